What follows belongs to an exercise in optimizing a design on an open flow for small area and a short achievable clock period; a production flow would make more cautious choices.
RTL that was checked went through simulation tests only; none was proved equivalent to the original.
The runs stand in the order in which they began. Some may have run side by side, so a run need not build on the results above it, and the first need not be the original design.
The series may have gaps, and a smaller design here may also do less where the tests do not look.
Only the layout flow was run in runs 1 to 3, 5, 9 and 25; the RTL was not checked for function there.
Power is estimated from default activity; no workload was simulated.

<file path="config.mk">
export PLATFORM = sky130hd
export DESIGN_NAME = hard_drive_controller
export DESIGN_NICKNAME = hard_drive_controller
export VERILOG_FILES = /design/flow/design.v
export SDC_FILE = /design/flow/constraint.sdc
export NUM_CORES = 8
export LEC_CHECK = 0
export CAP_MARGIN = 40
export CORE_MARGIN = 2
export CORE_UTILIZATION = 30
export PLACE_DENSITY = 0.45
export SLEW_MARGIN = 20
</file>
<file path="constraint.sdc">
create_clock -name core_clock -period 5.5 [get_ports {clock}]
set_input_delay 1.1000 -clock core_clock [delete_from_list [all_inputs] [get_ports {clock}]]
set_output_delay 1.1000 -clock core_clock [all_outputs]
set_load 0.01 [all_outputs]
</file>
<file path="design.v">
module hard_drive_controller (
  input  logic        clock,
  input  logic        reset_n,
  input  logic        request,
  input  logic        write_enable,
  input  logic [6:0]  track,
  input  logic [13:0] sector,
  input  logic [31:0] data_write,
  output logic        ready,
  output logic        done,
  output logic        error,
  output logic [31:0] data_read,
  output logic [6:0]  head_track
);
  logic        ready_q, seek_q, acc1_q, acc2_q, done_q, err_q;
  logic [2:0]  seek_cnt;
  logic [2:0]  head_q;
  logic        lat_we;
  logic [6:0]  lat_idx;
  logic [31:0] lat_data;
  logic        accept, out_of_range;
  logic [2:0]  seek_dist;
  assign accept       = ready_q & request;
  assign out_of_range = (|track[6:3]) | (|sector[13:4]);
  assign seek_dist         = (track[2:0] >= head_q) ? (track[2:0] - head_q) : (head_q - track[2:0]);
  assign ready      = ready_q;
  assign done       = done_q;
  assign error      = err_q;
  assign head_track = {4'b0000, head_q};
  always_ff @(posedge clock or negedge reset_n) begin
    if (!reset_n) begin
      ready_q  <= 1'b1;
      seek_q   <= 1'b0;
      acc1_q   <= 1'b0;
      acc2_q   <= 1'b0;
      done_q   <= 1'b0;
      err_q    <= 1'b0;
      seek_cnt <= '0;
      head_q   <= '0;
    end else begin
      acc2_q <= acc1_q;
      done_q <= acc2_q | (accept & out_of_range);
      if (accept) begin
        ready_q  <= 1'b0;
        err_q    <= out_of_range;
        seek_q   <= ~out_of_range & (seek_dist != 3'd0);
        acc1_q   <= ~out_of_range & (seek_dist == 3'd0);
        seek_cnt <= seek_dist;
      end else begin
        if (done_q) ready_q <= 1'b1;
        if (seek_q) begin
          seek_cnt <= seek_cnt - 3'd1;
          if (seek_cnt == 3'd1) begin
            seek_q <= 1'b0;
            head_q <= lat_idx[6:4];
          end
        end
        acc1_q <= seek_q & (seek_cnt == 3'd1);
      end
    end
  end
  always_ff @(posedge clock) begin
    if (ready_q) begin
      lat_we   <= write_enable;
      lat_idx  <= {track[2:0], sector[3:0]};
      lat_data <= data_write;
    end
  end
  logic        ph;           
  logic        wr_pend;      
  logic [31:0] ring0 [64];
  logic [31:0] ring1 [64];
  logic        wr_now, wr_go;
  assign wr_now = acc2_q & lat_we;
  assign wr_go  = (wr_now & (lat_idx[0] ^ ph)) | wr_pend;
  always_ff @(posedge clock) begin
    ph      <= ~ph;
    wr_pend <= wr_now & ~(lat_idx[0] ^ ph);
  end
  for (genvar k = 0; k < 64; k++) begin : g_ring
    always_ff @(posedge clock) begin
      ring1[k] <= ring0[k];
      ring0[k] <= (wr_go && lat_idx[6:1] == 6'(k)) ? lat_data : ring1[k];
    end
  end
  logic [63:0] rsel0, rsel1;
  always_comb
    for (int k = 0; k < 64; k++) begin
      rsel0[k] = (lat_idx[6:1] == 6'(k)) & ~(lat_idx[0] ^ ph);
      rsel1[k] = (lat_idx[6:1] == 6'(k)) &  (lat_idx[0] ^ ph);
    end
  logic [31:0] rdata;
  always_comb begin
    rdata = '0;
    for (int k = 0; k < 64; k++)
      rdata = rdata | ({32{rsel0[k]}} & ring0[k]) | ({32{rsel1[k]}} & ring1[k]);
  end
  always_ff @(posedge clock or negedge reset_n) begin
    if (!reset_n)                data_read <= '0;
    else if (acc2_q && !lat_we)  data_read <= rdata;
  end
endmodule
</file>
<file path="run.sh">
#!/bin/bash
# synth_recipe.tcl (not shown) runs the flow's synth.tcl, then flattens the netlist and writes it again
# the make line also repeats each setting of config.mk as NAME=value (left out here)
make -C /OpenROAD-flow-scripts/flow DESIGN_CONFIG=/design/flow/config.mk WORK_HOME=/design/flow/orfs CLKGATE_MAP_FILE= SYNTH_SCRIPT=/design/flow/synth_recipe.tcl finish
</file>
==> impl_metrics.env, run 1 <==
export IMPL_status="failed layout checks"
export IMPL_violatedChecks="antenna rules"
export IMPL_slew_viol_final=0
export IMPL_floorplan_die_area_um2=466000
export IMPL_path_buf_inv=3
export IMPL_p_leak_nw=64.5
export IMPL_crit_reg2reg_launch="lat_idx[4]$_DFFE_PP_"
export IMPL_hold_class="reg -> reg"
export IMPL_globalRouteOverflowTotal=0
export IMPL_cts_buffers=453
export IMPL_required_ns=6.42
export IMPL_holdCritStartpoint="ring0[15][26]$_DFF_P_"
export IMPL_crit_arrival_ns=5.97
export IMPL_track_usage=0.445
export IMPL_die_h_um=683
export IMPL_fin_setup_tns_ns=0
export IMPL_nets=11565
export IMPL_cts_tree="built"
export IMPL_setup_viol=0
export IMPL_initial_core_util=0.301
export IMPL_final_common_cell="dfxtp_1"
export IMPL_rsz0062_at_grt="false"
export IMPL_synth_mux_area_frac=0.175
export IMPL_layout_min_cycle_time_ns=5.05
export IMPL_synth_edf_count=40
export IMPL_async_reset_ff_frac=0.0105
export IMPL_htreeDepth=5
export IMPL_finalHoldViolCount=0
export IMPL_wl_per_cell_um=59.1
export IMPL_syn_area_per_cell_um2=12.5
export IMPL_use_met1=0.551
export IMPL_synthAdderAreaFrac=0.000923
export IMPL_synthCells=11069
export IMPL_antenna_found_initial=274
export IMPL_startpoint_type="flip-flop"
export IMPL_cellPowerDensity_nw_per_um2=390
export IMPL_drt_first_pass_iters=10
export IMPL_crit_slowest_cell="nor4_2"
export IMPL_clk_path_buf_depth=4
export IMPL_crit_fanout=22
export IMPL_postCtsSetupBuffers=0
export IMPL_rows=249
export IMPL_coreArea_um2=460000
export IMPL_ir_worst_vdd_v=0.000301
export IMPL_p_int_mw=49.2
export IMPL_crit_type="reg -> reg"
export IMPL_finalPower_mw=66.4
export IMPL_drive_above_1_share=0.329
export IMPL_multi_input_area_um2=51700
export IMPL_vias_per_cell=6.89
export IMPL_finalCritPeriodShare=0.918
export IMPL_fin_worst_skew_ns=0.0823
export IMPL_ant_nets=2
export IMPL_seq_area_um2=84300
export IMPL_ctsResizeCount=0
export IMPL_crit_path_frequent_cell="buf_4"
export IMPL_vias=125959
export IMPL_ys_ff_latch=4182
export IMPL_use_met2=0.596
export IMPL_reg2reg_to="data_read[21]$_DFFE_PN0P_"
export IMPL_pwr_share_clk=0.482
export IMPL_ys_flop_type="dfxtp_1"
export IMPL_drcViolationCount=0
export IMPL_hold_depth=0
export IMPL_p_switching_mw=17.2
export IMPL_seqPwrFrac=0.459
export IMPL_comb_power_share=0.060
export IMPL_end_kind="flip-flop"
export IMPL_area_delta_synth_final_pct=22.9
export IMPL_cp_cell_sequence="buf_4, nand4bb_2, buf_12, nor3_4, buf_4, a22oi_1, nand4_1, or4_1, nor4_2, a41oi_1"
export IMPL_grtUsageMet3=0.189
export IMPL_timing_slew_headroom=0.283
export IMPL_synth_xor_area_frac=0.000371
export IMPL_layout_common_cells="dfxtp_1, mux2_2, a22oi_1"
export IMPL_grt_max_degree=69
export IMPL_fillerInstances=44263
export IMPL_io_pins=99
export IMPL_cp_startpoint="lat_idx[4]$_DFFE_PP_"
export IMPL_die_width_um=683
export IMPL_grt_pass1_wl_mm=1320
export IMPL_tightest_slew_ns=1.07
export IMPL_synth_cell_area_um2=138000
export IMPL_routed_wl_mm=1080
export IMPL_rrSetupSlack_ns=0.45
export IMPL_ys_warn_count=3
export IMPL_grt_busiest_layer="met2"
export IMPL_r2r_cells=10
export IMPL_synth_comb_area_leader="multiplexers"
export IMPL_grt_pass1_vias=110675
export IMPL_ctsRootBufferMaster="clkbuf_16"
export IMPL_clk_latency_ns=1.11
export IMPL_drt_iter0_markers=25430
export IMPL_clk_pin_slew_worst_paths_ns=0.06
export IMPL_p_sw_frac=0.259
export IMPL_path_delay_family="simple AND/OR/NAND/NOR gates"
export IMPL_placement_io_buffers=94
export IMPL_ys_types=86
export IMPL_max_stage_delay_ns=0.75
export IMPL_maxCapViolations=0
export IMPL_max_freq_mhz=198
export IMPL_synth_compound_area_frac=0.135
export IMPL_post_dp_hpwl_mm=711
export IMPL_min_to="ring1[15][26]$_DFF_P_"
export IMPL_clock_sinks=4182
export IMPL_synth_simple_gate_area_frac=0.0481
export IMPL_gp_congestion=1.04
export IMPL_ys_seq_area_frac=0.610
[kinds of logic after synthesis]
kind of cell | count (synthesis)
DFF | 4182
AOI/OAI and AO/OA | 2459
muxes | 2153
and+or+nand+nor | 1267
buffers and inverters | 993
adders and majority gates | 9
xor gates and xnor gates | 5
other | 1
[how the worst max path moves through the flow]
stage	endpoint	slack, ns	cells past startpoint
after floorplan	seek_q$_DFF_PN0_	2.83	9
final	data_read[21]$_DFFE_PN0P_	0.45	10
after detailed placement	data_read[12]$_DFFE_PN0P_	0.87	10
after global routing	data_read[21]$_DFFE_PN0P_	0.75	10
after global placement	data_read[12]$_DFFE_PN0P_	0.07	9
after CTS	data_read[12]$_DFFE_PN0P_	0.81	10
[stage by stage]
step	instance area [um2]	instances	util	hold WS, ns	setup slack [ns]
final	170000	18288	0.370	0.299	0.452
after global routing	169000	18046	0.369	0.313	0.747
after CTS	169000	17998	0.368	0.300	0.806
after detailed placement	154000	17181	0.335	0.331	0.869
after global placement	153000	17132	0.333	0.331	0.0715
after floorplan	138000	11072	-	0.323	2.83
[cell type report]
class / count / share of cell area
sequential: 4182 / 0.496
clock inverter: 147 / 0.0107
antenna: 279 / 0.00411
clock buffer: 669 / 0.0789
inverter: 11 / 0.000243
multi-input combinational: 5897 / 0.304
tap: 6149 / 0.0453
timing repair buffer: 954 / 0.0605
[sequential cells by signal (all words and copies together), names as in the netlist, 3 cells and up]
name and count:
seek_cnt 3, lat_idx 7, ring1 2048, data_read 32, lat_data 32, head_q 3
ring0 2048
[cell usage after synthesis (all sizes together) (11+ instances only)]
cell type | count | area, um2
dfxtp | 4098 | 82000
o21ai | 86 | 430
a21oi | 275 | 1380
or4 | 18 | 135
mux2i | 47 | 470
a221o | 20 | 200
a22o | 183 | 1600
a31oi | 79 | 494
nand4 | 159 | 995
a222oi | 139 | 1390
nor4 | 65 | 407
o2bb2ai | 11 | 96.3
mux2 | 2106 | 23700
nand3 | 191 | 956
a41oi | 19 | 166
o2111ai | 12 | 105
nand2 | 248 | 931
a22oi | 1012 | 7600
clkbuf | 464 | 1740
and4 | 22 | 193
a2111oi | 39 | 342
nor2 | 183 | 692
a32oi | 118 | 1030
nor2b | 15 | 93.8
buf | 518 | 2530
dfrtp | 43 | 1080
nor3 | 241 | 1280
a221oi | 196 | 1720
and3 | 45 | 282
o211ai | 26 | 195
edfxtp | 40 | 1200
o22ai | 91 | 569
a32o | 34 | 340
a31o | 12 | 105
a211oi | 47 | 353
[power groups by stage]
stage / clock network (mW) / registers [mW] / logic, mW
after floorplan: 0 / 31.1 / 1.13
after global placement: 0 / 31.1 / 3.54
after detailed placement: 0 / 31.1 / 3.59
after CTS: 31.8 / 30.4 / 3.60
after global routing: 33.0 / 30.4 / 3.67
final: 32.0 / 30.4 / 3.95
[timing repair]
item,4_1_cts,5_1_grt
endpoints found under the setup margin,0,0
endpoints found under the hold margin,1,0
hold buffers,1,0
[per-layer routing]
layer	vias to the layer above	part of all wire
met5	-	0.00090
met4	48	0.088
met3	3855	0.14
met2	13962	0.39
met1	65142	0.38
li1	42952	-
==> inputs of run 2 (changes only) <==
==> design.v (replaced) <==
module hard_drive_controller (
  input  logic        clock,
  input  logic        reset_n,
  input  logic        request,
  input  logic        write_enable,
  input  logic [6:0]  track,
  input  logic [13:0] sector,
  input  logic [31:0] data_write,
  output logic        ready,
  output logic        done,
  output logic        error,
  output logic [31:0] data_read,
  output logic [6:0]  head_track
);
  logic        busy_q, ready_q, seek_q, acc1_q, acc2_q, done_q, err_q;
  logic [2:0]  seek_cnt;
  logic [2:0]  head_q;
  logic        lat_we;
  logic [2:0]  lat_track;
  logic [31:0] lat_data;
  logic        accept, out_of_range;
  logic [2:0]  seek_dist;
  assign ready_q      = ~busy_q;
  assign accept       = ready_q & request;
  assign out_of_range = (|track[6:3]) | (|sector[13:4]);
  assign seek_dist         = (track[2:0] >= head_q) ? (track[2:0] - head_q) : (head_q - track[2:0]);
  assign ready      = ready_q;
  assign done       = done_q;
  assign error      = err_q;
  assign head_track = {4'b0000, head_q};
  always_ff @(posedge clock or negedge reset_n) begin
    if (!reset_n) begin
      busy_q   <= 1'b0;
      seek_q   <= 1'b0;
      acc1_q   <= 1'b0;
      acc2_q   <= 1'b0;
      done_q   <= 1'b0;
      err_q    <= 1'b0;
      seek_cnt <= '0;
      head_q   <= '0;
    end else begin
      acc2_q <= acc1_q;
      done_q <= acc2_q | (accept & out_of_range);
      if (accept) begin
        busy_q   <= 1'b1;
        err_q    <= out_of_range;
        seek_q   <= ~out_of_range & (seek_dist != 3'd0);
        acc1_q   <= ~out_of_range & (seek_dist == 3'd0);
        seek_cnt <= seek_dist;
      end else begin
        if (done_q) busy_q <= 1'b0;
        if (seek_q) begin
          seek_cnt <= seek_cnt - 3'd1;
          if (seek_cnt == 3'd1) begin
            seek_q <= 1'b0;
            head_q <= lat_track;
          end
        end
        acc1_q <= seek_q & (seek_cnt == 3'd1);
      end
    end
  end
  always_ff @(posedge clock) begin
    if (ready_q) begin
      lat_we   <= write_enable;
      lat_track <= track[2:0];
      lat_data <= data_write;
    end
  end
  localparam int NR = 43;
  logic [1:0]  ph3;          
  logic        ph2;          
  logic [31:0] rp0 [NR];
  logic [31:0] rp1 [NR];
  logic [31:0] rp2 [NR-1];
  always_ff @(posedge clock) begin
    ph3 <= (ph3 == 2'd2 || ph3 == 2'd3) ? 2'd0 : ph3 + 2'd1;
    ph2 <= ~ph2;
  end
  logic [2:0] ph3_oh;
  assign ph3_oh = {ph3 == 2'd2, ph3 == 2'd1, ph3 == 2'd0};
  for (genvar k = 0; k < NR; k++) begin : g_ring
    logic we;
    assign we = wr_hit & pend_ring[k];
    if (k < NR - 1) begin : g3
      always_ff @(posedge clock) begin
        rp1[k] <= rp0[k];
        rp2[k] <= rp1[k];
        rp0[k] <= we ? ~pend_data_n : rp2[k];
      end
    end else begin : g2
      always_ff @(posedge clock) begin
        rp1[k] <= rp0[k];
        rp0[k] <= we ? ~pend_data_n : rp1[k];
      end
    end
  end
  logic [NR-1:0] rd_ring;
  logic [2:0]    rd_pos3;
  logic [1:0]    rd_pos2;
  logic [6:0]    in_idx;
  logic [NR-1:0] in_ring;
  logic [2:0]    in_slot3;
  assign in_idx = {track[2:0], sector[3:0]};
  always_comb begin
    in_ring  = '0;
    in_slot3 = '0;
    for (int a = 0; a < 126; a++)
      if (in_idx == 7'(a)) begin
        in_ring[a / 3]   = 1'b1;
        in_slot3[a % 3]  = 1'b1;
      end
    if (in_idx[6:1] == 6'd63) in_ring[NR-1] = 1'b1;
  end
  logic [2:0] nx_pos3;
  always_comb
    for (int p = 0; p < 3; p++)
      nx_pos3[p] = (ph3_oh[0] & in_slot3[(p + 2) % 3]) |
                   (ph3_oh[1] & in_slot3[(p + 1) % 3]) |
                   (ph3_oh[2] & in_slot3[p]);
  always_ff @(posedge clock) begin
    if (ready_q) begin
      rd_ring <= in_ring;
      rd_pos3 <= nx_pos3;
      rd_pos2 <= (in_idx[0] ^ ~ph2) ? 2'b10 : 2'b01;
    end else begin
      rd_pos3 <= {rd_pos3[1:0], rd_pos3[2]};
      rd_pos2 <= {rd_pos2[0], rd_pos2[1]};
    end
  end
  logic          pend_v;       
  logic [1:0]    pend_t;       
  logic [NR-1:0] pend_ring;
  logic [31:0]   pend_data_n;  
  logic          wr_now, last_now, wr_hit;
  assign wr_now   = acc2_q & lat_we;
  assign last_now = rd_ring[NR-1] ? rd_pos2[1] : rd_pos3[2];
  assign wr_hit   = (wr_now & last_now) | (pend_v & pend_t[0]);
  always_ff @(posedge clock) begin
    pend_v <= (wr_now & ~last_now) | (pend_v & pend_t[1]);
    pend_t <= (wr_now & ~last_now) ? ((rd_ring[NR-1] | rd_pos3[1]) ? 2'b01 : 2'b10)
                                   : {1'b0, pend_t[1]};
    pend_ring   <= rd_ring;
    pend_data_n <= ~lat_data;
  end
  logic [NR-1:0] sel_ring;
  logic          at0;
  logic [31:0]   rd0, rd_stage;
  assign sel_ring = ready_q ? in_ring : rd_ring;
  assign at0 = ready_q ? (in_ring[NR-1] ? (in_idx[0] == ph2)
                                         : |(in_slot3 & {ph3_oh[1], ph3_oh[2], ph3_oh[0]}))
                       : (rd_ring[NR-1] ? rd_pos2[0] : rd_pos3[0]);
  always_comb begin
    rd0 = '0;
    for (int k = 0; k < NR; k++) rd0 = rd0 | ({32{sel_ring[k]}} & rp0[k]);
  end
  always_ff @(posedge clock)
    if (at0) rd_stage <= rd0;
  always_ff @(posedge clock or negedge reset_n) begin
    if (!reset_n)                data_read <= '0;
    else if (acc2_q && !lat_we)  data_read <= at0 ? rd0 : rd_stage;
  end
endmodule
--- a/config.mk
+++ b/config.mk
@@ -5,8 +5,10 @@
 export SDC_FILE = /design/flow/constraint.sdc
 export NUM_CORES = 8
 export LEC_CHECK = 0
-export CAP_MARGIN = 40
+export CAP_MARGIN = 10
 export CORE_MARGIN = 2
-export CORE_UTILIZATION = 30
-export PLACE_DENSITY = 0.45
+export CORE_UTILIZATION = 60
+export CTS_CLUSTER_DIAMETER = 80
+export CTS_CLUSTER_SIZE = 30
+export SETUP_SLACK_MARGIN = 3.0
 export SLEW_MARGIN = 20
==> impl_metrics.env, run 2 <==
export IMPL_ir_worst_vdd_v=0.000309
export IMPL_vias=77088
export IMPL_clock_sinks=4337
export IMPL_clk_latency_ns=0.90
export IMPL_synthTopCellsByArea="dfxtp_1, o21ai_0, nand2_1, a22oi_1, clkbuf_1"
export IMPL_ys_warn_count=4
export IMPL_startpoint_type="flip-flop"
export IMPL_synth_cell_area_um2=114000
export IMPL_synth_top_area_cell="dfxtp_1"
export IMPL_final_common_cell="dfxtp_1"
export IMPL_floorplan_die_area_um2=194000
export IMPL_drt_iter0_markers=12005
export IMPL_io_pins=99
export IMPL_ant_nets=0
export IMPL_status="complete, no violations"
export IMPL_initial_core_util=0.603
export IMPL_timing_slew_headroom=0.194
export IMPL_cellPowerDensity_nw_per_um2=363
export IMPL_die_h_um=441
export IMPL_fin_setup_tns_ns=0
export IMPL_crit_type="reg -> reg"
export IMPL_nets=9696
export IMPL_async_reset_ff_frac=0.0101
export IMPL_synth_most_common_cell="dfxtp_1"
export IMPL_reg_largest_list="rp0: 1376 flops, rp1: 1376 flops, rp2: 1344 flops"
export IMPL_wl_per_cell_um=34.3
export IMPL_finalHoldViolCount=0
export IMPL_clk_path_buf_depth=3
export IMPL_syn_area_per_cell_um2=12.1
export IMPL_antenna_found_initial=36
export IMPL_design_area_um2=130000
export IMPL_ctsRootBufferMaster="clkbuf_16"
export IMPL_drt_first_pass_iters=9
export IMPL_worst_slack_ns=2.15
export IMPL_required_ns=6.29
export IMPL_drcViolationCount=0
export IMPL_placement_io_buffers=94
export IMPL_routed_wl_mm=419
export IMPL_synth_top_area_frac=0.745
export IMPL_place_ws_ns=0.108
export IMPL_maxCapViolations=0
export IMPL_holdWs_ns=0.185
export IMPL_ctsHoldBuffers=0
export IMPL_globalRouteOverflowTotal=0
export IMPL_setup_viol=0
export IMPL_ys_flop_type="dfxtp_1"
export IMPL_layout_common_cells="dfxtp_1, nand2_1, o21ai_0"
export IMPL_fillerInstances=13881
export IMPL_ys_ff_latch=4337
export IMPL_track_usage=0.416
export IMPL_grt_pass1_wl_mm=561
export IMPL_grt_pass1_vias=70260
export IMPL_max_freq_mhz=298
export IMPL_synthCells=9450
export IMPL_dpl_instance_area_um2=119000
export IMPL_slew_viol_final=0
export IMPL_finalCritPeriodShare=0.610
export IMPL_area_delta_synth_final_pct=13.7
export IMPL_rsz0062_at_grt="true"
export IMPL_gp_congestion=0.956
export IMPL_rows=160
export IMPL_coreArea_um2=190000
export IMPL_crit_arrival_ns=4.14
export IMPL_hold_class="in -> async"
export IMPL_synth_edf_count=36
export IMPL_htreeDepth=4
export IMPL_fin_cells=12212
export IMPL_fin_worst_skew_ns=0.0587
export IMPL_dp_cells=11683
export IMPL_vias_per_cell=6.31
export IMPL_die_width_um=441
export IMPL_tightest_slew_ns=1.21
export IMPL_end_kind="flip-flop"
export IMPL_drive_above_1_share=0.125
export IMPL_post_dp_hpwl_mm=246
export IMPL_ys_types=81
export IMPL_grt_max_degree=65
export IMPL_crit_fanout=7
export IMPL_synth_common_cells="dfxtp_1, nand2_1, o21ai_0"
export IMPL_clk_pin_slew_worst_paths_ns=0.11
export IMPL_layout_min_cycle_time_ns=3.35
export IMPL_cts_tree="built"
export IMPL_ys_seq_area_frac=0.764
export IMPL_p_leak_nw=49.3
export IMPL_cts_buffers=166
[run 2: cell types whose count changed in the layout (fill, tap and decap cells not counted), moves of 284 or more]
cell       change
o21ai_0     +1302
clkbuf_16    -284
nand2_1     +1227
buf_4        -330
a22oi_1      -666
mux2_2      -1978
[run 2: cell families (layout without fill, tap and decap cells)]
kind of cell,Yosys count,after routing,synth area share
muxes,40,40,0.00387
AOI/OAI and AO/OA,2455,2458,0.136
xor gates and xnor gates,16,16,0.00122
buffers and inverters,684,903,0.0240
adders and majority gates,13,13,0.00155
and+or+nand+nor,1904,1911,0.0698
other,1,23,0.0000328
DFF,4337,4337,0.764
[run 2: area by class of cell]
cell class | count | area, um2 | area share
diodes | 19 | 47.5 | 0.000365
well taps | 2511 | 3140 | 0.0241
clock inverters | 13 | 181 | 0.00139
repair buffers | 628 | 7320 | 0.0563
multi-input cells | 4442 | 27300 | 0.210
inverters | 50 | 225 | 0.00173
flip-flops and latches | 4337 | 87500 | 0.672
clock buffers | 211 | 4470 | 0.0344
repair inverters | 1 | 8.76 | 0.0000673
[run 2: per-layer routing]
layer / up-vias / track usage / wire length [um]
met5: - / 0.00620 / 244
met4: 24 / 0.220 / 28300
met1: 37681 / 0.575 / 167000
met3: 1344 / 0.101 / 48000
li1: 32759 / - / -
met2: 5280 / 0.607 / 176000
[run 2: metrics by stage]
step | total power, mW | util
after floorplan | 32.4 | -
after global placement | 32.6 | 0.628
after detailed placement | 32.6 | 0.628
after CTS | 47.1 | 0.674
after global routing | 48.3 | 0.686
final | 47.3 | 0.686
[run 2: what timing repair did]
action | 4_1_cts | 5_1_grt
pin swaps | 112 | 146
resized for setup | 633 | 239
setup endpoints to repair | 1223 | 473
setup buffers | 164 | 89
cloned | 21 | 12
[run 2: path summary, 6_finish.rpt]
kind / endpoint / from / depth (start not counted) / slack, ns
max in group asynchronous: data_read[4]$_DFFE_PN0P_ / reset_n / 2 / 4.13
hold reg to reg: rp2[25][1]$_DFF_P_ / rp1[25][1]$_DFF_P_ / 0 / 0.32
hold / removal: head_q[2]$_DFFE_PN0P_ / reset_n / 1 / 0.18
setup / recovery: data_read[26]$_DFFE_PN0P_ / busy_q$_DFFE_PN0P_ / 11 / 2.15
setup reg to reg: data_read[26]$_DFFE_PN0P_ / busy_q$_DFFE_PN0P_ / 11 / 2.15
min in group core_clock: rp2[25][1]$_DFF_P_ / rp1[25][1]$_DFF_P_ / 0 / 0.32
[run 2: power by group]
part	switching, mW	internal [mW]
registers	0.0282	31.4
logic	0.349	0.233
clock network	9.39	5.85
total	9.76	37.5
[run 2: critical path, stage by stage, from the launching register on]
cell	delay (ns)
dfrtp_4	0.55
buf_4	0.17
clkbuf_16	0.16
buf_16	0.15
a32o_4	0.30
buf_12	0.16
a222oi_1	0.43
nand4_1	0.28
nor4_2	0.38
nand4_1	0.13
mux2_4	0.30
mux2_2	0.25
==> inputs of run 3 (changes only) <==
--- a/design.v
+++ b/design.v
@@ -20,11 +20,11 @@
   logic [31:0] lat_data;
   logic        accept, out_of_range;
   logic [2:0]  seek_dist;
-  assign ready_q      = ~busy_q;
+  assign ready_q      = ~(seek_q | acc1_q | acc2_q | done_q);
   assign accept       = ready_q & request;
   assign out_of_range = (|track[6:3]) | (|sector[13:4]);
   assign seek_dist         = (track[2:0] >= head_q) ? (track[2:0] - head_q) : (head_q - track[2:0]);
-  assign ready      = ready_q;
+  assign ready      = ~busy_q;
   assign done       = done_q;
   assign error      = err_q;
   assign head_track = {4'b0000, head_q};
@@ -144,20 +144,26 @@
     pend_data_n <= ~lat_data;
   end
   logic [NR-1:0] sel_ring;
-  logic          at0;
+  logic          at0, rd_at0;
   logic [31:0]   rd0, rd_stage;
   assign sel_ring = ready_q ? in_ring : rd_ring;
+  assign rd_at0   = rd_ring[NR-1] ? rd_pos2[0] : rd_pos3[0];
   assign at0 = ready_q ? (in_ring[NR-1] ? (in_idx[0] == ph2)
                                          : |(in_slot3 & {ph3_oh[1], ph3_oh[2], ph3_oh[0]}))
-                       : (rd_ring[NR-1] ? rd_pos2[0] : rd_pos3[0]);
+                       : rd_at0;
   always_comb begin
     rd0 = '0;
     for (int k = 0; k < NR; k++) rd0 = rd0 | ({32{sel_ring[k]}} & rp0[k]);
   end
   always_ff @(posedge clock)
     if (at0) rd_stage <= rd0;
+  logic        rd_load, rd_direct;
+  logic [31:0] rd_other;
+  assign rd_load   = acc2_q & ~lat_we;
+  assign rd_direct = rd_load & rd_at0;
+  assign rd_other  = rd_load ? rd_stage : data_read;
   always_ff @(posedge clock or negedge reset_n) begin
-    if (!reset_n)                data_read <= '0;
-    else if (acc2_q && !lat_we)  data_read <= at0 ? rd0 : rd_stage;
+    if (!reset_n) data_read <= '0;
+    else          data_read <= rd_direct ? rd0 : rd_other;
   end
 endmodule
==> impl_metrics.env, run 3 <==
export IMPL_clk_latency_ns=0.91
export IMPL_vias=87237
export IMPL_clock_sinks=4337
export IMPL_finalPower_mw=48.9
export IMPL_ant_nets=0
export IMPL_drcViolationCount=0
export IMPL_syn_area_per_cell_um2=11.7
export IMPL_post_dp_hpwl_mm=293
export IMPL_r2r_cells=11
export IMPL_synth_top_area_cell="dfxtp_1"
export IMPL_layout_common_cells="dfxtp_1, nand2_1, o21ai_0"
export IMPL_design_area_um2=135000
export IMPL_clk_path_buf_depth=3
export IMPL_area_delta_synth_final_pct=14.5
export IMPL_place_ws_ns=0.414
export IMPL_rows=162
export IMPL_vias_per_cell=6.69
export IMPL_drive_above_1_share=0.131
export IMPL_fin_setup_tns_ns=0
export IMPL_finalCritPeriodShare=0.724
export IMPL_synth_common_cells="dfxtp_1, nand2_1, o21ai_0"
export IMPL_synth_edf_count=68
export IMPL_timing_slew_headroom=0.0554
export IMPL_rsz0062_at_grt="true"
export IMPL_async_reset_ff_frac=0.0101
export IMPL_max_freq_mhz=251
export IMPL_reg_largest_list="rp0: 1376 flops, rp1: 1376 flops, rp2: 1344 flops"
export IMPL_slew_viol_final=0
export IMPL_startpoint_type="input pin"
export IMPL_maxCapViolations=0
export IMPL_synth_top_area_frac=0.717
export IMPL_htreeDepth=4
export IMPL_die_width_um=447
export IMPL_dpl_instance_area_um2=123000
export IMPL_placement_io_buffers=94
export IMPL_ys_flop_type="dfxtp_1"
export IMPL_synth_most_common_cell="dfxtp_1"
export IMPL_clk_pin_slew_worst_paths_ns=0.11
export IMPL_crit_arrival_ns=4.78
export IMPL_holdWs_ns=0.300
export IMPL_end_kind="flip-flop"
export IMPL_grt_max_degree=65
export IMPL_routed_wl_mm=493
export IMPL_ctsHoldBuffers=0
export IMPL_p_leak_nw=50.7
export IMPL_status="complete, no violations"
export IMPL_ys_ff_latch=4337
export IMPL_worst_slack_ns=1.52
export IMPL_initial_core_util=0.605
export IMPL_synthTopCellsByArea="dfxtp_1, o21ai_0, nand2_1, a22oi_1, clkbuf_1"
export IMPL_nets=10403
export IMPL_synth_cell_area_um2=118000
export IMPL_required_ns=6.29
export IMPL_antenna_found_initial=60
export IMPL_ys_types=86
export IMPL_cts_buffers=167
export IMPL_ir_worst_vdd_v=0.000325
export IMPL_gp_congestion=1.07
export IMPL_ctsRootBufferMaster="clkbuf_16"
export IMPL_io_pins=99
export IMPL_cellPowerDensity_nw_per_um2=362
export IMPL_die_h_um=447
export IMPL_wl_per_cell_um=37.8
export IMPL_cts_tree="built"
export IMPL_grt_pass1_vias=79599
export IMPL_layout_min_cycle_time_ns=3.98
export IMPL_fin_worst_skew_ns=0.0680
export IMPL_ys_seq_area_frac=0.743
export IMPL_setup_viol=0
export IMPL_crit_fanout=23
export IMPL_globalRouteOverflowTotal=0
export IMPL_finalHoldViolCount=0
export IMPL_ys_warn_count=4
export IMPL_crit_type="in -> reg"
export IMPL_hold_class="reg -> reg"
export IMPL_track_usage=0.465
export IMPL_drt_iter0_markers=15934
export IMPL_final_common_cell="dfxtp_1"
export IMPL_tightest_slew_ns=1.41
export IMPL_synthCells=10047
export IMPL_grt_pass1_wl_mm=642
export IMPL_hold_depth=0
export IMPL_drt_first_pass_iters=14
export IMPL_floorplan_die_area_um2=200000
export IMPL_coreArea_um2=195000
run 3: changes by cell type after synthesis, moves of 33 or more:
cell and delta:
a221oi_1 -33, a22o_1 -47, a22oi_1 +69, clkbuf_1 +81, nand2_1 +102, nand3_1 +49
nand4_1 -36, nor2_1 +40, o21ai_0 +82
run 3: path summary, 6_finish.rpt:
path                                                  end  slack (ns)           startpoint
worst max-delay path            data_read[25]$_DFFE_PN0P_        1.52            sector[2]
worst min-delay path                  rp2[20][11]$_DFF_P_        0.30  rp1[20][11]$_DFF_P_
worst max register to register  data_read[25]$_DFFE_PN0P_        1.55     done_q$_DFF_PN0_
worst min register to register        rp2[20][11]$_DFF_P_        0.30  rp1[20][11]$_DFF_P_
max in group asynchronous        data_read[0]$_DFFE_PN0P_        4.26              reset_n
min in group asynchronous           head_q[0]$_DFFE_PN0P_        0.38              reset_n
run 3: through the flow:
stage / cells / utilization
global route: 13017 / 0.692
floorplan: 10050 / -
detailed placement: 12435 / 0.632
global placement: 12435 / 0.632
CTS: 12901 / 0.682
finish: 13049 / 0.692
run 3: cell type report:
cell class              count  area, um2
repair buffers            765       8230
flip-flops and latches   4337      87800
clock buffers             205       4450
multi-input cells        5009      30700
fillers                 14042      60000
inverters                  52        225
well taps                2624       3280
repair inverters            1       8.76
clock inverters            19        343
diodes                     37       92.6
run 3: cell families (layout without fill, tap and decap cells):
kind of cell             Yosys count  after routing  synth area share
other                              1             41         0.0000318
AO/OA/AOI/OAI                   2768           2768             0.150
buffers and inverters            743           1042            0.0245
AND/OR/NAND/NOR                 2162           2201            0.0785
flip-flops                      4337           4337             0.743
multiplexers                       9              9          0.000816
XOR/XNOR                          14             14           0.00104
adder cells (fa/ha/maj)           13             13           0.00151
run 3: power by group:
part | total (mW) | leakage (nW) | switching (mW) | internal [mW]
Sequential | 31.7 | 35.3 | 0.171 | 31.6
Combinational | 1.74 | 13.1 | 1.22 | 0.522
Clock | 15.4 | 2.32 | 9.44 | 5.96
run 3: routing by layer:
layer / vias up / GRT usage / wire (um)
li1: 35473 / - / -
met1: 42347 / 0.593 / 179000
met2: 7216 / 0.647 / 196000
met3: 2159 / 0.185 / 71900
met4: 42 / 0.311 / 44200
met5: - / 0.0159 / 865
run 3: what timing repair did:
action / 4_1_cts / 5_1_grt
cloned: 39 / 22
setup buffers: 203 / 89
gates resized for setup: 693 / 158
pin swaps: 173 / 102
setup endpoints to repair: 1223 / 843
run 3: critical path, stage by stage:
cell and delay [ns]:
buf_8 0.21, buf_4 0.22, a211o_1 0.15, buf_4 0.22, nor3_2 0.16, a222oi_1 0.97, nand3_2 0.58, a221oi_2 0.34
nand3_1 0.11, or4_4 0.53, a21o_1 0.17
==> inputs of run 4 (changes only) <==
--- a/design.v
+++ b/design.v
@@ -20,11 +20,11 @@
   logic [31:0] lat_data;
   logic        accept, out_of_range;
   logic [2:0]  seek_dist;
-  assign ready_q      = ~(seek_q | acc1_q | acc2_q | done_q);
+  assign ready_q      = ~busy_q;
   assign accept       = ready_q & request;
   assign out_of_range = (|track[6:3]) | (|sector[13:4]);
   assign seek_dist         = (track[2:0] >= head_q) ? (track[2:0] - head_q) : (head_q - track[2:0]);
-  assign ready      = ~busy_q;
+  assign ready      = ready_q;
   assign done       = done_q;
   assign error      = err_q;
   assign head_track = {4'b0000, head_q};
@@ -143,27 +143,21 @@
     pend_ring   <= rd_ring;
     pend_data_n <= ~lat_data;
   end
-  logic [NR-1:0] sel_ring;
-  logic          at0, rd_at0;
-  logic [31:0]   rd0, rd_stage;
-  assign sel_ring = ready_q ? in_ring : rd_ring;
-  assign rd_at0   = rd_ring[NR-1] ? rd_pos2[0] : rd_pos3[0];
-  assign at0 = ready_q ? (in_ring[NR-1] ? (in_idx[0] == ph2)
-                                         : |(in_slot3 & {ph3_oh[1], ph3_oh[2], ph3_oh[0]}))
-                       : rd_at0;
+  logic [31:0] rd_p0, rd_p1, rd_p2, rd42, rdata;
   always_comb begin
-    rd0 = '0;
-    for (int k = 0; k < NR; k++) rd0 = rd0 | ({32{sel_ring[k]}} & rp0[k]);
+    rd_p0 = '0;
+    rd_p1 = '0;
+    rd_p2 = '0;
+    for (int k = 0; k < NR - 1; k++) begin
+      rd_p0 = rd_p0 | ({32{rd_ring[k]}} & rp0[k]);
+      rd_p1 = rd_p1 | ({32{rd_ring[k]}} & rp1[k]);
+      rd_p2 = rd_p2 | ({32{rd_ring[k]}} & rp2[k]);
+    end
+    rd42  = {32{rd_ring[NR-1]}} & (({32{rd_pos2[0]}} & rp0[NR-1]) | ({32{rd_pos2[1]}} & rp1[NR-1]));
+    rdata = ({32{rd_pos3[0]}} & rd_p0) | ({32{rd_pos3[1]}} & rd_p1) | ({32{rd_pos3[2]}} & rd_p2) | rd42;
   end
-  always_ff @(posedge clock)
-    if (at0) rd_stage <= rd0;
-  logic        rd_load, rd_direct;
-  logic [31:0] rd_other;
-  assign rd_load   = acc2_q & ~lat_we;
-  assign rd_direct = rd_load & rd_at0;
-  assign rd_other  = rd_load ? rd_stage : data_read;
   always_ff @(posedge clock or negedge reset_n) begin
-    if (!reset_n) data_read <= '0;
-    else          data_read <= rd_direct ? rd0 : rd_other;
+    if (!reset_n)                data_read <= '0;
+    else if (acc2_q && !lat_we)  data_read <= rdata;
   end
 endmodule
==> impl_metrics.env, run 4 <==
export IMPL_end_kind="output port"
export IMPL_die_h_um=461
export IMPL_crit_cells=3
export IMPL_max_freq_mhz=350
export IMPL_finalHoldViolCount=0
export IMPL_fillerInstances=15776
export IMPL_rows=167
export IMPL_clock_sinks=4305
export IMPL_ys_warn_count=4
export IMPL_placement_io_buffers=94
export IMPL_final_common_cell="dfxtp_1"
export IMPL_synthTopCellsByArea="dfxtp_1, a22oi_1, o21ai_0, nand2_1, a221oi_1"
export IMPL_io_pins=99
export IMPL_r2r_cells=7
export IMPL_routed_wl_mm=571
export IMPL_reg_largest_list="rp0: 1376 flops, rp1: 1376 flops, rp2: 1344 flops"
export IMPL_grt_busiest_layer="met2"
export IMPL_ys_flop_type="dfxtp_1"
export IMPL_endpoint="ready"
export IMPL_drt_iter0_markers=21945
export IMPL_grt_max_degree=98
export IMPL_use_met1=0.649
export IMPL_cp_cell_sequence="clkinvlp_4, buf_12, buf_6"
export IMPL_crit_slowest_cell="dfrtp_4"
export IMPL_synth_top_area_cell="dfxtp_1"
export IMPL_vias_per_cell=7.44
export IMPL_crit_type="reg -> out"
export IMPL_grt_pass1_wl_mm=728
export IMPL_initial_core_util=0.605
export IMPL_required_ns=4.40
export IMPL_coreArea_um2=207000
export IMPL_maxCapViolations=0
export IMPL_timing_slew_headroom=0.216
export IMPL_grt_pass1_vias=91708
export IMPL_rsz0062_at_grt="true"
export IMPL_finalCritPeriodShare=0.519
export IMPL_grtUsageMet3=0.155
export IMPL_synthCells=10954
export IMPL_crit_arrival_ns=1.76
export IMPL_max_stage_delay_ns=0.52
export IMPL_htreeDepth=4
export IMPL_clk_latency_ns=0.91
export IMPL_cts_tree="built"
export IMPL_track_usage=0.491
export IMPL_wl_per_cell_um=41.5
export IMPL_ys_types=76
export IMPL_slew_viol_final=0
export IMPL_ys_ff_latch=4305
export IMPL_hold_class="in -> async"
export IMPL_ys_seq_area_frac=0.695
export IMPL_async_reset_ff_frac=0.0102
export IMPL_use_met2=0.681
export IMPL_path_delay_family="flip-flops"
export IMPL_floorplan_die_area_um2=213000
export IMPL_drcViolationCount=0
export IMPL_cts_buffers=163
export IMPL_die_width_um=461
export IMPL_synth_common_cells="dfxtp_1, nand2_1, o21ai_0"
export IMPL_crit_reg2reg_launch="rd_ring[12]$_SDFFCE_PP1N_"
export IMPL_cp_startpoint="busy_q$_DFFE_PN0P_"
export IMPL_ant_nets=0
export IMPL_synth_most_common_cell="dfxtp_1"
export IMPL_clk_path_buf_depth=3
export IMPL_post_dp_hpwl_mm=270
export IMPL_ctsRootBufferMaster="clkbuf_16"
export IMPL_globalRouteOverflowTotal=0
export IMPL_fin_worst_skew_ns=0.0561
export IMPL_nets=10852
export IMPL_drt_first_pass_iters=9
export IMPL_vias=102311
export IMPL_status="complete, no violations"
export IMPL_tightest_slew_ns=1.17
export IMPL_drive_above_1_share=0.0836
export IMPL_layout_min_cycle_time_ns=2.86
export IMPL_syn_area_per_cell_um2=11.5
export IMPL_startpoint_type="flip-flop"
export IMPL_rrSetupSlack_ns=2.74
export IMPL_synth_cell_area_um2=125000
export IMPL_setup_viol=0
export IMPL_path_buf_inv=3
export IMPL_fin_setup_tns_ns=0
export IMPL_clk_pin_slew_worst_paths_ns=0.12
export IMPL_gp_congestion=0.924
export IMPL_crit_fanout=3
export IMPL_synth_top_area_frac=0.667
export IMPL_reg2reg_to="data_read[6]$_DFFE_PN0P_"
export IMPL_area_delta_synth_final_pct=10.7
export IMPL_antenna_found_initial=75
export IMPL_synth_edf_count=79
export IMPL_layout_common_cells="dfxtp_1, nand2_1, o21ai_0"
## run 4: cell count changes in the layout (fill, tap and decap cells not counted), sizes merged, moves of 77 or more
cell and change:
a22oi +589, o21ai -81, diode +77, o41ai +90, nand2 -140, a222oi -96, a221oi +349, nand4 +292
nand3 -92, a22o +344, buf -274
## run 4: worst min path at each step
stage,from,slack (ns),depth (start not counted),to
finish,reset_n,0.29,1,data_read[24]$_DFFE_PN0P_
global route,reset_n,0.29,1,data_read[24]$_DFFE_PN0P_
CTS,reset_n,0.27,1,data_read[27]$_DFFE_PN0P_
detailed placement,rp0[2][5]$_DFF_P_,0.34,0,rp1[2][5]$_DFF_P_
global placement,rp0[28][26]$_DFF_P_,0.33,0,rp1[28][26]$_DFF_P_
floorplan,rp0[10][30]$_DFF_P_,0.33,0,rp1[10][30]$_DFF_P_
## run 4: cell type report
class | count | area (um2) | area share
Sequential cell | 4305 | 87200 | 0.628
Multi-Input combinational cell | 5755 | 37100 | 0.267
Timing Repair Buffer | 506 | 5970 | 0.0430
Clock buffer | 223 | 4480 | 0.0323
Tap cell | 2788 | 3490 | 0.0251
Antenna cell | 114 | 285 | 0.00205
Inverter | 51 | 208 | 0.00150
Clock inverter | 9 | 171 | 0.00123
## run 4: layer usage
| metal | part of all wire | vias up |
|---|---|---|
| met3 | 0.17 | 2615 |
| met4 | 0.088 | 32 |
| met2 | 0.40 | 10608 |
| met1 | 0.35 | 49357 |
| met5 | 0.00038 | - |
| li1 | - | 39699 |
## run 4: cells by family (layout without fill, tap and decap cells)
| kind of cell | after synthesis | after routing | share of synthesized area |
|---|---|---|---|
| other | 1 | 118 | 0.0000299 |
| buffers and inverters | 960 | 789 | 0.0303 |
| AO/OA/AOI/OAI | 3644 | 3644 | 0.202 |
| multiplexers | 7 | 7 | 0.000568 |
| flip-flops | 4305 | 4305 | 0.695 |
| XOR/XNOR | 12 | 12 | 0.00117 |
| adder cells (fa/ha/maj) | 13 | 13 | 0.00142 |
| AND/OR/NAND/NOR | 2012 | 2075 | 0.0700 |
## run 4: worst reg2reg max path, cell delays in order, from the launching register on
cell	delay (ns)
edfxtp_1	0.43
buf_12	0.21
buf_16	0.72
buf_4	0.20
a221oi_1	0.37
nand4_1	0.14
o41ai_1	0.42
a41oi_1	0.16
## run 4: stage by stage
step           instances  worst slack [ns]  area, um2  hold WS [ns]  utilization
2_1_floorplan      10957              2.86     126000         0.331            -
3_3_place_gp       13145              1.37     129000         0.332        0.621
3_5_place_dp       13147              1.45     129000         0.336        0.621
4_1_cts            13550              2.60     137000         0.270        0.658
5_1_grt            13656              2.62     139000         0.293        0.668
6_report           13751              2.64     139000         0.286        0.670
## run 4: repair_timing
action,CTS,global route
gates cloned,62,34
hold buffers,0,0
setup endpoints to repair,1490,970
gates resized for setup,409,195
pin swaps,37,19
setup buffers,109,53
Power of run 4 is not shown: the default activity estimate is doubtful for this run.
==> inputs of run 5 (changes only) <==
--- a/design.v
+++ b/design.v
@@ -20,11 +20,11 @@
   logic [31:0] lat_data;
   logic        accept, out_of_range;
   logic [2:0]  seek_dist;
-  assign ready_q      = ~busy_q;
+  assign ready_q      = ~(seek_q | acc1_q | acc2_q | done_q);
   assign accept       = ready_q & request;
   assign out_of_range = (|track[6:3]) | (|sector[13:4]);
   assign seek_dist         = (track[2:0] >= head_q) ? (track[2:0] - head_q) : (head_q - track[2:0]);
-  assign ready      = ready_q;
+  assign ready      = ~busy_q;
   assign done       = done_q;
   assign error      = err_q;
   assign head_track = {4'b0000, head_q};
--- a/config.mk
+++ b/config.mk
@@ -7,8 +7,8 @@
 export LEC_CHECK = 0
 export CAP_MARGIN = 10
 export CORE_MARGIN = 2
-export CORE_UTILIZATION = 60
+export CORE_UTILIZATION = 50
 export CTS_CLUSTER_DIAMETER = 80
 export CTS_CLUSTER_SIZE = 30
-export SETUP_SLACK_MARGIN = 3.0
+export SETUP_SLACK_MARGIN = 2.9
 export SLEW_MARGIN = 20
==> impl_metrics.env, run 5 <==
export IMPL_synthAdderAreaFrac=0.00141
export IMPL_synth_most_common_cell="dfxtp_1"
export IMPL_finalPower_mw=49.8
export IMPL_ys_flop_type="dfxtp_1"
export IMPL_place_ws_ns=1.59
export IMPL_end_kind="flip-flop"
export IMPL_cp_cell_sequence="buf_12, buf_8, a22o_1, a221oi_1, nand4_1, o41ai_1, a41oi_1"
export IMPL_cellPowerDensity_nw_per_um2=362
export IMPL_worst_slack_ns=2.64
export IMPL_crit_arrival_ns=3.63
export IMPL_rsz0062_at_grt="true"
export IMPL_hold_class="reg -> reg"
export IMPL_ctsRootBufferMaster="clkbuf_16"
export IMPL_drt_iter0_markers=18933
export IMPL_clock_sinks=4305
export IMPL_fin_worst_skew_ns=0.0672
export IMPL_required_ns=6.27
export IMPL_drt_first_pass_iters=9
export IMPL_synth_top_area_cell="dfxtp_1"
export IMPL_ir_worst_vdd_v=0.000391
export IMPL_gp_congestion=0.917
export IMPL_clk_path_buf_depth=3
export IMPL_ant_nets=0
export IMPL_layout_common_cells="dfxtp_1, nand2_1, o21ai_1"
export IMPL_layout_min_cycle_time_ns=2.86
export IMPL_post_dp_hpwl_mm=269
export IMPL_synthTopCellsByArea="dfxtp_1, a22oi_1, o21ai_1, nand2_1, a221oi_1"
export IMPL_synth_top_area_frac=0.666
export IMPL_rows=184
export IMPL_reg_largest_list="rp0: 1376 flops, rp1: 1376 flops, rp2: 1344 flops"
export IMPL_fin_setup_tns_ns=0
export IMPL_holdWs_ns=0.321
export IMPL_tightest_slew_ns=1.16
export IMPL_ys_types=72
export IMPL_final_util=0.548
export IMPL_grt_max_degree=98
export IMPL_clk_pin_slew_worst_paths_ns=0.12
export IMPL_synth_compound_area_frac=0.202
export IMPL_ctsHoldBuffers=0
export IMPL_setup_viol=0
export IMPL_placement_io_buffers=94
export IMPL_floorplan_die_area_um2=255000
export IMPL_rrSetupSlack_ns=2.64
export IMPL_cts_tree="built"
export IMPL_wl_per_cell_um=40.0
export IMPL_drcViolationCount=0
export IMPL_slew_viol_final=0
export IMPL_ys_seq_area_frac=0.694
export IMPL_max_freq_mhz=349
export IMPL_nets=10731
export IMPL_synth_simple_gate_area_frac=0.0699
export IMPL_initial_core_util=0.501
export IMPL_crit_fanout=70
export IMPL_path_delay_family="compound AO/OA/AOI/OAI gates"
export IMPL_grt_pass1_vias=90739
export IMPL_globalRouteOverflowTotal=0
export IMPL_synth_cell_area_um2=126000
export IMPL_final_common_cell="dfxtp_1"
export IMPL_antenna_found_initial=49
export IMPL_finalHoldViolCount=0
export IMPL_crit_type="reg -> reg"
export IMPL_die_width_um=505
export IMPL_area_delta_synth_final_pct=9.41
export IMPL_crit_slowest_cell="buf_8"
export IMPL_synth_common_cells="dfxtp_1, nand2_1, o21ai_1"
export IMPL_status="complete, no violations"
export IMPL_async_reset_ff_frac=0.0102
export IMPL_max_stage_delay_ns=0.44
export IMPL_io_pins=99
export IMPL_timing_slew_headroom=0.225
export IMPL_synth_edf_count=79
export IMPL_synth_mux_area_frac=0.000587
export IMPL_path_buf_inv=2
export IMPL_finalCritPeriodShare=0.521
export IMPL_maxCapViolations=0
export IMPL_htreeDepth=4
export IMPL_startpoint_type="flip-flop"
export IMPL_clk_latency_ns=0.92
export IMPL_p_leak_nw=49.2
export IMPL_cts_buffers=169
export IMPL_track_usage=0.411
export IMPL_syn_area_per_cell_um2=11.5
export IMPL_ys_warn_count=4
export IMPL_die_h_um=505
export IMPL_grt_pass1_wl_mm=739
export IMPL_vias_per_cell=7.01
export IMPL_coreArea_um2=251000
export IMPL_drive_above_1_share=0.0679
export IMPL_routed_wl_mm=566
export IMPL_synth_comb_area_leader="compound AO/OA/AOI/OAI gates"
export IMPL_synth_xor_area_frac=0.000896
export IMPL_ys_ff_latch=4305
export IMPL_synthCells=10952
export IMPL_vias=99205
-- run 5: cell count changes after synthesis, sizes merged, moves of 10 or more --
cell | previous run | this run
clkbuf | 710 | 569
a22o | 491 | 504
buf | 199 | 341
a22oi | 1035 | 1018
nand4 | 378 | 368
-- run 5: through the flow --
stage	area (um2)	instances
after floorplan	126000	10955
after global placement	129000	13674
after detailed placement	129000	13676
after CTS	136000	14040
after global routing	137000	14110
final	137000	14147
-- run 5: cell families after synthesis --
group / Yosys count
simple gates: 2008
compound gates: 3645
buf+inv: 961
xor+xnor: 12
other cells: 1
fa+ha+maj: 13
flops: 4305
mux: 7
-- run 5: final cells by class --
class	count	area, um2
fill	21147	113000
clock buffer	223	4650
clock inverter	37	412
tap	3348	4190
sequential	4305	87200
antenna	49	123
multi-input combinational	5734	36200
timing repair buffer	400	4480
inverter	51	220
-- run 5: path summary, 6_finish.rpt --
check                                          start                        end  cells after the start
max reg2reg                rd_ring[34]$_SDFFCE_PP1N_  data_read[11]$_DFFE_PN0P_                      7
max in group asynchronous                    reset_n  data_read[10]$_DFFE_PN0P_                      2
min reg2reg                        rp1[9][2]$_DFF_P_          rp2[9][2]$_DFF_P_                      0
min                                rp1[9][2]$_DFF_P_          rp2[9][2]$_DFF_P_                      0
min in group asynchronous                    reset_n  data_read[28]$_DFFE_PN0P_                      1
max                        rd_ring[34]$_SDFFCE_PP1N_  data_read[11]$_DFFE_PN0P_                      7
-- run 5: worst reg2reg max path, stage by stage, from the launching register on --
cell and delay [ns]:
edfxtp_1 0.42, buf_12 0.21, buf_8 0.70, a22o_1 0.31
a221oi_1 0.43, nand4_1 0.15, o41ai_1 0.38, a41oi_1 0.15
-- run 5: power by group --
group	internal [mW]	total [mW]	switching (mW)
registers	31.3	31.5	0.157
logic	0.303	2.12	1.82
clock network	6.19	16.2	9.98
total	37.8	49.8	12.0
-- run 5: repair_timing --
action                     4_1_cts  5_1_grt
gates cloned                    38       15
pin swaps                       27       10
gates resized for setup        264       84
setup buffers                   66       43
setup endpoints to repair     1494      817
-- run 5: routing by layer --
layer	track usage	vias to the layer above	part of all wire
li1	-	39506	-
met4	0.254	28	0.071
met3	0.116	1964	0.14
met5	0.000938	-	0.00043
met1	0.549	48539	0.37
met2	0.589	9168	0.41
==> inputs of run 6 (changes only) <==
--- a/design.v
+++ b/design.v
@@ -81,7 +81,7 @@
   assign ph3_oh = {ph3 == 2'd2, ph3 == 2'd1, ph3 == 2'd0};
   for (genvar k = 0; k < NR; k++) begin : g_ring
     logic we;
-    assign we = wr_hit & pend_ring[k];
+    assign we = we_now[k] | (we_pend & pend_ring[k]);
     if (k < NR - 1) begin : g3
       always_ff @(posedge clock) begin
         rp1[k] <= rp0[k];
@@ -132,17 +132,27 @@
   logic [1:0]    pend_t;       
   logic [NR-1:0] pend_ring;
   logic [31:0]   pend_data_n;  
-  logic          wr_now, last_now, wr_hit;
+  logic          wr_now, last_now;
   assign wr_now   = acc2_q & lat_we;
   assign last_now = rd_ring[NR-1] ? rd_pos2[1] : rd_pos3[2];
-  assign wr_hit   = (wr_now & last_now) | (pend_v & pend_t[0]);
+  logic          pend_v_nx;
+  logic [1:0]    pend_t_nx;
+  assign pend_v_nx = (wr_now & ~last_now) | (pend_v & pend_t[1]);
+  assign pend_t_nx = (wr_now & ~last_now) ? ((rd_ring[NR-1] | rd_pos3[1]) ? 2'b01 : 2'b10)
+                                          : {1'b0, pend_t[1]};
   always_ff @(posedge clock) begin
-    pend_v <= (wr_now & ~last_now) | (pend_v & pend_t[1]);
-    pend_t <= (wr_now & ~last_now) ? ((rd_ring[NR-1] | rd_pos3[1]) ? 2'b01 : 2'b10)
-                                   : {1'b0, pend_t[1]};
+    pend_v      <= pend_v_nx;
+    pend_t      <= pend_t_nx;
     pend_ring   <= rd_ring;
     pend_data_n <= ~lat_data;
   end
+  logic [NR-1:0] we_now;
+  logic          we_pend;
+  always_ff @(posedge clock or negedge reset_n) begin
+    if (!reset_n) we_now <= '0;
+    else          we_now <= {NR{acc1_q & lat_we & (rd_ring[NR-1] ? rd_pos2[0] : rd_pos3[1])}} & rd_ring;
+  end
+  always_ff @(posedge clock) we_pend <= pend_v_nx & pend_t_nx[0];
   logic [31:0] rd_p0, rd_p1, rd_p2, rd42, rdata;
   always_comb begin
     rd_p0 = '0;
--- a/config.mk
+++ b/config.mk
@@ -7,8 +7,8 @@
 export LEC_CHECK = 0
 export CAP_MARGIN = 10
 export CORE_MARGIN = 2
-export CORE_UTILIZATION = 50
+export CORE_UTILIZATION = 60
 export CTS_CLUSTER_DIAMETER = 80
 export CTS_CLUSTER_SIZE = 30
-export SETUP_SLACK_MARGIN = 2.9
+export SETUP_SLACK_MARGIN = 3.0
 export SLEW_MARGIN = 20
==> impl_metrics.env, run 6 <==
export IMPL_timing_slew_headroom=-0.0166
export IMPL_ir_worst_vdd_v=0.000374
export IMPL_die_width_um=464
export IMPL_io_pins=99
export IMPL_floorplan_die_area_um2=215000
export IMPL_drt_iter0_markers=16211
export IMPL_tightest_slew_ns=1.52
export IMPL_crit_slowest_cell="dfrtp_2"
export IMPL_comb_power_share=0.052
export IMPL_cts_tree="built"
export IMPL_violatedChecks="capacitance limit, slew limit"
export IMPL_setup_viol=0
export IMPL_synth_edf_count=79
export IMPL_htreeDepth=4
export IMPL_holdWs_ns=0.272
export IMPL_syn_area_per_cell_um2=11.5
export IMPL_end_kind="output port"
export IMPL_layout_common_cells="dfxtp_1, nand2_1, o21ai_0"
export IMPL_grt_max_degree=87
export IMPL_design_area_um2=138000
export IMPL_ys_flop_type="dfxtp_1"
export IMPL_drt_first_pass_iters=8
export IMPL_maxCapViolations=1
export IMPL_reg_largest_list="rp0: 1376 flops, rp1: 1376 flops, rp2: 1344 flops"
export IMPL_ys_warn_count=4
export IMPL_cellPowerDensity_nw_per_um2=363
export IMPL_final_common_cell="dfxtp_1"
export IMPL_clk_path_buf_depth=3
export IMPL_path_buf_inv=1
export IMPL_r2r_cells=6
export IMPL_initial_core_util=0.605
export IMPL_hold_class="in -> async"
export IMPL_grt_pass1_vias=90068
export IMPL_finalCritPeriodShare=0.482
export IMPL_p_switching_mw=11.8
export IMPL_drcViolationCount=0
export IMPL_reg2reg_to="data_read[17]$_DFFE_PN0P_"
export IMPL_grt_pass1_wl_mm=676
export IMPL_ys_seq_area_frac=0.695
export IMPL_synth_top_area_frac=0.659
export IMPL_fin_worst_skew_ns=0.0506
export IMPL_layout_min_cycle_time_ns=2.65
export IMPL_vias=96386
export IMPL_rsz0062_at_grt="true"
export IMPL_worst_slack_ns=2.85
export IMPL_finalHoldViolCount=0
export IMPL_synthCells=11055
export IMPL_clock_sinks=4348
export IMPL_rows=168
export IMPL_gp_congestion=0.927
export IMPL_cp_cell_sequence="buf_6"
export IMPL_ys_ff_latch=4348
export IMPL_track_usage=0.436
export IMPL_area_delta_synth_final_pct=8.49
export IMPL_ys_types=65
export IMPL_rrSetupSlack_ns=2.87
export IMPL_path_delay_family="flip-flops"
export IMPL_fin_cells=13654
export IMPL_clk_latency_ns=0.89
export IMPL_crit_reg2reg_launch="rd_ring[11]$_SDFFCE_PP1N_"
export IMPL_dp_cells=13279
export IMPL_antenna_found_initial=24
export IMPL_slew_viol_final=11
export IMPL_seqPwrFrac=0.636
export IMPL_crit_type="reg -> out"
export IMPL_synthTopCellsByArea="dfxtp_1, a22oi_1, o21ai_0, nand2_1, a221oi_1"
export IMPL_crit_arrival_ns=1.55
export IMPL_p_sw_frac=0.236
export IMPL_fin_setup_tns_ns=0
export IMPL_ctsHoldBuffers=0
export IMPL_startpoint_type="flip-flop"
export IMPL_synth_cell_area_um2=127000
export IMPL_async_reset_ff_frac=0.0200
export IMPL_globalRouteOverflowTotal=0
export IMPL_status="failed layout checks"
export IMPL_clk_pin_slew_worst_paths_ns=0.12
export IMPL_max_stage_delay_ns=0.51
export IMPL_ant_nets=0
export IMPL_crit_fanout=2
export IMPL_cts_buffers=165
export IMPL_required_ns=4.40
export IMPL_dpl_instance_area_um2=131000
export IMPL_placement_io_buffers=94
export IMPL_coreArea_um2=210000
export IMPL_ctsRootBufferMaster="clkbuf_16"
export IMPL_synth_top_area_cell="dfxtp_1"
export IMPL_pwr_share_clk=0.311
export IMPL_max_freq_mhz=377
export IMPL_p_int_mw=38.2
export IMPL_p_leak_nw=55.7
export IMPL_wl_per_cell_um=37.1
export IMPL_post_dp_hpwl_mm=274
export IMPL_synth_most_common_cell="dfxtp_1"
export IMPL_die_h_um=464
export IMPL_nets=10823
export IMPL_routed_wl_mm=506
export IMPL_synth_common_cells="dfxtp_1, nand2_1, o21ai_0"
export IMPL_vias_per_cell=7.06
export IMPL_drive_above_1_share=0.0709
export IMPL_place_ws_ns=1.35
-- run 6: cell types whose count changed after synthesis, moves of 50 or more --
cell,before,now
buf_1,67,135
buf_2,265,14
o21ai_1,1381,0
nand2_1,1421,1371
o21ai_0,9,1359
clkbuf_1,569,766
a22oi_1,1018,967
-- run 6: through the flow --
stage               utilization  power [mW]
floorplan                     -        33.5
global placement          0.623        34.7
detailed placement        0.623        34.7
CTS                       0.649        49.5
global route              0.656        50.9
finish                    0.656        50.0
-- run 6: layout make-up --
cell class / count / area (um2)
Timing Repair Buffer: 446 / 4730
Multi-Input combinational cell: 5702 / 36100
Clock inverter: 14 / 156
Fill cell: 16191 / 72300
Inverter: 90 / 355
Clock buffer: 226 / 4550
Sequential cell: 4348 / 88300
Tap cell: 2805 / 3510
Antenna cell: 23 / 57.6
-- run 6: power by group through the flow --
stage	logic, mW	registers [mW]	clock network (mW)
2_1_floorplan	1.05	32.5	0
3_3_place_gp	2.16	32.6	0
3_5_place_dp	2.16	32.6	0
4_1_cts	2.27	31.8	15.4
5_1_grt	2.57	31.8	16.5
6_report	2.62	31.8	15.6
-- run 6: logic make-up after synthesis --
| group | synth area share |
|---|---|
| DFF | 0.695 |
| AOI/OAI and AO/OA | 0.199 |
| and+or+nand+nor | 0.0691 |
| buffers and inverters | 0.0302 |
| muxes | 0.00414 |
| adders and majority gates | 0.00140 |
| xor gates and xnor gates | 0.000759 |
| other | 0.0000295 |
-- run 6: metal layers --
layer,vias up,routed length [um],global-route usage
li1,39487,-,-
met1,47518,192000,0.601
met2,7766,214000,0.646
met3,1599,67000,0.0945
met4,16,32600,0.226
met5,-,158,0
-- run 6: timing repair --
item	in CTS	in global routing
pin swaps	10	17
hold endpoints to repair	0	0
gates resized for setup	278	154
setup endpoints to repair	487	134
cloned	2	18
setup buffers	58	33
-- run 6: how the worst max path moves through the flow --
stage / startpoint / end / slack [ns] / cells after the start
finish: data_read[8]$_DFFE_PN0P_ / data_read[8] / 2.85 / 1
global route: data_read[26]$_DFFE_PN0P_ / data_read[26] / 2.84 / 1
CTS: we_pend$_DFF_P_ / rp0[33][10]$_DFF_P_ / 2.71 / 3
detailed placement: sector[1] / rd_pos3[1]$_DFF_P_ / 1.35 / 9
global placement: sector[1] / rd_pos3[2]$_DFF_P_ / 1.29 / 8
floorplan: track[0] / seek_q$_DFF_PN0_ / 2.72 / 11
==> inputs of run 7 (changes only) <==
--- a/config.mk
+++ b/config.mk
@@ -7,7 +7,7 @@
 export LEC_CHECK = 0
 export CAP_MARGIN = 10
 export CORE_MARGIN = 2
-export CORE_UTILIZATION = 60
+export CORE_UTILIZATION = 55
 export CTS_CLUSTER_DIAMETER = 80
 export CTS_CLUSTER_SIZE = 30
 export SETUP_SLACK_MARGIN = 3.0
==> impl_metrics.env, run 7 <==
export IMPL_grt_pass1_vias=90010
export IMPL_max_freq_mhz=373
export IMPL_rows=176
export IMPL_multi_input_area_um2=36200
export IMPL_rsz0062_at_grt="true"
export IMPL_async_reset_ff_frac=0.0200
export IMPL_use_met1=0.581
export IMPL_placement_io_buffers=94
export IMPL_clock_sinks=4348
export IMPL_ys_types=65
export IMPL_fin_cells=13946
export IMPL_coreArea_um2=230000
export IMPL_ir_worst_vdd_v=0.000312
export IMPL_globalRouteOverflowTotal=0
export IMPL_dp_cells=13506
export IMPL_fin_setup_tns_ns=0
export IMPL_die_h_um=484
export IMPL_gp_congestion=0.924
export IMPL_crit_slowest_cell="dfrtp_2"
export IMPL_cp_cell_sequence="buf_6"
export IMPL_startpoint_type="flip-flop"
export IMPL_p_sw_frac=0.241
export IMPL_area_delta_synth_final_pct=9.80
export IMPL_finalCritPeriodShare=0.487
export IMPL_cts_tree="built"
export IMPL_ys_ff_latch=4348
export IMPL_vias=95681
export IMPL_synth_cell_area_um2=127000
export IMPL_max_stage_delay_ns=0.52
export IMPL_finalHoldViolCount=0
export IMPL_floorplan_die_area_um2=235000
export IMPL_io_pins=99
export IMPL_synthCells=11055
export IMPL_grt_max_degree=99
export IMPL_layout_common_cells="dfxtp_1, nand2_1, o21ai_0"
export IMPL_seq_area_um2=88300
export IMPL_use_met2=0.628
export IMPL_clk_pin_slew_worst_paths_ns=0.12
export IMPL_clk_latency_ns=0.92
export IMPL_fillerInstances=18672
export IMPL_ys_warn_count=4
export IMPL_synthTopCellsByArea="dfxtp_1, a22oi_1, o21ai_0, nand2_1, a221oi_1"
export IMPL_crit_arrival_ns=1.58
export IMPL_maxCapViolations=0
export IMPL_comb_power_share=0.055
export IMPL_drcViolationCount=0
export IMPL_syn_area_per_cell_um2=11.5
export IMPL_crit_fanout=3
export IMPL_initial_core_util=0.553
export IMPL_wl_per_cell_um=37.8
export IMPL_synth_common_cells="dfxtp_1, nand2_1, o21ai_0"
export IMPL_synth_top_area_cell="dfxtp_1"
export IMPL_setup_viol=0
export IMPL_drive_above_1_share=0.0799
export IMPL_nets=10875
export IMPL_hold_class="in -> async"
export IMPL_pwr_share_clk=0.318
export IMPL_die_width_um=484
export IMPL_cellPowerDensity_nw_per_um2=364
export IMPL_vias_per_cell=6.86
export IMPL_post_dp_hpwl_mm=282
export IMPL_synth_top_area_frac=0.659
export IMPL_reg_largest_list="rp0: 1376 flops, rp1: 1376 flops, rp2: 1344 flops"
export IMPL_p_switching_mw=12.3
export IMPL_final_util=0.607
export IMPL_ant_nets=0
export IMPL_end_kind="output port"
export IMPL_tightest_slew_ns=1.23
export IMPL_grt_busiest_layer="met2"
export IMPL_antenna_found_initial=29
export IMPL_htreeDepth=4
export IMPL_required_ns=4.40
export IMPL_p_int_mw=38.5
export IMPL_crit_type="reg -> out"
export IMPL_ys_flop_type="dfxtp_1"
export IMPL_track_usage=0.420
export IMPL_drt_first_pass_iters=6
export IMPL_drt_iter0_markers=15231
export IMPL_status="complete, no violations"
export IMPL_path_delay_family="flip-flops"
export IMPL_ys_seq_area_frac=0.695
export IMPL_grtUsageMet3=0.0862
export IMPL_routed_wl_mm=527
export IMPL_grt_pass1_wl_mm=703
export IMPL_timing_slew_headroom=0.177
export IMPL_ctsRootBufferMaster="clkbuf_16"
export IMPL_layout_min_cycle_time_ns=2.68
export IMPL_synth_most_common_cell="dfxtp_1"
export IMPL_p_leak_nw=56.5
export IMPL_slew_viol_final=0
export IMPL_final_common_cell="dfxtp_1"
export IMPL_synth_edf_count=79
export IMPL_path_buf_inv=1
export IMPL_cts_buffers=168
export IMPL_seqPwrFrac=0.627
export IMPL_clk_path_buf_depth=3
export IMPL_fin_worst_skew_ns=0.0528
==> run 7: cell counts after synthesis <==
No cell type changed its count.
==> run 7: final cells by class <==
type / count / share of cell area
sequential: 4348 / 0.633
multi-input combinational: 5699 / 0.260
timing repair buffer: 498 / 0.0405
clock buffer: 229 / 0.0328
tap: 3026 / 0.0272
clock inverter: 40 / 0.00348
inverter: 90 / 0.00250
antenna: 16 / 0.000287
==> run 7: final timing paths <==
path | startpoint | cells after the start | endpoint | slack, ns
worst max-delay path | data_read[30]$_DFFE_PN0P_ | 1 | data_read[30] | 2.82
worst min-delay path | reset_n | 1 | data_read[27]$_DFFE_PN0P_ | 0.22
worst max register to register | rd_ring[30]$_SDFFCE_PP1N_ | 6 | data_read[17]$_DFFE_PN0P_ | 2.90
worst min register to register | rp1[4][31]$_DFF_P_ | 0 | rp2[4][31]$_DFF_P_ | 0.32
max in group asynchronous | reset_n | 2 | data_read[11]$_DFFE_PN0P_ | 3.89
min in group core_clock | rp1[4][31]$_DFF_P_ | 0 | rp2[4][31]$_DFF_P_ | 0.32
==> run 7: through the flow <==
stage                     total power, mW  worst slack [ns]  hold slack (ns)  instance area, um2
final                                50.8              2.82            0.221              139000
after global routing                 51.7              2.82            0.210              139000
after CTS                            50.3              2.52            0.231              138000
after detailed placement             34.8              1.40            0.336              131000
after global placement               34.8              1.29            0.332              131000
after floorplan                      33.5              2.72            0.331              127000
==> run 7: what timing repair did <==
action,in CTS,in global routing
gates cloned,13,16
hold buffers,0,0
resized for setup,288,158
pin swaps,16,23
setup buffers,85,41
setup endpoints to repair,513,110
==> run 7: metal layers <==
metal  vias up  part of all wire
met5         -           0.00019
met4        14             0.062
met2      7129              0.42
met3      1438              0.12
li1      39611                 -
met1     47489              0.39
==> run 7: power groups by stage <==
stage	Clock (mW)	Combinational, mW	Sequential, mW
3_5_place_dp	0	2.19	32.6
4_1_cts	16.0	2.46	31.8
3_3_place_gp	0	2.20	32.6
5_1_grt	17.1	2.75	31.9
6_report	16.1	2.80	31.8
2_1_floorplan	0	1.05	32.5
==> run 7: logic make-up (layout without fill, tap and decap cells) <==
| kind of cell | Yosys count | after routing | share of synthesized area |
|---|---|---|---|
| xor+xnor | 11 | 11 | 0.000759 |
| simple gates | 1986 | 1986 | 0.0691 |
| other cells | 1 | 20 | 0.0000295 |
| flops | 4348 | 4348 | 0.695 |
| buf+inv | 1011 | 857 | 0.0302 |
| mux | 52 | 52 | 0.00414 |
| fa+ha+maj | 13 | 13 | 0.00140 |
| compound gates | 3633 | 3633 | 0.199 |
==> inputs of run 8 (changes only) <==
--- a/design.v
+++ b/design.v
@@ -153,21 +153,22 @@
     else          we_now <= {NR{acc1_q & lat_we & (rd_ring[NR-1] ? rd_pos2[0] : rd_pos3[1])}} & rd_ring;
   end
   always_ff @(posedge clock) we_pend <= pend_v_nx & pend_t_nx[0];
-  logic [31:0] rd_p0, rd_p1, rd_p2, rd42, rdata;
+  logic        p0, p2;
+  logic [31:0] rd_a, rd_b, rd01, rd_stage;
+  assign p0 = rd_ring[NR-1] ? rd_pos2[0] : rd_pos3[0];
+  assign p2 = ~rd_ring[NR-1] & rd_pos3[2];
   always_comb begin
-    rd_p0 = '0;
-    rd_p1 = '0;
-    rd_p2 = '0;
-    for (int k = 0; k < NR - 1; k++) begin
-      rd_p0 = rd_p0 | ({32{rd_ring[k]}} & rp0[k]);
-      rd_p1 = rd_p1 | ({32{rd_ring[k]}} & rp1[k]);
-      rd_p2 = rd_p2 | ({32{rd_ring[k]}} & rp2[k]);
+    rd_a = '0;
+    rd_b = '0;
+    for (int k = 0; k < NR; k++) begin
+      rd_a = rd_a | ({32{rd_ring[k]}} & rp0[k]);
+      rd_b = rd_b | ({32{rd_ring[k]}} & rp1[k]);
     end
-    rd42  = {32{rd_ring[NR-1]}} & (({32{rd_pos2[0]}} & rp0[NR-1]) | ({32{rd_pos2[1]}} & rp1[NR-1]));
-    rdata = ({32{rd_pos3[0]}} & rd_p0) | ({32{rd_pos3[1]}} & rd_p1) | ({32{rd_pos3[2]}} & rd_p2) | rd42;
+    rd01 = p0 ? rd_a : rd_b;
   end
+  always_ff @(posedge clock) rd_stage <= rd01;
   always_ff @(posedge clock or negedge reset_n) begin
     if (!reset_n)                data_read <= '0;
-    else if (acc2_q && !lat_we)  data_read <= rdata;
+    else if (acc2_q && !lat_we)  data_read <= p2 ? rd_stage : rd01;
   end
 endmodule
==> impl_metrics.env, run 8 <==
export IMPL_finalHoldViolCount=0
export IMPL_finalCritPeriodShare=0.484
export IMPL_path_delay_family="compound AO/OA/AOI/OAI gates"
export IMPL_synthTopCellsByArea="dfxtp_1, o21ai_0, nand2_1, a221oi_1, a22oi_1"
export IMPL_htreeDepth=4
export IMPL_maxCapViolations=0
export IMPL_ant_nets=0
export IMPL_async_reset_ff_frac=0.0199
export IMPL_hold_class="in -> async"
export IMPL_ys_flop_type="dfxtp_1"
export IMPL_fin_setup_tns_ns=0
export IMPL_ctsHoldBuffers=0
export IMPL_ctsRootBufferMaster="clkbuf_16"
export IMPL_antenna_found_initial=24
export IMPL_max_stage_delay_ns=0.44
export IMPL_synth_top_area_frac=0.701
export IMPL_crit_slowest_cell="edfxtp_1"
export IMPL_layout_min_cycle_time_ns=2.66
export IMPL_synth_most_common_cell="dfxtp_1"
export IMPL_endpoint="data_read[20]$_DFFE_PN0P_"
export IMPL_synthAdderAreaFrac=0.00148
export IMPL_crit_reg2reg_launch="rd_ring[39]$_SDFFCE_PP1N_"
export IMPL_synth_comb_area_leader="compound AO/OA/AOI/OAI gates"
export IMPL_io_pins=99
export IMPL_tightest_slew_ns=1.26
export IMPL_coreArea_um2=217000
export IMPL_grt_pass1_vias=77709
export IMPL_slew_viol_final=0
export IMPL_max_freq_mhz=376
export IMPL_crit_cells=8
export IMPL_routed_wl_mm=454
export IMPL_r2r_cells=8
export IMPL_drt_iter0_markers=11925
export IMPL_fin_worst_skew_ns=0.0586
export IMPL_vias_per_cell=6.37
export IMPL_seqPwrFrac=0.641
export IMPL_synth_xor_area_frac=0.000800
export IMPL_gp_congestion=0.845
export IMPL_ys_seq_area_frac=0.738
export IMPL_synth_simple_gate_area_frac=0.0715
export IMPL_wl_per_cell_um=35.1
export IMPL_clk_pin_slew_worst_paths_ns=0.12
export IMPL_p_int_mw=38.4
export IMPL_ys_types=67
export IMPL_drive_above_1_share=0.0888
export IMPL_ys_warn_count=4
export IMPL_drcViolationCount=0
export IMPL_worst_slack_ns=2.84
export IMPL_post_dp_hpwl_mm=226
export IMPL_ys_ff_latch=4380
export IMPL_clk_path_buf_depth=3
export IMPL_crit_arrival_ns=3.38
export IMPL_p_switching_mw=11.6
export IMPL_synthCells=10113
export IMPL_nets=10085
export IMPL_end_kind="flip-flop"
export IMPL_comb_power_share=0.047
export IMPL_synth_mux_area_frac=0.00370
export IMPL_rows=171
export IMPL_globalRouteOverflowTotal=0
export IMPL_fillerInstances=17489
export IMPL_crit_fanout=66
export IMPL_initial_core_util=0.554
export IMPL_startpoint_type="flip-flop"
export IMPL_grt_max_degree=67
export IMPL_synth_cell_area_um2=120000
export IMPL_cp_startpoint="rd_ring[39]$_SDFFCE_PP1N_"
export IMPL_pwr_share_clk=0.312
export IMPL_die_width_um=472
export IMPL_synth_common_cells="dfxtp_1, nand2_1, o21ai_0"
export IMPL_cp_cell_sequence="buf_12, a22o_1, a221oi_2, nand4_1, nor4_2, nor2_2, mux2i_1, o21ai_0"
export IMPL_area_delta_synth_final_pct=10.7
export IMPL_p_leak_nw=54.6
export IMPL_clock_sinks=4380
export IMPL_status="complete, no violations"
export IMPL_clk_latency_ns=0.89
export IMPL_path_buf_inv=1
export IMPL_crit_type="reg -> reg"
export IMPL_synth_compound_area_frac=0.158
export IMPL_cts_tree="built"
export IMPL_timing_slew_headroom=0.161
export IMPL_die_h_um=472
export IMPL_floorplan_die_area_um2=223000
export IMPL_track_usage=0.381
export IMPL_rrSetupSlack_ns=2.84
export IMPL_syn_area_per_cell_um2=11.9
export IMPL_grt_pass1_wl_mm=603
export IMPL_vias=82613
export IMPL_p_sw_frac=0.232
export IMPL_cellPowerDensity_nw_per_um2=375
export IMPL_ir_worst_vdd_v=0.000366
export IMPL_rsz0062_at_grt="true"
export IMPL_place_ws_ns=1.43
export IMPL_synth_edf_count=79
export IMPL_drt_first_pass_iters=8
export IMPL_synth_top_area_cell="dfxtp_1"
export IMPL_cts_buffers=167
export IMPL_reg2reg_to="data_read[20]$_DFFE_PN0P_"
export IMPL_reg_largest_list="rp0: 1376 flops, rp1: 1376 flops, rp2: 1344 flops"
export IMPL_setup_viol=0
export IMPL_required_ns=6.22
export IMPL_placement_io_buffers=94
export IMPL_layout_common_cells="dfxtp_1, nand2_1, o21ai_0"
export IMPL_final_common_cell="dfxtp_1"
run 8: changes by cell type in the layout (fill, tap and decap cells not counted), sizes merged, moves of 66 or more:
cell    change
nand4     -134
nand2      +78
a22oi     -485
a22o      -158
o41ai      -96
o21ai      +66
a221oi    -124
run 8: how the worst min path moves through the flow:
stage	depth (start not counted)	slack [ns]	from	endpoint
CTS	1	0.16	reset_n	data_read[8]$_DFFE_PN0P_
finish	1	0.16	reset_n	data_read[8]$_DFFE_PN0P_
global placement	0	0.33	rp0[37][1]$_DFF_P_	rp1[37][1]$_DFF_P_
floorplan	0	0.33	rp1[22][30]$_DFF_P_	rp2[22][30]$_DFF_P_
detailed placement	0	0.34	rp1[19][21]$_DFF_P_	rp2[19][21]$_DFF_P_
global route	1	0.16	reset_n	data_read[8]$_DFFE_PN0P_
run 8: kinds of logic after synthesis:
| logic type | count (synthesis) |
|---|---|
| xor+xnor | 11 |
| buf+inv | 793 |
| other cells | 1 |
| flops | 4380 |
| compound gates | 2872 |
| fa+ha+maj | 13 |
| simple gates | 1999 |
| mux | 44 |
run 8: timing repair:
action / in CTS / in global routing
setup endpoints to repair: 469 / 101
cloned: 15 / 16
pin swaps: 47 / 94
setup buffers: 67 / 71
gates resized for setup: 324 / 268
run 8: layout make-up:
type	instances	area [um2]	area share
Multi-Input combinational cell	4947	30300	0.227
Inverter	47	210	0.00158
Timing Repair Buffer	470	5470	0.0410
Tap cell	2854	3570	0.0268
Antenna cell	16	40.0	0.000300
Clock inverter	13	188	0.00141
Timing Repair inverter	2	25.0	0.000188
Sequential cell	4380	88900	0.667
Clock buffer	231	4540	0.0341
run 8: routing by layer:
metal / global-route usage / part of all wire / up-vias
met3: 0.0561 / 0.10 / 968
met1: 0.540 / 0.41 / 41409
met5: 0 / 0.000086 / -
met4: 0.157 / 0.051 / 6
met2: 0.588 / 0.44 / 4858
li1: - / - / 35372
run 8: power by group through the flow:
stage / Clock (mW) / Combinational, mW / Sequential (mW)
3_5_place_dp: 0 / 1.75 / 32.8
5_1_grt: 16.6 / 2.31 / 32.1
6_report: 15.6 / 2.36 / 32.0
4_1_cts: 15.6 / 1.98 / 32.0
2_1_floorplan: 0 / 0.744 / 32.7
3_3_place_gp: 0 / 1.75 / 32.8
run 8: through the flow:
| step | utilization | area (um2) | hold slack, ns | std cells | power, mW |
|---|---|---|---|---|---|
| after detailed placement | 0.574 | 125000 | 0.336 | 12530 | 34.5 |
| after floorplan | - | 121000 | 0.330 | 10116 | 33.4 |
| after CTS | 0.602 | 131000 | 0.157 | 12856 | 49.6 |
| after global placement | 0.573 | 125000 | 0.333 | 12527 | 34.5 |
| after global routing | 0.613 | 133000 | 0.165 | 12946 | 51.0 |
| final | 0.613 | 133000 | 0.164 | 12960 | 50.0 |
==> inputs of run 9 (changes only) <==
--- a/design.v
+++ b/design.v
@@ -154,17 +154,16 @@
   end
   always_ff @(posedge clock) we_pend <= pend_v_nx & pend_t_nx[0];
   logic        p0, p2;
-  logic [31:0] rd_a, rd_b, rd01, rd_stage;
+  logic [31:0] rd01, rd_stage;
   assign p0 = rd_ring[NR-1] ? rd_pos2[0] : rd_pos3[0];
   assign p2 = ~rd_ring[NR-1] & rd_pos3[2];
+  logic [NR-1:0] sel_a, sel_b;   
+  assign sel_a = rd_ring & {NR{p0}};
+  assign sel_b = rd_ring & {NR{~p0}};
   always_comb begin
-    rd_a = '0;
-    rd_b = '0;
-    for (int k = 0; k < NR; k++) begin
-      rd_a = rd_a | ({32{rd_ring[k]}} & rp0[k]);
-      rd_b = rd_b | ({32{rd_ring[k]}} & rp1[k]);
-    end
-    rd01 = p0 ? rd_a : rd_b;
+    rd01 = '0;
+    for (int k = 0; k < NR; k++)
+      rd01 = rd01 | ({32{sel_a[k]}} & rp0[k]) | ({32{sel_b[k]}} & rp1[k]);
   end
   always_ff @(posedge clock) rd_stage <= rd01;
   always_ff @(posedge clock or negedge reset_n) begin
==> impl_metrics.env, run 9 <==
export IMPL_status="complete, no violations"
export IMPL_ys_seq_area_frac=0.726
export IMPL_crit_fanout=7
export IMPL_ys_flop_type="dfxtp_1"
export IMPL_globalRouteOverflowTotal=0
export IMPL_rrSetupSlack_ns=2.47
export IMPL_hold_class="in -> async"
export IMPL_vias_per_cell=6.42
export IMPL_final_common_cell="dfxtp_1"
export IMPL_startpoint_type="flip-flop"
export IMPL_routed_wl_mm=486
export IMPL_ctsRootBufferMaster="clkbuf_16"
export IMPL_r2r_cells=12
export IMPL_die_width_um=476
export IMPL_htreeDepth=4
export IMPL_ir_worst_vdd_v=0.000307
export IMPL_tightest_slew_ns=1.18
export IMPL_synthTopCellsByArea="dfxtp_1, o21ai_0, nand2_1, a22oi_1, a222oi_1"
export IMPL_wl_per_cell_um=35.6
export IMPL_reg_largest_list="rp0: 1376 flops, rp1: 1376 flops, rp2: 1344 flops"
export IMPL_synth_most_common_cell="dfxtp_1"
export IMPL_rsz0062_at_grt="true"
export IMPL_placement_io_buffers=94
export IMPL_final_util=0.617
export IMPL_initial_core_util=0.552
export IMPL_drcViolationCount=0
export IMPL_floorplan_die_area_um2=226000
export IMPL_coreArea_um2=222000
export IMPL_cts_tree="built"
export IMPL_finalCritPeriodShare=0.550
export IMPL_ys_warn_count=4
export IMPL_finalHoldViolCount=0
export IMPL_syn_area_per_cell_um2=11.6
export IMPL_cellPowerDensity_nw_per_um2=369
export IMPL_ant_nets=0
export IMPL_fin_worst_skew_ns=0.0384
export IMPL_required_ns=6.26
export IMPL_p_leak_nw=51.7
export IMPL_clk_path_buf_depth=3
export IMPL_synth_cell_area_um2=122000
export IMPL_synthCells=10586
export IMPL_nets=10648
export IMPL_worst_slack_ns=2.47
export IMPL_antenna_found_initial=38
export IMPL_grt_pass1_wl_mm=657
export IMPL_synth_top_area_cell="dfxtp_1"
export IMPL_clk_pin_slew_worst_paths_ns=0.11
export IMPL_async_reset_ff_frac=0.0199
export IMPL_drive_above_1_share=0.103
export IMPL_end_kind="flip-flop"
export IMPL_reg2reg_to="data_read[3]$_DFFE_PN0P_"
export IMPL_area_delta_synth_final_pct=11.7
export IMPL_place_ws_ns=1.45
export IMPL_layout_common_cells="dfxtp_1, nand2_1, o21ai_0"
export IMPL_drt_iter0_markers=16478
export IMPL_gp_congestion=0.906
export IMPL_grt_max_degree=65
export IMPL_maxCapViolations=0
export IMPL_dpl_instance_area_um2=127000
export IMPL_synth_common_cells="dfxtp_1, nand2_1, o21ai_0"
export IMPL_clk_latency_ns=0.89
export IMPL_ys_ff_latch=4380
export IMPL_timing_slew_headroom=0.210
export IMPL_drt_first_pass_iters=9
export IMPL_grt_pass1_vias=81694
export IMPL_rows=173
export IMPL_track_usage=0.416
export IMPL_max_freq_mhz=330
export IMPL_fin_setup_tns_ns=0
export IMPL_clock_sinks=4380
export IMPL_design_area_um2=137000
export IMPL_io_pins=99
export IMPL_synth_edf_count=79
export IMPL_crit_type="reg -> reg"
export IMPL_die_h_um=476
export IMPL_layout_min_cycle_time_ns=3.03
export IMPL_ys_types=84
export IMPL_vias=87526
export IMPL_crit_reg2reg_launch="rd_ring[42]$_DFFE_PN_"
export IMPL_post_dp_hpwl_mm=272
export IMPL_cts_buffers=168
export IMPL_setup_viol=0
export IMPL_slew_viol_final=0
export IMPL_crit_arrival_ns=3.79
export IMPL_synth_top_area_frac=0.689
[run 9: worst max-delay path, stage by stage (launching register included)]
cell,delay [ns]
edfxtp_1,0.43
buf_6,0.16
mux2i_4,0.23
buf_12,0.21
buf_16,0.15
buf_8,0.12
buf_12,0.15
and2_4,0.26
a221o_1,0.42
nor4_2,0.17
nand4_1,0.15
a222oi_1,0.37
inv_1,0.08
[run 9: worst max-delay path by stage]
| stage | startpoint | to | slack [ns] |
|---|---|---|---|
| after floorplan | track[2] | rd_pos3[0]$_DFF_P_ | 2.79 |
| after global placement | track[0] | rd_pos3[0]$_DFF_P_ | 1.37 |
| after detailed placement | rd_ring[42]$_DFFE_PN_ | data_read[6]$_DFFE_PN0P_ | 1.45 |
| after CTS | rd_ring[42]$_DFFE_PN_ | data_read[4]$_DFFE_PN0P_ | 2.54 |
| after global routing | rd_ring[42]$_DFFE_PN_ | data_read[4]$_DFFE_PN0P_ | 2.40 |
| final | rd_ring[42]$_DFFE_PN_ | data_read[3]$_DFFE_PN0P_ | 2.47 |
[run 9: area by class of cell]
class                      count  area [um2]
fill                       17883       84900
antenna                       11        27.5
clock buffer                 223        4620
sequential                  4380       89000
timing repair buffer         615        7080
clock inverter                19         268
inverter                      56         230
multi-input combinational   5357       31900
tap                         2975        3720
[run 9: cell families (layout without fill, tap and decap cells)]
logic type | count (synthesis) | count (layout) | share of synthesized area
DFF | 4380 | 4380 | 0.726
AOI/OAI and AO/OA | 2883 | 2883 | 0.155
and+or+nand+nor | 2364 | 2364 | 0.0816
buffers and inverters | 858 | 913 | 0.0278
muxes | 76 | 82 | 0.00688
adders and majority gates | 13 | 13 | 0.00145
xor gates and xnor gates | 11 | 11 | 0.000787
other | 1 | 15 | 0.0000306
[run 9: power by group]
part / internal [mW] / switching [mW]
combinational: 0.627 / 1.90
clock: 6.16 / 9.75
sequential: 31.9 / 0.0974
total: 38.7 / 11.8
[run 9: layer usage]
metal  GRT usage  vias to the layer above  part of all wire
met5           0                        -           0.00027
met4       0.189                       18             0.054
met3      0.0950                     1082              0.12
met2       0.602                     5972              0.42
met1       0.594                    43471              0.40
li1            -                    36983                 -
[run 9: timing repair]
| action | 4_1_cts | 5_1_grt |
|---|---|---|
| pin swaps | 75 | 81 |
| setup endpoints to repair | 464 | 119 |
| gates cloned | 23 | 9 |
| hold buffers | 0 | 0 |
| setup buffers | 148 | 58 |
| gates resized for setup | 517 | 151 |
[run 9: per-stage QoR]
stage	std cells	power [mW]	hold slack, ns
2_1_floorplan	10589	33.5	0.324
3_3_place_gp	13140	34.7	0.328
3_5_place_dp	13145	34.7	0.331
4_1_cts	13558	50.1	0.268
5_1_grt	13628	51.4	0.285
6_report	13636	50.5	0.285
==> inputs of run 10 (changes only) <==
--- a/design.v
+++ b/design.v
@@ -154,16 +154,17 @@
   end
   always_ff @(posedge clock) we_pend <= pend_v_nx & pend_t_nx[0];
   logic        p0, p2;
-  logic [31:0] rd01, rd_stage;
+  logic [31:0] rd_a, rd_b, rd01, rd_stage;
   assign p0 = rd_ring[NR-1] ? rd_pos2[0] : rd_pos3[0];
   assign p2 = ~rd_ring[NR-1] & rd_pos3[2];
-  logic [NR-1:0] sel_a, sel_b;   
-  assign sel_a = rd_ring & {NR{p0}};
-  assign sel_b = rd_ring & {NR{~p0}};
   always_comb begin
-    rd01 = '0;
-    for (int k = 0; k < NR; k++)
-      rd01 = rd01 | ({32{sel_a[k]}} & rp0[k]) | ({32{sel_b[k]}} & rp1[k]);
+    rd_a = '0;
+    rd_b = '0;
+    for (int k = 0; k < NR; k++) begin
+      rd_a = rd_a | ({32{rd_ring[k]}} & rp0[k]);
+      rd_b = rd_b | ({32{rd_ring[k]}} & rp1[k]);
+    end
+    rd01 = p0 ? rd_a : rd_b;
   end
   always_ff @(posedge clock) rd_stage <= rd01;
   always_ff @(posedge clock or negedge reset_n) begin
--- a/config.mk
+++ b/config.mk
@@ -10,5 +10,5 @@
 export CORE_UTILIZATION = 55
 export CTS_CLUSTER_DIAMETER = 80
 export CTS_CLUSTER_SIZE = 30
-export SETUP_SLACK_MARGIN = 3.0
+export SETUP_SLACK_MARGIN = 3.3
 export SLEW_MARGIN = 20
==> impl_metrics.env, run 10 <==
export IMPL_final_common_cell="dfxtp_1"
export IMPL_ys_types=67
export IMPL_track_usage=0.425
export IMPL_htreeDepth=4
export IMPL_die_width_um=472
export IMPL_r2r_cells=13
export IMPL_cts_tree="built"
export IMPL_coreArea_um2=217000
export IMPL_status="complete, no violations"
export IMPL_clk_latency_ns=0.91
export IMPL_hold_class="in -> async"
export IMPL_die_h_um=472
export IMPL_crit_type="reg -> out"
export IMPL_p_sw_frac=0.237
export IMPL_ir_worst_vdd_v=0.000342
export IMPL_startpoint_type="flip-flop"
export IMPL_finalHoldViolCount=0
export IMPL_tightest_slew_ns=1.05
export IMPL_grt_pass1_vias=79324
export IMPL_post_dp_hpwl_mm=225
export IMPL_fin_setup_tns_ns=0
export IMPL_max_freq_mhz=374
export IMPL_synth_cell_area_um2=120000
export IMPL_initial_core_util=0.554
export IMPL_max_stage_delay_ns=0.52
export IMPL_synth_edf_count=79
export IMPL_timing_slew_headroom=0.297
export IMPL_fin_cells=13072
export IMPL_layout_common_cells="dfxtp_1, nand2_1, o21ai_0"
export IMPL_synth_common_cells="dfxtp_1, nand2_1, o21ai_0"
export IMPL_drt_first_pass_iters=8
export IMPL_drcViolationCount=0
export IMPL_cellPowerDensity_nw_per_um2=375
export IMPL_layout_min_cycle_time_ns=2.68
export IMPL_grt_max_degree=67
export IMPL_reg2reg_to="data_read[11]$_DFFE_PN0P_"
export IMPL_pwr_share_clk=0.314
export IMPL_synthTopCellsByArea="dfxtp_1, o21ai_0, nand2_1, a221oi_1, a22oi_1"
export IMPL_rsz0062_at_grt="true"
export IMPL_wl_per_cell_um=37.2
export IMPL_cts_buffers=168
export IMPL_p_switching_mw=12.0
export IMPL_floorplan_die_area_um2=223000
export IMPL_ant_nets=0
export IMPL_crit_reg2reg_launch="rd_ring[42]$_DFFE_PN_"
export IMPL_async_reset_ff_frac=0.0199
export IMPL_setup_viol=0
export IMPL_drive_above_1_share=0.102
export IMPL_rrSetupSlack_ns=2.86
export IMPL_synth_top_area_frac=0.701
export IMPL_grt_pass1_wl_mm=657
export IMPL_p_leak_nw=55.8
export IMPL_rows=171
export IMPL_nets=10185
export IMPL_routed_wl_mm=487
export IMPL_synth_top_area_cell="dfxtp_1"
export IMPL_maxCapViolations=0
export IMPL_required_ns=4.40
export IMPL_cp_cell_sequence="buf_6"
export IMPL_drt_iter0_markers=14117
export IMPL_globalRouteOverflowTotal=0
export IMPL_io_pins=99
export IMPL_synth_most_common_cell="dfxtp_1"
export IMPL_fin_worst_skew_ns=0.0464
export IMPL_placement_io_buffers=94
export IMPL_p_int_mw=38.8
export IMPL_holdWs_ns=0.0384
export IMPL_crit_fanout=2
export IMPL_vias=85334
export IMPL_path_buf_inv=1
export IMPL_ys_warn_count=4
export IMPL_area_delta_synth_final_pct=12.6
export IMPL_dp_cells=12526
export IMPL_ys_seq_area_frac=0.738
export IMPL_ctsHoldBuffers=0
export IMPL_syn_area_per_cell_um2=11.9
export IMPL_clk_path_buf_depth=3
export IMPL_ys_flop_type="dfxtp_1"
export IMPL_comb_power_share=0.056
export IMPL_clock_sinks=4380
export IMPL_ctsRootBufferMaster="clkbuf_16"
export IMPL_gp_congestion=0.865
export IMPL_end_kind="output port"
export IMPL_antenna_found_initial=41
export IMPL_vias_per_cell=6.53
export IMPL_ys_ff_latch=4380
export IMPL_clk_pin_slew_worst_paths_ns=0.12
export IMPL_slew_viol_final=0
export IMPL_synthCells=10113
export IMPL_finalCritPeriodShare=0.487
export IMPL_reg_largest_list="rp0: 1376 flops, rp1: 1376 flops, rp2: 1344 flops"
export IMPL_crit_slowest_cell="dfrtp_2"
export IMPL_crit_arrival_ns=1.58
export IMPL_seqPwrFrac=0.630
export IMPL_path_delay_family="flip-flops"
## run 10: power groups by stage
stage	sequential [mW]	clock, mW	combinational [mW]
detailed placement	32.7	0	1.76
CTS	32.0	15.8	2.58
finish	32.0	16.0	2.84
global route	32.0	17.0	2.75
global placement	32.7	0	1.76
floorplan	32.7	0	0.744
## run 10: repair_timing
action / in CTS / in global routing
gates resized for setup: 550 / 141
pin swaps: 126 / 76
setup buffers: 176 / 42
setup endpoints to repair: 589 / 210
gates cloned: 52 / 3
hold endpoints to repair: 0 / 0
## run 10: cell families (layout without fill, tap and decap cells)
kind of cell / after synthesis / in the layout / synth area share
flip-flops: 4380 / 4380 / 0.738
AO/OA/AOI/OAI: 2872 / 2874 / 0.158
AND/OR/NAND/NOR: 1999 / 1999 / 0.0715
buffers and inverters: 793 / 870 / 0.0258
multiplexers: 44 / 46 / 0.00370
adder cells (fa/ha/maj): 13 / 13 / 0.00148
XOR/XNOR: 11 / 11 / 0.000800
other: 1 / 25 / 0.0000311
## run 10: how the worst max path moves through the flow
stage | start | endpoint | depth (start not counted)
floorplan | track[0] | seek_q$_DFF_PN0_ | 11
global placement | sector[3] | rd_pos3[0]$_DFF_P_ | 8
detailed placement | sector[3] | rd_pos3[2]$_DFF_P_ | 9
CTS | data_read[9]$_DFFE_PN0P_ | data_read[9] | 1
global route | rd_ring[42]$_DFFE_PN_ | data_read[3]$_DFFE_PN0P_ | 12
finish | data_read[12]$_DFFE_PN0P_ | data_read[12] | 1
## run 10: through the flow
step	power (mW)	worst slack, ns	area (um2)	util
floorplan	33.4	2.73	121000	-
CTS	50.4	2.83	134000	0.618
global placement	34.5	1.29	125000	0.573
finish	50.8	2.82	136000	0.624
detailed placement	34.5	1.37	125000	0.574
global route	51.8	2.78	135000	0.623
## run 10: per-layer routing
| metal | up-vias | wire, um | track usage |
|---|---|---|---|
| li1 | 35628 | - | - |
| met1 | 42738 | 193000 | 0.582 |
| met2 | 5796 | 207000 | 0.625 |
| met3 | 1158 | 56000 | 0.0998 |
| met4 | 14 | 29800 | 0.228 |
| met5 | - | 84 | 0 |
## run 10: cell type report
| type | instances | area, um2 |
|---|---|---|
| Inverter | 47 | 213 |
| Antenna cell | 21 | 52.6 |
| Multi-Input combinational cell | 4947 | 30600 |
| Tap cell | 2854 | 3570 |
| Timing Repair Buffer | 569 | 7270 |
| Clock buffer | 228 | 4590 |
| Timing Repair inverter | 2 | 25.0 |
| Clock inverter | 24 | 332 |
| Fill cell | 17214 | 81800 |
| Sequential cell | 4380 | 88900 |
==> inputs of run 11 (changes only) <==
--- a/config.mk
+++ b/config.mk
@@ -10,5 +10,5 @@
 export CORE_UTILIZATION = 55
 export CTS_CLUSTER_DIAMETER = 80
 export CTS_CLUSTER_SIZE = 30
-export SETUP_SLACK_MARGIN = 3.3
+export SETUP_SLACK_MARGIN = 2.4
 export SLEW_MARGIN = 20
==> impl_metrics.env, run 11 <==
export IMPL_status="complete, no violations"
export IMPL_gp_congestion=0.869
export IMPL_ys_warn_count=4
export IMPL_globalRouteOverflowTotal=0
export IMPL_ys_seq_area_frac=0.738
export IMPL_end_kind="output port"
export IMPL_crit_type="reg -> out"
export IMPL_synth_top_area_cell="dfxtp_1"
export IMPL_layout_min_cycle_time_ns=3.08
export IMPL_antenna_found_initial=16
export IMPL_finalCritPeriodShare=0.559
export IMPL_rrSetupSlack_ns=2.47
export IMPL_area_delta_synth_final_pct=7.70
export IMPL_crit_fanout=2
export IMPL_initial_core_util=0.554
export IMPL_rows=171
export IMPL_vias=80324
export IMPL_crit_arrival_ns=1.98
export IMPL_htreeDepth=4
export IMPL_startpoint_type="flip-flop"
export IMPL_timing_slew_headroom=0.171
export IMPL_cts_buffers=168
export IMPL_max_stage_delay_ns=0.59
export IMPL_drcViolationCount=0
export IMPL_routed_wl_mm=422
export IMPL_clock_sinks=4380
export IMPL_die_h_um=472
export IMPL_endpoint="data_read[13]"
export IMPL_clk_latency_ns=0.87
export IMPL_finalPower_mw=49.6
export IMPL_synth_edf_count=79
export IMPL_ctsRootBufferMaster="clkbuf_16"
export IMPL_required_ns=4.40
export IMPL_grt_max_degree=75
export IMPL_coreArea_um2=217000
export IMPL_synth_most_common_cell="dfxtp_1"
export IMPL_path_buf_inv=1
export IMPL_cp_cell_sequence="clkdlybuf4s50_1"
export IMPL_grt_pass1_wl_mm=588
export IMPL_track_usage=0.369
export IMPL_path_delay_family="buffers and inverters"
export IMPL_maxCapViolations=0
export IMPL_reg_largest_list="rp0: 1376 flops, rp1: 1376 flops, rp2: 1344 flops"
export IMPL_vias_per_cell=6.28
export IMPL_ir_worst_vdd_v=0.000358
export IMPL_finalHoldViolCount=0
export IMPL_syn_area_per_cell_um2=11.9
export IMPL_crit_cells=1
export IMPL_ys_types=67
export IMPL_synth_cell_area_um2=120000
export IMPL_drt_first_pass_iters=8
export IMPL_layout_common_cells="dfxtp_1, nand2_1, o21ai_0"
export IMPL_ys_ff_latch=4380
export IMPL_fin_worst_skew_ns=0.0346
export IMPL_r2r_cells=7
export IMPL_synth_top_area_frac=0.701
export IMPL_max_freq_mhz=325
export IMPL_ant_nets=0
export IMPL_synthCells=10113
export IMPL_final_common_cell="dfxtp_1"
export IMPL_drt_iter0_markers=11145
export IMPL_crit_reg2reg_launch="rd_ring[41]$_SDFFCE_PP1N_"
export IMPL_tightest_slew_ns=1.24
export IMPL_floorplan_die_area_um2=223000
export IMPL_setup_viol=0
export IMPL_reg2reg_to="data_read[5]$_DFFE_PN0P_"
export IMPL_clk_pin_slew_worst_paths_ns=0.11
export IMPL_nets=9921
export IMPL_placement_io_buffers=94
export IMPL_grt_pass1_vias=76234
export IMPL_rsz0062_at_grt="false"
export IMPL_clk_path_buf_depth=3
export IMPL_synth_common_cells="dfxtp_1, nand2_1, o21ai_0"
export IMPL_synthTopCellsByArea="dfxtp_1, o21ai_0, nand2_1, a221oi_1, a22oi_1"
export IMPL_cts_tree="built"
export IMPL_cellPowerDensity_nw_per_um2=382
export IMPL_ys_flop_type="dfxtp_1"
export IMPL_io_pins=99
export IMPL_die_width_um=472
export IMPL_fin_setup_tns_ns=0
export IMPL_slew_viol_final=0
export IMPL_p_leak_nw=52.9
export IMPL_crit_slowest_cell="clkdlybuf4s50_1"
export IMPL_async_reset_ff_frac=0.0199
export IMPL_cp_startpoint="data_read[13]$_DFFE_PN0P_"
export IMPL_hold_class="in -> async"
export IMPL_wl_per_cell_um=33.0
export IMPL_post_dp_hpwl_mm=226
export IMPL_drive_above_1_share=0.0505
run 11: cell count changes in the layout (fill, tap and decap cells not counted), moves of 16 or more:
cell             before   now
buf_4               250   166
clkdlybuf4s50_1      48    88
o21ai_1              25     0
buf_12               75    47
buf_6                85     2
nor4_1               27    75
nor4_2               48     1
a221oi_1            291   434
a221oi_4             16     0
bufbuf_16            17     0
o21ai_0            1400  1425
buf_16               54     1
buf_2                21     0
a221oi_2            127     0
run 11: worst min path at each step:
stage	endpoint	slack (ns)	cells after the start
after floorplan	rp2[22][30]$_DFF_P_	0.33	0
after global placement	rp2[27][31]$_DFF_P_	0.33	0
after detailed placement	rp1[15][5]$_DFF_P_	0.33	0
after CTS	data_read[8]$_DFFE_PN0P_	0.1	1
after global routing	data_read[8]$_DFFE_PN0P_	0.11	1
final	data_read[8]$_DFFE_PN0P_	0.13	1
run 11: cell families (layout without fill, tap and decap cells):
| family | after synthesis | in the layout | share of synthesized area |
|---|---|---|---|
| DFF | 4380 | 4380 | 0.738 |
| AOI/OAI and AO/OA | 2872 | 2872 | 0.158 |
| and+or+nand+nor | 1999 | 1999 | 0.0715 |
| buffers and inverters | 793 | 603 | 0.0258 |
| muxes | 44 | 44 | 0.00370 |
| adders and majority gates | 13 | 13 | 0.00148 |
| xor gates and xnor gates | 11 | 11 | 0.000800 |
| other | 1 | 12 | 0.0000311 |
run 11: timing repair:
| item | CTS | global route |
|---|---|---|
| setup endpoints to repair | 12 | 29 |
| pin swaps | 1 | 0 |
| hold buffers | 0 | 0 |
| setup buffers | 0 | 12 |
| gates resized for setup | 16 | 9 |
run 11: cell type report:
| cell class | instances | area, um2 |
|---|---|---|
| diodes | 8 | 20.0 |
| clock buffers | 224 | 4560 |
| clock inverters | 21 | 273 |
| fillers | 17777 | 87700 |
| inverters | 47 | 193 |
| multi-input cells | 4943 | 28900 |
| flip-flops and latches | 4380 | 88900 |
| well taps | 2854 | 3570 |
| repair buffers | 311 | 3200 |
run 11: per-stage QoR:
step / setup WS [ns] / std cells / utilization / hold WS (ns) / area, um2
global placement: 1.06 / 12520 / 0.573 / 0.333 / 125000
CTS: 2.35 / 12767 / 0.596 / 0.0992 / 130000
finish: 2.42 / 12788 / 0.597 / 0.126 / 130000
global route: 2.40 / 12783 / 0.596 / 0.108 / 130000
detailed placement: 1.05 / 12522 / 0.573 / 0.334 / 125000
floorplan: 2.43 / 10116 / - / 0.330 / 120000
run 11: worst register-to-register path, delay by kind of cell, from the launching register on:
family	cells	cell delay [ns]
AOI/OAI and AO/OA	2	0.76
and+or+nand+nor	3	0.63
muxes	1	0.14
DFF	1	0.78
buffers and inverters	1	0.61
run 11: layer usage:
metal  wire length, um  vias to the layer above  track usage
li1                  -                    34989            -
met4             15500                        4        0.118
met5                27                        -            0
met3             34300                      707       0.0541
met2            189000                     3953        0.579
met1            183000                    40671        0.527
run 11: power by group:
| group | internal, mW | leakage [nW] | switching (mW) |
|---|---|---|---|
| Sequential | 31.9 | 37.0 | 0.108 |
| Clock | 6.09 | 2.34 | 9.63 |
| Combinational | 0.321 | 13.6 | 1.50 |
==> inputs of run 12 (changes only) <==
--- a/config.mk
+++ b/config.mk
@@ -10,5 +10,5 @@
 export CORE_UTILIZATION = 55
 export CTS_CLUSTER_DIAMETER = 80
 export CTS_CLUSTER_SIZE = 30
-export SETUP_SLACK_MARGIN = 2.4
+export SETUP_SLACK_MARGIN = 2.6
 export SLEW_MARGIN = 20
==> impl_metrics.env, run 12 <==
export IMPL_status="complete, no violations"
export IMPL_synth_common_cells="dfxtp_1, nand2_1, o21ai_0"
export IMPL_pwr_share_clk=0.315
export IMPL_wl_per_cell_um=33.0
export IMPL_drt_first_pass_iters=6
export IMPL_fillerInstances=17735
export IMPL_synthCells=10113
export IMPL_die_width_um=472
export IMPL_ant_nets=0
export IMPL_maxCapViolations=0
export IMPL_slew_viol_final=0
export IMPL_p_int_mw=38.2
export IMPL_p_switching_mw=11.2
export IMPL_synth_edf_count=79
export IMPL_die_h_um=472
export IMPL_startpoint_type="flip-flop"
export IMPL_finalCritPeriodShare=0.515
export IMPL_layout_common_cells="dfxtp_1, nand2_1, o21ai_0"
export IMPL_ys_warn_count=4
export IMPL_p_leak_nw=53.2
export IMPL_holdWs_ns=0.269
export IMPL_async_reset_ff_frac=0.0199
export IMPL_drive_above_1_share=0.0515
export IMPL_crit_arrival_ns=1.73
export IMPL_cts_tree="built"
export IMPL_synthTopCellsByArea="dfxtp_1, o21ai_0, nand2_1, a221oi_1, a22oi_1"
export IMPL_seq_area_um2=88900
export IMPL_clk_pin_slew_worst_paths_ns=0.12
export IMPL_multi_input_area_um2=29000
export IMPL_ctsRootBufferMaster="clkbuf_16"
export IMPL_placement_io_buffers=94
export IMPL_floorplan_die_area_um2=223000
export IMPL_ir_worst_vdd_v=0.000315
export IMPL_synth_cell_area_um2=120000
export IMPL_finalHoldViolCount=0
export IMPL_end_kind="output port"
export IMPL_design_area_um2=130000
export IMPL_synth_compound_area_frac=0.158
export IMPL_syn_area_per_cell_um2=11.9
export IMPL_rsz0062_at_grt="true"
export IMPL_io_pins=99
export IMPL_max_stage_delay_ns=0.54
export IMPL_final_util=0.597
export IMPL_synth_top_area_frac=0.701
export IMPL_clock_sinks=4380
export IMPL_reg_largest_list="rp0: 1376 flops, rp1: 1376 flops, rp2: 1344 flops"
export IMPL_ys_flop_type="dfxtp_1"
export IMPL_seqPwrFrac=0.647
export IMPL_synth_simple_gate_area_frac=0.0715
export IMPL_initial_core_util=0.554
export IMPL_coreArea_um2=217000
export IMPL_synth_mux_area_frac=0.00370
export IMPL_area_delta_synth_final_pct=7.74
export IMPL_synth_top_area_cell="dfxtp_1"
export IMPL_timing_slew_headroom=0.172
export IMPL_crit_fanout=2
export IMPL_synth_comb_area_leader="compound AO/OA/AOI/OAI gates"
export IMPL_ctsHoldBuffers=0
export IMPL_rrSetupSlack_ns=2.69
export IMPL_ys_types=67
export IMPL_final_common_cell="dfxtp_1"
export IMPL_vias=80116
export IMPL_fin_cells=12799
export IMPL_clk_path_buf_depth=3
export IMPL_cts_buffers=167
export IMPL_track_usage=0.370
export IMPL_cp_cell_sequence="clkdlybuf4s50_1"
export IMPL_fin_worst_skew_ns=0.0392
export IMPL_grt_max_degree=67
export IMPL_drcViolationCount=0
export IMPL_crit_type="reg -> out"
export IMPL_vias_per_cell=6.26
export IMPL_antenna_found_initial=16
export IMPL_required_ns=4.40
export IMPL_routed_wl_mm=423
export IMPL_path_buf_inv=1
export IMPL_dp_cells=12527
export IMPL_post_dp_hpwl_mm=224
export IMPL_grt_pass1_vias=76445
export IMPL_p_sw_frac=0.227
export IMPL_gp_congestion=0.859
export IMPL_globalRouteOverflowTotal=0
export IMPL_clk_latency_ns=0.87
export IMPL_cellPowerDensity_nw_per_um2=381
export IMPL_rows=171
export IMPL_synth_xor_area_frac=0.000800
export IMPL_dpl_instance_area_um2=125000
export IMPL_synth_most_common_cell="dfxtp_1"
export IMPL_ys_seq_area_frac=0.738
export IMPL_tightest_slew_ns=1.24
export IMPL_htreeDepth=4
export IMPL_drt_iter0_markers=11058
export IMPL_max_freq_mhz=353
export IMPL_fin_setup_tns_ns=0
export IMPL_layout_min_cycle_time_ns=2.83
export IMPL_hold_class="in -> async"
export IMPL_crit_slowest_cell="clkdlybuf4s50_1"
export IMPL_setup_viol=0
export IMPL_nets=9932
export IMPL_comb_power_share=0.038
export IMPL_ys_ff_latch=4380
export IMPL_synthAdderAreaFrac=0.00148
export IMPL_grt_pass1_wl_mm=587
export IMPL_path_delay_family="buffers and inverters"
run 12: layer usage:
| metal | wire (um) | up-vias | global-route usage |
|---|---|---|---|
| met4 | 18200 | 2 | 0.137 |
| li1 | - | 35035 | - |
| met3 | 35000 | 754 | 0.0579 |
| met5 | 14 | - | 0 |
| met1 | 180000 | 40351 | 0.519 |
| met2 | 190000 | 3974 | 0.581 |
run 12: what timing repair did:
action,4_1_cts,5_1_grt
setup endpoints to repair,78,17
hold endpoints to repair,0,0
gates resized for setup,62,15
pin swaps,1,1
setup buffers,8,8
gates cloned,3,0
run 12: final timing paths:
| kind | end | cells past startpoint | start |
|---|---|---|---|
| min reg2reg | rp1[23][2]$_DFF_P_ | 0 | rp0[23][2]$_DFF_P_ |
| min in group core_clock | rp1[23][2]$_DFF_P_ | 0 | rp0[23][2]$_DFF_P_ |
| max reg2reg | data_read[31]$_DFFE_PN0P_ | 8 | rd_ring[21]$_SDFFCE_PP1N_ |
| max | error | 1 | err_q$_DFFE_PN0P_ |
| min | data_read[3]$_DFFE_PN0P_ | 1 | reset_n |
| max in group asynchronous | head_q[1]$_DFFE_PN0P_ | 2 | reset_n |
run 12: through the flow:
step / power, mW / setup WS [ns]
after floorplan: 33.4 / 2.61
after global placement: 34.5 / 1.28
after detailed placement: 34.5 / 1.34
after CTS: 49.4 / 2.57
after global routing: 50.5 / 2.58
final: 49.4 / 2.67
run 12: cells by family after synthesis:
| group | count (synthesis) |
|---|---|
| buffers and inverters | 793 |
| flip-flops | 4380 |
| adder cells (fa/ha/maj) | 13 |
| AND/OR/NAND/NOR | 1999 |
| other | 1 |
| multiplexers | 44 |
| AO/OA/AOI/OAI | 2872 |
| XOR/XNOR | 11 |
run 12: layout make-up:
type | count | area share
Inverter | 47 | 0.00146
Timing Repair Buffer | 320 | 0.0254
Multi-Input combinational cell | 4944 | 0.223
Timing Repair inverter | 2 | 0.000135
Clock inverter | 17 | 0.00168
Sequential cell | 4380 | 0.686
Clock buffer | 225 | 0.0347
Tap cell | 2854 | 0.0275
Antenna cell | 10 | 0.000193
run 12: power groups by stage:
| stage | Clock (mW) | Sequential (mW) | Combinational (mW) |
|---|---|---|---|
| after floorplan | 0 | 32.7 | 0.739 |
| after global placement | 0 | 32.7 | 1.77 |
| after detailed placement | 0 | 32.7 | 1.77 |
| after CTS | 15.6 | 32.0 | 1.79 |
| after global routing | 16.6 | 32.0 | 1.86 |
| final | 15.6 | 32.0 | 1.87 |
==> inputs of run 13 (changes only) <==
--- a/config.mk
+++ b/config.mk
@@ -10,5 +10,5 @@
 export CORE_UTILIZATION = 55
 export CTS_CLUSTER_DIAMETER = 80
 export CTS_CLUSTER_SIZE = 30
-export SETUP_SLACK_MARGIN = 2.6
+export SETUP_SLACK_MARGIN = 2.85
 export SLEW_MARGIN = 20
==> impl_metrics.env, run 13 <==
export IMPL_status="complete, no violations"
export IMPL_synth_comb_area_leader="compound AO/OA/AOI/OAI gates"
export IMPL_synth_most_common_cell="dfxtp_1"
export IMPL_tightest_slew_ns=1.18
export IMPL_path_buf_inv=1
export IMPL_synth_top_area_cell="dfxtp_1"
export IMPL_drive_above_1_share=0.0611
export IMPL_timing_slew_headroom=0.213
export IMPL_p_int_mw=38.3
export IMPL_dp_cells=12514
export IMPL_drt_iter0_markers=10952
export IMPL_grt_busiest_layer="met2"
export IMPL_rrSetupSlack_ns=2.84
export IMPL_grt_pass1_wl_mm=588
export IMPL_synth_compound_area_frac=0.158
export IMPL_synth_mux_area_frac=0.00370
export IMPL_clk_pin_slew_worst_paths_ns=0.11
export IMPL_reg2reg_to="rp0[37][19]$_DFF_P_"
export IMPL_fillerInstances=17785
export IMPL_place_ws_ns=1.43
export IMPL_vias=80479
export IMPL_fin_worst_skew_ns=0.0594
export IMPL_ys_warn_count=4
export IMPL_io_pins=99
export IMPL_comb_power_share=0.038
export IMPL_floorplan_die_area_um2=223000
export IMPL_fin_setup_tns_ns=0
export IMPL_startpoint_type="flip-flop"
export IMPL_gp_congestion=0.850
export IMPL_ant_nets=0
export IMPL_ys_flop_type="dfxtp_1"
export IMPL_fin_cells=12831
export IMPL_synth_edf_count=79
export IMPL_ys_ff_latch=4380
export IMPL_p_switching_mw=11.3
export IMPL_ys_types=67
export IMPL_rows=171
export IMPL_synthAdderAreaFrac=0.00148
export IMPL_grt_max_degree=70
export IMPL_cts_buffers=167
export IMPL_placement_io_buffers=94
export IMPL_hold_class="in -> async"
export IMPL_post_dp_hpwl_mm=221
export IMPL_required_ns=4.40
export IMPL_nets=9952
export IMPL_pwr_share_clk=0.317
export IMPL_synth_common_cells="dfxtp_1, nand2_1, o21ai_0"
export IMPL_crit_slowest_cell="dfrtp_2"
export IMPL_slew_viol_final=0
export IMPL_syn_area_per_cell_um2=11.9
export IMPL_synth_top_area_frac=0.701
export IMPL_layout_min_cycle_time_ns=2.69
export IMPL_routed_wl_mm=422
export IMPL_wl_per_cell_um=32.9
export IMPL_r2r_cells=4
export IMPL_rsz0062_at_grt="true"
export IMPL_coreArea_um2=217000
export IMPL_finalHoldViolCount=0
export IMPL_antenna_found_initial=10
export IMPL_clk_path_buf_depth=3
export IMPL_globalRouteOverflowTotal=0
export IMPL_max_freq_mhz=372
export IMPL_crit_type="reg -> out"
export IMPL_max_stage_delay_ns=0.53
export IMPL_cp_startpoint="data_read[9]$_DFFE_PN0P_"
export IMPL_vias_per_cell=6.27
export IMPL_crit_arrival_ns=1.59
export IMPL_reg_largest_list="rp0: 1376 flops, rp1: 1376 flops, rp2: 1344 flops"
export IMPL_finalCritPeriodShare=0.489
export IMPL_clk_latency_ns=0.89
export IMPL_maxCapViolations=0
export IMPL_die_h_um=472
export IMPL_cellPowerDensity_nw_per_um2=381
export IMPL_end_kind="output port"
export IMPL_track_usage=0.370
export IMPL_seqPwrFrac=0.644
export IMPL_drt_first_pass_iters=8
export IMPL_clock_sinks=4380
export IMPL_ctsHoldBuffers=0
export IMPL_ir_worst_vdd_v=0.000361
export IMPL_layout_common_cells="dfxtp_1, nand2_1, o21ai_0"
export IMPL_cp_cell_sequence="buf_6"
export IMPL_synthCells=10113
export IMPL_p_sw_frac=0.228
export IMPL_worst_slack_ns=2.81
export IMPL_path_delay_family="flip-flops"
export IMPL_synthTopCellsByArea="dfxtp_1, o21ai_0, nand2_1, a221oi_1, a22oi_1"
export IMPL_async_reset_ff_frac=0.0199
export IMPL_die_width_um=472
export IMPL_grt_pass1_vias=76236
export IMPL_p_leak_nw=53.3
export IMPL_crit_reg2reg_launch="we_pend$_DFF_P_"
export IMPL_ctsRootBufferMaster="clkbuf_16"
export IMPL_use_met2=0.573
export IMPL_grtUsageMet3=0.0564
export IMPL_htreeDepth=4
export IMPL_area_delta_synth_final_pct=8.12
export IMPL_use_met1=0.528
export IMPL_crit_fanout=2
export IMPL_initial_core_util=0.554
export IMPL_cts_tree="built"
export IMPL_synth_cell_area_um2=120000
export IMPL_drcViolationCount=0
export IMPL_final_common_cell="dfxtp_1"
export IMPL_ys_seq_area_frac=0.738
export IMPL_setup_viol=0
export IMPL_synth_simple_gate_area_frac=0.0715
export IMPL_synth_xor_area_frac=0.000800
[run 13: cell families after synthesis]
logic type,Yosys count
fa+ha+maj,13
xor+xnor,11
mux,44
buf+inv,793
other cells,1
compound gates,2872
simple gates,1999
flops,4380
[run 13: final cells by class]
type / instances / area, um2 / area share
Timing Repair inverter: 2 / 17.5 / 0.000135
Clock inverter: 21 / 280 / 0.00215
Multi-Input combinational cell: 4945 / 29200 / 0.224
Sequential cell: 4380 / 88900 / 0.683
Inverter: 47 / 210 / 0.00161
Timing Repair Buffer: 339 / 3380 / 0.0260
Clock buffer: 237 / 4600 / 0.0353
Tap cell: 2854 / 3570 / 0.0274
Antenna cell: 6 / 15.0 / 0.000115
[run 13: power by group through the flow]
| stage | clock network, mW | logic [mW] | registers [mW] |
|---|---|---|---|
| floorplan | 0 | 0.744 | 32.7 |
| global placement | 0 | 1.76 | 32.7 |
| detailed placement | 0 | 1.76 | 32.7 |
| CTS | 15.8 | 1.82 | 32.0 |
| global route | 16.8 | 1.90 | 32.0 |
| finish | 15.7 | 1.90 | 32.0 |
[run 13: repair_timing]
action,CTS,global route
setup buffers,32,15
resized for setup,210,46
pin swaps,8,11
setup endpoints to repair,243,90
gates cloned,4,2
[run 13: layer usage]
layer	share of wire	wire length (um)	vias to the layer above
met5	0	0	-
met4	0.040	17000	0
met3	0.088	37200	722
met2	0.45	188000	4192
met1	0.43	180000	40513
li1	-	-	35052
[run 13: worst max path at each step]
stage	endpoint	cells past startpoint
after detailed placement	rd_pos3[2]$_DFF_P_	8
after CTS	data_read[9]	1
after global routing	data_read[30]$_DFFE_PN0P_	10
after floorplan	seek_q$_DFF_PN0_	11
final	data_read[9]	1
after global placement	rd_pos3[2]$_DFF_P_	8
[run 13: through the flow]
stage          utilization  total power, mW  cell area [um2]  hold slack (ns)
2_1_floorplan            -             33.4           121000            0.330
3_3_place_gp         0.573             34.5           125000            0.332
3_5_place_dp         0.573             34.5           125000            0.336
4_1_cts              0.597             49.6           130000            0.125
5_1_grt              0.599             50.7           130000            0.140
6_report             0.599             49.6           130000            0.165
==> inputs of run 14 (changes only) <==
--- a/config.mk
+++ b/config.mk
@@ -5,9 +5,9 @@
 export SDC_FILE = /design/flow/constraint.sdc
 export NUM_CORES = 8
 export LEC_CHECK = 0
-export CAP_MARGIN = 10
+export CAP_MARGIN = 20
 export CORE_MARGIN = 2
-export CORE_UTILIZATION = 55
+export CORE_UTILIZATION = 60
 export CTS_CLUSTER_DIAMETER = 80
 export CTS_CLUSTER_SIZE = 30
 export SETUP_SLACK_MARGIN = 2.85
==> impl_metrics.env, run 14 <==
export IMPL_status="complete, no violations"
export IMPL_clock_sinks=4380
export IMPL_ant_nets=0
export IMPL_htreeDepth=4
export IMPL_timing_slew_headroom=0.134
export IMPL_fin_worst_skew_ns=0.0483
export IMPL_ir_worst_vdd_v=0.000342
export IMPL_drt_first_pass_iters=8
export IMPL_antenna_found_initial=11
export IMPL_floorplan_die_area_um2=204000
export IMPL_reg2reg_to="rp0[32][27]$_DFF_P_"
export IMPL_synth_cell_area_um2=120000
export IMPL_post_dp_hpwl_mm=223
export IMPL_clk_pin_slew_worst_paths_ns=0.11
export IMPL_clk_latency_ns=0.88
export IMPL_syn_area_per_cell_um2=11.9
export IMPL_synthCells=10113
export IMPL_ys_warn_count=4
export IMPL_crit_type="reg -> reg"
export IMPL_ctsHoldBuffers=0
export IMPL_synth_mux_area_frac=0.00370
export IMPL_ys_seq_area_frac=0.738
export IMPL_io_pins=99
export IMPL_endpoint="rp0[32][27]$_DFF_P_"
export IMPL_synthTopCellsByArea="dfxtp_1, o21ai_0, nand2_1, a221oi_1, a22oi_1"
export IMPL_drt_iter0_markers=11600
export IMPL_ys_ff_latch=4380
export IMPL_vias_per_cell=6.42
export IMPL_p_leak_nw=53.3
export IMPL_dp_cells=12330
export IMPL_rrSetupSlack_ns=2.78
export IMPL_cts_buffers=166
export IMPL_final_util=0.652
export IMPL_initial_core_util=0.603
export IMPL_ctsRootBufferMaster="clkbuf_16"
export IMPL_reg_largest_list="rp0: 1376 flops, rp1: 1376 flops, rp2: 1344 flops"
export IMPL_tightest_slew_ns=1.30
export IMPL_wl_per_cell_um=33.3
export IMPL_cp_startpoint="we_pend$_DFF_P_"
export IMPL_r2r_cells=4
export IMPL_globalRouteOverflowTotal=0
export IMPL_finalHoldViolCount=0
export IMPL_rsz0062_at_grt="true"
export IMPL_layout_min_cycle_time_ns=2.72
export IMPL_grt_pass1_wl_mm=583
export IMPL_synth_simple_gate_area_frac=0.0715
export IMPL_synthAdderAreaFrac=0.00148
export IMPL_cellPowerDensity_nw_per_um2=380
export IMPL_final_common_cell="dfxtp_1"
export IMPL_vias=81072
export IMPL_synth_xor_area_frac=0.000800
export IMPL_max_freq_mhz=368
export IMPL_finalPower_mw=49.5
export IMPL_rows=164
export IMPL_synth_most_common_cell="dfxtp_1"
export IMPL_hold_class="in -> async"
export IMPL_synth_top_area_frac=0.701
export IMPL_maxCapViolations=0
export IMPL_startpoint_type="flip-flop"
export IMPL_place_ws_ns=1.51
export IMPL_placement_io_buffers=94
export IMPL_finalCritPeriodShare=0.495
export IMPL_worst_slack_ns=2.78
export IMPL_synth_comb_area_leader="compound AO/OA/AOI/OAI gates"
export IMPL_crit_arrival_ns=3.45
export IMPL_drive_above_1_share=0.0601
export IMPL_ys_types=67
export IMPL_grt_pass1_vias=77252
export IMPL_routed_wl_mm=420
export IMPL_coreArea_um2=200000
export IMPL_end_kind="flip-flop"
export IMPL_async_reset_ff_frac=0.0199
export IMPL_synth_edf_count=79
export IMPL_layout_common_cells="dfxtp_1, nand2_1, o21ai_0"
export IMPL_crit_fanout=28
export IMPL_fin_setup_tns_ns=0
export IMPL_fin_cells=12628
export IMPL_synth_common_cells="dfxtp_1, nand2_1, o21ai_0"
export IMPL_gp_congestion=0.861
export IMPL_setup_viol=0
export IMPL_area_delta_synth_final_pct=8.06
export IMPL_ys_flop_type="dfxtp_1"
export IMPL_required_ns=6.23
export IMPL_die_width_um=452
export IMPL_slew_viol_final=0
export IMPL_drcViolationCount=0
export IMPL_clk_path_buf_depth=3
export IMPL_nets=9965
export IMPL_crit_reg2reg_launch="we_pend$_DFF_P_"
export IMPL_track_usage=0.400
export IMPL_die_h_um=452
export IMPL_cts_tree="built"
export IMPL_synth_top_area_cell="dfxtp_1"
export IMPL_synth_compound_area_frac=0.158
export IMPL_grt_max_degree=88
run 14: cell counts after synthesis:
Identical to the previous run, type by type.
run 14: timing repair:
action                     in CTS  in global routing
resized for setup             195                 55
cloned                          3                  3
setup buffers                  35                 12
pin swaps                       5                  9
setup endpoints to repair     216                106
run 14: kinds of logic (layout without fill, tap and decap cells):
group | after synthesis | count (layout)
adder cells (fa/ha/maj) | 13 | 13
AO/OA/AOI/OAI | 2872 | 2874
AND/OR/NAND/NOR | 1999 | 2000
buffers and inverters | 793 | 640
XOR/XNOR | 11 | 11
multiplexers | 44 | 44
flip-flops | 4380 | 4380
other | 1 | 10
run 14: area by class of cell:
class | instances | area, um2
clock buffers | 231 | 4590
fillers | 15504 | 69600
inverters | 47 | 210
flip-flops and latches | 4380 | 88900
clock inverters | 8 | 148
repair buffers | 352 | 3710
multi-input cells | 4946 | 29200
repair inverters | 2 | 20.0
diodes | 6 | 15.0
well taps | 2656 | 3320
run 14: power breakdown:
group          leakage [nW]  total, mW  internal (mW)  switching (mW)
clock network          2.28       15.5           5.98            9.54
registers              37.0       32.0           31.9          0.0807
logic                  14.1       1.95          0.368            1.58
total                  53.3       49.5           38.3            11.2
run 14: how the worst min path moves through the flow:
| stage | start | to | slack [ns] |
|---|---|---|---|
| after CTS | reset_n | data_read[8]$_DFFE_PN0P_ | 0.27 |
| final | reset_n | data_read[8]$_DFFE_PN0P_ | 0.27 |
| after global routing | reset_n | data_read[8]$_DFFE_PN0P_ | 0.28 |
| after detailed placement | rp0[9][16]$_DFF_P_ | rp1[9][16]$_DFF_P_ | 0.34 |
| after global placement | rp0[21][22]$_DFF_P_ | rp1[21][22]$_DFF_P_ | 0.33 |
| after floorplan | rp1[22][30]$_DFF_P_ | rp2[22][30]$_DFF_P_ | 0.33 |
run 14: routing by layer:
layer | part of all wire | global-route usage
met3 | 0.096 | 0.0714
met5 | 0 | 0
met4 | 0.045 | 0.165
met1 | 0.42 | 0.564
met2 | 0.44 | 0.610
run 14: per-stage QoR:
| step | cell area [um2] | hold slack, ns |
|---|---|---|
| 4_1_cts | 130000 | 0.272 |
| 3_5_place_dp | 125000 | 0.336 |
| 6_report | 130000 | 0.272 |
| 5_1_grt | 130000 | 0.284 |
| 2_1_floorplan | 121000 | 0.330 |
| 3_3_place_gp | 124000 | 0.332 |
run 14: critical path, cell delays in order (launching register included):
cell,delay [ns]
dfxtp_4,0.54
buf_4,0.35
a21oi_4,0.79
buf_4,0.68
o21ai_0,0.18
==> inputs of run 15 (changes only) <==
--- a/design.v
+++ b/design.v
@@ -74,8 +74,15 @@
   logic [31:0] rp1 [NR];
   logic [31:0] rp2 [NR-1];
   always_ff @(posedge clock) begin
-    ph3 <= (ph3 == 2'd2 || ph3 == 2'd3) ? 2'd0 : ph3 + 2'd1;
-    ph2 <= ~ph2;
+    case (ph3)
+      2'd0:    ph3 <= 2'd1;
+      2'd1:    ph3 <= 2'd2;
+      default: ph3 <= 2'd0;
+    endcase
+    case (ph2)
+      1'b0:    ph2 <= 1'b1;
+      default: ph2 <= 1'b0;
+    endcase
   end
   logic [2:0] ph3_oh;
   assign ph3_oh = {ph3 == 2'd2, ph3 == 2'd1, ph3 == 2'd0};
--- a/config.mk
+++ b/config.mk
@@ -5,10 +5,10 @@
 export SDC_FILE = /design/flow/constraint.sdc
 export NUM_CORES = 8
 export LEC_CHECK = 0
-export CAP_MARGIN = 20
+export CAP_MARGIN = 10
 export CORE_MARGIN = 2
-export CORE_UTILIZATION = 60
+export CORE_UTILIZATION = 55
 export CTS_CLUSTER_DIAMETER = 80
 export CTS_CLUSTER_SIZE = 30
-export SETUP_SLACK_MARGIN = 2.85
+export SETUP_SLACK_MARGIN = 2.75
 export SLEW_MARGIN = 20
==> impl_metrics.env, run 15 <==
export IMPL_initial_core_util=0.554
export IMPL_ys_types=78
export IMPL_cts_tree="built"
export IMPL_wl_per_cell_um=33.2
export IMPL_clk_path_buf_depth=3
export IMPL_antenna_found_initial=14
export IMPL_track_usage=0.374
export IMPL_startpoint_type="flip-flop"
export IMPL_synth_common_cells="dfxtp_1, nand2_1, o21ai_0"
export IMPL_layout_min_cycle_time_ns=2.74
export IMPL_finalCritPeriodShare=0.498
export IMPL_vias_per_cell=6.30
export IMPL_seqPwrFrac=0.642
export IMPL_placement_io_buffers=94
export IMPL_maxCapViolations=0
export IMPL_synthTopCellsByArea="dfxtp_1, o21ai_0, nand2_1, a22oi_1, a221oi_1"
export IMPL_synth_most_common_cell="dfxtp_1"
export IMPL_worst_slack_ns=2.76
export IMPL_synthCells=10146
export IMPL_floorplan_die_area_um2=223000
export IMPL_violatedChecks="antenna rules"
export IMPL_ir_worst_vdd_v=0.000390
export IMPL_end_kind="flip-flop"
export IMPL_place_ws_ns=1.08
export IMPL_drt_first_pass_iters=6
export IMPL_async_reset_ff_frac=0.0199
export IMPL_clk_latency_ns=0.88
export IMPL_slew_viol_final=0
export IMPL_p_int_mw=38.5
export IMPL_tightest_slew_ns=1.15
export IMPL_fin_worst_skew_ns=0.0478
export IMPL_drcViolationCount=0
export IMPL_ant_nets=1
export IMPL_grt_pass1_vias=77542
export IMPL_synth_top_area_cell="dfxtp_1"
export IMPL_final_util=0.600
export IMPL_ys_flop_type="dfxtp_1"
export IMPL_nets=9986
export IMPL_synth_edf_count=79
export IMPL_fin_setup_tns_ns=0
export IMPL_p_sw_frac=0.230
export IMPL_cellPowerDensity_nw_per_um2=383
export IMPL_globalRouteOverflowTotal=0
export IMPL_io_pins=99
export IMPL_reg_largest_list="rp0: 1376 flops, rp1: 1376 flops, rp2: 1344 flops"
export IMPL_layout_common_cells="dfxtp_1, nand2_1, o21ai_0"
export IMPL_finalPower_mw=50.0
export IMPL_p_switching_mw=11.5
export IMPL_synth_cell_area_um2=121000
export IMPL_pwr_share_clk=0.314
export IMPL_crit_type="reg -> reg"
export IMPL_comb_power_share=0.044
export IMPL_drt_iter0_markers=10795
export IMPL_syn_area_per_cell_um2=11.9
export IMPL_crit_arrival_ns=3.46
export IMPL_final_common_cell="dfxtp_1"
export IMPL_status="failed layout checks"
export IMPL_setup_viol=0
export IMPL_post_dp_hpwl_mm=228
export IMPL_ctsRootBufferMaster="clkbuf_16"
export IMPL_timing_slew_headroom=0.234
export IMPL_ys_seq_area_frac=0.737
export IMPL_synth_top_area_frac=0.699
export IMPL_design_area_um2=131000
export IMPL_grt_pass1_wl_mm=595
export IMPL_gp_congestion=0.840
export IMPL_vias=81036
export IMPL_area_delta_synth_final_pct=8.27
export IMPL_ys_ff_latch=4380
export IMPL_cts_buffers=167
export IMPL_drive_above_1_share=0.0599
export IMPL_grt_max_degree=72
export IMPL_die_h_um=472
export IMPL_clk_pin_slew_worst_paths_ns=0.11
export IMPL_p_leak_nw=53.1
export IMPL_coreArea_um2=218000
export IMPL_hold_class="in -> async"
export IMPL_max_freq_mhz=365
export IMPL_htreeDepth=4
export IMPL_ys_warn_count=4
export IMPL_rows=171
export IMPL_finalHoldViolCount=0
export IMPL_rsz0062_at_grt="true"
export IMPL_die_width_um=472
export IMPL_crit_fanout=66
export IMPL_clock_sinks=4380
export IMPL_dpl_instance_area_um2=125000
export IMPL_required_ns=6.22
export IMPL_routed_wl_mm=428
## run 15: changes by cell type after synthesis, moves of 5 or more
cell / previous run / this run
buf_4: 5 / 14
nor2b_1: 7 / 14
buf_6: 1 / 7
or3b_2: 1 / 6
a221oi_1: 434 / 385
clkbuf_1: 642 / 637
a22o_1: 370 / 321
clkbuf_8: 8 / 0
nand3_1: 64 / 10
a22oi_1: 482 / 579
buf_1: 78 / 71
nand4_1: 213 / 262
buf_2: 12 / 26
nand2_1: 1449 / 1443
## run 15: through the flow
step / cells / hold slack, ns
2_1_floorplan: 10149 / 0.330
3_3_place_gp: 12566 / 0.333
3_5_place_dp: 12567 / 0.336
4_1_cts: 12845 / 0.129
5_1_grt: 12858 / 0.137
6_report: 12870 / 0.149
## run 15: layout make-up
| cell class | instances | area, um2 |
|---|---|---|
| diodes | 15 | 37.5 |
| clock buffers | 231 | 4640 |
| clock inverters | 19 | 221 |
| fillers | 17699 | 87000 |
| inverters | 47 | 193 |
| multi-input cells | 4967 | 29300 |
| flip-flops and latches | 4380 | 88900 |
| well taps | 2854 | 3570 |
| repair buffers | 357 | 3640 |
## run 15: per-layer routing
metal  GRT usage  share of wire
met5           0              0
met3      0.0528          0.083
met1       0.536           0.43
met2       0.583           0.45
met4       0.131          0.041
## run 15: timing repair
action / in CTS / in global routing
setup endpoints to repair: 243 / 126
setup buffers: 26 / 9
pin swaps: 5 / 2
hold buffers: 0 / 0
resized for setup: 122 / 51
gates cloned: 2 / 1
hold endpoints to repair: 0 / 0
## run 15: power by group through the flow
stage,registers [mW],logic [mW],clock network [mW]
after global routing,32.1,2.20,16.8
final,32.1,2.21,15.7
after CTS,32.1,2.09,15.7
after global placement,32.8,2.01,0
after floorplan,32.8,0.888,0
after detailed placement,32.8,2.01,0
## run 15: path summary, 6_finish.rpt
| check | start | to | slack [ns] | cells past startpoint |
|---|---|---|---|---|
| hold reg to reg | rp1[0][2]$_DFF_P_ | rp2[0][2]$_DFF_P_ | 0.32 | 0 |
| hold / removal | reset_n | data_read[2]$_DFFE_PN0P_ | 0.15 | 1 |
| setup / recovery | rd_ring[9]$_SDFFCE_PP1N_ | data_read[28]$_DFFE_PN0P_ | 2.76 | 8 |
| max in group asynchronous | reset_n | data_read[15]$_DFFE_PN0P_ | 4.29 | 2 |
| setup reg to reg | rd_ring[9]$_SDFFCE_PP1N_ | data_read[28]$_DFFE_PN0P_ | 2.76 | 8 |
| min in group core_clock | rp1[0][2]$_DFF_P_ | rp2[0][2]$_DFF_P_ | 0.32 | 0 |
## run 15: cells by family (layout without fill, tap and decap cells)
| family | Yosys count | after routing | share of synthesized area |
|---|---|---|---|
| and+or+nand+nor | 2003 | 2003 | 0.0727 |
| buffers and inverters | 803 | 654 | 0.0262 |
| AOI/OAI and AO/OA | 2895 | 2896 | 0.158 |
| other | 1 | 19 | 0.0000311 |
| DFF | 4380 | 4380 | 0.737 |
| muxes | 41 | 41 | 0.00344 |
| adders and majority gates | 9 | 9 | 0.00106 |
| xor gates and xnor gates | 14 | 14 | 0.00108 |
## run 15: critical path, cell delays in order (launching register included)
cell	delay, ns
edfxtp_1	0.42
buf_12	0.24
a22o_1	0.40
a221oi_1	0.38
nand4_1	0.21
nor4_1	0.32
nor2_1	0.10
mux2i_1	0.13
o21ai_0	0.09
==> inputs of run 16 (changes only) <==
--- a/config.mk
+++ b/config.mk
@@ -7,8 +7,8 @@
 export LEC_CHECK = 0
 export CAP_MARGIN = 10
 export CORE_MARGIN = 2
-export CORE_UTILIZATION = 55
+export CORE_UTILIZATION = 53
 export CTS_CLUSTER_DIAMETER = 80
 export CTS_CLUSTER_SIZE = 30
-export SETUP_SLACK_MARGIN = 2.75
+export SETUP_SLACK_MARGIN = 2.85
 export SLEW_MARGIN = 20
==> impl_metrics.env, run 16 <==
export IMPL_end_kind="flip-flop"
export IMPL_synth_edf_count=79
export IMPL_drive_above_1_share=0.0782
export IMPL_startpoint_type="flip-flop"
export IMPL_synth_top_area_cell="dfxtp_1"
export IMPL_place_ws_ns=1.17
export IMPL_cts_tree="built"
export IMPL_crit_slowest_cell="a22o_1"
export IMPL_layout_min_cycle_time_ns=2.78
export IMPL_maxCapViolations=0
export IMPL_ys_warn_count=4
export IMPL_fin_cells=13096
export IMPL_ys_seq_area_frac=0.737
export IMPL_drcViolationCount=0
export IMPL_vias=82351
export IMPL_rsz0062_at_grt="true"
export IMPL_final_common_cell="dfxtp_1"
export IMPL_vias_per_cell=6.29
export IMPL_synth_cell_area_um2=121000
export IMPL_area_delta_synth_final_pct=9.76
export IMPL_max_stage_delay_ns=0.45
export IMPL_fin_setup_tns_ns=0
export IMPL_floorplan_die_area_um2=231000
export IMPL_gp_congestion=0.874
export IMPL_track_usage=0.364
export IMPL_met3_wirelength_mm=44.7
export IMPL_io_pins=99
export IMPL_post_dp_hpwl_mm=231
export IMPL_reg_largest_list="rp0: 1376 flops, rp1: 1376 flops, rp2: 1344 flops"
export IMPL_drt_met1_wl_mm=184
export IMPL_synth_most_common_cell="dfxtp_1"
export IMPL_endpoint="data_read[13]$_DFFE_PN0P_"
export IMPL_placement_io_buffers=94
export IMPL_crit_type="reg -> reg"
export IMPL_slew_viol_final=0
export IMPL_syn_area_per_cell_um2=11.9
export IMPL_crit_arrival_ns=3.50
export IMPL_worst_slack_ns=2.72
export IMPL_grt_max_degree=88
export IMPL_hold_class="in -> async"
export IMPL_p_leak_nw=53.9
export IMPL_ys_ff_latch=4380
export IMPL_ys_types=78
export IMPL_clk_latency_ns=0.91
export IMPL_htreeDepth=4
export IMPL_synthTopCellsByArea="dfxtp_1, o21ai_0, nand2_1, a22oi_1, a221oi_1"
export IMPL_required_ns=6.22
export IMPL_rows=175
export IMPL_clk_path_buf_depth=3
export IMPL_wl_per_cell_um=33.7
export IMPL_routed_wl_mm=441
export IMPL_die_h_um=481
export IMPL_crit_reg2reg_launch="rd_ring[37]$_SDFFCE_PP1N_"
export IMPL_coreArea_um2=227000
export IMPL_synthCells=10146
export IMPL_tightest_slew_ns=1.20
export IMPL_synth_top_area_frac=0.699
export IMPL_fin_worst_skew_ns=0.0514
export IMPL_ctsRootBufferMaster="clkbuf_16"
export IMPL_ys_flop_type="dfxtp_1"
export IMPL_clock_sinks=4380
export IMPL_grt_pass1_wl_mm=600
export IMPL_status="complete, no violations"
export IMPL_antenna_found_initial=24
export IMPL_grt_pass1_vias=78231
export IMPL_timing_slew_headroom=0.200
export IMPL_finalHoldViolCount=0
export IMPL_cts_buffers=168
export IMPL_dp_cells=12738
export IMPL_max_freq_mhz=360
export IMPL_nets=10064
export IMPL_fillerInstances=18716
export IMPL_ir_worst_vdd_v=0.000398
export IMPL_drt_first_pass_iters=9
export IMPL_globalRouteOverflowTotal=0
export IMPL_ctsHoldBuffers=0
export IMPL_ant_nets=0
export IMPL_cp_startpoint="rd_ring[37]$_SDFFCE_PP1N_"
export IMPL_initial_core_util=0.532
export IMPL_cellPowerDensity_nw_per_um2=382
export IMPL_drt_iter0_markers=12275
export IMPL_r2r_cells=8
export IMPL_layout_common_cells="dfxtp_1, nand2_1, o21ai_0"
export IMPL_cp_cell_sequence="buf_12, a22o_1, a221oi_1, nand4_1, nor4_2, nor2_1, mux2i_2, o21ai_0"
export IMPL_crit_fanout=48
export IMPL_routed_top_layer="met4"
export IMPL_finalCritPeriodShare=0.505
export IMPL_final_util=0.584
export IMPL_clk_pin_slew_worst_paths_ns=0.11
export IMPL_rrSetupSlack_ns=2.72
export IMPL_synth_common_cells="dfxtp_1, nand2_1, o21ai_0"
export IMPL_setup_viol=0
export IMPL_die_width_um=481
export IMPL_wl_met2_mm=191
export IMPL_async_reset_ff_frac=0.0199
export IMPL_reg2reg_to="data_read[13]$_DFFE_PN0P_"
## run 16: cell counts after synthesis
Identical to the previous run, type by type.
## run 16: per-stage QoR
stage	hold slack [ns]	area (um2)	power, mW
4_1_cts	0.230	131000	50.3
3_3_place_gp	0.333	125000	34.9
5_1_grt	0.262	132000	51.7
3_5_place_dp	0.336	125000	34.9
2_1_floorplan	0.330	121000	33.6
6_report	0.224	132000	50.6
## run 16: logic make-up after synthesis
logic type / share of synthesized area
AO/OA/AOI/OAI: 0.158
XOR/XNOR: 0.00108
adder cells (fa/ha/maj): 0.00106
buffers and inverters: 0.0262
flip-flops: 0.737
multiplexers: 0.00344
other: 0.0000311
AND/OR/NAND/NOR: 0.0727
## run 16: repair_timing
action | 4_1_cts | 5_1_grt
setup endpoints to repair | 248 | 64
gates cloned | 5 | 9
pin swaps | 11 | 74
setup buffers | 62 | 23
gates resized for setup | 226 | 148
hold endpoints to repair | 0 | 0
## run 16: cell type report
cell class,count,area (um2),share of cell area
Clock buffer,227,4670,0.0353
Timing Repair Buffer,433,4540,0.0343
Tap cell,3009,3760,0.0284
Multi-Input combinational cell,4968,29900,0.226
Inverter,47,211,0.00160
Clock inverter,21,324,0.00245
Sequential cell,4380,88900,0.672
Antenna cell,11,27.5,0.000208
## run 16: worst min path at each step
stage	from	to	slack [ns]
after floorplan	rp1[2][30]$_DFF_P_	rp2[2][30]$_DFF_P_	0.33
after global placement	rp1[17][15]$_DFF_P_	rp2[17][15]$_DFF_P_	0.33
after detailed placement	rp1[31][31]$_DFF_P_	rp2[31][31]$_DFF_P_	0.34
after CTS	reset_n	data_read[2]$_DFFE_PN0P_	0.23
after global routing	reset_n	data_read[2]$_DFFE_PN0P_	0.26
final	reset_n	data_read[2]$_DFFE_PN0P_	0.22
## run 16: critical path, delay by kind of cell (launching register included)
kind,cells,cell delay [ns]
buffers and inverters,1,0.20
DFF,1,0.44
and+or+nand+nor,3,0.55
muxes,1,0.26
AOI/OAI and AO/OA,3,0.85
## run 16: metal layers
layer / global-route usage / up-vias
met5: 0 / -
met4: 0.146 / 0
met3: 0.0625 / 850
met2: 0.548 / 4675
met1: 0.522 / 41402
li1: - / 35424
## run 16: report_power, final
part	switching, mW	internal, mW	leakage [nW]
Combinational	1.95	0.598	14.5
Sequential	0.0942	32.0	37.0
Clock	9.72	6.24	2.41
==> inputs of run 17 (changes only) <==
--- a/config.mk
+++ b/config.mk
@@ -7,7 +7,7 @@
 export LEC_CHECK = 0
 export CAP_MARGIN = 10
 export CORE_MARGIN = 2
-export CORE_UTILIZATION = 53
+export CORE_UTILIZATION = 55
 export CTS_CLUSTER_DIAMETER = 80
 export CTS_CLUSTER_SIZE = 30
 export SETUP_SLACK_MARGIN = 2.85
==> impl_metrics.env, run 17 <==
export IMPL_fin_worst_skew_ns=0.0611
export IMPL_startpoint_type="flip-flop"
export IMPL_synth_top_area_cell="dfxtp_1"
export IMPL_max_stage_delay_ns=0.71
export IMPL_ant_nets=0
export IMPL_max_freq_mhz=370
export IMPL_synth_top_area_frac=0.699
export IMPL_post_dp_hpwl_mm=233
export IMPL_layout_min_cycle_time_ns=2.70
export IMPL_crit_arrival_ns=3.43
export IMPL_ys_ff_latch=4380
export IMPL_cellPowerDensity_nw_per_um2=384
export IMPL_maxCapViolations=0
export IMPL_ys_warn_count=4
export IMPL_reg_largest_list="rp0: 1376 flops, rp1: 1376 flops, rp2: 1344 flops"
export IMPL_grt_pass1_vias=77652
export IMPL_cts_tree="built"
export IMPL_setup_viol=0
export IMPL_routed_wl_mm=432
export IMPL_ir_worst_vdd_v=0.000368
export IMPL_finalPower_mw=50.2
export IMPL_clock_sinks=4380
export IMPL_vias=81847
export IMPL_holdWs_ns=0.274
export IMPL_synth_common_cells="dfxtp_1, nand2_1, o21ai_0"
export IMPL_path_buf_inv=2
export IMPL_drt_iter0_markers=11429
export IMPL_globalRouteOverflowTotal=0
export IMPL_grt_max_degree=72
export IMPL_end_kind="flip-flop"
export IMPL_synth_most_common_cell="dfxtp_1"
export IMPL_status="complete, no violations"
export IMPL_die_h_um=472
export IMPL_initial_core_util=0.554
export IMPL_crit_type="reg -> reg"
export IMPL_gp_congestion=0.852
export IMPL_rows=171
export IMPL_final_common_cell="dfxtp_1"
export IMPL_nets=10012
export IMPL_ctsRootBufferMaster="clkbuf_16"
export IMPL_ctsHoldBuffers=0
export IMPL_fin_setup_tns_ns=0
export IMPL_drcViolationCount=0
export IMPL_htreeDepth=4
export IMPL_drt_first_pass_iters=8
export IMPL_r2r_cells=4
export IMPL_clk_latency_ns=0.89
export IMPL_multi_input_area_um2=29400
export IMPL_clk_pin_slew_worst_paths_ns=0.12
export IMPL_finalHoldViolCount=0
export IMPL_ys_flop_type="dfxtp_1"
export IMPL_coreArea_um2=218000
export IMPL_track_usage=0.377
export IMPL_syn_area_per_cell_um2=11.9
export IMPL_crit_reg2reg_launch="we_pend$_DFF_P_"
export IMPL_antenna_found_initial=21
export IMPL_required_ns=6.23
export IMPL_synth_cell_area_um2=121000
export IMPL_ys_seq_area_frac=0.737
export IMPL_slew_viol_final=0
export IMPL_async_reset_ff_frac=0.0199
export IMPL_fillerInstances=17771
export IMPL_rsz0062_at_grt="true"
export IMPL_ys_types=78
export IMPL_floorplan_die_area_um2=223000
export IMPL_synthCells=10146
export IMPL_grt_pass1_wl_mm=600
export IMPL_drive_above_1_share=0.0653
export IMPL_crit_fanout=44
export IMPL_clk_path_buf_depth=3
export IMPL_fin_cells=12890
export IMPL_rrSetupSlack_ns=2.80
export IMPL_synth_edf_count=79
export IMPL_hold_class="in -> async"
export IMPL_wl_per_cell_um=33.5
export IMPL_timing_slew_headroom=0.183
export IMPL_p_leak_nw=53.3
export IMPL_synthTopCellsByArea="dfxtp_1, o21ai_0, nand2_1, a22oi_1, a221oi_1"
export IMPL_path_delay_family="buffers and inverters"
export IMPL_crit_slowest_cell="a21oi_4"
export IMPL_tightest_slew_ns=1.23
export IMPL_placement_io_buffers=94
export IMPL_layout_common_cells="dfxtp_1, nand2_1, o21ai_0"
export IMPL_dp_cells=12575
export IMPL_cts_buffers=168
export IMPL_reg2reg_to="rp0[32][14]$_DFF_P_"
export IMPL_area_delta_synth_final_pct=8.48
export IMPL_vias_per_cell=6.35
export IMPL_seq_area_um2=88900
export IMPL_cp_cell_sequence="buf_4, a21oi_4, buf_6, o21ai_0"
export IMPL_die_width_um=472
export IMPL_finalCritPeriodShare=0.492
export IMPL_io_pins=99
run 17: repair_timing:
item | in CTS | in global routing
pin swaps | 4 | 3
resized for setup | 220 | 43
setup endpoints to repair | 294 | 75
gates cloned | 4 | 1
hold endpoints to repair | 0 | 0
setup buffers | 42 | 8
run 17: through the flow:
step	setup WS, ns	area, um2	utilization
floorplan	2.72	121000	-
global placement	1.28	125000	0.574
detailed placement	1.31	125000	0.575
CTS	2.75	131000	0.600
global route	2.71	131000	0.601
finish	2.80	131000	0.601
run 17: layout make-up:
class,count,share of cell area
antenna,9,0.000172
inverter,47,0.00162
multi-input combinational,4969,0.224
sequential,4380,0.680
clock buffer,231,0.0359
timing repair inverter,1,0.0000669
tap,2854,0.0273
clock inverter,20,0.00223
timing repair buffer,379,0.0286
run 17: worst reg2reg max path, stage by stage (launching register included):
cell	delay, ns
dfxtp_4	0.55
buf_4	0.43
a21oi_4	0.71
buf_6	0.63
o21ai_0	0.26
run 17: per-layer routing:
metal / track usage / routed length, um / up-vias
li1: - / - / 35280
met1: 0.542 / 184000 / 41468
met4: 0.128 / 16500 / 2
met5: 0 / 13 / -
met3: 0.0526 / 38300 / 734
met2: 0.587 / 193000 / 4363
run 17: worst max-delay path by stage:
| stage | depth (start not counted) | startpoint | end |
|---|---|---|---|
| after CTS | 9 | rd_ring[28]$_SDFFCE_PP1N_ | data_read[17]$_DFFE_PN0P_ |
| after global routing | 9 | rd_ring[28]$_SDFFCE_PP1N_ | data_read[17]$_DFFE_PN0P_ |
| after floorplan | 11 | track[0] | seek_q$_DFF_PN0_ |
| after detailed placement | 9 | track[2] | rd_pos3[1]$_DFF_P_ |
| after global placement | 9 | track[2] | rd_pos3[1]$_DFF_P_ |
| final | 4 | we_pend$_DFF_P_ | rp0[32][14]$_DFF_P_ |
run 17: kinds of logic (layout without fill, tap and decap cells):
kind of cell,count (synthesis),count (layout),synth area share
simple gates,2003,2003,0.0727
flops,4380,4380,0.737
other cells,1,13,0.0000311
mux,41,41,0.00344
fa+ha+maj,9,9,0.00106
xor+xnor,14,14,0.00108
compound gates,2895,2898,0.158
buf+inv,803,678,0.0262
run 17: where the power goes:
part / internal [mW] / leakage, nW / switching [mW]
logic: 0.470 / 13.9 / 1.74
registers: 32.0 / 37.0 / 0.101
clock network: 6.17 / 2.41 / 9.73
==> inputs of run 18 (changes only) <==
--- a/config.mk
+++ b/config.mk
@@ -12,3 +12,4 @@
 export CTS_CLUSTER_SIZE = 30
 export SETUP_SLACK_MARGIN = 2.85
 export SLEW_MARGIN = 20
+export TNS_END_PERCENT = 30
==> impl_metrics.env, run 18 <==
export IMPL_final_util=0.604
export IMPL_synthTopCellsByArea="dfxtp_1, o21ai_0, nand2_1, a22oi_1, a221oi_1"
export IMPL_ys_warn_count=4
export IMPL_finalHoldViolCount=0
export IMPL_r2r_cells=8
export IMPL_slew_viol_final=0
export IMPL_grt_pass1_vias=77260
export IMPL_synth_edf_count=79
export IMPL_hold_class="in -> async"
export IMPL_fin_setup_tns_ns=0
export IMPL_startpoint_type="flip-flop"
export IMPL_synthCells=10146
export IMPL_required_ns=6.24
export IMPL_grt_max_degree=67
export IMPL_ys_seq_area_frac=0.737
export IMPL_rsz0062_at_grt="true"
export IMPL_floorplan_die_area_um2=223000
export IMPL_placement_io_buffers=94
export IMPL_gp_congestion=0.863
export IMPL_synth_cell_area_um2=121000
export IMPL_maxCapViolations=0
export IMPL_ys_flop_type="dfxtp_1"
export IMPL_end_kind="flip-flop"
export IMPL_syn_area_per_cell_um2=11.9
export IMPL_io_pins=99
export IMPL_fillerInstances=17576
export IMPL_ys_ff_latch=4380
export IMPL_synth_most_common_cell="dfxtp_1"
export IMPL_synth_top_area_cell="dfxtp_1"
export IMPL_cts_buffers=166
export IMPL_fin_cells=12921
export IMPL_seq_area_um2=88900
export IMPL_htreeDepth=4
export IMPL_initial_core_util=0.554
export IMPL_place_ws_ns=1.27
export IMPL_coreArea_um2=218000
export IMPL_synth_common_cells="dfxtp_1, nand2_1, o21ai_0"
export IMPL_antenna_found_initial=22
export IMPL_clk_latency_ns=0.91
export IMPL_crit_fanout=66
export IMPL_routed_wl_mm=437
export IMPL_setup_viol=0
export IMPL_rrSetupSlack_ns=2.75
export IMPL_track_usage=0.375
export IMPL_multi_input_area_um2=29500
export IMPL_crit_reg2reg_launch="rd_ring[10]$_SDFFCE_PP1N_"
export IMPL_tightest_slew_ns=1.24
export IMPL_status="complete, no violations"
export IMPL_design_area_um2=131000
export IMPL_globalRouteOverflowTotal=0
export IMPL_ir_worst_vdd_v=0.000352
export IMPL_drt_first_pass_iters=6
export IMPL_reg2reg_to="data_read[9]$_DFFE_PN0P_"
export IMPL_post_dp_hpwl_mm=231
export IMPL_ctsHoldBuffers=0
export IMPL_cellPowerDensity_nw_per_um2=381
export IMPL_fin_worst_skew_ns=0.0366
export IMPL_reg_largest_list="rp0: 1376 flops, rp1: 1376 flops, rp2: 1344 flops"
export IMPL_p_leak_nw=53.6
export IMPL_crit_arrival_ns=3.50
export IMPL_clk_path_buf_depth=3
export IMPL_layout_common_cells="dfxtp_1, nand2_1, o21ai_0"
export IMPL_nets=10049
export IMPL_endpoint="data_read[9]$_DFFE_PN0P_"
export IMPL_area_delta_synth_final_pct=8.98
export IMPL_die_width_um=472
export IMPL_clock_sinks=4380
export IMPL_crit_type="reg -> reg"
export IMPL_dpl_instance_area_um2=125000
export IMPL_ant_nets=0
export IMPL_cts_tree="built"
export IMPL_layout_min_cycle_time_ns=2.75
export IMPL_finalCritPeriodShare=0.500
export IMPL_ys_types=78
export IMPL_die_h_um=472
export IMPL_grt_pass1_wl_mm=593
export IMPL_drt_iter0_markers=11336
export IMPL_finalPower_mw=50.0
export IMPL_max_freq_mhz=363
export IMPL_final_common_cell="dfxtp_1"
export IMPL_drive_above_1_share=0.0709
export IMPL_wl_per_cell_um=33.8
export IMPL_ctsRootBufferMaster="clkbuf_16"
export IMPL_dp_cells=12584
export IMPL_cp_startpoint="rd_ring[10]$_SDFFCE_PP1N_"
export IMPL_timing_slew_headroom=0.169
export IMPL_rows=171
export IMPL_async_reset_ff_frac=0.0199
export IMPL_worst_slack_ns=2.75
export IMPL_clk_pin_slew_worst_paths_ns=0.11
export IMPL_drcViolationCount=0
export IMPL_vias=81310
export IMPL_synth_top_area_frac=0.699
export IMPL_vias_per_cell=6.29
export IMPL_holdWs_ns=0.289
-- run 18: cell counts after synthesis --
Identical to the previous run, type by type.
-- run 18: repair_timing --
action	4_1_cts	5_1_grt
cloned	5	9
pin swaps	3	22
gates resized for setup	217	69
setup endpoints to repair	277	256
endpoints found under the hold margin	0	0
setup buffers	42	28
-- run 18: cell families after synthesis --
kind of cell               synth area share
AOI/OAI and AO/OA                     0.158
xor gates and xnor gates            0.00108
adders and majority gates           0.00106
buffers and inverters                0.0262
DFF                                   0.737
muxes                               0.00344
other                             0.0000311
and+or+nand+nor                      0.0727
-- run 18: how the worst min path moves through the flow --
stage,end,slack (ns)
3_5_place_dp,rp2[18][4]$_DFF_P_,0.34
3_3_place_gp,rp1[26][31]$_DFF_P_,0.33
4_1_cts,data_read[6]$_DFFE_PN0P_,0.26
5_1_grt,data_read[2]$_DFFE_PN0P_,0.27
2_1_floorplan,rp2[2][30]$_DFF_P_,0.33
6_report,data_read[2]$_DFFE_PN0P_,0.29
-- run 18: layout make-up --
class,count,area share
clock buffer,217,0.0334
sequential,4380,0.677
antenna,12,0.000228
multi-input combinational,4969,0.225
timing repair buffer,419,0.0338
inverter,47,0.00147
tap,2854,0.0272
clock inverter,23,0.00257
-- run 18: power by group --
part	internal (mW)	leakage (nW)	switching, mW
registers	32.0	37.0	0.103
logic	0.554	14.3	1.89
clock network	5.84	2.29	9.68
total	38.4	53.6	11.7
-- run 18: worst max-delay path: stages (launching register included) --
cell      delay [ns]
edfxtp_1        0.42
buf_12          0.23
a22o_1          0.44
a221oi_1        0.35
nand4_1         0.15
nor4_1          0.28
nor2_1          0.13
mux2i_1         0.15
o21ai_0         0.10
-- run 18: per-layer routing --
| layer | routed length, um | global-route usage | part of all wire | up-vias |
|---|---|---|---|---|
| met4 | 18300 | 0.137 | 0.042 | 8 |
| met5 | 49 | 0 | 0.00011 | - |
| li1 | - | - | - | 35377 |
| met3 | 42100 | 0.0667 | 0.096 | 769 |
| met1 | 183000 | 0.530 | 0.42 | 40759 |
| met2 | 193000 | 0.578 | 0.44 | 4397 |
==> inputs of run 19 (changes only) <==
--- a/config.mk
+++ b/config.mk
@@ -10,6 +10,5 @@
 export CORE_UTILIZATION = 55
 export CTS_CLUSTER_DIAMETER = 80
 export CTS_CLUSTER_SIZE = 30
-export SETUP_SLACK_MARGIN = 2.85
+export SETUP_SLACK_MARGIN = 2.95
 export SLEW_MARGIN = 20
-export TNS_END_PERCENT = 30
==> impl_metrics.env, run 19 <==
export IMPL_clk_path_buf_depth=3
export IMPL_synth_cell_area_um2=121000
export IMPL_vias=83121
export IMPL_r2r_cells=8
export IMPL_status="complete, no violations"
export IMPL_ys_seq_area_frac=0.737
export IMPL_crit_slowest_cell="dfrtp_2"
export IMPL_nets=10071
export IMPL_floorplan_die_area_um2=223000
export IMPL_hold_class="in -> async"
export IMPL_clk_pin_slew_worst_paths_ns=0.11
export IMPL_grt_pass1_wl_mm=594
export IMPL_rrSetupSlack_ns=2.82
export IMPL_wl_per_cell_um=35.4
export IMPL_cp_cell_sequence="buf_6"
export IMPL_synth_most_common_cell="dfxtp_1"
export IMPL_crit_reg2reg_launch="rd_ring[28]$_SDFFCE_PP1N_"
export IMPL_die_width_um=472
export IMPL_reg2reg_to="data_read[3]$_DFFE_PN0P_"
export IMPL_synthCells=10146
export IMPL_end_kind="output port"
export IMPL_syn_area_per_cell_um2=11.9
export IMPL_routed_wl_mm=458
export IMPL_p_leak_nw=54.2
export IMPL_timing_slew_headroom=0.233
export IMPL_finalHoldViolCount=0
export IMPL_track_usage=0.373
export IMPL_synthTopCellsByArea="dfxtp_1, o21ai_0, nand2_1, a22oi_1, a221oi_1"
export IMPL_coreArea_um2=218000
export IMPL_cellPowerDensity_nw_per_um2=380
export IMPL_path_buf_inv=1
export IMPL_area_delta_synth_final_pct=9.96
export IMPL_required_ns=4.40
export IMPL_startpoint_type="flip-flop"
export IMPL_globalRouteOverflowTotal=0
export IMPL_rows=171
export IMPL_cts_tree="built"
export IMPL_htreeDepth=4
export IMPL_placement_io_buffers=94
export IMPL_fin_setup_tns_ns=0
export IMPL_max_freq_mhz=373
export IMPL_rsz0062_at_grt="true"
export IMPL_reg_largest_list="rp0: 1376 flops, rp1: 1376 flops, rp2: 1344 flops"
export IMPL_ir_worst_vdd_v=0.000372
export IMPL_gp_congestion=0.848
export IMPL_cts_buffers=167
export IMPL_drive_above_1_share=0.0798
export IMPL_setup_viol=0
export IMPL_design_area_um2=133000
export IMPL_drcViolationCount=0
export IMPL_ant_nets=0
export IMPL_fillerInstances=17412
export IMPL_slew_viol_final=0
export IMPL_routed_top_layer="met5"
export IMPL_ctsHoldBuffers=0
export IMPL_drt_iter0_markers=13762
export IMPL_clk_latency_ns=0.91
export IMPL_vias_per_cell=6.42
export IMPL_antenna_found_initial=35
export IMPL_drt_met1_wl_mm=186
export IMPL_clock_sinks=4380
export IMPL_path_delay_family="flip-flops"
export IMPL_ctsRootBufferMaster="clkbuf_16"
export IMPL_crit_fanout=2
export IMPL_initial_core_util=0.554
export IMPL_finalCritPeriodShare=0.488
export IMPL_ys_flop_type="dfxtp_1"
export IMPL_grt_pass1_vias=77643
export IMPL_final_common_cell="dfxtp_1"
export IMPL_synth_top_area_frac=0.699
export IMPL_layout_min_cycle_time_ns=2.68
export IMPL_tightest_slew_ns=1.15
export IMPL_crit_type="reg -> out"
export IMPL_fin_worst_skew_ns=0.0505
export IMPL_ys_warn_count=4
export IMPL_wl_met2_mm=201
export IMPL_grt_max_degree=67
export IMPL_io_pins=99
export IMPL_synth_common_cells="dfxtp_1, nand2_1, o21ai_0"
export IMPL_drt_first_pass_iters=7
export IMPL_ys_types=78
export IMPL_dpl_instance_area_um2=125000
export IMPL_max_stage_delay_ns=0.51
export IMPL_maxCapViolations=0
export IMPL_synth_top_area_cell="dfxtp_1"
export IMPL_met3_wirelength_mm=50.0
export IMPL_ys_ff_latch=4380
export IMPL_synth_edf_count=79
export IMPL_async_reset_ff_frac=0.0199
export IMPL_crit_arrival_ns=1.58
export IMPL_layout_common_cells="dfxtp_1, nand2_1, o21ai_0"
export IMPL_post_dp_hpwl_mm=226
export IMPL_die_h_um=472
[run 19: metal layers]
metal,GRT usage,vias to the layer above
li1,-,35411
met1,0.533,41738
met2,0.582,5072
met3,0.0531,892
met4,0.132,8
met5,0,-
[run 19: worst max path at each step]
| stage | start | endpoint | depth (start not counted) |
|---|---|---|---|
| 4_1_cts | sector[3] | rd_pos3[2]$_DFF_P_ | 9 |
| 5_1_grt | rd_ring[35]$_SDFFCE_PP1N_ | data_read[0]$_DFFE_PN0P_ | 9 |
| 2_1_floorplan | track[0] | seek_q$_DFF_PN0_ | 11 |
| 3_5_place_dp | sector[3] | rd_pos3[2]$_DFF_P_ | 9 |
| 3_3_place_gp | sector[3] | rd_pos3[1]$_DFF_P_ | 9 |
| 6_report | data_read[23]$_DFFE_PN0P_ | data_read[23] | 1 |
[run 19: cell families after synthesis]
logic type | Yosys count | share of synthesized area
flip-flops | 4380 | 0.737
AO/OA/AOI/OAI | 2895 | 0.158
AND/OR/NAND/NOR | 2003 | 0.0727
buffers and inverters | 803 | 0.0262
multiplexers | 41 | 0.00344
XOR/XNOR | 14 | 0.00108
adder cells (fa/ha/maj) | 9 | 0.00106
other | 1 | 0.0000311
[run 19: timing repair]
| action | 4_1_cts | 5_1_grt |
|---|---|---|
| gates cloned | 6 | 28 |
| setup buffers | 48 | 44 |
| pin swaps | 10 | 51 |
| resized for setup | 256 | 194 |
| setup endpoints to repair | 310 | 84 |
[run 19: layout make-up]
type                            instances  area (um2)  share of cell area
Multi-Input combinational cell       4968       30000               0.226
Clock buffer                          227        4570              0.0345
Clock inverter                         20         229             0.00173
Inverter                               47         211             0.00159
Tap cell                             2854        3570              0.0269
Timing Repair inverter                  1        8.76           0.0000660
Antenna cell                           10        25.0            0.000189
Sequential cell                      4380       88900               0.671
Timing Repair Buffer                  440        5050              0.0381
[run 19: through the flow]
stage                     total power [mW]  utilization  std cells  hold slack [ns]  setup WS [ns]
final                                 50.4        0.609      12947            0.211           2.82
after global routing                  51.4        0.609      12940            0.220           2.79
after CTS                             49.9        0.601      12865            0.200           2.75
after detailed placement              34.9        0.576      12564            0.336           1.28
after global placement                34.8        0.575      12557            0.332           1.25
after floorplan                       33.6            -      10149            0.330           2.72
[run 19: power by group]
| group | switching, mW | internal, mW | total [mW] |
|---|---|---|---|
| Clock | 9.70 | 5.97 | 15.7 |
| Sequential | 0.110 | 32.0 | 32.1 |
| Combinational | 2.04 | 0.591 | 2.63 |
| Total | 11.9 | 38.5 | 50.4 |
==> inputs of run 20 (changes only) <==
--- a/config.mk
+++ b/config.mk
@@ -7,8 +7,8 @@
 export LEC_CHECK = 0
 export CAP_MARGIN = 10
 export CORE_MARGIN = 2
-export CORE_UTILIZATION = 55
+export CORE_UTILIZATION = 56
 export CTS_CLUSTER_DIAMETER = 80
 export CTS_CLUSTER_SIZE = 30
-export SETUP_SLACK_MARGIN = 2.95
+export SETUP_SLACK_MARGIN = 2.85
 export SLEW_MARGIN = 20
==> impl_metrics.env, run 20 <==
export IMPL_rows=170
export IMPL_grt_pass1_wl_mm=596
export IMPL_layout_min_cycle_time_ns=2.82
export IMPL_cts_buffers=166
export IMPL_routed_wl_mm=429
export IMPL_pwr_share_clk=0.311
export IMPL_clk_path_buf_depth=3
export IMPL_clock_sinks=4380
export IMPL_tightest_slew_ns=1.11
export IMPL_ir_worst_vdd_v=0.000399
export IMPL_initial_core_util=0.563
export IMPL_nets=10067
export IMPL_wl_per_cell_um=33.2
export IMPL_synth_cell_area_um2=121000
export IMPL_io_pins=99
export IMPL_synthCells=10146
export IMPL_grt_pass1_vias=77451
export IMPL_seq_area_um2=88900
export IMPL_clk_pin_slew_worst_paths_ns=0.11
export IMPL_drive_above_1_share=0.0743
export IMPL_ctsRootBufferMaster="clkbuf_16"
export IMPL_place_ws_ns=1.22
export IMPL_synth_edf_count=79
export IMPL_crit_slowest_cell="a222oi_1"
export IMPL_floorplan_die_area_um2=219000
export IMPL_max_stage_delay_ns=0.73
export IMPL_ys_flop_type="dfxtp_1"
export IMPL_ys_seq_area_frac=0.737
export IMPL_crit_arrival_ns=3.56
export IMPL_maxCapViolations=0
export IMPL_async_reset_ff_frac=0.0199
export IMPL_holdWs_ns=0.0966
export IMPL_antenna_found_initial=12
export IMPL_vias=81366
export IMPL_ys_warn_count=4
export IMPL_hold_class="in -> async"
export IMPL_drcViolationCount=0
export IMPL_ctsHoldBuffers=0
export IMPL_final_common_cell="dfxtp_1"
export IMPL_max_freq_mhz=354
export IMPL_p_int_mw=38.5
export IMPL_layout_common_cells="dfxtp_1, nand2_1, o21ai_0"
export IMPL_die_h_um=468
export IMPL_status="complete, no violations"
export IMPL_area_delta_synth_final_pct=9.01
export IMPL_synth_common_cells="dfxtp_1, nand2_1, o21ai_0"
export IMPL_ys_types=78
export IMPL_crit_type="reg -> reg"
export IMPL_synth_top_area_cell="dfxtp_1"
export IMPL_p_leak_nw=53.7
export IMPL_slew_viol_final=0
export IMPL_globalRouteOverflowTotal=0
export IMPL_syn_area_per_cell_um2=11.9
export IMPL_post_dp_hpwl_mm=240
export IMPL_placement_io_buffers=94
export IMPL_seqPwrFrac=0.642
export IMPL_coreArea_um2=214000
export IMPL_htreeDepth=4
export IMPL_clk_latency_ns=0.89
export IMPL_finalCritPeriodShare=0.514
export IMPL_multi_input_area_um2=29600
export IMPL_worst_slack_ns=2.68
export IMPL_drt_iter0_markers=10901
export IMPL_cts_tree="built"
export IMPL_vias_per_cell=6.30
export IMPL_fillerInstances=17162
export IMPL_synth_top_area_frac=0.699
export IMPL_die_width_um=468
export IMPL_setup_viol=0
export IMPL_gp_congestion=0.869
export IMPL_cp_cell_sequence="buf_12, a222oi_1, nand4_1, nor4_2, nor2_1, mux2i_1, o21ai_0"
export IMPL_crit_reg2reg_launch="rd_ring[34]$_SDFFCE_PP1N_"
export IMPL_cellPowerDensity_nw_per_um2=380
export IMPL_drt_first_pass_iters=8
export IMPL_rsz0062_at_grt="true"
export IMPL_synth_most_common_cell="dfxtp_1"
export IMPL_startpoint_type="flip-flop"
export IMPL_track_usage=0.384
export IMPL_reg_largest_list="rp0: 1376 flops, rp1: 1376 flops, rp2: 1344 flops"
export IMPL_path_buf_inv=1
export IMPL_synthTopCellsByArea="dfxtp_1, o21ai_0, nand2_1, a22oi_1, a221oi_1"
export IMPL_end_kind="flip-flop"
export IMPL_timing_slew_headroom=0.257
export IMPL_crit_fanout=66
export IMPL_comb_power_share=0.047
export IMPL_grt_max_degree=76
export IMPL_p_sw_frac=0.229
export IMPL_finalHoldViolCount=0
export IMPL_cp_startpoint="rd_ring[34]$_SDFFCE_PP1N_"
export IMPL_ys_ff_latch=4380
export IMPL_required_ns=6.23
export IMPL_path_delay_family="compound AO/OA/AOI/OAI gates"
export IMPL_p_switching_mw=11.4
export IMPL_fin_setup_tns_ns=0
export IMPL_fin_worst_skew_ns=0.0341
export IMPL_ant_nets=0
[run 20: cell count changes in the layout (fill, tap and decap cells not counted), sizes merged, moves of 2 or more]
cell / previous run / this run
inv: 60 / 52
bufinv: 1 / 3
bufbuf: 4 / 1
dlygate4sd2: 2 / 0
mux2: 6 / 4
buf: 364 / 379
clkinv: 5 / 3
clkdlybuf4s15: 0 / 5
clkbuf: 249 / 228
[run 20: worst paths after layout]
| kind | to | depth (start not counted) | slack [ns] |
|---|---|---|---|
| setup / recovery | data_read[25]$_DFFE_PN0P_ | 7 | 2.68 |
| hold / removal | data_read[1]$_DFFE_PN0P_ | 1 | 0.1 |
| setup reg to reg | data_read[25]$_DFFE_PN0P_ | 7 | 2.68 |
| hold reg to reg | rp2[10][10]$_DFF_P_ | 0 | 0.33 |
| max in group asynchronous | data_read[21]$_DFFE_PN0P_ | 2 | 4.31 |
| min in group core_clock | rp2[10][10]$_DFF_P_ | 0 | 0.33 |
[run 20: cells by family after synthesis]
logic type,count (synthesis),synth area share
buffers and inverters,803,0.0262
multiplexers,41,0.00344
AO/OA/AOI/OAI,2895,0.158
flip-flops,4380,0.737
AND/OR/NAND/NOR,2003,0.0727
other,1,0.0000311
XOR/XNOR,14,0.00108
adder cells (fa/ha/maj),9,0.00106
[run 20: cell type report]
type                       instances  share of cell area
antenna                           11            0.000209
clock buffer                     222              0.0344
clock inverter                    13             0.00144
inverter                          47             0.00150
multi-input combinational       4966               0.225
sequential                      4380               0.676
tap                             2838              0.0270
timing repair buffer             440              0.0337
[run 20: per-stage QoR]
stage	instances	utilization	power (mW)	cell area (um2)
after floorplan	10149	-	33.6	121000
after global placement	12583	0.584	34.9	125000
after detailed placement	12587	0.584	34.9	125000
after CTS	12883	0.610	49.8	131000
after global routing	12911	0.613	51.1	131000
final	12917	0.613	50.0	131000
[run 20: worst register-to-register path, stage by stage (launching register included)]
cell and delay [ns]:
edfxtp_1 0.42, buf_12 0.20, a222oi_1 0.98, nand4_1 0.27
nor4_2 0.37, nor2_1 0.15, mux2i_1 0.20, o21ai_0 0.10
[run 20: what timing repair did]
item | CTS | global route
setup buffers | 59 | 20
gates cloned | 2 | 2
endpoints found under the setup margin | 357 | 66
pin swaps | 5 | 30
gates resized for setup | 216 | 119
[run 20: routing by layer]
layer | track usage | part of all wire | vias to the layer above
met5 | 0 | 0.000033 | -
met4 | 0.153 | 0.044 | 2
met3 | 0.0560 | 0.091 | 757
met2 | 0.589 | 0.44 | 4265
met1 | 0.547 | 0.42 | 40933
li1 | - | - | 35409
[run 20: power by group through the flow]
| stage | sequential, mW | clock, mW | combinational, mW |
|---|---|---|---|
| final | 32.1 | 15.5 | 2.36 |
| after global routing | 32.1 | 16.6 | 2.35 |
| after CTS | 32.1 | 15.5 | 2.21 |
| after detailed placement | 32.9 | 0 | 2.04 |
| after global placement | 32.9 | 0 | 2.03 |
| after floorplan | 32.8 | 0 | 0.889 |
==> inputs of run 21 (changes only) <==
==> flow/run.sh (new file) <==
#!/bin/bash
# The standard layout (standard.sh), with one change: ABC maps the logic with
# flow/abc_speed.script, which skips the SOP rebalancing passes of ORFS's speed script and
# maps once with area recovery. Every other ORFS script is used as it is.
set -euo pipefail
here=$(pwd)
mkdir -p scripts
for f in "$FLOW_HOME"/scripts/*; do
  ln -s "$f" scripts/
done
rm scripts/abc_speed.script
cp flow/abc_speed.script scripts/abc_speed.script
bash standard.sh SCRIPTS_DIR="$here/scripts" finish > standard.log 2>&1
==> flow/abc_speed.script (new file) <==
&get -n
&st
&dch
&nf -R 1000 -p
&put
buffer -c
topo
stime -c
upsize -c
dnsize -c
==> standard.sh (new file) <==
#!/bin/bash
# synth_recipe.tcl (not shown) runs the flow's synth.tcl, then flattens the netlist and writes it again
# the make line also repeats each setting of config.mk as NAME=value (left out here)
make -C /OpenROAD-flow-scripts/flow DESIGN_CONFIG=/design/flow/config.mk WORK_HOME=/design/flow/orfs CLKGATE_MAP_FILE= SYNTH_SCRIPT=/design/flow/synth_recipe.tcl "${@:-finish}"
--- a/config.mk
+++ b/config.mk
@@ -7,7 +7,7 @@
 export LEC_CHECK = 0
 export CAP_MARGIN = 10
 export CORE_MARGIN = 2
-export CORE_UTILIZATION = 56
+export CORE_UTILIZATION = 55
 export CTS_CLUSTER_DIAMETER = 80
 export CTS_CLUSTER_SIZE = 30
 export SETUP_SLACK_MARGIN = 2.85
removed: run.sh
==> impl_metrics.env, run 21 <==
export IMPL_die_width_um=470
export IMPL_reg2reg_to="data_read[3]$_DFFE_PN0P_"
export IMPL_crit_arrival_ns=5.37
export IMPL_clk_pin_slew_worst_paths_ns=0.11
export IMPL_grt_pass1_vias=75213
export IMPL_finalHoldViolCount=0
export IMPL_ys_warn_count=4
export IMPL_startpoint_type="input pin"
export IMPL_fin_setup_tns_ns=0
export IMPL_ir_worst_vdd_v=0.000370
export IMPL_rrSetupSlack_ns=2.56
export IMPL_reg_largest_list="rp0: 1376 flops, rp1: 1376 flops, rp2: 1344 flops"
export IMPL_synth_top_area_frac=0.706
export IMPL_timing_slew_headroom=0.218
export IMPL_crit_type="in -> reg"
export IMPL_ys_seq_area_frac=0.744
export IMPL_synth_xor_area_frac=0.000220
export IMPL_r2r_cells=13
export IMPL_finalPower_mw=49.2
export IMPL_rows=171
export IMPL_synthCells=10130
export IMPL_synth_compound_area_frac=0.148
export IMPL_crit_fanout=5
export IMPL_vias=78184
export IMPL_synth_common_cells="dfxtp_1, nand2_1, o21ai_0"
export IMPL_globalRouteOverflowTotal=0
export IMPL_design_area_um2=132000
export IMPL_clk_latency_ns=0.86
export IMPL_antenna_found_initial=26
export IMPL_dp_cells=12603
export IMPL_tightest_slew_ns=1.17
export IMPL_synth_simple_gate_area_frac=0.0802
export IMPL_synthAdderAreaFrac=0.00107
export IMPL_fin_worst_skew_ns=0.0533
export IMPL_ctsRootBufferMaster="clkbuf_16"
export IMPL_gp_congestion=0.855
export IMPL_syn_area_per_cell_um2=11.8
export IMPL_vias_per_cell=6.01
export IMPL_hold_class="in -> async"
export IMPL_ant_nets=0
export IMPL_post_dp_hpwl_mm=218
export IMPL_max_stage_delay_ns=0.27
export IMPL_maxCapViolations=0
export IMPL_die_h_um=470
export IMPL_setup_viol=0
export IMPL_crit_path_frequent_cell="a21oi_1"
export IMPL_grt_pass1_wl_mm=534
export IMPL_crit_reg2reg_launch="rd_ring[0]$_SDFFCE_PP1N_"
export IMPL_dpl_instance_area_um2=124000
export IMPL_clk_path_buf_depth=3
export IMPL_synth_comb_area_leader="compound AO/OA/AOI/OAI gates"
export IMPL_coreArea_um2=217000
export IMPL_drive_above_1_share=0.0888
export IMPL_status="complete, no violations"
export IMPL_track_usage=0.331
export IMPL_synth_most_common_cell="dfxtp_1"
export IMPL_p_leak_nw=49.3
export IMPL_drt_first_pass_iters=10
export IMPL_ys_flop_type="dfxtp_1"
export IMPL_required_ns=6.20
export IMPL_cellPowerDensity_nw_per_um2=373
export IMPL_clock_sinks=4380
export IMPL_async_reset_ff_frac=0.0199
export IMPL_synth_cell_area_um2=120000
export IMPL_wl_per_cell_um=29.1
export IMPL_placement_io_buffers=94
export IMPL_synth_edf_count=79
export IMPL_final_util=0.609
export IMPL_drt_iter0_markers=11495
export IMPL_cts_buffers=167
export IMPL_layout_common_cells="dfxtp_1, nand2_1, o21ai_0"
export IMPL_end_kind="flip-flop"
export IMPL_crit_slowest_cell="nor4_4"
export IMPL_synth_top_area_cell="dfxtp_1"
export IMPL_fillerInstances=17448
export IMPL_nets=10126
export IMPL_layout_min_cycle_time_ns=4.67
export IMPL_ys_ff_latch=4380
export IMPL_max_freq_mhz=214
export IMPL_routed_wl_mm=379
export IMPL_htreeDepth=4
export IMPL_synth_mux_area_frac=0.000167
export IMPL_cts_tree="built"
export IMPL_fin_cells=13002
export IMPL_floorplan_die_area_um2=221000
export IMPL_rsz0062_at_grt="true"
export IMPL_drcViolationCount=0
export IMPL_area_delta_synth_final_pct=10.3
export IMPL_slew_viol_final=0
export IMPL_ys_types=70
export IMPL_io_pins=99
export IMPL_final_common_cell="dfxtp_1"
export IMPL_synthTopCellsByArea="dfxtp_1, o21ai_0, nand2_1, a222oi_1, a22oi_1"
export IMPL_initial_core_util=0.552
export IMPL_finalCritPeriodShare=0.849
export IMPL_grt_max_degree=86
-- run 21: kinds of logic (layout without fill, tap and decap cells) --
kind of cell | Yosys count | count (layout)
other | 1 | 20
AND/OR/NAND/NOR | 2257 | 2257
buffers and inverters | 800 | 793
XOR/XNOR | 3 | 3
flip-flops | 4380 | 4380
AO/OA/AOI/OAI | 2678 | 2684
multiplexers | 2 | 2
adder cells (fa/ha/maj) | 9 | 9
-- run 21: cell type report --
| class | count | area [um2] | area share |
|---|---|---|---|
| Sequential cell | 4380 | 88900 | 0.674 |
| Multi-Input combinational cell | 4959 | 29100 | 0.221 |
| Timing Repair Buffer | 498 | 5230 | 0.0397 |
| Clock buffer | 227 | 4530 | 0.0344 |
| Tap cell | 2854 | 3570 | 0.0271 |
| Clock inverter | 14 | 219 | 0.00166 |
| Inverter | 54 | 206 | 0.00157 |
| Antenna cell | 16 | 40.0 | 0.000304 |
-- run 21: worst max-delay path, delay by kind of cell --
kind	cells	cell delay, ns
AND/OR/NAND/NOR	3	0.55
buffers and inverters	2	0.23
AO/OA/AOI/OAI	29	3.49
-- run 21: where the power goes --
| group | leakage, nW | internal, mW | switching, mW |
|---|---|---|---|
| clock network | 2.30 | 5.96 | 9.43 |
| registers | 36.0 | 31.9 | 0.0949 |
| logic | 11.1 | 0.405 | 1.37 |
| total | 49.3 | 38.3 | 10.9 |
-- run 21: per-layer routing --
layer	track usage	wire (um)
met1	0.454	161000
met2	0.528	172000
met3	0.0585	30900
met4	0.115	14200
met5	0	63
-- run 21: worst max path at each step --
| stage | depth (start not counted) | startpoint | slack [ns] | endpoint |
|---|---|---|---|---|
| CTS | 34 | sector[2] | 0.90 | rd_pos3[1]$_DFF_P_ |
| global route | 34 | sector[3] | 0.41 | rd_pos3[1]$_DFF_P_ |
| finish | 34 | sector[2] | 0.83 | rd_pos3[1]$_DFF_P_ |
| floorplan | 31 | sector[0] | 0.45 | rd_pos3[0]$_DFF_P_ |
| global placement | 31 | sector[2] | -0.78 | rd_pos3[0]$_DFF_P_ |
| detailed placement | 31 | sector[2] | -0.65 | rd_pos3[2]$_DFF_P_ |
-- run 21: metrics by stage --
step           setup slack (ns)  hold WS (ns)
6_report                  0.828         0.275
5_1_grt                   0.410         0.267
4_1_cts                   0.900         0.238
3_5_place_dp             -0.654         0.334
3_3_place_gp             -0.781         0.332
2_1_floorplan             0.447         0.327
-- run 21: timing repair --
action	in CTS	in global routing
setup endpoints to repair	450	100
gates resized for setup	427	134
setup buffers	80	43
hold buffers	0	0
endpoints found under the hold margin	0	0
cloned	13	5
pin swaps	160	181
==> inputs of run 22 (changes only) <==
==> run.sh (new file) <==
#!/bin/bash
# synth_recipe.tcl (not shown) runs the flow's synth.tcl, then flattens the netlist and writes it again
# the make line also repeats each setting of config.mk as NAME=value (left out here)
make -C /OpenROAD-flow-scripts/flow DESIGN_CONFIG=/design/flow/config.mk WORK_HOME=/design/flow/orfs CLKGATE_MAP_FILE= SYNTH_SCRIPT=/design/flow/synth_recipe.tcl finish
--- a/config.mk
+++ b/config.mk
@@ -5,7 +5,7 @@
 export SDC_FILE = /design/flow/constraint.sdc
 export NUM_CORES = 8
 export LEC_CHECK = 0
-export CAP_MARGIN = 10
+export CAP_MARGIN = 15
 export CORE_MARGIN = 2
 export CORE_UTILIZATION = 55
 export CTS_CLUSTER_DIAMETER = 80
removed: flow/run.sh
removed: flow/abc_speed.script
removed: standard.sh
==> impl_metrics.env, run 22 <==
export IMPL_status="complete, no violations"
export IMPL_path_delay_family="buffers and inverters"
export IMPL_fin_setup_tns_ns=0
export IMPL_ys_warn_count=4
export IMPL_globalRouteOverflowTotal=0
export IMPL_track_usage=0.377
export IMPL_cp_startpoint="we_pend$_DFF_P_"
export IMPL_vias_per_cell=6.35
export IMPL_floorplan_die_area_um2=223000
export IMPL_die_width_um=472
export IMPL_endpoint="rp0[32][14]$_DFF_P_"
export IMPL_gp_congestion=0.852
export IMPL_dpl_instance_area_um2=125000
export IMPL_drt_first_pass_iters=8
export IMPL_crit_slowest_cell="a21oi_4"
export IMPL_finalCritPeriodShare=0.492
export IMPL_area_delta_synth_final_pct=8.48
export IMPL_post_dp_hpwl_mm=233
export IMPL_initial_core_util=0.554
export IMPL_reg2reg_to="rp0[32][14]$_DFF_P_"
export IMPL_maxCapViolations=0
export IMPL_hold_class="in -> async"
export IMPL_layout_min_cycle_time_ns=2.70
export IMPL_synth_edf_count=79
export IMPL_p_leak_nw=53.3
export IMPL_ys_flop_type="dfxtp_1"
export IMPL_timing_slew_headroom=0.183
export IMPL_antenna_found_initial=21
export IMPL_synth_cell_area_um2=121000
export IMPL_slew_viol_final=0
export IMPL_synth_top_area_frac=0.699
export IMPL_ys_ff_latch=4380
export IMPL_design_area_um2=131000
export IMPL_drcViolationCount=0
export IMPL_r2r_cells=4
export IMPL_ant_nets=0
export IMPL_wl_per_cell_um=33.5
export IMPL_syn_area_per_cell_um2=11.9
export IMPL_synth_most_common_cell="dfxtp_1"
export IMPL_finalHoldViolCount=0
export IMPL_crit_type="reg -> reg"
export IMPL_drive_above_1_share=0.0653
export IMPL_end_kind="flip-flop"
export IMPL_cellPowerDensity_nw_per_um2=384
export IMPL_clk_latency_ns=0.89
export IMPL_ys_types=78
export IMPL_vias=81847
export IMPL_clk_path_buf_depth=3
export IMPL_required_ns=6.23
export IMPL_clock_sinks=4380
export IMPL_crit_fanout=44
export IMPL_synth_common_cells="dfxtp_1, nand2_1, o21ai_0"
export IMPL_max_stage_delay_ns=0.71
export IMPL_tightest_slew_ns=1.23
export IMPL_crit_cells=4
export IMPL_routed_wl_mm=432
export IMPL_drt_iter0_markers=11429
export IMPL_setup_viol=0
export IMPL_max_freq_mhz=370
export IMPL_io_pins=99
export IMPL_crit_arrival_ns=3.43
export IMPL_finalPower_mw=50.2
export IMPL_clk_pin_slew_worst_paths_ns=0.12
export IMPL_cts_buffers=168
export IMPL_async_reset_ff_frac=0.0199
export IMPL_rrSetupSlack_ns=2.80
export IMPL_rsz0062_at_grt="true"
export IMPL_layout_common_cells="dfxtp_1, nand2_1, o21ai_0"
export IMPL_grt_pass1_vias=77652
export IMPL_ctsRootBufferMaster="clkbuf_16"
export IMPL_htreeDepth=4
export IMPL_cp_cell_sequence="buf_4, a21oi_4, buf_6, o21ai_0"
export IMPL_ir_worst_vdd_v=0.000368
export IMPL_crit_reg2reg_launch="we_pend$_DFF_P_"
export IMPL_final_common_cell="dfxtp_1"
export IMPL_nets=10012
export IMPL_rows=171
export IMPL_placement_io_buffers=94
export IMPL_synth_top_area_cell="dfxtp_1"
export IMPL_coreArea_um2=218000
export IMPL_reg_largest_list="rp0: 1376 flops, rp1: 1376 flops, rp2: 1344 flops"
export IMPL_die_h_um=472
export IMPL_grt_pass1_wl_mm=600
export IMPL_path_buf_inv=2
export IMPL_synthTopCellsByArea="dfxtp_1, o21ai_0, nand2_1, a22oi_1, a221oi_1"
export IMPL_synthCells=10146
export IMPL_fin_worst_skew_ns=0.0611
export IMPL_cts_tree="built"
export IMPL_grt_max_degree=72
export IMPL_startpoint_type="flip-flop"
export IMPL_ys_seq_area_frac=0.737
[run 22: through the flow]
stage,utilization,std cells,worst slack [ns],hold WS [ns]
after floorplan,-,10149,2.72,0.330
after global placement,0.574,12572,1.28,0.333
after detailed placement,0.575,12575,1.31,0.336
after CTS,0.600,12872,2.75,0.234
after global routing,0.601,12884,2.71,0.251
final,0.601,12890,2.80,0.274
[run 22: worst min-delay path by stage]
stage	startpoint	to	slack [ns]	cells past startpoint
2_1_floorplan	rp1[2][30]$_DFF_P_	rp2[2][30]$_DFF_P_	0.33	0
3_3_place_gp	rp1[4][9]$_DFF_P_	rp2[4][9]$_DFF_P_	0.33	0
3_5_place_dp	rp0[30][10]$_DFF_P_	rp1[30][10]$_DFF_P_	0.34	0
4_1_cts	reset_n	data_read[1]$_DFFE_PN0P_	0.23	1
5_1_grt	reset_n	data_read[1]$_DFFE_PN0P_	0.25	1
6_report	reset_n	data_read[1]$_DFFE_PN0P_	0.27	1
[run 22: final cells by class]
cell class | count | area, um2
sequential | 4380 | 88900
fill | 17771 | 86800
multi-input combinational | 4969 | 29400
clock buffer | 231 | 4690
timing repair buffer | 379 | 3740
tap | 2854 | 3570
clock inverter | 20 | 292
inverter | 47 | 211
antenna | 9 | 22.5
timing repair inverter | 1 | 8.76
[run 22: logic make-up (layout without fill, tap and decap cells)]
family / count (synthesis) / in the layout / synth area share
compound gates: 2895 / 2898 / 0.158
xor+xnor: 14 / 14 / 0.00108
fa+ha+maj: 9 / 9 / 0.00106
buf+inv: 803 / 678 / 0.0262
flops: 4380 / 4380 / 0.737
mux: 41 / 41 / 0.00344
other cells: 1 / 13 / 0.0000311
simple gates: 2003 / 2003 / 0.0727
[run 22: report_power, final]
group	total, mW	switching (mW)	internal, mW
sequential	32.1	0.101	32.0
combinational	2.21	1.74	0.470
clock	15.9	9.73	6.17
total	50.2	11.6	38.6
[run 22: timing repair]
item | in CTS | in global routing
pin swaps | 4 | 3
setup buffers | 42 | 8
hold buffers | 0 | 0
gates resized for setup | 220 | 43
cloned | 4 | 1
endpoints found under the hold margin | 0 | 0
setup endpoints to repair | 294 | 75
[run 22: metal layers]
metal	up-vias	GRT usage	share of wire
met5	-	0	0.000030
met4	2	0.128	0.038
met3	734	0.0526	0.089
met2	4363	0.587	0.45
met1	41468	0.542	0.43
li1	35280	-	-
==> inputs of run 23 (changes only) <==
--- a/config.mk
+++ b/config.mk
@@ -5,10 +5,10 @@
 export SDC_FILE = /design/flow/constraint.sdc
 export NUM_CORES = 8
 export LEC_CHECK = 0
-export CAP_MARGIN = 15
+export CAP_MARGIN = 10
 export CORE_MARGIN = 2
 export CORE_UTILIZATION = 55
-export CTS_CLUSTER_DIAMETER = 80
-export CTS_CLUSTER_SIZE = 30
+export CTS_CLUSTER_DIAMETER = 75
+export CTS_CLUSTER_SIZE = 28
 export SETUP_SLACK_MARGIN = 2.85
 export SLEW_MARGIN = 20
==> impl_metrics.env, run 23 <==
export IMPL_synth_edf_count=79
export IMPL_p_switching_mw=11.7
export IMPL_ir_worst_vdd_v=0.000358
export IMPL_max_freq_mhz=377
export IMPL_globalRouteOverflowTotal=0
export IMPL_crit_type="reg -> reg"
export IMPL_tightest_slew_ns=1.29
export IMPL_clk_pin_slew_worst_paths_ns=0.11
export IMPL_path_delay_family="simple AND/OR/NAND/NOR gates"
export IMPL_grt_pass1_vias=77645
export IMPL_p_leak_nw=53.4
export IMPL_status="complete, no violations"
export IMPL_reg_largest_list="rp0: 1376 flops, rp1: 1376 flops, rp2: 1344 flops"
export IMPL_io_pins=99
export IMPL_slew_viol_final=0
export IMPL_async_reset_ff_frac=0.0199
export IMPL_hold_class="in -> async"
export IMPL_initial_core_util=0.554
export IMPL_floorplan_die_area_um2=223000
export IMPL_clock_sinks=4380
export IMPL_placement_io_buffers=94
export IMPL_crit_path_frequent_cell="buf_12"
export IMPL_cp_cell_sequence="buf_12, mux2i_4, buf_12, a221oi_1, nand4_1, nor4_1, nor2_1, mux2i_1, o21ai_0"
export IMPL_pwr_share_clk=0.321
export IMPL_ys_ff_latch=4380
export IMPL_synth_common_cells="dfxtp_1, nand2_1, o21ai_0"
export IMPL_required_ns=6.21
export IMPL_drt_iter0_markers=11329
export IMPL_antenna_found_initial=21
export IMPL_fin_setup_tns_ns=0
export IMPL_cellPowerDensity_nw_per_um2=386
export IMPL_ys_seq_area_frac=0.737
export IMPL_ant_nets=0
export IMPL_p_int_mw=38.9
export IMPL_nets=10026
export IMPL_comb_power_share=0.044
export IMPL_maxCapViolations=0
export IMPL_synthCells=10146
export IMPL_ctsRootBufferMaster="clkbuf_16"
export IMPL_cts_buffers=181
export IMPL_synth_cell_area_um2=121000
export IMPL_ys_types=78
export IMPL_crit_fanout=30
export IMPL_syn_area_per_cell_um2=11.9
export IMPL_finalPower_mw=50.5
export IMPL_ctsHoldBuffers=0
export IMPL_wl_per_cell_um=33.5
export IMPL_max_stage_delay_ns=0.50
export IMPL_rows=171
export IMPL_finalHoldViolCount=0
export IMPL_p_sw_frac=0.231
export IMPL_track_usage=0.378
export IMPL_fin_worst_skew_ns=0.0364
export IMPL_seqPwrFrac=0.635
export IMPL_drive_above_1_share=0.0667
export IMPL_clk_path_buf_depth=3
export IMPL_path_buf_inv=2
export IMPL_startpoint_type="flip-flop"
export IMPL_htreeDepth=4
export IMPL_timing_slew_headroom=0.138
export IMPL_coreArea_um2=218000
export IMPL_vias_per_cell=6.34
export IMPL_setup_viol=0
export IMPL_layout_common_cells="dfxtp_1, nand2_1, o21ai_0"
export IMPL_cts_tree="built"
export IMPL_drt_first_pass_iters=8
export IMPL_end_kind="flip-flop"
export IMPL_clk_latency_ns=0.88
export IMPL_die_width_um=472
export IMPL_crit_slowest_cell="edfxtp_1"
export IMPL_gp_congestion=0.852
export IMPL_synth_top_area_frac=0.699
export IMPL_post_dp_hpwl_mm=233
export IMPL_vias=81867
export IMPL_routed_wl_mm=432
export IMPL_grt_max_degree=72
export IMPL_synth_top_area_cell="dfxtp_1"
export IMPL_crit_arrival_ns=3.36
export IMPL_ys_flop_type="dfxtp_1"
export IMPL_die_h_um=472
export IMPL_area_delta_synth_final_pct=8.62
export IMPL_final_common_cell="dfxtp_1"
export IMPL_ys_warn_count=4
export IMPL_drcViolationCount=0
export IMPL_synthTopCellsByArea="dfxtp_1, o21ai_0, nand2_1, a22oi_1, a221oi_1"
export IMPL_synth_most_common_cell="dfxtp_1"
export IMPL_layout_min_cycle_time_ns=2.65
export IMPL_grt_pass1_wl_mm=600
export IMPL_rsz0062_at_grt="true"
export IMPL_finalCritPeriodShare=0.482
[run 23: cell count changes in the layout (fill, tap and decap cells not counted), moves of 2 or more]
cell       previous run  this run
clkbuf_16           178       186
buf_2                20        25
inv_6                 6        10
nor4_1               71        67
nor4_2                3         7
buf_6                35        33
clkbuf_1             49        51
clkbuf_8              4         2
clkinv_2              3         5
clkinv_8              3         1
inv_8                 0         2
[run 23: power by group through the flow]
stage	combinational [mW]	clock [mW]	sequential (mW)
2_1_floorplan	0.889	0	32.8
3_3_place_gp	2.00	0	32.8
3_5_place_dp	2.01	0	32.8
4_1_cts	2.12	16.2	32.1
5_1_grt	2.20	17.3	32.1
6_report	2.22	16.2	32.1
[run 23: final cells by class]
cell class	instances	area, um2
Clock inverter	27	322
Fill cell	17738	86600
Timing Repair Buffer	380	3720
Clock buffer	239	4870
Inverter	47	211
Sequential cell	4380	88900
Timing Repair inverter	1	8.76
Tap cell	2854	3570
Multi-Input combinational cell	4969	29400
Antenna cell	9	22.5
[run 23: through the flow]
stage	hold WS, ns	utilization	std cells	setup slack, ns	cell area (um2)
6_report	0.282	0.602	12906	2.85	131000
3_5_place_dp	0.336	0.575	12575	1.31	125000
5_1_grt	0.268	0.602	12900	2.78	131000
3_3_place_gp	0.333	0.574	12572	1.28	125000
2_1_floorplan	0.330	-	10149	2.72	121000
4_1_cts	0.245	0.601	12889	2.72	131000
[run 23: final timing paths]
check	from	to	slack (ns)	cells past startpoint
hold / removal	reset_n	data_read[1]$_DFFE_PN0P_	0.28	1
setup / recovery	rd_ring[42]$_DFFE_PN_	data_read[17]$_DFFE_PN0P_	2.85	9
setup reg to reg	rd_ring[42]$_DFFE_PN_	data_read[17]$_DFFE_PN0P_	2.85	9
hold reg to reg	rp0[22][14]$_DFF_P_	rp1[22][14]$_DFF_P_	0.33	0
min in group core_clock	rp0[22][14]$_DFF_P_	rp1[22][14]$_DFF_P_	0.33	0
max in group asynchronous	reset_n	data_read[31]$_DFFE_PN0P_	4.15	2
[run 23: kinds of logic after synthesis]
kind of cell | count (synthesis) | synth area share
AOI/OAI and AO/OA | 2895 | 0.158
adders and majority gates | 9 | 0.00106
xor gates and xnor gates | 14 | 0.00108
buffers and inverters | 803 | 0.0262
muxes | 41 | 0.00344
DFF | 4380 | 0.737
and+or+nand+nor | 2003 | 0.0727
other | 1 | 0.0000311
[run 23: metal layers]
layer,part of all wire,GRT usage,routed length (um),vias up
met5,0.000063,0,27,-
met4,0.038,0.129,16600,4
met3,0.085,0.0539,36900,737
met2,0.45,0.588,193000,4242
met1,0.43,0.541,185000,41535
li1,-,-,-,35349
[run 23: what timing repair did]
action                     CTS  global route
gates cloned                 4             1
setup buffers               44             7
pin swaps                    6             1
setup endpoints to repair  299            50
gates resized for setup    210            52
==> inputs of run 24 (changes only) <==
--- a/config.mk
+++ b/config.mk
@@ -10,5 +10,6 @@
 export CORE_UTILIZATION = 55
 export CTS_CLUSTER_DIAMETER = 75
 export CTS_CLUSTER_SIZE = 28
+export PLACE_DENSITY = 0.72
 export SETUP_SLACK_MARGIN = 2.85
 export SLEW_MARGIN = 20
==> impl_metrics.env, run 24 <==
export IMPL_maxCapViolations=0
export IMPL_timing_slew_headroom=0.198
export IMPL_nets=10014
export IMPL_die_h_um=472
export IMPL_seq_area_um2=88900
export IMPL_fin_setup_tns_ns=0
export IMPL_crit_slowest_cell="edfxtp_1"
export IMPL_reg2reg_to="data_read[18]$_DFFE_PN0P_"
export IMPL_vias=83412
export IMPL_synth_cell_area_um2=121000
export IMPL_max_stage_delay_ns=0.43
export IMPL_r2r_cells=8
export IMPL_coreArea_um2=218000
export IMPL_synth_edf_count=79
export IMPL_ir_worst_vdd_v=0.000398
export IMPL_drt_iter0_markers=13042
export IMPL_ys_flop_type="dfxtp_1"
export IMPL_tightest_slew_ns=1.20
export IMPL_path_buf_inv=1
export IMPL_rows=171
export IMPL_grt_pass1_vias=79839
export IMPL_place_ws_ns=1.18
export IMPL_synth_common_cells="dfxtp_1, nand2_1, o21ai_0"
export IMPL_synth_top_area_frac=0.699
export IMPL_routed_top_layer="met5"
export IMPL_cts_tree="built"
export IMPL_clk_pin_slew_worst_paths_ns=0.11
export IMPL_crit_type="reg -> reg"
export IMPL_fin_worst_skew_ns=0.0422
export IMPL_clk_path_buf_depth=3
export IMPL_cp_cell_sequence="buf_12, a22o_1, a221oi_1, nand4_1, nor4_2, nor2_1, mux2i_1, o21ai_0"
export IMPL_crit_arrival_ns=3.52
export IMPL_drt_met1_wl_mm=161
export IMPL_dp_cells=12550
export IMPL_final_common_cell="dfxtp_1"
export IMPL_drcViolationCount=0
export IMPL_met3_wirelength_mm=48.0
export IMPL_crit_fanout=66
export IMPL_status="complete, no violations"
export IMPL_grt_max_degree=79
export IMPL_post_dp_hpwl_mm=215
export IMPL_layout_common_cells="dfxtp_1, nand2_1, o21ai_0"
export IMPL_finalHoldViolCount=0
export IMPL_p_leak_nw=53.5
export IMPL_ys_seq_area_frac=0.737
export IMPL_rsz0062_at_grt="true"
export IMPL_vias_per_cell=6.47
export IMPL_floorplan_die_area_um2=223000
export IMPL_placement_io_buffers=94
export IMPL_gp_congestion=0.863
export IMPL_track_usage=0.359
export IMPL_fin_cells=12896
export IMPL_crit_reg2reg_launch="rd_ring[0]$_SDFFCE_PP1N_"
export IMPL_synth_top_area_cell="dfxtp_1"
export IMPL_grt_pass1_wl_mm=580
export IMPL_area_delta_synth_final_pct=8.97
export IMPL_setup_viol=0
export IMPL_routed_wl_mm=415
export IMPL_end_kind="flip-flop"
export IMPL_wl_met2_mm=179
export IMPL_ctsRootBufferMaster="clkbuf_16"
export IMPL_fillerInstances=16882
export IMPL_rrSetupSlack_ns=2.71
export IMPL_synth_most_common_cell="dfxtp_1"
export IMPL_ys_warn_count=4
export IMPL_antenna_found_initial=23
export IMPL_slew_viol_final=0
export IMPL_ys_ff_latch=4380
export IMPL_worst_slack_ns=2.71
export IMPL_clock_sinks=4380
export IMPL_clk_latency_ns=0.91
export IMPL_final_util=0.604
export IMPL_required_ns=6.23
export IMPL_ant_nets=0
export IMPL_drt_first_pass_iters=7
export IMPL_drive_above_1_share=0.0687
export IMPL_holdWs_ns=0.0945
export IMPL_startpoint_type="flip-flop"
export IMPL_htreeDepth=4
export IMPL_path_delay_family="compound AO/OA/AOI/OAI gates"
export IMPL_io_pins=99
export IMPL_multi_input_area_um2=29600
export IMPL_cts_buffers=179
export IMPL_layout_min_cycle_time_ns=2.79
export IMPL_reg_largest_list="rp0: 1376 flops, rp1: 1376 flops, rp2: 1344 flops"
export IMPL_die_width_um=472
export IMPL_max_freq_mhz=358
export IMPL_ctsHoldBuffers=0
export IMPL_initial_core_util=0.554
export IMPL_synthTopCellsByArea="dfxtp_1, o21ai_0, nand2_1, a22oi_1, a221oi_1"
export IMPL_globalRouteOverflowTotal=0
export IMPL_finalCritPeriodShare=0.507
export IMPL_synthCells=10146
export IMPL_hold_class="in -> async"
export IMPL_cellPowerDensity_nw_per_um2=384
export IMPL_wl_per_cell_um=32.1
export IMPL_async_reset_ff_frac=0.0199
export IMPL_syn_area_per_cell_um2=11.9
export IMPL_ys_types=78
[run 24: per-stage QoR]
stage               instance area (um2)  power (mW)
floorplan                        121000        33.6
global placement                 125000        34.7
detailed placement               125000        34.8
CTS                              131000        50.2
global route                     131000        51.5
finish                           131000        50.4
[run 24: report_power, final]
group | switching (mW) | internal (mW) | total [mW]
logic | 1.76 | 0.496 | 2.26
registers | 0.100 | 32.0 | 32.1
clock network | 9.67 | 6.45 | 16.1
[run 24: cells by family (layout without fill, tap and decap cells)]
logic type	count (synthesis)	in the layout	synth area share
xor+xnor	14	14	0.00108
fa+ha+maj	9	9	0.00106
flops	4380	4380	0.737
compound gates	2895	2899	0.158
mux	41	41	0.00344
other cells	1	12	0.0000311
buf+inv	803	683	0.0262
simple gates	2003	2004	0.0727
[run 24: worst max path at each step]
stage,start,to,depth (start not counted)
6_report,rd_ring[0]$_SDFFCE_PP1N_,data_read[18]$_DFFE_PN0P_,8
5_1_grt,rd_ring[15]$_SDFFCE_PP1N_,data_read[22]$_DFFE_PN0P_,9
4_1_cts,track[1],rd_pos3[2]$_DFF_P_,9
3_5_place_dp,sector[3],rd_pos3[2]$_DFF_P_,9
3_3_place_gp,sector[3],rd_pos3[2]$_DFF_P_,9
2_1_floorplan,track[0],seek_q$_DFF_PN0_,11
[run 24: metal layers]
metal | vias up | track usage
met3 | 1258 | 0.0759
met2 | 5741 | 0.540
met5 | - | 0
met1 | 41086 | 0.484
li1 | 35307 | -
met4 | 20 | 0.201
[run 24: what timing repair did]
item / in CTS / in global routing
gates cloned: 6 / 4
setup endpoints to repair: 305 / 206
resized for setup: 235 / 96
pin swaps: 9 / 14
setup buffers: 50 / 11
[run 24: cell type report]
class | instances | share of cell area
clock inverters | 25 | 0.00271
diodes | 8 | 0.000152
multi-input cells | 4971 | 0.225
repair buffers | 369 | 0.0296
clock buffers | 242 | 0.0372
well taps | 2854 | 0.0272
inverters | 47 | 0.00147
flip-flops and latches | 4380 | 0.677
[run 24: worst reg2reg max path, stage by stage, from the launching register on]
cell and delay (ns):
edfxtp_1 0.43, buf_12 0.26, a22o_1 0.55, a221oi_1 0.39
nand4_1 0.26, nor4_2 0.38, nor2_1 0.14, mux2i_1 0.15
o21ai_0 0.09
==> inputs of run 25 (changes only) <==
--- a/design.v
+++ b/design.v
@@ -88,7 +88,7 @@
   assign ph3_oh = {ph3 == 2'd2, ph3 == 2'd1, ph3 == 2'd0};
   for (genvar k = 0; k < NR; k++) begin : g_ring
     logic we;
-    assign we = we_now[k] | (we_pend & pend_ring[k]);
+    assign we = we_now[k] | we_pend[k];
     if (k < NR - 1) begin : g3
       always_ff @(posedge clock) begin
         rp1[k] <= rp0[k];
@@ -137,7 +137,6 @@
   end
   logic          pend_v;       
   logic [1:0]    pend_t;       
-  logic [NR-1:0] pend_ring;
   logic [31:0]   pend_data_n;  
   logic          wr_now, last_now;
   assign wr_now   = acc2_q & lat_we;
@@ -150,16 +149,15 @@
   always_ff @(posedge clock) begin
     pend_v      <= pend_v_nx;
     pend_t      <= pend_t_nx;
-    pend_ring   <= rd_ring;
     pend_data_n <= ~lat_data;
   end
   logic [NR-1:0] we_now;
-  logic          we_pend;
+  logic [NR-1:0] we_pend;
   always_ff @(posedge clock or negedge reset_n) begin
     if (!reset_n) we_now <= '0;
     else          we_now <= {NR{acc1_q & lat_we & (rd_ring[NR-1] ? rd_pos2[0] : rd_pos3[1])}} & rd_ring;
   end
-  always_ff @(posedge clock) we_pend <= pend_v_nx & pend_t_nx[0];
+  always_ff @(posedge clock) we_pend <= {NR{pend_v_nx & pend_t_nx[0]}} & rd_ring;
   logic        p0, p2;
   logic [31:0] rd_a, rd_b, rd01, rd_stage;
   assign p0 = rd_ring[NR-1] ? rd_pos2[0] : rd_pos3[0];
@@ -174,8 +172,14 @@
     rd01 = p0 ? rd_a : rd_b;
   end
   always_ff @(posedge clock) rd_stage <= rd01;
+  logic        rd_load, s_a, s_b;
+  logic [31:0] rd_other;
+  assign rd_load  = acc2_q & ~lat_we;
+  assign s_a      = rd_load & ~p2 & p0;
+  assign s_b      = rd_load & ~p2 & ~p0;
+  assign rd_other = (rd_load & p2) ? rd_stage : data_read;
   always_ff @(posedge clock or negedge reset_n) begin
-    if (!reset_n)                data_read <= '0;
-    else if (acc2_q && !lat_we)  data_read <= p2 ? rd_stage : rd01;
+    if (!reset_n) data_read <= '0;
+    else          data_read <= ({32{s_a}} & rd_a) | ({32{s_b}} & rd_b) | ({32{~(s_a | s_b)}} & rd_other);
   end
 endmodule
--- a/config.mk
+++ b/config.mk
@@ -10,6 +10,5 @@
 export CORE_UTILIZATION = 55
 export CTS_CLUSTER_DIAMETER = 75
 export CTS_CLUSTER_SIZE = 28
-export PLACE_DENSITY = 0.72
 export SETUP_SLACK_MARGIN = 2.85
 export SLEW_MARGIN = 20
==> impl_metrics.env, run 25 <==
export IMPL_clk_pin_slew_worst_paths_ns=0.09
export IMPL_globalRouteOverflowTotal=0
export IMPL_finalCritPeriodShare=0.512
export IMPL_rows=172
export IMPL_tightest_slew_ns=1.25
export IMPL_clock_sinks=4379
export IMPL_path_buf_inv=2
export IMPL_drt_first_pass_iters=8
export IMPL_crit_slowest_cell="or4_1"
export IMPL_drcViolationCount=0
export IMPL_drt_iter0_markers=11569
export IMPL_synth_top_area_cell="dfxtp_1"
export IMPL_ys_ff_latch=4379
export IMPL_die_width_um=473
export IMPL_synthTopCellsByArea="dfxtp_1, a21oi_1, nor2_1, a22oi_1, a221oi_1"
export IMPL_routed_wl_mm=435
export IMPL_ctsHoldBuffers=0
export IMPL_clk_path_buf_depth=3
export IMPL_fin_worst_skew_ns=0.0357
export IMPL_cellPowerDensity_nw_per_um2=385
export IMPL_path_delay_family="buffers and inverters"
export IMPL_floorplan_die_area_um2=224000
export IMPL_layout_min_cycle_time_ns=2.81
export IMPL_ys_warn_count=4
export IMPL_post_dp_hpwl_mm=235
export IMPL_layout_common_cells="dfxtp_1, nor2_1, a21oi_1"
export IMPL_fin_setup_tns_ns=0
export IMPL_ys_types=64
export IMPL_rsz0062_at_grt="true"
export IMPL_ctsRootBufferMaster="clkbuf_16"
export IMPL_cts_tree="built"
export IMPL_dpl_instance_area_um2=125000
export IMPL_ant_nets=0
export IMPL_synthCells=10241
export IMPL_synth_most_common_cell="dfxtp_1"
export IMPL_ys_seq_area_frac=0.734
export IMPL_area_delta_synth_final_pct=8.16
export IMPL_finalPower_mw=50.4
export IMPL_finalHoldViolCount=0
export IMPL_coreArea_um2=219000
export IMPL_slew_viol_final=0
export IMPL_setup_viol=0
export IMPL_die_h_um=473
export IMPL_maxCapViolations=0
export IMPL_vias_per_cell=6.32
export IMPL_track_usage=0.377
export IMPL_synth_cell_area_um2=121000
export IMPL_syn_area_per_cell_um2=11.8
export IMPL_placement_io_buffers=94
export IMPL_status="complete, no violations"
export IMPL_drive_above_1_share=0.0682
export IMPL_wl_per_cell_um=33.7
export IMPL_io_pins=99
export IMPL_nets=10029
export IMPL_required_ns=6.28
export IMPL_grt_max_degree=67
export IMPL_crit_type="reg -> reg"
export IMPL_design_area_um2=131000
export IMPL_crit_arrival_ns=3.60
export IMPL_max_stage_delay_ns=0.68
export IMPL_p_leak_nw=51.2
export IMPL_synth_edf_count=79
export IMPL_async_reset_ff_frac=0.0199
export IMPL_ys_flop_type="dfxtp_1"
export IMPL_final_util=0.597
export IMPL_end_kind="flip-flop"
export IMPL_gp_congestion=0.854
export IMPL_hold_class="in -> async"
export IMPL_synth_common_cells="dfxtp_1, nor2_1, a21oi_1"
export IMPL_grt_pass1_vias=76680
export IMPL_htreeDepth=4
export IMPL_clk_latency_ns=0.90
export IMPL_vias=81815
export IMPL_timing_slew_headroom=0.170
export IMPL_grt_pass1_wl_mm=597
export IMPL_crit_fanout=45
export IMPL_final_common_cell="dfxtp_1"
export IMPL_cts_buffers=180
export IMPL_ir_worst_vdd_v=0.000346
export IMPL_antenna_found_initial=21
export IMPL_cp_cell_sequence="or4_1, clkinvlp_4, buf_4, nand2_1, o21a_1"
export IMPL_reg_largest_list="rp0: 1376 flops, rp1: 1376 flops, rp2: 1344 flops"
export IMPL_synth_top_area_frac=0.696
export IMPL_startpoint_type="flip-flop"
export IMPL_initial_core_util=0.552
export IMPL_max_freq_mhz=355
==> run 25: cell type report <==
cell class | count | area, um2
diodes | 13 | 32.5
clock buffers | 246 | 4930
clock inverters | 31 | 427
fillers | 17858 | 88300
inverters | 46 | 185
multi-input cells | 4996 | 29400
flip-flops and latches | 4379 | 88900
well taps | 2871 | 3590
repair buffers | 360 | 3580
==> run 25: metrics by stage <==
stage / hold WS [ns] / std cells / worst slack [ns]
after floorplan: 0.330 / 10244 / 2.74
after global placement: 0.333 / 12587 / 1.45
after detailed placement: 0.335 / 12590 / 1.53
after CTS: 0.206 / 12913 / 2.60
after global routing: 0.223 / 12930 / 2.51
final: 0.246 / 12942 / 2.69
==> run 25: cells by family after synthesis <==
family | Yosys count | share of synthesized area
other | 1 | 0.0000310
xor gates and xnor gates | 13 | 0.000940
and+or+nand+nor | 2083 | 0.0760
buffers and inverters | 870 | 0.0279
adders and majority gates | 9 | 0.00105
muxes | 40 | 0.00338
DFF | 4379 | 0.734
AOI/OAI and AO/OA | 2846 | 0.157
==> run 25: worst register-to-register path, delay by kind of cell (launching register included) <==
kind,cells,cell delay (ns)
compound gates,1,0.14
buf+inv,2,1.28
flops,1,0.46
simple gates,2,0.85
==> run 25: worst paths after layout <==
check	from	to	slack, ns	depth (start not counted)
worst max-delay path	seek_q$_DFF_PN0_	rd_pos2[0]$_DFF_P_	2.69	5
worst min-delay path	reset_n	data_read[6]$_DFF_PN0_	0.25	1
worst max register to register	seek_q$_DFF_PN0_	rd_pos2[0]$_DFF_P_	2.69	5
worst min register to register	rp1[37][4]$_DFF_P_	rp2[37][4]$_DFF_P_	0.34	0
max in group asynchronous	reset_n	head_q[0]$_DFFE_PN0P_	3.93	2
min in group core_clock	rp1[37][4]$_DFF_P_	rp2[37][4]$_DFF_P_	0.34	0
==> run 25: timing repair <==
item / CTS / global route
endpoints found under the setup margin: 213 / 116
cloned: 3 / 4
pin swaps: 1 / 9
gates resized for setup: 203 / 80
setup buffers: 43 / 12
==> run 25: layer usage <==
metal  track usage  up-vias  part of all wire
met4         0.126        4             0.038
met2         0.582     4505              0.45
li1              -    35349                 -
met3        0.0557      717             0.095
met1         0.544    41240              0.42
met5             0        -          0.000051
==> run 25: power breakdown <==
| group | internal (mW) | switching, mW | total, mW | leakage [nW] |
|---|---|---|---|---|
| clock network | 6.73 | 9.80 | 16.5 | 2.61 |
| logic | 0.380 | 1.58 | 1.96 | 11.6 |
| registers | 31.9 | 0.0670 | 31.9 | 37.0 |
| total | 39.0 | 11.5 | 50.4 | 51.2 |
==> inputs of run 26 (changes only) <==
--- a/design.v
+++ b/design.v
@@ -12,7 +12,7 @@
   output logic [31:0] data_read,
   output logic [6:0]  head_track
 );
-  logic        busy_q, ready_q, seek_q, acc1_q, acc2_q, done_q, err_q;
+  logic        busy_q, work_q, ready_q, cap_q, seek_q, acc1_q, acc2_q, done_q, err_q;
   logic [2:0]  seek_cnt;
   logic [2:0]  head_q;
   logic        lat_we;
@@ -21,6 +21,7 @@
   logic        accept, out_of_range;
   logic [2:0]  seek_dist;
   assign ready_q      = ~(seek_q | acc1_q | acc2_q | done_q);
+  assign cap_q        = ~work_q;
   assign accept       = ready_q & request;
   assign out_of_range = (|track[6:3]) | (|sector[13:4]);
   assign seek_dist         = (track[2:0] >= head_q) ? (track[2:0] - head_q) : (head_q - track[2:0]);
@@ -31,6 +32,7 @@
   always_ff @(posedge clock or negedge reset_n) begin
     if (!reset_n) begin
       busy_q   <= 1'b0;
+      work_q   <= 1'b0;
       seek_q   <= 1'b0;
       acc1_q   <= 1'b0;
       acc2_q   <= 1'b0;
@@ -41,6 +43,7 @@
     end else begin
       acc2_q <= acc1_q;
       done_q <= acc2_q | (accept & out_of_range);
+      work_q <= accept ? ~out_of_range : (seek_q | acc1_q);
       if (accept) begin
         busy_q   <= 1'b1;
         err_q    <= out_of_range;
@@ -61,7 +64,7 @@
     end
   end
   always_ff @(posedge clock) begin
-    if (ready_q) begin
+    if (cap_q) begin
       lat_we   <= write_enable;
       lat_track <= track[2:0];
       lat_data <= data_write;
@@ -126,7 +129,7 @@
                    (ph3_oh[1] & in_slot3[(p + 1) % 3]) |
                    (ph3_oh[2] & in_slot3[p]);
   always_ff @(posedge clock) begin
-    if (ready_q) begin
+    if (cap_q) begin
       rd_ring <= in_ring;
       rd_pos3 <= nx_pos3;
       rd_pos2 <= (in_idx[0] ^ ~ph2) ? 2'b10 : 2'b01;
==> impl_metrics.env, run 26 <==
export IMPL_wl_per_cell_um=33.4
export IMPL_async_reset_ff_frac=0.0201
export IMPL_end_kind="output port"
export IMPL_p_switching_mw=10.8
export IMPL_globalRouteOverflowTotal=0
export IMPL_clk_latency_ns=0.89
export IMPL_finalHoldViolCount=0
export IMPL_cellPowerDensity_nw_per_um2=380
export IMPL_ys_types=76
export IMPL_finalPower_mw=49.7
export IMPL_cts_tree="built"
export IMPL_ys_warn_count=4
export IMPL_area_delta_synth_final_pct=8.17
export IMPL_tightest_slew_ns=1.22
export IMPL_maxCapViolations=0
export IMPL_placement_io_buffers=94
export IMPL_r2r_cells=8
export IMPL_worst_slack_ns=2.81
export IMPL_initial_core_util=0.552
export IMPL_vias=81186
export IMPL_ys_flop_type="dfxtp_1"
export IMPL_max_stage_delay_ns=0.53
export IMPL_slew_viol_final=0
export IMPL_clock_sinks=4380
export IMPL_ys_ff_latch=4380
export IMPL_final_util=0.597
export IMPL_crit_slowest_cell="dfrtp_2"
export IMPL_dpl_instance_area_um2=125000
export IMPL_synthTopCellsByArea="dfxtp_1, a21oi_1, nor2_1, a22oi_1, a221oi_1"
export IMPL_hold_class="in -> async"
export IMPL_synth_cell_area_um2=121000
export IMPL_rows=172
export IMPL_crit_reg2reg_launch="rd_ring[39]$_SDFFCE_PP1N_"
export IMPL_reg2reg_to="data_read[4]$_DFF_PN0_"
export IMPL_reg_largest_list="rp0: 1376 flops, rp1: 1376 flops, rp2: 1344 flops"
export IMPL_path_delay_family="flip-flops"
export IMPL_syn_area_per_cell_um2=11.8
export IMPL_timing_slew_headroom=0.184
export IMPL_crit_arrival_ns=1.59
export IMPL_setup_viol=0
export IMPL_htreeDepth=4
export IMPL_drt_iter0_markers=10908
export IMPL_floorplan_die_area_um2=224000
export IMPL_fin_worst_skew_ns=0.0304
export IMPL_vias_per_cell=6.27
export IMPL_clk_pin_slew_worst_paths_ns=0.11
export IMPL_io_pins=99
export IMPL_layout_min_cycle_time_ns=2.69
export IMPL_synth_edf_count=79
export IMPL_coreArea_um2=219000
export IMPL_ctsRootBufferMaster="clkbuf_16"
export IMPL_layout_common_cells="dfxtp_1, nor2_1, a21oi_1"
export IMPL_grt_pass1_wl_mm=596
export IMPL_synth_top_area_cell="dfxtp_1"
export IMPL_final_common_cell="dfxtp_1"
export IMPL_antenna_found_initial=8
export IMPL_drt_first_pass_iters=7
export IMPL_post_dp_hpwl_mm=233
export IMPL_fin_setup_tns_ns=0
export IMPL_place_ws_ns=1.18
export IMPL_p_leak_nw=51.0
export IMPL_dp_cells=12595
export IMPL_die_width_um=473
export IMPL_grt_pass1_vias=77528
export IMPL_p_sw_frac=0.217
export IMPL_cts_buffers=180
export IMPL_fin_cells=12939
export IMPL_ir_worst_vdd_v=0.000267
export IMPL_finalCritPeriodShare=0.488
export IMPL_synth_top_area_frac=0.697
export IMPL_crit_type="reg -> out"
export IMPL_seqPwrFrac=0.643
export IMPL_grt_max_degree=67
export IMPL_holdWs_ns=0.173
export IMPL_pwr_share_clk=0.332
export IMPL_crit_fanout=2
export IMPL_startpoint_type="flip-flop"
export IMPL_routed_wl_mm=432
export IMPL_max_freq_mhz=372
export IMPL_design_area_um2=131000
export IMPL_cp_cell_sequence="buf_6"
export IMPL_comb_power_share=0.025
export IMPL_required_ns=4.40
export IMPL_drive_above_1_share=0.0650
export IMPL_rsz0062_at_grt="true"
export IMPL_p_int_mw=38.9
export IMPL_track_usage=0.376
export IMPL_ys_seq_area_frac=0.735
export IMPL_synthCells=10242
export IMPL_clk_path_buf_depth=3
export IMPL_path_buf_inv=1
export IMPL_synth_most_common_cell="dfxtp_1"
export IMPL_rrSetupSlack_ns=2.85
export IMPL_synth_common_cells="dfxtp_1, nor2_1, a21oi_1"
export IMPL_drcViolationCount=0
export IMPL_ant_nets=0
export IMPL_nets=10029
export IMPL_status="complete, no violations"
export IMPL_gp_congestion=0.861
export IMPL_die_h_um=473
[run 26: cell types whose count changed after synthesis, sizes merged, moves of 5 or more]
cell / before / now
buf: 167 / 147
clkbuf: 657 / 676
nor2: 1457 / 1466
nand2: 75 / 69
o21ai: 53 / 47
a32oi: 5 / 0
and3b: 5 / 0
[run 26: final cells by class]
cell class	count	area (um2)
diodes	5	12.5
clock buffers	250	5010
clock inverters	32	413
fillers	17893	88400
inverters	47	181
multi-input cells	4995	29100
flip-flops and latches	4380	88900
well taps	2871	3590
repair buffers	359	3610
[run 26: repair_timing]
action / CTS / global route
cloned: 1 / 1
gates resized for setup: 231 / 66
endpoints found under the hold margin: 0 / 0
setup endpoints to repair: 147 / 43
hold buffers: 0 / 0
pin swaps: 1 / 4
setup buffers: 44 / 10
[run 26: worst max path at each step]
| stage | startpoint | to | slack [ns] | cells past startpoint |
|---|---|---|---|---|
| finish | data_read[0]$_DFF_PN0_ | data_read[0] | 2.81 | 1 |
| global route | data_read[0]$_DFF_PN0_ | data_read[0] | 2.76 | 1 |
| CTS | data_read[0]$_DFF_PN0_ | data_read[0] | 2.78 | 1 |
| detailed placement | track[1] | seek_q$_DFF_PN0_ | 1.18 | 9 |
| global placement | track[1] | seek_q$_DFF_PN0_ | 1.10 | 9 |
| floorplan | track[0] | rd_pos3[1]$_DFF_P_ | 2.63 | 7 |
[run 26: per-layer routing]
metal	vias to the layer above	global-route usage	share of wire
met3	751	0.0532	0.085
met1	41029	0.529	0.42
li1	35318	-	-
met5	-	0	0.000023
met4	2	0.147	0.044
met2	4086	0.586	0.45
[run 26: kinds of logic after synthesis]
| group | share of synthesized area |
|---|---|
| flip-flops | 0.735 |
| adder cells (fa/ha/maj) | 0.00105 |
| buffers and inverters | 0.0276 |
| AO/OA/AOI/OAI | 0.156 |
| other | 0.0000310 |
| AND/OR/NAND/NOR | 0.0761 |
| XOR/XNOR | 0.00101 |
| multiplexers | 0.00368 |
[run 26: power groups by stage]
stage	Combinational, mW	Sequential (mW)	Clock (mW)
after CTS	1.17	32.0	16.5
after global routing	1.26	32.0	17.6
after floorplan	0.590	32.7	0
after detailed placement	1.13	32.7	0
final	1.22	32.0	16.5
after global placement	1.13	32.7	0
==> inputs of run 27 (changes only) <==
--- a/config.mk
+++ b/config.mk
@@ -10,5 +10,5 @@
 export CORE_UTILIZATION = 55
 export CTS_CLUSTER_DIAMETER = 75
 export CTS_CLUSTER_SIZE = 28
-export SETUP_SLACK_MARGIN = 2.85
+export SETUP_SLACK_MARGIN = 2.75
 export SLEW_MARGIN = 20
==> impl_metrics.env, run 27 <==
export IMPL_grt_pass1_wl_mm=595
export IMPL_drt_iter0_markers=10865
export IMPL_holdWs_ns=0.182
export IMPL_drive_above_1_share=0.0601
export IMPL_required_ns=6.23
export IMPL_startpoint_type="flip-flop"
export IMPL_grt_pass1_vias=77022
export IMPL_p_sw_frac=0.218
export IMPL_setup_viol=0
export IMPL_hold_class="in -> async"
export IMPL_max_stage_delay_ns=0.45
export IMPL_placement_io_buffers=94
export IMPL_slew_viol_final=0
export IMPL_reg_largest_list="rp0: 1376 flops, rp1: 1376 flops, rp2: 1344 flops"
export IMPL_vias=81557
export IMPL_final_common_cell="dfxtp_1"
export IMPL_track_usage=0.374
export IMPL_ctsRootBufferMaster="clkbuf_16"
export IMPL_crit_arrival_ns=3.47
export IMPL_die_width_um=473
export IMPL_ys_ff_latch=4380
export IMPL_ir_worst_vdd_v=0.000363
export IMPL_tightest_slew_ns=1.26
export IMPL_globalRouteOverflowTotal=0
export IMPL_die_h_um=473
export IMPL_timing_slew_headroom=0.161
export IMPL_synth_cell_area_um2=121000
export IMPL_seqPwrFrac=0.641
export IMPL_synth_most_common_cell="dfxtp_1"
export IMPL_rsz0062_at_grt="true"
export IMPL_floorplan_die_area_um2=224000
export IMPL_fin_worst_skew_ns=0.0416
export IMPL_synth_top_area_frac=0.697
export IMPL_crit_slowest_cell="edfxtp_1"
export IMPL_ys_flop_type="dfxtp_1"
export IMPL_drcViolationCount=0
export IMPL_crit_path_frequent_cell="buf_4"
export IMPL_fin_setup_tns_ns=0
export IMPL_end_kind="flip-flop"
export IMPL_layout_min_cycle_time_ns=2.74
export IMPL_synth_common_cells="dfxtp_1, nor2_1, a21oi_1"
export IMPL_coreArea_um2=219000
export IMPL_ys_types=76
export IMPL_synth_edf_count=79
export IMPL_path_buf_inv=3
export IMPL_ys_warn_count=4
export IMPL_max_freq_mhz=365
export IMPL_clock_sinks=4380
export IMPL_routed_wl_mm=431
export IMPL_antenna_found_initial=9
export IMPL_cp_cell_sequence="buf_4, mux2i_4, buf_12, buf_4, a221oi_1, nand4_1, nor4_1, nor2_1, mux2i_1, o21ai_0"
export IMPL_final_util=0.596
export IMPL_layout_common_cells="dfxtp_1, nor2_1, a21oi_1"
export IMPL_htreeDepth=4
export IMPL_path_delay_family="buffers and inverters"
export IMPL_post_dp_hpwl_mm=233
export IMPL_syn_area_per_cell_um2=11.8
export IMPL_synthCells=10242
export IMPL_cts_tree="built"
export IMPL_crit_fanout=9
export IMPL_finalCritPeriodShare=0.498
export IMPL_ctsHoldBuffers=0
export IMPL_grt_max_degree=67
export IMPL_p_leak_nw=51.0
export IMPL_p_switching_mw=10.9
export IMPL_p_int_mw=39.0
export IMPL_wl_per_cell_um=33.3
export IMPL_async_reset_ff_frac=0.0201
export IMPL_clk_latency_ns=0.89
export IMPL_fillerInstances=17998
export IMPL_maxCapViolations=0
export IMPL_status="complete, no violations"
export IMPL_clk_pin_slew_worst_paths_ns=0.11
export IMPL_drt_first_pass_iters=8
export IMPL_comb_power_share=0.025
export IMPL_synthTopCellsByArea="dfxtp_1, a21oi_1, nor2_1, a22oi_1, a221oi_1"
export IMPL_gp_congestion=0.851
export IMPL_synth_top_area_cell="dfxtp_1"
export IMPL_initial_core_util=0.552
export IMPL_finalHoldViolCount=0
export IMPL_cellPowerDensity_nw_per_um2=381
export IMPL_ant_nets=0
export IMPL_rows=172
export IMPL_ys_seq_area_frac=0.735
export IMPL_vias_per_cell=6.31
export IMPL_pwr_share_clk=0.334
export IMPL_io_pins=99
export IMPL_area_delta_synth_final_pct=8.06
export IMPL_nets=10016
export IMPL_cts_buffers=182
export IMPL_crit_type="reg -> reg"
export IMPL_clk_path_buf_depth=3
## run 27: layer usage
| layer | GRT usage | routed length (um) | vias up |
|---|---|---|---|
| met5 | 0 | 0 | - |
| met4 | 0.126 | 16700 | 0 |
| met3 | 0.0530 | 37300 | 748 |
| met2 | 0.582 | 193000 | 4245 |
| met1 | 0.538 | 184000 | 41260 |
| li1 | - | - | 35304 |
## run 27: through the flow
step / cells / instance area, um2 / setup slack (ns) / power, mW
5_1_grt: 12925 / 131000 / 2.63 / 51.1
3_3_place_gp: 12586 / 124000 / 1.39 / 33.9
4_1_cts: 12909 / 130000 / 2.66 / 49.8
6_report: 12927 / 131000 / 2.76 / 49.9
3_5_place_dp: 12588 / 125000 / 1.44 / 33.9
2_1_floorplan: 10245 / 121000 / 2.63 / 33.3
## run 27: timing repair
action                                  4_1_cts  5_1_grt
gates resized for setup                     110       52
pin swaps                                     0       10
setup buffers                                36       12
endpoints found under the setup margin      114       33
gates cloned                                  1        0
## run 27: area by class of cell
type / instances / area [um2] / area share
antenna: 6 / 15.0 / 0.000115
tap: 2871 / 3590 / 0.0275
inverter: 47 / 181 / 0.00139
sequential: 4380 / 88900 / 0.680
clock buffer: 249 / 5070 / 0.0387
timing repair buffer: 344 / 3400 / 0.0260
multi-input combinational: 4995 / 29100 / 0.223
clock inverter: 35 / 470 / 0.00360
## run 27: final timing paths
path / startpoint / to / slack [ns] / depth (start not counted)
worst min register to register: rp0[36][28]$_DFF_P_ / rp1[36][28]$_DFF_P_ / 0.34 / 0
worst max-delay path: rd_ring[42]$_DFFE_PN_ / data_read[9]$_DFF_PN0_ / 2.76 / 10
worst min-delay path: reset_n / data_read[5]$_DFF_PN0_ / 0.18 / 1
max in group asynchronous: reset_n / data_read[31]$_DFF_PN0_ / 4.03 / 2
min in group core_clock: rp0[36][28]$_DFF_P_ / rp1[36][28]$_DFF_P_ / 0.34 / 0
worst max register to register: rd_ring[42]$_DFFE_PN_ / data_read[9]$_DFF_PN0_ / 2.76 / 10
## run 27: cells by family (layout without fill, tap and decap cells)
family,Yosys count,after routing,synth area share
buf+inv,870,675,0.0276
compound gates,2844,2844,0.156
mux,44,44,0.00368
xor+xnor,14,14,0.00101
other cells,1,10,0.0000310
flops,4380,4380,0.735
fa+ha+maj,9,9,0.00105
simple gates,2080,2080,0.0761
## run 27: power groups by stage
stage	Clock (mW)	Combinational (mW)	Sequential [mW]
after floorplan	0	0.590	32.7
after global placement	0	1.15	32.7
after detailed placement	0	1.15	32.7
after CTS	16.7	1.17	32.0
after global routing	17.8	1.26	32.0
final	16.7	1.22	32.0
==> inputs of run 28 (changes only) <==
--- a/config.mk
+++ b/config.mk
@@ -10,5 +10,5 @@
 export CORE_UTILIZATION = 55
 export CTS_CLUSTER_DIAMETER = 75
 export CTS_CLUSTER_SIZE = 28
-export SETUP_SLACK_MARGIN = 2.75
+export SETUP_SLACK_MARGIN = 2.95
 export SLEW_MARGIN = 20
==> impl_metrics.env, run 28 <==
export IMPL_status="complete, no violations"
export IMPL_fin_worst_skew_ns=0.0339
export IMPL_drive_above_1_share=0.0745
export IMPL_final_common_cell="dfxtp_1"
export IMPL_crit_fanout=66
export IMPL_area_delta_synth_final_pct=8.95
export IMPL_coreArea_um2=219000
export IMPL_post_dp_hpwl_mm=233
export IMPL_synth_edf_count=79
export IMPL_maxCapViolations=0
export IMPL_comb_power_share=0.026
export IMPL_track_usage=0.377
export IMPL_vias=81573
export IMPL_gp_congestion=0.861
export IMPL_wl_per_cell_um=33.9
export IMPL_cp_cell_sequence="buf_12, a22o_1, a221oi_1, nand4_1, nor4_2, nor2_1, mux2i_1, o21ai_0"
export IMPL_ys_warn_count=4
export IMPL_p_int_mw=39.0
export IMPL_crit_slowest_cell="a22o_1"
export IMPL_ys_ff_latch=4380
export IMPL_startpoint_type="flip-flop"
export IMPL_tightest_slew_ns=1.24
export IMPL_final_util=0.601
export IMPL_timing_slew_headroom=0.176
export IMPL_antenna_found_initial=11
export IMPL_r2r_cells=8
export IMPL_synthAdderAreaFrac=0.00105
export IMPL_clk_pin_slew_worst_paths_ns=0.11
export IMPL_place_ws_ns=1.18
export IMPL_rows=172
export IMPL_p_leak_nw=51.5
export IMPL_cellPowerDensity_nw_per_um2=378
export IMPL_ys_seq_area_frac=0.735
export IMPL_setup_viol=0
export IMPL_clock_sinks=4380
export IMPL_placement_io_buffers=94
export IMPL_design_area_um2=132000
export IMPL_synth_top_area_cell="dfxtp_1"
export IMPL_dpl_instance_area_um2=125000
export IMPL_synth_simple_gate_area_frac=0.0761
export IMPL_synth_comb_area_leader="compound AO/OA/AOI/OAI gates"
export IMPL_drt_iter0_markers=11026
export IMPL_fin_setup_tns_ns=0
export IMPL_ctsRootBufferMaster="clkbuf_16"
export IMPL_pwr_share_clk=0.332
export IMPL_async_reset_ff_frac=0.0201
export IMPL_clk_path_buf_depth=3
export IMPL_htreeDepth=4
export IMPL_p_sw_frac=0.217
export IMPL_hold_class="in -> async"
export IMPL_p_switching_mw=10.8
export IMPL_layout_min_cycle_time_ns=2.86
export IMPL_drcViolationCount=0
export IMPL_slew_viol_final=0
export IMPL_finalCritPeriodShare=0.519
export IMPL_ys_types=76
export IMPL_rsz0062_at_grt="true"
export IMPL_synthTopCellsByArea="dfxtp_1, a21oi_1, nor2_1, a22oi_1, a221oi_1"
export IMPL_clk_latency_ns=0.90
export IMPL_grt_pass1_wl_mm=598
export IMPL_grt_pass1_vias=77642
export IMPL_end_kind="flip-flop"
export IMPL_drt_first_pass_iters=8
export IMPL_ys_flop_type="dfxtp_1"
export IMPL_nets=10059
export IMPL_floorplan_die_area_um2=224000
export IMPL_grt_max_degree=67
export IMPL_reg_largest_list="rp0: 1376 flops, rp1: 1376 flops, rp2: 1344 flops"
export IMPL_synth_common_cells="dfxtp_1, nor2_1, a21oi_1"
export IMPL_io_pins=99
export IMPL_fillerInstances=17827
export IMPL_synth_top_area_frac=0.697
export IMPL_ant_nets=0
export IMPL_globalRouteOverflowTotal=0
export IMPL_layout_common_cells="dfxtp_1, nor2_1, a21oi_1"
export IMPL_vias_per_cell=6.29
export IMPL_syn_area_per_cell_um2=11.8
export IMPL_initial_core_util=0.552
export IMPL_die_width_um=473
export IMPL_cts_tree="built"
export IMPL_routed_wl_mm=439
export IMPL_crit_type="reg -> reg"
export IMPL_dp_cells=12595
export IMPL_fin_cells=12969
export IMPL_finalHoldViolCount=0
export IMPL_synthCells=10242
export IMPL_cts_buffers=180
export IMPL_worst_slack_ns=2.64
export IMPL_synth_compound_area_frac=0.156
export IMPL_required_ns=6.22
export IMPL_seqPwrFrac=0.642
export IMPL_die_h_um=473
export IMPL_max_freq_mhz=350
export IMPL_ir_worst_vdd_v=0.000267
export IMPL_ctsHoldBuffers=0
export IMPL_max_stage_delay_ns=0.46
export IMPL_synth_xor_area_frac=0.00101
export IMPL_synth_most_common_cell="dfxtp_1"
export IMPL_synth_cell_area_um2=121000
export IMPL_synth_mux_area_frac=0.00368
export IMPL_crit_arrival_ns=3.58
[run 28: worst max-delay path: cells and delay by family (launching register included)]
family	cells	cell delay [ns]
muxes	1	0.14
buffers and inverters	1	0.22
AOI/OAI and AO/OA	3	0.87
DFF	1	0.43
and+or+nand+nor	3	0.62
[run 28: what timing repair did]
action | in CTS | in global routing
resized for setup | 268 | 133
pin swaps | 3 | 28
setup endpoints to repair | 148 | 88
gates cloned | 3 | 9
setup buffers | 52 | 22
[run 28: through the flow]
stage          power, mW  hold WS, ns
2_1_floorplan       33.3        0.330
3_3_place_gp        33.8        0.332
3_5_place_dp        33.8        0.335
4_1_cts             49.7        0.122
5_1_grt             51.0        0.131
6_report            49.8        0.165
[run 28: routing by layer]
layer | vias to the layer above | wire length (um) | part of all wire | GRT usage
li1 | 35444 | - | - | -
met3 | 788 | 39300 | 0.089 | 0.0511
met1 | 41042 | 185000 | 0.42 | 0.533
met4 | 4 | 19200 | 0.044 | 0.145
met5 | - | 30 | 0.000068 | 0
met2 | 4295 | 196000 | 0.45 | 0.591
[run 28: final timing paths]
kind / from / end / slack [ns]
worst max-delay path: rd_ring[7]$_SDFFCE_PP1N_ / data_read[27]$_DFF_PN0_ / 2.64
worst min-delay path: reset_n / data_read[9]$_DFF_PN0_ / 0.16
worst max register to register: rd_ring[7]$_SDFFCE_PP1N_ / data_read[27]$_DFF_PN0_ / 2.64
worst min register to register: rp0[0][29]$_DFF_P_ / rp1[0][29]$_DFF_P_ / 0.33
max in group asynchronous: reset_n / head_q[0]$_DFFE_PN0P_ / 4.14
min in group core_clock: rp0[0][29]$_DFF_P_ / rp1[0][29]$_DFF_P_ / 0.33
[run 28: kinds of logic (layout without fill, tap and decap cells)]
| group | Yosys count | after routing |
|---|---|---|
| AO/OA/AOI/OAI | 2844 | 2844 |
| other | 1 | 9 |
| AND/OR/NAND/NOR | 2080 | 2080 |
| buffers and inverters | 870 | 718 |
| flip-flops | 4380 | 4380 |
| XOR/XNOR | 14 | 14 |
| multiplexers | 44 | 44 |
| adder cells (fa/ha/maj) | 9 | 9 |
[run 28: layout make-up]
type	instances	area, um2	area share
flip-flops and latches	4380	88900	0.675
multi-input cells	4995	29600	0.224
well taps	2871	3590	0.0272
clock inverters	32	413	0.00313
repair buffers	389	4140	0.0314
diodes	5	12.5	0.0000949
inverters	47	185	0.00140
clock buffers	250	5010	0.0380
[run 28: power groups by stage]
stage | sequential, mW | combinational [mW] | clock [mW]
after global routing | 32.0 | 1.33 | 17.6
after CTS | 32.0 | 1.18 | 16.5
after floorplan | 32.7 | 0.590 | 0
after global placement | 32.7 | 1.13 | 0
after detailed placement | 32.7 | 1.13 | 0
final | 32.0 | 1.29 | 16.5

-- re-timing with driven ports --
The results above use ideal ports. As a check the final layouts listed here were re-extracted and re-timed, cells and wires unchanged.
Step 1 sets driving cells, clkbuf_16 on the clock port and buf_2 on the other inputs (assumed; they add their load-dependent delay and slew).
Step 2 adds t to the input delays and takes it off the output delays; t is the mean of the earliest and latest rising clock arrival at the registers after step 1. Input paths then give back, and output paths get back, about the clock's delay inside the block.
Slacks: ideal / step 1 / step 2; pairs: ideal / step 1.
| run | t, ns | setup slack, ns | worst hold slack (ns) | worst slew at a driven data input, ns | cell pins on the clock port's net |
|---|---|---|---|---|---|
| run 1 | 1.202 | 0.452 / 0.452 / 0.452 | 0.299 / 0.258 / 0.299 | 0.06 | 1 |
| run 2 | 0.970 | 2.145 / 2.104 / 1.226 | 0.185 / 0.110 / 0.315 | 0.09 | 1 |
| run 3 | 0.966 | 1.517 / 1.391 / 0.425 | 0.300 / 0.300 / 0.300 | 0.24 | 1 |
| run 4 | 0.991 | 2.644 / 2.538 / 2.196 | 0.286 / 0.205 / 0.313 | 0.06 | 1 |
| run 5 | 0.985 | 2.635 / 2.635 / 2.067 | 0.321 / 0.273 / 0.321 | 0.05 | 1 |
| run 6 | 0.959 | 2.848 / 2.754 / 2.178 | 0.272 / 0.216 / 0.328 | 0.06 | 1 |
| run 7 | 0.985 | 2.822 / 2.726 / 2.149 | 0.221 / 0.165 / 0.318 | 0.04 | 1 |
| run 8 | 0.955 | 2.837 / 2.747 / 2.233 | 0.164 / 0.118 / 0.339 | 0.05 | 1 |
| run 9 | 0.968 | 2.473 / 2.473 / 2.165 | 0.285 / 0.263 / 0.338 | 0.07 | 1 |
| run 10 | 0.976 | 2.824 / 2.729 / 2.251 | 0.038 / -0.012 / 0.337 | 0.04 | 1 |
| run 11 | 0.945 | 2.424 / 2.328 / 1.628 | 0.126 / 0.074 / 0.346 | 0.07 | 1 |
| run 12 | 0.950 | 2.668 / 2.573 / 1.797 | 0.269 / 0.215 / 0.331 | 0.04 | 1 |
| run 13 | 0.955 | 2.812 / 2.720 / 2.080 | 0.165 / 0.115 / 0.333 | 0.04 | 1 |
| run 14 | 0.958 | 2.780 / 2.746 / 2.034 | 0.272 / 0.208 / 0.329 | 0.07 | 1 |
| run 15 | 0.941 | 2.761 / 2.695 / 1.940 | 0.149 / 0.100 / 0.322 | 0.04 | 1 |
| run 16 | 0.992 | 2.723 / 2.708 / 2.030 | 0.224 / 0.154 / 0.335 | 0.05 | 1 |
| run 17 | 0.952 | 2.796 / 2.774 / 2.075 | 0.274 / 0.219 / 0.317 | 0.06 | 1 |
| run 18 | 0.990 | 2.748 / 2.724 / 1.910 | 0.289 / 0.229 / 0.334 | 0.05 | 1 |
| run 19 | 0.979 | 2.816 / 2.723 / 2.019 | 0.211 / 0.154 / 0.335 | 0.06 | 1 |
| run 20 | 0.964 | 2.675 / 2.675 / 2.058 | 0.097 / 0.038 / 0.334 | 0.04 | 1 |
| run 21 | 0.933 | 0.828 / 0.891 / -0.043 | 0.275 / 0.199 / 0.338 | 0.12 | 1 |
| run 22 | 0.952 | 2.796 / 2.774 / 2.075 | 0.274 / 0.219 / 0.317 | 0.06 | 1 |
| run 23 | 0.965 | 2.848 / 2.761 / 2.091 | 0.282 / 0.214 / 0.334 | 0.06 | 1 |
| run 24 | 0.976 | 2.709 / 2.690 / 1.896 | 0.094 / 0.040 / 0.336 | 0.05 | 1 |
| run 25 | 0.972 | 2.685 / 2.685 / 2.017 | 0.246 / 0.226 / 0.345 | 0.07 | 1 |
| run 26 | 0.970 | 2.815 / 2.717 / 2.020 | 0.173 / 0.139 / 0.332 | 0.06 | 1 |
| run 27 | 0.966 | 2.761 / 2.698 / 1.914 | 0.182 / 0.152 / 0.339 | 0.06 | 1 |
| run 28 | 0.972 | 2.645 / 2.645 / 2.109 | 0.165 / 0.133 / 0.328 | 0.06 | 1 |
Met with ideal ports but missed after step 2: setup timing in run 21. For run 3, which loses most, drivers alone change the setup slack by -0.126 ns; drivers and shift together by -1.092 ns.
